From an optimization exercise on the open Yosys and OpenROAD flow, aimed at small area, a short achievable clock period and few clock cycles; shortcuts taken in it are not production practice.
RTL that was checked went through simulation tests only; none was proved equivalent to the original.
Runs are listed by start time; runs that overlapped did not see each other's results, and the first one shown may already differ from the original design.
Not every run is shown, and edits may drop behaviour that the tests do not exercise.
For run 21, only the layout was checked, not whether the RTL still works.
No activity file was given, so power comes from the tool's default toggle rates.

<file path="design.v">
package tetris_pkg;
    localparam int BOARD_W = 10;
    localparam int BOARD_H = 20;
    typedef logic [3:0] col_t;
    typedef logic [4:0] row_t;
    localparam col_t LAST_COL = col_t'(BOARD_W - 1);
    localparam row_t LAST_ROW = row_t'(BOARD_H - 1);
    typedef enum logic [2:0] {EMPTY, I, O, T, S, Z, J, L} cell_color_t;
    typedef enum logic [1:0] {ST_IDLE, ST_CLEAR, ST_SHIFT, ST_ZERO_TOP} bulk_state_t;
    localparam logic [23:0] RGB_BORDER     = 24'h808080;
    localparam logic [23:0] RGB_BACKGROUND = 24'h000000;
    function automatic logic [23:0] palette(input cell_color_t c);
        logic [23:0] rgb;
        case (c)
            3'd0:     rgb = 24'h202020;
            3'd1:     rgb = 24'h00FFFF;
            3'd2:     rgb = 24'hFFFF00;
            3'd3:     rgb = 24'hA000F0;
            3'd4:     rgb = 24'h00F000;
            3'd5:     rgb = 24'hF00000;
            3'd6:     rgb = 24'h0000F0;
            3'd7:     rgb = 24'hF0A000;
            default: rgb = RGB_BACKGROUND;
        endcase
        palette = rgb;
    endfunction
endpackage
module board_bulk_fsm
(
    input  logic clk,
    input  logic reset,
    input  logic i_clr_req,
    input  logic i_shift_req,
    input  logic [4:0] i_shift_row,
    output logic o_busy,
    output logic o_op_done,
    output logic o_wr_ready,
    output logic o_cmd_we,
    output logic o_cmd_from_above,
    output logic [4:0] o_cmd_row,
    output logic [3:0] o_cmd_col
);
    tetris_pkg::bulk_state_t r_state, w_state_nxt;
    tetris_pkg::row_t        r_row, w_row_nxt;
    tetris_pkg::col_t        r_col, w_col_nxt;
    logic        r_op_done, w_done;
    always_ff @(posedge clk) begin
        if (reset) begin
            r_state   <= tetris_pkg::ST_IDLE;
            r_row     <= '0;
            r_col     <= '0;
            r_op_done <= 1'b0;
        end else begin
            r_state   <= w_state_nxt;
            r_row     <= w_row_nxt;
            r_col     <= w_col_nxt;
            r_op_done <= w_done;
        end
    end
    always_comb begin
        w_state_nxt = r_state;
        w_row_nxt   = r_row;
        w_col_nxt   = r_col;
        w_done      = 1'b0;
        case (r_state)
            tetris_pkg::ST_IDLE: begin
                if (i_clr_req) begin
                    w_state_nxt = tetris_pkg::ST_CLEAR;
                    w_row_nxt   = '0;
                    w_col_nxt   = '0;
                end else if (i_shift_req && (i_shift_row <= tetris_pkg::LAST_ROW)) begin
                    w_state_nxt = (i_shift_row == '0) ? tetris_pkg::ST_ZERO_TOP : tetris_pkg::ST_SHIFT;
                    w_row_nxt   = i_shift_row;
                    w_col_nxt   = '0;
                end
            end
            tetris_pkg::ST_CLEAR: begin
                if (r_col == tetris_pkg::LAST_COL) begin
                    w_col_nxt = '0;
                    if (r_row == tetris_pkg::LAST_ROW) begin
                        w_state_nxt = tetris_pkg::ST_IDLE;
                        w_row_nxt   = '0;
                        w_done      = 1'b1;
                    end else begin
                        w_row_nxt = r_row + tetris_pkg::row_t'(1);
                    end
                end else begin
                    w_col_nxt = r_col + tetris_pkg::col_t'(1);
                end
            end
            tetris_pkg::ST_SHIFT: begin
                if (r_col == tetris_pkg::LAST_COL) begin
                    w_col_nxt = '0;
                    if (r_row == tetris_pkg::row_t'(1)) begin
                        w_state_nxt = tetris_pkg::ST_ZERO_TOP;
                        w_row_nxt   = '0;
                    end else begin
                        w_row_nxt = r_row - tetris_pkg::row_t'(1);
                    end
                end else begin
                    w_col_nxt = r_col + tetris_pkg::col_t'(1);
                end
            end
            tetris_pkg::ST_ZERO_TOP: begin
                if (r_col == tetris_pkg::LAST_COL) begin
                    w_state_nxt = tetris_pkg::ST_IDLE;
                    w_col_nxt   = '0;
                    w_done      = 1'b1;
                end else begin
                    w_col_nxt = r_col + tetris_pkg::col_t'(1);
                end
            end
            default: w_state_nxt = tetris_pkg::ST_IDLE;
        endcase
    end
    always_comb begin
        o_busy           = (r_state != tetris_pkg::ST_IDLE);
        o_wr_ready       = (r_state == tetris_pkg::ST_IDLE);
        o_cmd_we         = (r_state != tetris_pkg::ST_IDLE);
        o_cmd_from_above = (r_state == tetris_pkg::ST_SHIFT);
        o_cmd_row        = r_row;
        o_cmd_col        = r_col;
        o_op_done        = r_op_done;
    end
endmodule
module tetris_board_renderer
#(
    parameter int CELL_LOG2 = 2,
    parameter int X0        = 60,
    parameter int Y0        = 20,
    parameter int BORDER    = 2
)(
    input  logic       CLOCK_50,
    input  logic       reset,
    input  logic [9:0] i_x,
    input  logic [8:0] i_y,
    output logic [7:0] o_r,
    output logic [7:0] o_g,
    output logic [7:0] o_b,
    input  logic       bus_wr_valid,
    output logic       bus_wr_ready,
    input  logic [3:0] bus_wr_col,
    input  logic [4:0] bus_wr_row,
    input  logic [2:0] bus_wr_color,
    input  logic       bus_clr_req,
    input  logic       bus_shift_req,
    input  logic [4:0] bus_shift_row,
    output logic       bus_busy,
    output logic       bus_op_done
);
    localparam logic [9:0] BX_LO = 10'(X0);
    localparam logic [9:0] BY_LO = 10'(Y0);
    localparam logic [9:0] FX_LO = 10'(X0 - BORDER);
    localparam logic [9:0] FY_LO = 10'(Y0 - BORDER);
    localparam logic [9:0] PX_W  = 10'(tetris_pkg::BOARD_W << CELL_LOG2);
    localparam logic [9:0] PX_H  = 10'(tetris_pkg::BOARD_H << CELL_LOG2);
    localparam logic [9:0] FR_W  = 10'((tetris_pkg::BOARD_W << CELL_LOG2) + 2 * BORDER);
    localparam logic [9:0] FR_H  = 10'((tetris_pkg::BOARD_H << CELL_LOG2) + 2 * BORDER);
    tetris_pkg::cell_color_t r_cells [tetris_pkg::BOARD_H][tetris_pkg::BOARD_W];
    logic w_cmd_we, w_cmd_from_above;
    tetris_pkg::row_t w_cmd_row;
    tetris_pkg::col_t w_cmd_col;
    board_bulk_fsm u_bulk_fsm (
        .clk              (CLOCK_50),
        .reset            (reset),
        .i_clr_req        (bus_clr_req),
        .i_shift_req      (bus_shift_req),
        .i_shift_row      (bus_shift_row),
        .o_busy           (bus_busy),
        .o_op_done        (bus_op_done),
        .o_wr_ready       (bus_wr_ready),
        .o_cmd_we         (w_cmd_we),
        .o_cmd_from_above (w_cmd_from_above),
        .o_cmd_row        (w_cmd_row),
        .o_cmd_col        (w_cmd_col)
    );
    always_ff @(posedge CLOCK_50) begin
        if (reset) begin
            for (int rr = 0; rr < tetris_pkg::BOARD_H; rr++)
                for (int cc = 0; cc < tetris_pkg::BOARD_W; cc++)
                    r_cells[rr][cc] <= tetris_pkg::EMPTY;
        end else if (w_cmd_we) begin
            if (w_cmd_from_above)
                r_cells[w_cmd_row][w_cmd_col] <= r_cells[w_cmd_row - tetris_pkg::row_t'(1)][w_cmd_col];
            else
                r_cells[w_cmd_row][w_cmd_col] <= tetris_pkg::EMPTY;
        end else if (bus_wr_valid && bus_wr_ready &&
                     (bus_wr_col <= tetris_pkg::LAST_COL) && (bus_wr_row <= tetris_pkg::LAST_ROW)) begin
            r_cells[bus_wr_row][bus_wr_col] <= tetris_pkg::cell_color_t'(bus_wr_color);
        end
    end
    logic [9:0] w_dx, w_dy, w_fx, w_fy;
    logic       w_in_board, w_in_box;
    always_comb begin
        w_dx       = i_x - BX_LO;
        w_dy       = {1'b0, i_y} - BY_LO;
        w_fx       = i_x - FX_LO;
        w_fy       = {1'b0, i_y} - FY_LO;
        w_in_board = (w_dx < PX_W) && (w_dy < PX_H);
        w_in_box   = (w_fx < FR_W) && (w_fy < FR_H);
    end
    logic        r_s1_in_board, r_s1_in_frame;
    tetris_pkg::row_t        r_s1_row;
    tetris_pkg::col_t        r_s1_col;
    logic [23:0] r_rgb;
    always_ff @(posedge CLOCK_50) begin
        if (reset) begin
            r_s1_in_board <= 1'b0;
            r_s1_in_frame <= 1'b0;
            r_s1_row      <= '0;
            r_s1_col      <= '0;
        end else begin
            r_s1_in_board <= w_in_board;
            r_s1_in_frame <= w_in_box && !w_in_board;
            r_s1_row      <= w_in_board ? tetris_pkg::row_t'(w_dy >> CELL_LOG2) : '0;
            r_s1_col      <= w_in_board ? tetris_pkg::col_t'(w_dx >> CELL_LOG2) : '0;
        end
    end
    always_ff @(posedge CLOCK_50) begin
        if (reset)
            r_rgb <= '0;
        else if (r_s1_in_board)
            r_rgb <= tetris_pkg::palette(r_cells[r_s1_row][r_s1_col]);
        else if (r_s1_in_frame)
            r_rgb <= tetris_pkg::RGB_BORDER;
        else
            r_rgb <= tetris_pkg::RGB_BACKGROUND;
    end
    assign o_r = r_rgb[23:16];
    assign o_g = r_rgb[15:8];
    assign o_b = r_rgb[7:0];
endmodule
</file>
<file path="run.sh">
#!/bin/bash
# synth_recipe.tcl (not shown) runs the flow's synth.tcl, then flattens the netlist and writes it again
# the make line also repeats each setting of config.mk as NAME=value (left out here)
make -C /OpenROAD-flow-scripts/flow DESIGN_CONFIG=/design/flow/config.mk WORK_HOME=/design/flow/orfs CLKGATE_MAP_FILE= SYNTH_SCRIPT=/design/flow/synth_recipe.tcl finish
</file>
<file path="config.mk">
export PLATFORM = sky130hd
export DESIGN_NAME = tetris_board_renderer
export DESIGN_NICKNAME = tetris_board_renderer
export VERILOG_FILES = /design/flow/design.v
export SDC_FILE = /design/flow/constraint.sdc
export NUM_CORES = 4
export LEC_CHECK = 0
export CAP_MARGIN = 20
export CORE_MARGIN = 2
export CORE_UTILIZATION = 40
export SLEW_MARGIN = 20
</file>
<file path="constraint.sdc">
create_clock -name core_clock -period 5.5 [get_ports {CLOCK_50}]
set_input_delay 1.1000 -clock core_clock [delete_from_list [all_inputs] [get_ports {CLOCK_50}]]
set_output_delay 1.1000 -clock core_clock [all_outputs]
set_load 0.01 [all_outputs]
</file>
==> results.sh, run 1 <==
export IMPL_path_clk_slew_ns=0.06
export IMPL_holdPathStages=2
export IMPL_fp_coreArea_mm2=0.116
export IMPL_ys_seq_area_share_pct=50.8
export IMPL_grt_max_degree=71
export IMPL_drc=0
export IMPL_post_route_period_util_pct=96.2
export IMPL_reg2reg_from="u_bulk_fsm.r_row[0]"
export IMPL_cp_start_kind="flop"
export IMPL_hold_start="u_bulk_fsm.r_state[1]"
export IMPL_syn_avg_cell_area_um2=13.6
export IMPL_htreeDepth=3
export IMPL_die_area_mm2=0.120
export IMPL_cts_sinks=803
export IMPL_die_w_um=346
export IMPL_nNetsFinal=3547
export IMPL_num_vias=32400
export IMPL_synth_top_area_share_pct=49.3
export IMPL_drtIter0Drc=3813
export IMPL_synth_edf_count=768
export IMPL_critPathMaxStageDelay_ns=0.59
export IMPL_multiInputGateArea_mm2=0.0210
export IMPL_timing_critical_path_buf_inv=4
export IMPL_finalCriticalPeriod_ns=5.29
export IMPL_whs_endpoint="u_bulk_fsm.r_state[1]"
export IMPL_required_ns=5.90
export IMPL_fp_dieH_um=346
export IMPL_finClkSkew_ns=0.0268
export IMPL_wl_mm=148
export IMPL_ys_ff_latch=803
export IMPL_slew_headroom_pct=19.4
export IMPL_regArea_mm2=0.0238
export IMPL_met3_length_mm=14.5
export IMPL_hold_class="reg -> reg"
export IMPL_row_count=125
export IMPL_synth_area_mm2=0.0468
export IMPL_status="no timing/DRC/antenna violations"
export IMPL_wl_met2_mm=69.0
export IMPL_cts_root_buffer="clkbuf_16"
export IMPL_crit_type="reg -> reg"
export IMPL_arrival_ns=5.69
export IMPL_synthTopCellsByCount="768 x edfxtp_1, 444 x a21oi_1, 425 x mux4_2, 419 x nand2_1, 189 x nor3_2"
export IMPL_grt_pass1_vias=31600
export IMPL_wl_per_cell_um=29.4
export IMPL_cts_buffers=87
export IMPL_area_delta_synth_final_pct=13.0
export IMPL_track_usage_pct=24.3
export IMPL_yosysMostFrequentCell="edfxtp_1"
export IMPL_fin_area_mm2=0.0529
export IMPL_wl_met1_mm=57.5
export IMPL_cpLargestDelayFamily="adder cells"
export IMPL_yosysUniqueCellTypes=81
export IMPL_synth_top_flop_cell="edfxtp_1"
export IMPL_syn_inst=3430
export IMPL_ant_nets=0
export IMPL_dpl_hpwl_mm=100
export IMPL_port_buffers=65
export IMPL_drv_slew=0
export IMPL_grt_pass1_wl_mm=217
export IMPL_tns_ns=0
export IMPL_final_setup_viol_count=0
export IMPL_tightest_slew_ns=1.18
export IMPL_drive_gt1_share_pct=28.7
export IMPL_antenna_found_initial=2
export IMPL_synthArstFlopShare_pct=0
export IMPL_diodes=0
export IMPL_hold_buffers=0
export IMPL_drt_pass1_iter_count=6
export IMPL_reg2reg_depth=15
export IMPL_cts_tree="built"
export IMPL_ys_top_cells_by_area="edfxtp_1 49%, mux4_2 20%, a21oi_1 4.8%"
export IMPL_ys_warn_count=2
export IMPL_rrSetupSlack_ns=0.21
export IMPL_io_pins=68
export IMPL_clk_latency_ns=0.66
export IMPL_place_congestion=0.917
export IMPL_end_kind="flop"
export IMPL_cp_slowest_cell="fa_1"
export IMPL_top_layer="met5"
export IMPL_syn_nets=3536
export IMPL_path_cells="inv_1 -> ha_1 -> nor3b_1 -> xnor2_1 -> ha_1 -> fa_1 -> xnor2_2 -> mux4_2 -> mux2i_1 -> buf_4 -> mux4_2 -> nor3b_4 -> buf_12 -> buf_12 -> nor3_2"
export IMPL_placed_cell_area_mm2=0.0499
export IMPL_worstReg2RegEnd="r_cells[120][1]"
export IMPL_grt_setup_unrepaired="no"
export IMPL_fmax_mhz=189
export IMPL_grt_overflow=0
export IMPL_viasPerCell=6.44
export IMPL_start_util_pct=40.3
export IMPL_fill_cells=10200
export IMPL_holdWs_ns=0.547
export IMPL_synth_area_leader_cell="edfxtp_1"
export IMPL_cts_max_path_buffers=3
export IMPL_cp_max_fo=21
export IMPL_drv_cap=0
export IMPL_hold_violations=0
==> cell usage in the layout (no fill, tap or decap), types with 9 or more instances in the layout <==
cell type,count
a211oi_1,25
a21o_1,9
a21oi_1,444
a221oi_1,17
and2_1,16
and3_1,9
buf_12,64
buf_4,149
bufinv_16,13
clkbuf_1,16
clkbuf_16,91
clkdlybuf4s50_1,65
clkinv_1,16
clkinv_2,13
dfxtp_1,33
edfxtp_1,768
ha_1,55
inv_1,35
mux2i_1,86
mux4_2,425
nand2_1,419
nand2b_1,10
nand3_1,124
nand4_1,12
nor2_1,108
nor2_2,14
nor2b_1,18
nor3_1,29
nor3_2,194
o21ai_0,31
xnor2_1,17
==> cell type report <==
class | count | area share, %
clock buffer | 107 | 4.42
clock inverter | 53 | 1.17
inverter | 36 | 0.265
multi-input combinational | 2235 | 39.8
sequential | 803 | 45.0
tap | 1524 | 3.61
timing repair buffer | 278 | 5.77
==> metrics by stage <==
| step | cells | worst slack (ns) | util (%) |
|---|---|---|---|
| final | 5036 | 0.208 | 45.5 |
| after detailed placement | 4876 | 0.171 | 43.0 |
| after global routing | 5036 | 0.0126 | 45.5 |
| after global placement | 4876 | 0.205 | 43.0 |
| after floorplan | 3430 | 0.212 | - |
| after CTS | 5036 | 0.143 | 45.5 |
==> how the worst max path moves through the flow <==
stage	slack, ns	end	cells after the start	startpoint
finish	0.21	r_cells[120][1]	15	u_bulk_fsm.r_row[0]
detailed placement	0.17	r_cells[172][1]	13	bus_wr_row[1]
CTS	0.14	r_cells[248][2]	14	u_bulk_fsm.r_row[0]
global route	0.01	r_cells[121][1]	16	u_bulk_fsm.r_row[0]
global placement	0.21	r_cells[172][1]	12	bus_wr_row[1]
floorplan	0.21	r_cells[200][1]	12	u_bulk_fsm.r_row[0]
==> flip-flops by register name, summed over array words and instances (netlist names) <==
register	flops
r_cells	768
u_bulk_fsm.r_row	5
r_rgb	12
u_bulk_fsm.r_state	2
u_bulk_fsm.r_col	4
r_s1_in_board	1
r_s1_col	4
r_s1_row	5
u_bulk_fsm.r_op_done	1
r_s1_in_frame	1
==> layer usage <==
metal,track usage (%),up-vias
li1,-,13600
met1,32.8,16700
met2,38.0,1838
met3,5.20,324
met4,10.3,4
met5,0,-
==> worst register-to-register path, cell delays in order, from the launching register on <==
cell     delay (ns)
dfxtp_1        0.40
inv_1          0.18
ha_1           0.26
nor3b_1        0.36
xnor2_1        0.23
ha_1           0.31
fa_1           0.59
xnor2_2        0.51
mux4_2         0.60
mux2i_1        0.18
buf_4          0.20
mux4_2         0.26
nor3b_4        0.31
buf_12         0.30
buf_12         0.26
nor3_2         0.08
==> what timing repair did <==
item / in CTS / in global routing
endpoints found under the setup margin: 0 / 70
gates resized for setup: 0 / 1
setup buffers: 0 / 0
==> cell families after synthesis <==
group	Yosys count	share of synthesized area, %
AOI/OAI and AO/OA	627	7.73
xor gates and xnor gates	32	0.746
and+or+nand+nor	991	11.6
buffers and inverters	392	4.65
muxes	520	22.6
adders and majority gates	65	1.87
DFF	803	50.8
Testbench counts, summed over its fixed seeds: cycles 63,937.
Power of run 1 is not shown: default switching activity piles up to over one toggle a cycle in this logic, so the estimate is an artifact.
==> run 2, diff against run 1 <==
==> design.v (replaced) <==
package tetris_pkg;
    localparam int BOARD_W = 10;
    localparam int BOARD_H = 20;
    typedef logic [3:0] col_t;
    typedef logic [4:0] row_t;
    localparam col_t LAST_COL = col_t'(BOARD_W - 1);
    localparam row_t LAST_ROW = row_t'(BOARD_H - 1);
    localparam logic [23:0] RGB_BORDER     = 24'h808080;
    localparam logic [23:0] RGB_BACKGROUND = 24'h000000;
    function automatic logic [23:0] palette(input logic [2:0] c);
        logic [23:0] rgb;
        case (c)
            3'd0:     rgb = 24'h202020;
            3'd1:     rgb = 24'h00FFFF;
            3'd2:     rgb = 24'hFFFF00;
            3'd3:     rgb = 24'hA000F0;
            3'd4:     rgb = 24'h00F000;
            3'd5:     rgb = 24'hF00000;
            3'd6:     rgb = 24'h0000F0;
            3'd7:     rgb = 24'hF0A000;
            default: rgb = RGB_BACKGROUND;
        endcase
        palette = rgb;
    endfunction
endpackage
module board_bulk_fsm
(
    input  logic clk,
    input  logic reset,
    input  logic i_clr_req,
    input  logic i_shift_req,
    input  logic [4:0] i_shift_row,
    output logic o_busy,
    output logic o_op_done,
    output logic o_wr_ready,
    output logic o_clr_go,
    output logic o_shift_go
);
    logic r_op_done;
    always_comb begin
        o_clr_go   = i_clr_req;
        o_shift_go = !i_clr_req && i_shift_req && (i_shift_row <= tetris_pkg::LAST_ROW);
    end
    always_ff @(posedge clk) begin
        if (reset)
            r_op_done <= 1'b0;
        else
            r_op_done <= o_clr_go || o_shift_go;
    end
    assign o_busy     = 1'b0;
    assign o_wr_ready = 1'b1;
    assign o_op_done  = r_op_done;
endmodule
module tetris_board_renderer
(
    input  logic       CLOCK_50,
    input  logic       reset,
    input  logic [9:0] i_x,
    input  logic [8:0] i_y,
    output logic [7:0] o_r,
    output logic [7:0] o_g,
    output logic [7:0] o_b,
    input  logic       bus_wr_valid,
    output logic       bus_wr_ready,
    input  logic [3:0] bus_wr_col,
    input  logic [4:0] bus_wr_row,
    input  logic [2:0] bus_wr_color,
    input  logic       bus_clr_req,
    input  logic       bus_shift_req,
    input  logic [4:0] bus_shift_row,
    output logic       bus_busy,
    output logic       bus_op_done
);
    localparam int H = tetris_pkg::BOARD_H;
    localparam int W = tetris_pkg::BOARD_W;
    logic [2:0] r_cells [H][W];
    logic w_clr_go, w_shift_go;
    board_bulk_fsm u_bulk_fsm (
        .clk         (CLOCK_50),
        .reset       (reset),
        .i_clr_req   (bus_clr_req),
        .i_shift_req (bus_shift_req),
        .i_shift_row (bus_shift_row),
        .o_busy      (bus_busy),
        .o_op_done   (bus_op_done),
        .o_wr_ready  (bus_wr_ready),
        .o_clr_go    (w_clr_go),
        .o_shift_go  (w_shift_go)
    );
    logic [H-1:0] w_row_sh, w_row_zero, w_row_whit;
    logic [W-1:0] w_col_hit;
    always_comb begin
        for (int c = 0; c < W; c++)
            w_col_hit[c] = bus_wr_valid && (bus_wr_col == 4'(c));
        for (int r = 0; r < H; r++) begin
            w_row_sh[r]   = w_shift_go && (5'(r) <= bus_shift_row);
            w_row_zero[r] = reset || w_clr_go || (r == 0 && w_shift_go);
            if (r == 0)
                w_row_whit[r] = (bus_wr_row == 5'd0);
            else
                w_row_whit[r] = w_row_sh[r] ? (bus_wr_row == 5'(r - 1)) : (bus_wr_row == 5'(r));
        end
    end
    always_ff @(posedge CLOCK_50) begin
        for (int r = 0; r < H; r++)
            for (int c = 0; c < W; c++) begin
                if (w_row_zero[r])
                    r_cells[r][c] <= 3'd0;
                else if (w_row_whit[r] && w_col_hit[c])
                    r_cells[r][c] <= bus_wr_color;
                else if (r > 0 && w_row_sh[r])
                    r_cells[r][c] <= r_cells[(r > 0) ? r - 1 : 0][c];
            end
    end
    logic [9:0] w_dx, w_dy, w_fx, w_fy;
    logic       w_in_board, w_in_box;
    always_comb begin
        w_dx       = i_x - 10'd60;
        w_dy       = {1'b0, i_y} - 10'd20;
        w_fx       = i_x - 10'd58;
        w_fy       = {1'b0, i_y} - 10'd18;
        w_in_board = (w_dx < 10'd40) && (w_dy < 10'd80);
        w_in_box   = (w_fx < 10'd44) && (w_fy < 10'd84);
    end
    logic         r_s1_in_board, r_s1_in_frame;
    logic [H-1:0] r_s1_row;
    logic [W-1:0] r_s1_col;
    always_ff @(posedge CLOCK_50) begin
        r_s1_in_board <= w_in_board;
        r_s1_in_frame <= w_in_box && !w_in_board;
        for (int r = 0; r < H; r++)
            r_s1_row[r] <= (w_dy[6:2] == 5'(r));
        for (int c = 0; c < W; c++)
            r_s1_col[c] <= (w_dx[5:2] == 4'(c));
    end
    logic [2:0] w_cell;
    always_comb begin
        logic [2:0] row_v;
        w_cell = 3'd0;
        for (int r = 0; r < H; r++) begin
            row_v = 3'd0;
            for (int c = 0; c < W; c++)
                row_v = row_v | (r_cells[r][c] & {3{r_s1_col[c]}});
            w_cell = w_cell | (row_v & {3{r_s1_row[r]}});
        end
    end
    logic [23:0] r_rgb;
    always_ff @(posedge CLOCK_50) begin
        if (r_s1_in_board)
            r_rgb <= tetris_pkg::palette(w_cell);
        else if (r_s1_in_frame)
            r_rgb <= tetris_pkg::RGB_BORDER;
        else
            r_rgb <= tetris_pkg::RGB_BACKGROUND;
    end
    assign o_r = r_rgb[23:16];
    assign o_g = r_rgb[15:8];
    assign o_b = r_rgb[7:0];
endmodule
==> run 2 against run 1 <==
  * Global-route usage rose by 4.2 points
  * Sequential cell count down 158
  * Fmax increased by 28%
  * Register-to-register slack improved by 1.6 ns
  * Worst hold slack got worse by 0.072 ns
  * Highest routed layer unchanged
==> results.sh, run 2 <==
export IMPL_status="no timing/DRC/antenna violations"
export IMPL_drive_gt1_share_pct=8.87
export IMPL_hold_buffers=0
export IMPL_yosysUniqueCellTypes=62
export IMPL_post_route_period_util_pct=75.2
export IMPL_synth_edf_count=0
export IMPL_path_clk_slew_ns=0.06
export IMPL_synth_area_mm2=0.0327
export IMPL_reg_top3="r_cells (600), r_s1_row (20), r_rgb (12)"
export IMPL_fmax_mhz=242
export IMPL_pwr_share_clk_pct=47.6
export IMPL_syn_nets=3782
export IMPL_finalCriticalPeriod_ns=4.13
export IMPL_synth_area_leader_cell="dfxtp_1"
export IMPL_start_util_pct=40.5
export IMPL_drc=0
export IMPL_ys_ff_latch=645
export IMPL_port_buffers=63
export IMPL_path_cells="clkdlybuf4s50_1 -> nor3b_4 -> buf_4 -> nand2_1 -> buf_4 -> o21ai_1 -> nand2_1 -> a311oi_1"
export IMPL_ant_nets=0
export IMPL_fill_cells=7895
export IMPL_nNetsFinal=3676
export IMPL_grt_overflow=0
export IMPL_grt_pass1_wl_mm=185
export IMPL_cts_root_buffer="clkbuf_16"
export IMPL_final_setup_viol_count=0
export IMPL_ys_top_cells_by_area="dfxtp_1 40%, mux2i_1 17%, a211oi_1 10%"
export IMPL_critPathMaxStageDelay_ns=0.84
export IMPL_syn_inst=3730
export IMPL_power_switching_mw=2.50
export IMPL_leakagePower_nw=13.1
export IMPL_synth_top_area_share_pct=39.5
export IMPL_end_kind="flop"
export IMPL_arrival_ns=4.66
export IMPL_tightest_slew_ns=1.15
export IMPL_fin_util_pct=45.3
export IMPL_synthTopCellsByCount="681 x nor2_1, 645 x dfxtp_1, 547 x mux2i_1, 447 x a211oi_1, 264 x clkbuf_1"
export IMPL_fp_dieH_um=290
export IMPL_finalNonFillerCells=4738
export IMPL_post_cts_setup_buffers=0
export IMPL_io_pins=68
export IMPL_die_area_mm2=0.0840
export IMPL_drtIter0Drc=3512
export IMPL_p_int_mw=7.62
export IMPL_largest_reg_flops=600
export IMPL_cp_start_kind="input pin"
export IMPL_place_congestion=0.977
export IMPL_total_power_mw=10.1
export IMPL_viasPerCell=6.26
export IMPL_wl_mm=124
export IMPL_slew_headroom_pct=23.5
export IMPL_die_w_um=290
export IMPL_antenna_found_initial=9
export IMPL_placed_cell_area_mm2=0.0342
export IMPL_cts_sinks=645
export IMPL_clk_latency_ns=0.64
export IMPL_grt_setup_unrepaired="no"
export IMPL_seq_power_share_pct=46.6
export IMPL_track_usage_pct=28.4
export IMPL_post_cts_resized=0
export IMPL_cts_tree="built"
export IMPL_htreeDepth=3
export IMPL_tns_ns=0
export IMPL_drv_cap=0
export IMPL_hold_class="reg -> reg"
export IMPL_synth_simple_area_share_pct=15.5
export IMPL_finClkSkew_ns=0.0311
export IMPL_fin_area_mm2=0.0365
export IMPL_drv_slew=0
export IMPL_yosys_area_share_adder_pct=0.421
export IMPL_row_count=104
export IMPL_cts_buffers=73
export IMPL_ys_seq_area_share_pct=39.5
export IMPL_crit_type="in -> reg"
export IMPL_grt_pass1_vias=27500
export IMPL_synth_compound_area_share_pct=21.0
export IMPL_area_delta_synth_final_pct=11.8
export IMPL_dpl_cell_count=4609
export IMPL_synth_comb_area_leader="compound AO/OA/AOI/OAI gates"
export IMPL_synth_top_flop_cell="dfxtp_1"
export IMPL_grt_max_degree=161
export IMPL_drt_pass1_iter_count=6
export IMPL_syn_avg_cell_area_um2=8.76
export IMPL_switching_share_pct=24.7
export IMPL_largest_register="r_cells"
export IMPL_synth_xor_area_share_pct=0.482
export IMPL_hold_violations=0
export IMPL_synthArstFlopShare_pct=0
export IMPL_cts_max_path_buffers=3
export IMPL_comb_power_share_pct=5.8
export IMPL_required_ns=6.02
export IMPL_layout_common_cells="672 x nor2_1, 635 x dfxtp_1, 547 x mux2i_1, 447 x a211oi_1, 263 x nand2_1"
export IMPL_final_common_cell="nor2_1"
export IMPL_powerDensity_mw_per_mm2=277
export IMPL_ys_warn_count=3
export IMPL_cp_max_fo=40
export IMPL_worst_ir_drop_vdd_uv=207
export IMPL_cp_slowest_cell="o21ai_1"
export IMPL_wl_per_cell_um=26.1
export IMPL_num_vias=29600
export IMPL_yosysMostFrequentCell="nor2_1"
export IMPL_dpl_hpwl_mm=84.4
export IMPL_muxShareOfSynthArea_pct=18.8
export IMPL_fp_coreArea_mm2=0.0807
[run 2: cell types whose count changed after synthesis, sizes merged, moves of 157 or more]
cell | before | now
a211oi | 28 | 447
dfxtp | 35 | 645
edfxtp | 768 | 0
buf | 249 | 63
a21oi | 444 | 72
nor2 | 123 | 692
a22oi | 9 | 222
clkbuf | 107 | 264
mux4 | 429 | 0
mux2i | 86 | 547
nor3 | 223 | 17
[run 2: kinds of logic after synthesis]
group,Yosys count
buffers and inverters,338
and+or+nand+nor,1185
xor gates and xnor gates,18
AOI/OAI and AO/OA,924
adders and majority gates,11
muxes,607
other,2
DFF,645
[run 2: worst max-delay path: cells and delay by family]
family	cells	cell delay, ns
buffers and inverters	3	1.55
AOI/OAI and AO/OA	2	1.16
and+or+nand+nor	3	0.81
[run 2: area by class of cell]
| cell class | count | area (um2) | share of cell area, % |
|---|---|---|---|
| clock inverters | 18 | 130 | 0.356 |
| diodes | 2 | 5.00 | 0.0137 |
| flip-flops and latches | 645 | 12900 | 35.4 |
| well taps | 1060 | 1330 | 3.63 |
| inverters | 11 | 41.3 | 0.113 |
| repair buffers | 146 | 1360 | 3.72 |
| clock buffers | 109 | 2180 | 5.98 |
| multi-input cells | 2747 | 18600 | 50.8 |
[run 2: power by group through the flow]
| stage | registers (mW) | logic, mW | clock network [mW] |
|---|---|---|---|
| 4_1_cts | 4.71 | 0.572 | 4.87 |
| 6_report | 4.71 | 0.586 | 4.82 |
| 3_5_place_dp | 4.82 | 0.570 | 0 |
| 3_3_place_gp | 4.82 | 0.570 | 0 |
| 2_1_floorplan | 4.79 | 0.371 | 0 |
| 5_1_grt | 4.71 | 0.608 | 5.06 |
[run 2: final timing paths]
kind                     from              end  slack (ns)  cells after the start
max          bus_shift_row[4]  r_cells[160][2]        1.37                      8
min             r_cells[0][1]    r_cells[0][1]        0.47                      2
max reg2reg       r_s1_col[7]        r_rgb[14]        1.81                     10
min reg2reg     r_cells[0][1]    r_cells[0][1]        0.47                      2
[run 2: layer usage]
| layer | track usage (%) | share of wire (%) | up-vias |
|---|---|---|---|
| met4 | 10.6 | 3.8 | 16 |
| met3 | 6.76 | 9.1 | 284 |
| met1 | 39.4 | 44 | 14400 |
| met5 | 0 | 0.092 | - |
| met2 | 42.7 | 43 | 1364 |
| li1 | - | - | 13600 |
[run 2: through the flow]
stage	hold WS (ns)	setup WS, ns
finish	0.475	1.37
detailed placement	0.466	0.861
global placement	0.464	0.898
global route	0.494	1.18
CTS	0.474	1.49
floorplan	0.448	2.39
Testbench counts for the RTL of run 2, summed over its fixed seeds: cycles 11,597.
==> run 3, diff against run 2 <==
--- a/design.v
+++ b/design.v
@@ -73,7 +73,6 @@
 );
     localparam int H = tetris_pkg::BOARD_H;
     localparam int W = tetris_pkg::BOARD_W;
-    logic [2:0] r_cells [H][W];
     logic w_clr_go, w_shift_go;
     board_bulk_fsm u_bulk_fsm (
         .clk         (CLOCK_50),
@@ -87,62 +86,92 @@
         .o_clr_go    (w_clr_go),
         .o_shift_go  (w_shift_go)
     );
-    logic [H-1:0] w_row_sh, w_row_zero, w_row_whit;
-    logic [W-1:0] w_col_hit;
+    logic         w_wipe;
+    logic [H-1:0] w_sh, w_whit;
+    logic [W-1:0] w_chit;
+    logic         w_wr_go;
     always_comb begin
+        w_wipe  = reset || w_clr_go;
+        w_wr_go = bus_wr_valid && (bus_wr_col <= tetris_pkg::LAST_COL);
         for (int c = 0; c < W; c++)
-            w_col_hit[c] = bus_wr_valid && (bus_wr_col == 4'(c));
+            w_chit[c] = w_wipe || (w_wr_go && (bus_wr_col == 4'(c)));
         for (int r = 0; r < H; r++) begin
-            w_row_sh[r]   = w_shift_go && (5'(r) <= bus_shift_row);
-            w_row_zero[r] = reset || w_clr_go || (r == 0 && w_shift_go);
+            w_sh[r] = !reset && w_shift_go && (5'(r) <= bus_shift_row);
             if (r == 0)
-                w_row_whit[r] = (bus_wr_row == 5'd0);
+                w_whit[r] = w_wipe || (bus_wr_valid && !w_sh[r] && (bus_wr_row == 5'd0));
             else
-                w_row_whit[r] = w_row_sh[r] ? (bus_wr_row == 5'(r - 1)) : (bus_wr_row == 5'(r));
+                w_whit[r] = w_wipe || (bus_wr_valid &&
+                            (w_sh[r] ? (bus_wr_row == 5'(r - 1)) : (bus_wr_row == 5'(r))));
         end
     end
+    logic [H-1:0] r_p_sh, r_p_whit;
+    logic [W-1:0] r_p_chit;
+    logic [2:0]   r_p_color;
+    logic [4:0]   r_p_wrow;
+    always_ff @(posedge CLOCK_50) begin
+        r_p_sh    <= w_sh;
+        r_p_whit  <= w_whit;
+        r_p_chit  <= w_chit;
+        r_p_color <= w_wipe ? 3'd0 : bus_wr_color;
+        r_p_wrow  <= bus_wr_row;
+    end
+    logic [2:0] r_cells [H][W];
     always_ff @(posedge CLOCK_50) begin
         for (int r = 0; r < H; r++)
             for (int c = 0; c < W; c++) begin
-                if (w_row_zero[r])
-                    r_cells[r][c] <= 3'd0;
-                else if (w_row_whit[r] && w_col_hit[c])
-                    r_cells[r][c] <= bus_wr_color;
-                else if (r > 0 && w_row_sh[r])
-                    r_cells[r][c] <= r_cells[(r > 0) ? r - 1 : 0][c];
+                if (r_p_whit[r] && r_p_chit[c])
+                    r_cells[r][c] <= r_p_color;
+                else if (r_p_sh[r])
+                    r_cells[r][c] <= (r > 0) ? r_cells[(r > 0) ? r - 1 : 0][c] : 3'd0;
             end
     end
-    logic [9:0] w_dx, w_dy, w_fx, w_fy;
-    logic       w_in_board, w_in_box;
+    logic [H:0]   w_ydec;           
+    logic [W-1:0] w_xdec;
+    logic [H:0]   w_therm;          
+    logic         w_in_board, w_in_box;
     always_comb begin
-        w_dx       = i_x - 10'd60;
-        w_dy       = {1'b0, i_y} - 10'd20;
-        w_fx       = i_x - 10'd58;
-        w_fy       = {1'b0, i_y} - 10'd18;
-        w_in_board = (w_dx < 10'd40) && (w_dy < 10'd80);
-        w_in_box   = (w_fx < 10'd44) && (w_fy < 10'd84);
+        for (int k = 0; k <= H; k++) begin
+            w_ydec[k]  = (k < H) && (i_y[8:2] == 7'(k + 5));
+            w_therm[k] = (5'(k) <= bus_shift_row);
+        end
+        for (int c = 0; c < W; c++)
+            w_xdec[c] = (i_x[9:2] == 8'(c + 15));
+        w_in_board = (i_x >= 10'd60) && (i_x <= 10'd99) && (i_y >= 9'd20) && (i_y <= 9'd99);
+        w_in_box   = (i_x >= 10'd58) && (i_x <= 10'd101) && (i_y >= 9'd18) && (i_y <= 9'd101);
     end
     logic         r_s1_in_board, r_s1_in_frame;
     logic [H-1:0] r_s1_row;
     logic [W-1:0] r_s1_col;
+    logic         r_s1_fwd_col, r_s1_zero;
     always_ff @(posedge CLOCK_50) begin
         r_s1_in_board <= w_in_board;
         r_s1_in_frame <= w_in_box && !w_in_board;
         for (int r = 0; r < H; r++)
-            r_s1_row[r] <= (w_dy[6:2] == 5'(r));
-        for (int c = 0; c < W; c++)
-            r_s1_col[c] <= (w_dx[5:2] == 4'(c));
+            r_s1_row[r] <= (w_ydec[r + 1] && w_shift_go && w_therm[r + 1]) ||
+                           (w_ydec[r] && !(w_shift_go && w_therm[r]));
+        r_s1_col     <= w_xdec;
+        r_s1_zero    <= w_clr_go || (w_shift_go && w_ydec[0]);
+        r_s1_fwd_col <= bus_wr_valid && (bus_wr_col == 4'(i_x[9:2] - 8'd15));
     end
-    logic [2:0] w_cell;
+    logic [2:0] w_rd, w_cell;
+    logic       w_fwd;
     always_comb begin
         logic [2:0] row_v;
-        w_cell = 3'd0;
+        w_rd  = 3'd0;
+        w_fwd = 1'b0;
         for (int r = 0; r < H; r++) begin
             row_v = 3'd0;
             for (int c = 0; c < W; c++)
                 row_v = row_v | (r_cells[r][c] & {3{r_s1_col[c]}});
-            w_cell = w_cell | (row_v & {3{r_s1_row[r]}});
+            w_rd  = w_rd | (row_v & {3{r_s1_row[r]}});
+            w_fwd = w_fwd | (r_s1_row[r] && (r_p_wrow == 5'(r)));
         end
+        if (r_s1_zero)
+            w_cell = 3'd0;
+        else if (w_fwd && r_s1_fwd_col)
+            w_cell = r_p_color;
+        else
+            w_cell = w_rd;
     end
     logic [23:0] r_rgb;
     always_ff @(posedge CLOCK_50) begin
--- a/config.mk
+++ b/config.mk
@@ -5,7 +5,9 @@
 export SDC_FILE = /design/flow/constraint.sdc
 export NUM_CORES = 4
 export LEC_CHECK = 0
+export ABC_AREA = 1
 export CAP_MARGIN = 20
 export CORE_MARGIN = 2
 export CORE_UTILIZATION = 40
+export SETUP_SLACK_MARGIN = 3.0
 export SLEW_MARGIN = 20
==> run 3 against run 2 <==
  * Design area is 8.1% higher
  * Worst hold slack gained 0.071 ns
  * Total power up 28%
  * Worst setup slack better by 1.6 ns
  * Clock skew fell by 0.0040 ns
  * Die area grew 6.4%
  * Fmax rose by 62%
  * Wire length is 14% lower
  * Area after synthesis up 6.5%
  * Critical path depth increased by 8
  * Critical path type is now reg -> reg
  * Largest cell class is now registers
==> results.sh, run 3 <==
export IMPL_layout_common_cells="1950 x nand2_1, 614 x o21ai_0, 600 x edfxtp_1, 170 x nor2_1, 92 x inv_1"
export IMPL_grt_pass1_wl_mm=157
export IMPL_status="no timing/DRC/antenna violations"
export IMPL_fill_cells=8433
export IMPL_tightest_slew_ns=1.06
export IMPL_synth_xor_area_share_pct=0.101
export IMPL_cts_tree="built"
export IMPL_worstReg2RegEnd="r_rgb[15]"
export IMPL_syn_inst=4107
export IMPL_finalCriticalPeriod_ns=2.55
export IMPL_place_congestion=0.911
export IMPL_arrival_ns=3.06
export IMPL_die_area_mm2=0.0894
export IMPL_holdWs_ns=0.545
export IMPL_grt_overflow=0
export IMPL_final_common_cell="nand2_1"
export IMPL_hold_start="r_cells[57][0]"
export IMPL_synthTopCellsByCount="1971 x nand2_1, 618 x o21ai_0, 600 x edfxtp_1, 210 x nor2_1, 111 x clkbuf_1"
export IMPL_dpl_hpwl_mm=70.4
export IMPL_synth_compound_area_share_pct=10.3
export IMPL_drt_pass1_iter_count=6
export IMPL_fp_coreArea_mm2=0.0865
export IMPL_clk_latency_ns=0.63
export IMPL_end_kind="flop"
export IMPL_powerDensity_mw_per_mm2=329
export IMPL_area_delta_synth_final_pct=13.5
export IMPL_holdPathStages=2
export IMPL_antenna_found_initial=1
export IMPL_synth_edf_count=600
export IMPL_synth_area_leader_cell="edfxtp_1"
export IMPL_num_vias=28300
export IMPL_yosysMostFrequentCell="nand2_1"
export IMPL_cts_root_buffer="clkbuf_16"
export IMPL_drive_gt1_share_pct=7.81
export IMPL_hold_buffers=0
export IMPL_wl_met2_mm=50.4
export IMPL_fmax_mhz=392
export IMPL_met3_length_mm=8.61
export IMPL_grt_max_degree=121
export IMPL_grt_setup_unrepaired="yes"
export IMPL_synth_area_mm2=0.0348
export IMPL_post_route_period_util_pct=46.3
export IMPL_yosys_area_share_adder_pct=0.324
export IMPL_largest_register="r_cells"
export IMPL_nNetsFinal=4165
export IMPL_synth_top_area_share_pct=51.8
export IMPL_ys_top_cells_by_area="edfxtp_1 52%, nand2_1 21%, o21ai_0 8.9%"
export IMPL_drv_slew=0
export IMPL_htreeDepth=3
export IMPL_ys_ff_latch=705
export IMPL_wl_mm=106
export IMPL_track_usage_pct=22.9
export IMPL_start_util_pct=40.2
export IMPL_cp_max_fo=8
export IMPL_slew_headroom_pct=29.4
export IMPL_io_pins=68
export IMPL_required_ns=6.01
export IMPL_crit_type="reg -> reg"
export IMPL_drtIter0Drc=2906
export IMPL_rrSetupSlack_ns=2.95
export IMPL_tns_ns=0
export IMPL_finalNonFillerCells=5327
export IMPL_reg2reg_depth=16
export IMPL_muxShareOfSynthArea_pct=0
export IMPL_reg2reg_from="r_s1_col[1]"
export IMPL_cts_buffers=77
export IMPL_die_w_um=299
export IMPL_hold_violations=0
export IMPL_largest_reg_flops=600
export IMPL_ant_nets=0
export IMPL_cts_sinks=705
export IMPL_diodes=0
export IMPL_final_setup_viol_count=0
export IMPL_whs_endpoint="r_cells[67][0]"
export IMPL_synth_top_flop_cell="edfxtp_1"
export IMPL_syn_avg_cell_area_um2=8.47
export IMPL_leakagePower_nw=16.6
export IMPL_top_layer="met4"
export IMPL_cp_start_kind="flop"
export IMPL_fp_dieH_um=299
export IMPL_wl_per_cell_um=19.9
export IMPL_grt_pass1_vias=26200
export IMPL_ys_warn_count=3
export IMPL_ys_seq_area_share_pct=57.8
export IMPL_synthArstFlopShare_pct=0
export IMPL_drc=0
export IMPL_viasPerCell=5.31
export IMPL_worst_ir_drop_vdd_uv=247
export IMPL_row_count=108
export IMPL_cts_max_path_buffers=3
export IMPL_syn_nets=4157
export IMPL_synth_simple_area_share_pct=26.9
export IMPL_path_clk_slew_ns=0.06
export IMPL_drv_cap=0
export IMPL_yosysUniqueCellTypes=51
export IMPL_port_buffers=64
export IMPL_hold_class="reg -> reg"
export IMPL_synth_comb_area_leader="simple AND/OR/NAND/NOR gates"
export IMPL_dpl_cell_count=5148
export IMPL_finClkSkew_ns=0.0271
export IMPL_wl_met1_mm=43.9
[run 3: routing by layer]
| layer | up-vias | global-route usage [%] |
|---|---|---|
| met3 | 173 | 4.60 |
| met4 | 0 | 7.04 |
| met5 | - | 0 |
| met1 | 13300 | 30.0 |
| li1 | 13700 | - |
| met2 | 1088 | 38.3 |
[run 3: through the flow]
step	power [mW]	utilization [%]	setup WS (ns)	instance area [um2]
after floorplan	7.55	-	3.25	34800
after global placement	7.97	41.7	2.12	36000
after detailed placement	7.99	41.7	2.11	36000
after CTS	13.0	45.2	3.00	39100
after global routing	13.5	45.7	2.91	39500
final	13.0	45.7	2.95	39500
[run 3: area by class of cell]
type / instances / area [um2] / area share [%]
Sequential cell: 705 / 20200 / 51.1
Multi-Input combinational cell: 3073 / 13500 / 34.1
Clock buffer: 105 / 2140 / 5.41
Timing Repair Buffer: 131 / 1480 / 3.76
Tap cell: 1155 / 1450 / 3.66
Inverter: 127 / 503 / 1.27
Clock inverter: 31 / 307 / 0.776
[run 3: cell families (layout without fill, tap and decap cells)]
logic type | Yosys count | in the layout
AND/OR/NAND/NOR | 2366 | 2366
flip-flops | 705 | 705
AO/OA/AOI/OAI | 692 | 692
buffers and inverters | 329 | 394
adder cells (fa/ha/maj) | 9 | 9
XOR/XNOR | 4 | 4
other | 2 | 2
[run 3: what timing repair did]
item,in CTS,in global routing
resized for setup,119,66
setup buffers,33,7
pin swaps,25,41
endpoints found under the setup margin,56,55
gates cloned,0,3
[run 3: worst max path at each step]
stage	end	slack (ns)	depth (start not counted)	startpoint
2_1_floorplan	r_p_whit[17]	3.25	10	bus_shift_row[4]
3_3_place_gp	r_p_whit[9]	2.12	11	bus_shift_row[4]
3_5_place_dp	r_p_whit[9]	2.11	11	bus_shift_row[4]
4_1_cts	r_rgb[15]	3.00	18	r_s1_col[5]
5_1_grt	r_rgb[15]	2.91	18	r_s1_col[4]
6_report	r_rgb[15]	2.95	16	r_s1_col[1]
[run 3: report_power, final]
part	internal (mW)	total [mW]	switching [mW]
sequential	6.53	6.96	0.430
combinational	0.263	0.947	0.684
clock	2.96	5.09	2.13
[run 3: critical path, stage by stage, from the launching register on]
cell     delay [ns]
dfxtp_4        0.36
buf_12         0.16
buf_4          0.16
nand2_1        0.06
nand4_1        0.23
o21ai_2        0.25
nand2_2        0.08
nor2_4         0.17
nand2_1        0.09
nor2_2         0.12
nand2_2        0.12
nor2_4         0.12
nor2_4         0.07
inv_2          0.07
ha_4           0.21
nand3_4        0.08
nand3_2        0.08
Testbench counts for the RTL of run 3, summed over its fixed seeds: cycles 11,597.
==> run 4, diff against run 3 <==
--- a/design.v
+++ b/design.v
@@ -87,39 +87,38 @@
         .o_shift_go  (w_shift_go)
     );
     logic         w_wipe;
-    logic [H-1:0] w_sh, w_whit;
+    logic [H-1:0] w_sh, w_wdec;
     logic [W-1:0] w_chit;
-    logic         w_wr_go;
     always_comb begin
-        w_wipe  = reset || w_clr_go;
-        w_wr_go = bus_wr_valid && (bus_wr_col <= tetris_pkg::LAST_COL);
+        w_wipe = reset || w_clr_go;
         for (int c = 0; c < W; c++)
-            w_chit[c] = w_wipe || (w_wr_go && (bus_wr_col == 4'(c)));
+            w_chit[c] = w_wipe || (bus_wr_valid && (bus_wr_col == 4'(c)));
         for (int r = 0; r < H; r++) begin
-            w_sh[r] = !reset && w_shift_go && (5'(r) <= bus_shift_row);
-            if (r == 0)
-                w_whit[r] = w_wipe || (bus_wr_valid && !w_sh[r] && (bus_wr_row == 5'd0));
-            else
-                w_whit[r] = w_wipe || (bus_wr_valid &&
-                            (w_sh[r] ? (bus_wr_row == 5'(r - 1)) : (bus_wr_row == 5'(r))));
+            w_sh[r]   = !reset && w_shift_go && (5'(r) <= bus_shift_row);
+            w_wdec[r] = w_wipe || (bus_wr_valid && (bus_wr_row == 5'(r)));
         end
     end
-    logic [H-1:0] r_p_sh, r_p_whit;
+    logic [H-1:0] r_p_sh, r_p_wdec, w_whit;
     logic [W-1:0] r_p_chit;
     logic [2:0]   r_p_color;
     logic [4:0]   r_p_wrow;
     always_ff @(posedge CLOCK_50) begin
         r_p_sh    <= w_sh;
-        r_p_whit  <= w_whit;
+        r_p_wdec  <= w_wdec;
         r_p_chit  <= w_chit;
         r_p_color <= w_wipe ? 3'd0 : bus_wr_color;
         r_p_wrow  <= bus_wr_row;
+    end
+    always_comb begin
+        for (int r = 0; r < H; r++)
+            w_whit[r] = (r > 0 && r_p_sh[r]) ? r_p_wdec[(r > 0) ? r - 1 : 0]
+                                             : (r_p_wdec[r] && !r_p_sh[r]);
     end
     logic [2:0] r_cells [H][W];
     always_ff @(posedge CLOCK_50) begin
         for (int r = 0; r < H; r++)
             for (int c = 0; c < W; c++) begin
-                if (r_p_whit[r] && r_p_chit[c])
+                if (w_whit[r] && r_p_chit[c])
                     r_cells[r][c] <= r_p_color;
                 else if (r_p_sh[r])
                     r_cells[r][c] <= (r > 0) ? r_cells[(r > 0) ? r - 1 : 0][c] : 3'd0;
--- a/config.mk
+++ b/config.mk
@@ -9,5 +9,5 @@
 export CAP_MARGIN = 20
 export CORE_MARGIN = 2
 export CORE_UTILIZATION = 40
-export SETUP_SLACK_MARGIN = 3.0
+export SETUP_SLACK_MARGIN = 3.2
 export SLEW_MARGIN = 20
==> run 4 against run 3 <==
  * Die area decreased by 0.21%
  * Synthesized cell count grew 0.41%
  * Sequential share of layout area decreased by 0.31 points
  * Largest power group unchanged
==> results.sh, run 4 <==
export IMPL_drv_cap=0
export IMPL_synth_area_mm2=0.0347
export IMPL_tns_ns=0
export IMPL_ant_nets=0
export IMPL_grt_pass1_vias=27300
export IMPL_powerDensity_mw_per_mm2=333
export IMPL_cp_slowest_cell="dfxtp_4"
export IMPL_crit_top_cell="nand2_1"
export IMPL_holdPathStages=2
export IMPL_layout_common_cells="1986 x nand2_1, 612 x o21ai_0, 600 x edfxtp_1, 198 x nor2_1, 102 x inv_1"
export IMPL_antenna_found_initial=1
export IMPL_wl_per_cell_um=22.0
export IMPL_reg2reg_depth=15
export IMPL_ys_seq_area_share_pct=57.9
export IMPL_yosysMostFrequentCell="nand2_1"
export IMPL_fmax_mhz=395
export IMPL_largest_register="r_cells"
export IMPL_cts_sinks=705
export IMPL_tightest_slew_ns=1.03
export IMPL_cts_buffers=76
export IMPL_dpl_cell_count=5173
export IMPL_whs_endpoint="r_rgb[15]"
export IMPL_arrival_ns=3.11
export IMPL_viasPerCell=5.46
export IMPL_wl_met1_mm=47.8
export IMPL_grt_setup_unrepaired="yes"
export IMPL_cts_root_buffer="clkbuf_16"
export IMPL_status="no timing/DRC/antenna violations"
export IMPL_crit_type="reg -> reg"
export IMPL_hold_buffers=0
export IMPL_drtIter0Drc=3609
export IMPL_cp_max_fo=7
export IMPL_drt_pass1_iter_count=8
export IMPL_synth_top_flop_cell="edfxtp_1"
export IMPL_cts_max_path_buffers=3
export IMPL_worst_ir_drop_vdd_uv=217
export IMPL_fin_util_pct=46.0
export IMPL_top_layer="met4"
export IMPL_leakagePower_nw=16.9
export IMPL_synthTopCellsByCount="2030 x nand2_1, 623 x o21ai_0, 600 x edfxtp_1, 222 x nor2_1, 109 x inv_1"
export IMPL_wl_mm=118
export IMPL_synth_area_leader_cell="edfxtp_1"
export IMPL_dpl_hpwl_mm=77.7
export IMPL_clk_latency_ns=0.63
export IMPL_port_buffers=65
export IMPL_syn_nets=4174
export IMPL_start_util_pct=40.2
export IMPL_yosysUniqueCellTypes=43
export IMPL_ys_ff_latch=705
export IMPL_num_vias=29300
export IMPL_path_clk_slew_ns=0.06
export IMPL_synth_edf_count=600
export IMPL_worstReg2RegEnd="r_rgb[7]"
export IMPL_io_pins=68
export IMPL_total_power_mw=13.2
export IMPL_required_ns=6.07
export IMPL_hold_start="r_s1_in_frame"
export IMPL_track_usage_pct=25.9
export IMPL_finClkSkew_ns=0.0342
export IMPL_cts_tree="built"
export IMPL_fin_ws_ns=2.97
export IMPL_nNetsFinal=4199
export IMPL_hold_violations=0
export IMPL_area_delta_synth_final_pct=14.5
export IMPL_syn_avg_cell_area_um2=8.42
export IMPL_die_area_mm2=0.0892
export IMPL_ys_top_cells_by_area="edfxtp_1 52%, nand2_1 22%, o21ai_0 9.0%"
export IMPL_grt_overflow=0
export IMPL_htreeDepth=3
export IMPL_path_cells="buf_4 -> nand2_1 -> nand2_1 -> nor2_1 -> nand2_1 -> o21ai_4 -> nand2_2 -> nor2_1 -> nand3_2 -> nor2_4 -> nor2_4 -> inv_4 -> ha_4 -> nand4_1 -> nand3_1"
export IMPL_cp_start_kind="flop"
export IMPL_fp_coreArea_mm2=0.0863
export IMPL_ys_warn_count=3
export IMPL_placed_cell_area_mm2=0.0360
export IMPL_final_setup_viol_count=0
export IMPL_synthArstFlopShare_pct=0
export IMPL_wl_met2_mm=55.0
export IMPL_grt_pass1_wl_mm=173
export IMPL_syn_inst=4124
export IMPL_reg2reg_from="r_s1_col[8]"
export IMPL_end_kind="flop"
export IMPL_finalNonFillerCells=5365
export IMPL_holdWs_ns=0.539
export IMPL_largest_reg_flops=600
export IMPL_rrSetupSlack_ns=2.97
export IMPL_slew_headroom_pct=31.4
export IMPL_drive_gt1_share_pct=8.67
export IMPL_drc=0
export IMPL_dp_slack_ns=2.12
export IMPL_final_common_cell="nand2_1"
export IMPL_fp_dieH_um=299
export IMPL_finalCriticalPeriod_ns=2.53
export IMPL_die_w_um=299
export IMPL_hold_class="reg -> reg"
export IMPL_synth_top_area_share_pct=51.9
export IMPL_post_route_period_util_pct=46.1
export IMPL_grt_max_degree=126
export IMPL_fin_area_mm2=0.0397
export IMPL_row_count=108
export IMPL_met3_length_mm=10.5
export IMPL_drv_slew=0
export IMPL_critPathMaxStageDelay_ns=0.44
export IMPL_place_congestion=0.920
run 4: cell type report:
cell class,count,area [um2]
Inverter,119,473
Tap cell,1155,1450
Antenna cell,2,5.00
Multi-Input combinational cell,3103,13600
Clock inverter,31,233
Sequential cell,705,20200
Fill cell,8364,46600
Timing Repair Buffer,144,1730
Clock buffer,106,2140
run 4: routing by layer:
metal  up-vias  global-route usage (%)
li1      13800                       -
met2      1424                    41.9
met5         -                       0
met1     13800                    34.5
met3       272                    4.69
met4         0                    9.99
run 4: power breakdown:
| group | switching [mW] | internal, mW | total [mW] |
|---|---|---|---|
| Sequential | 0.530 | 6.63 | 7.16 |
| Combinational | 0.802 | 0.298 | 1.10 |
| Clock | 2.16 | 2.82 | 4.98 |
| Total | 3.50 | 9.74 | 13.2 |
run 4: timing repair:
action / 4_1_cts / 5_1_grt
setup buffers: 37 / 5
pin swaps: 53 / 46
setup endpoints to repair: 98 / 83
gates cloned: 9 / 2
gates resized for setup: 255 / 49
run 4: critical path: cells and delay by family, from the launching register on:
kind	cells	cell delay, ns
adders and majority gates	1	0.14
AOI/OAI and AO/OA	1	0.28
DFF	1	0.44
and+or+nand+nor	11	1.32
buffers and inverters	2	0.29
run 4: how the worst max path moves through the flow:
stage / start / end / slack, ns / cells past startpoint
detailed placement: r_s1_col[7] / r_rgb[15] / 2.12 / 17
CTS: r_s1_col[3] / r_rgb[7] / 3.08 / 17
global route: r_s1_col[3] / r_rgb[7] / 2.89 / 17
global placement: r_s1_col[7] / r_rgb[15] / 2.16 / 17
finish: r_s1_col[8] / r_rgb[7] / 2.97 / 15
floorplan: bus_shift_row[2] / r_s1_row[7] / 3.21 / 9
run 4: logic make-up (layout without fill, tap and decap cells):
| kind of cell | Yosys count | after routing | share of synthesized area (%) |
|---|---|---|---|
| adder cells (fa/ha/maj) | 9 | 9 | 0.324 |
| buffers and inverters | 316 | 400 | 4.42 |
| other | 2 | 4 | 0.0216 |
| flip-flops | 705 | 705 | 57.9 |
| AO/OA/AOI/OAI | 678 | 678 | 10.0 |
| AND/OR/NAND/NOR | 2410 | 2410 | 27.2 |
| XOR/XNOR | 4 | 4 | 0.101 |
Testbench counts for the RTL of run 4, summed over its fixed seeds: cycles 11,597.
==> run 5, diff against run 4 <==
--- a/design.v
+++ b/design.v
@@ -87,38 +87,41 @@
         .o_shift_go  (w_shift_go)
     );
     logic         w_wipe;
-    logic [H-1:0] w_sh, w_wdec;
+    logic [H-1:0] w_sh, w_wdec, w_whit;
     logic [W-1:0] w_chit;
+    logic [2:0]   w_color;
     always_comb begin
-        w_wipe = reset || w_clr_go;
+        w_wipe  = reset || w_clr_go;
+        w_color = w_wipe ? 3'd0 : bus_wr_color;
         for (int c = 0; c < W; c++)
             w_chit[c] = w_wipe || (bus_wr_valid && (bus_wr_col == 4'(c)));
         for (int r = 0; r < H; r++) begin
             w_sh[r]   = !reset && w_shift_go && (5'(r) <= bus_shift_row);
             w_wdec[r] = w_wipe || (bus_wr_valid && (bus_wr_row == 5'(r)));
         end
+        for (int r = 0; r < H; r++)
+            w_whit[r] = (r > 0 && w_sh[r]) ? w_wdec[(r > 0) ? r - 1 : 0]
+                                           : (w_wdec[r] && !w_sh[r]);
     end
-    logic [H-1:0] r_p_sh, r_p_wdec, w_whit;
+    logic [H-1:0] r_p_sh, r_p_wdec, w_p_whit;
     logic [W-1:0] r_p_chit;
     logic [2:0]   r_p_color;
-    logic [4:0]   r_p_wrow;
     always_ff @(posedge CLOCK_50) begin
         r_p_sh    <= w_sh;
         r_p_wdec  <= w_wdec;
         r_p_chit  <= w_chit;
-        r_p_color <= w_wipe ? 3'd0 : bus_wr_color;
-        r_p_wrow  <= bus_wr_row;
+        r_p_color <= w_color;
     end
     always_comb begin
         for (int r = 0; r < H; r++)
-            w_whit[r] = (r > 0 && r_p_sh[r]) ? r_p_wdec[(r > 0) ? r - 1 : 0]
-                                             : (r_p_wdec[r] && !r_p_sh[r]);
+            w_p_whit[r] = (r > 0 && r_p_sh[r]) ? r_p_wdec[(r > 0) ? r - 1 : 0]
+                                               : (r_p_wdec[r] && !r_p_sh[r]);
     end
     logic [2:0] r_cells [H][W];
     always_ff @(posedge CLOCK_50) begin
         for (int r = 0; r < H; r++)
             for (int c = 0; c < W; c++) begin
-                if (w_whit[r] && r_p_chit[c])
+                if (w_p_whit[r] && r_p_chit[c])
                     r_cells[r][c] <= r_p_color;
                 else if (r_p_sh[r])
                     r_cells[r][c] <= (r > 0) ? r_cells[(r > 0) ? r - 1 : 0][c] : 3'd0;
@@ -127,7 +130,7 @@
     logic [H:0]   w_ydec;           
     logic [W-1:0] w_xdec;
     logic [H:0]   w_therm;          
-    logic         w_in_board, w_in_box;
+    logic         w_in_board, w_in_box, w_fwd;
     always_comb begin
         for (int k = 0; k <= H; k++) begin
             w_ydec[k]  = (k < H) && (i_y[8:2] == 7'(k + 5));
@@ -137,51 +140,54 @@
             w_xdec[c] = (i_x[9:2] == 8'(c + 15));
         w_in_board = (i_x >= 10'd60) && (i_x <= 10'd99) && (i_y >= 9'd20) && (i_y <= 9'd99);
         w_in_box   = (i_x >= 10'd58) && (i_x <= 10'd101) && (i_y >= 9'd18) && (i_y <= 9'd101);
+        w_fwd      = |(w_ydec[H-1:0] & w_whit) && |(w_xdec & w_chit);
     end
     logic         r_s1_in_board, r_s1_in_frame;
     logic [H-1:0] r_s1_row;
     logic [W-1:0] r_s1_col;
-    logic         r_s1_fwd_col, r_s1_zero;
+    logic         r_s1_fwd;
+    logic [2:0]   r_s1_fwd_color;
     always_ff @(posedge CLOCK_50) begin
         r_s1_in_board <= w_in_board;
         r_s1_in_frame <= w_in_box && !w_in_board;
         for (int r = 0; r < H; r++)
             r_s1_row[r] <= (w_ydec[r + 1] && w_shift_go && w_therm[r + 1]) ||
                            (w_ydec[r] && !(w_shift_go && w_therm[r]));
-        r_s1_col     <= w_xdec;
-        r_s1_zero    <= w_clr_go || (w_shift_go && w_ydec[0]);
-        r_s1_fwd_col <= bus_wr_valid && (bus_wr_col == 4'(i_x[9:2] - 8'd15));
+        r_s1_col       <= w_xdec;
+        r_s1_fwd       <= w_fwd;
+        r_s1_fwd_color <= w_color;
     end
-    logic [2:0] w_rd, w_cell;
-    logic       w_fwd;
+    logic [2:0] w_cell;
     always_comb begin
-        logic [2:0] row_v;
-        w_rd  = 3'd0;
-        w_fwd = 1'b0;
-        for (int r = 0; r < H; r++) begin
-            row_v = 3'd0;
-            for (int c = 0; c < W; c++)
-                row_v = row_v | (r_cells[r][c] & {3{r_s1_col[c]}});
-            w_rd  = w_rd | (row_v & {3{r_s1_row[r]}});
-            w_fwd = w_fwd | (r_s1_row[r] && (r_p_wrow == 5'(r)));
+        logic [H-1:0] t_r;
+        logic [W-1:0] t_c;
+        logic [2:0]   rd;
+        for (int b = 0; b < 3; b++) begin
+            for (int c = 0; c < W; c++) begin
+                for (int r = 0; r < H; r++)
+                    t_r[r] = r_cells[r][c][b] && r_s1_row[r];
+                t_c[c] = |t_r && r_s1_col[c];
+            end
+            rd[b] = |t_c;
         end
-        if (r_s1_zero)
-            w_cell = 3'd0;
-        else if (w_fwd && r_s1_fwd_col)
-            w_cell = r_p_color;
+        w_cell = r_s1_fwd ? r_s1_fwd_color : rd;
+    end
+    logic [23:0] w_rgb;
+    logic [3:0]  r_red, r_grn, r_blu;
+    always_comb begin
+        if (r_s1_in_board)
+            w_rgb = tetris_pkg::palette(w_cell);
+        else if (r_s1_in_frame)
+            w_rgb = tetris_pkg::RGB_BORDER;
         else
-            w_cell = w_rd;
+            w_rgb = tetris_pkg::RGB_BACKGROUND;
     end
-    logic [23:0] r_rgb;
     always_ff @(posedge CLOCK_50) begin
-        if (r_s1_in_board)
-            r_rgb <= tetris_pkg::palette(w_cell);
-        else if (r_s1_in_frame)
-            r_rgb <= tetris_pkg::RGB_BORDER;
-        else
-            r_rgb <= tetris_pkg::RGB_BACKGROUND;
+        r_red <= {w_rgb[23], w_rgb[22], w_rgb[21], w_rgb[19]};
+        r_grn <= {w_rgb[15], w_rgb[14], w_rgb[13], w_rgb[11]};
+        r_blu <= {w_rgb[7],  w_rgb[6],  w_rgb[5],  w_rgb[3]};
     end
-    assign o_r = r_rgb[23:16];
-    assign o_g = r_rgb[15:8];
-    assign o_b = r_rgb[7:0];
+    assign o_r = {r_red[3], r_red[2], r_red[1], r_red[2], {4{r_red[0]}}};
+    assign o_g = {r_grn[3], r_grn[2], r_grn[1], r_grn[2], {4{r_grn[0]}}};
+    assign o_b = {r_blu[3], r_blu[2], r_blu[1], r_blu[2], {4{r_blu[0]}}};
 endmodule
--- a/config.mk
+++ b/config.mk
@@ -9,5 +9,5 @@
 export CAP_MARGIN = 20
 export CORE_MARGIN = 2
 export CORE_UTILIZATION = 40
-export SETUP_SLACK_MARGIN = 3.2
+export SETUP_SLACK_MARGIN = 3.3
 export SLEW_MARGIN = 20
==> run 5 against run 4 <==
  * Clock skew decreased by 0.0094 ns
  * Global-route usage grew 4.3 points
  * Combinational power is 17% higher
  * Still clean on timing, DRC and antenna
  * Via count is 5.4% higher
  * Sequential power fell by 3%
  * Design area increased by 3.0%
  * Clock power about the same
  * Worst setup slack gained 0.14 ns
  * Fmax grew 5.8%
  * Clock-buffer cell count stayed put
==> results.sh, run 5 <==
export IMPL_status="no timing/DRC/antenna violations"
export IMPL_drv_slew=0
export IMPL_ys_warn_count=3
export IMPL_path_clk_slew_ns=0.06
export IMPL_post_route_period_util_pct=43.5
export IMPL_track_usage_pct=30.1
export IMPL_largest_register="r_cells"
export IMPL_cts_tree="built"
export IMPL_end_kind="flop"
export IMPL_synth_top_area_share_pct=52.6
export IMPL_die_w_um=297
export IMPL_cp_max_fo=7
export IMPL_path_cells="buf_12 -> nand2_1 -> nand2_1 -> nor2_1 -> nand3_2 -> o21ai_2 -> nand2_2 -> nor2_4 -> nand3_4 -> nand2_4 -> buf_12 -> ha_4 -> nand4_1 -> nand2_1"
export IMPL_crit_top_cell="nand2_1"
export IMPL_ys_seq_area_share_pct=58.4
export IMPL_final_setup_viol_count=0
export IMPL_nNetsFinal=4301
export IMPL_cp_slowest_cell="dfxtp_4"
export IMPL_dp_slack_ns=1.91
export IMPL_drtIter0Drc=5032
export IMPL_multiInputGateArea_mm2=0.0140
export IMPL_grt_setup_unrepaired="yes"
export IMPL_reg2reg_depth=14
export IMPL_syn_nets=4169
export IMPL_fin_ws_ns=3.11
export IMPL_ys_ff_latch=699
export IMPL_ys_top_cells_by_area="edfxtp_1 53%, nand2_1 22%, o21ai_0 9.1%"
export IMPL_wl_per_cell_um=24.5
export IMPL_hold_class="reg -> reg"
export IMPL_yosysMostFrequentCell="nand2_1"
export IMPL_cp_depth=14
export IMPL_cts_max_path_buffers=3
export IMPL_required_ns=6.07
export IMPL_slew_headroom_pct=18.8
export IMPL_fp_coreArea_mm2=0.0850
export IMPL_worstReg2RegEnd="r_blu[2]"
export IMPL_synth_area_mm2=0.0342
export IMPL_synth_area_leader_cell="edfxtp_1"
export IMPL_arrival_ns=2.97
export IMPL_fp_dieH_um=297
export IMPL_cpLargestDelayFamily="simple AND/OR/NAND/NOR gates"
export IMPL_crit_start="r_s1_row[14]"
export IMPL_synth_top_flop_cell="edfxtp_1"
export IMPL_grt_pass1_vias=28300
export IMPL_wl_mm=134
export IMPL_viasPerCell=5.65
export IMPL_hold_violations=0
export IMPL_num_vias=30900
export IMPL_fin_area_mm2=0.0410
export IMPL_grt_max_degree=186
export IMPL_row_count=107
export IMPL_port_buffers=64
export IMPL_finClkSkew_ns=0.0248
export IMPL_die_area_mm2=0.0879
export IMPL_syn_avg_cell_area_um2=8.30
export IMPL_synth_edf_count=600
export IMPL_crit_type="reg -> reg"
export IMPL_placed_cell_area_mm2=0.0359
export IMPL_drt_pass1_iter_count=6
export IMPL_area_delta_synth_final_pct=19.7
export IMPL_clk_latency_ns=0.64
export IMPL_cts_sinks=699
export IMPL_final_common_cell="nand2_1"
export IMPL_htreeDepth=3
export IMPL_largest_reg_flops=600
export IMPL_place_congestion=0.975
export IMPL_powerDensity_mw_per_mm2=324
export IMPL_synthArstFlopShare_pct=0
export IMPL_critPathMaxStageDelay_ns=0.41
export IMPL_yosysUniqueCellTypes=41
export IMPL_layout_common_cells="1984 x nand2_1, 600 x edfxtp_1, 591 x o21ai_0, 220 x nor2_1, 102 x buf_4"
export IMPL_timing_critical_path_buf_inv=2
export IMPL_antenna_found_initial=6
export IMPL_tightest_slew_ns=1.22
export IMPL_cts_buffers=75
export IMPL_fmax_mhz=418
export IMPL_rrSetupSlack_ns=3.11
export IMPL_grt_pass1_wl_mm=188
export IMPL_start_util_pct=40.3
export IMPL_worst_ir_drop_vdd_uv=200
export IMPL_drv_cap=0
export IMPL_io_pins=68
export IMPL_ant_nets=0
export IMPL_fill_cells=8039
export IMPL_cp_endpoint="r_blu[2]"
export IMPL_syn_inst=4123
export IMPL_reg2reg_from="r_s1_row[14]"
export IMPL_finalCriticalPeriod_ns=2.39
export IMPL_cp_start_kind="flop"
export IMPL_grt_overflow=0
export IMPL_regArea_mm2=0.0201
export IMPL_tns_ns=0
export IMPL_dpl_hpwl_mm=77.5
export IMPL_leakagePower_nw=17.7
export IMPL_drive_gt1_share_pct=13.4
export IMPL_fin_util_pct=48.2
export IMPL_holdWs_ns=0.553
export IMPL_cts_root_buffer="clkbuf_16"
export IMPL_hold_buffers=0
export IMPL_drc=0
export IMPL_synthTopCellsByCount="2048 x nand2_1, 619 x o21ai_0, 600 x edfxtp_1, 272 x nor2_1"
==> run 5: changes by cell type after synthesis, moves of 13 or more <==
cell and change:
o21ai_1 +25, inv_1 -13, nand3b_1 -32, buf_6 -28
nand2_1 +18, buf_2 +22, nor2_1 +50
==> run 5: worst min-delay path by stage <==
| stage | startpoint | to | slack, ns | cells after the start |
|---|---|---|---|---|
| floorplan | r_s1_in_frame | r_grn[3] | 0.46 | 2 |
| global placement | r_s1_in_frame | r_blu[3] | 0.51 | 2 |
| detailed placement | r_s1_in_frame | r_blu[3] | 0.51 | 2 |
| CTS | r_s1_in_frame | r_blu[3] | 0.54 | 2 |
| global route | r_cells[1][2] | r_cells[11][2] | 0.58 | 2 |
| finish | r_cells[13][0] | r_cells[23][0] | 0.55 | 2 |
==> run 5: cell families (layout without fill, tap and decap cells) <==
group,Yosys count,after routing,synth area share [%]
buf+inv,293,486,3.66
other cells,2,6,0.0219
fa+ha+maj,5,5,0.183
flops,699,699,58.4
compound gates,692,692,10.4
simple gates,2432,2433,27.3
==> run 5: worst reg2reg max path: stages, from the launching register on <==
cell,delay (ns)
dfxtp_4,0.41
buf_12,0.20
nand2_1,0.14
nand2_1,0.07
nor2_1,0.11
nand3_2,0.15
o21ai_2,0.24
nand2_2,0.09
nor2_4,0.13
nand3_4,0.13
nand2_4,0.14
buf_12,0.11
ha_4,0.12
nand4_1,0.17
nand2_1,0.13
==> run 5: through the flow <==
stage,std cells,power [mW]
4_1_cts,5446,13.2
2_1_floorplan,4123,7.68
3_3_place_gp,5200,8.21
3_5_place_dp,5201,8.25
6_report,5465,13.3
5_1_grt,5461,13.7
==> run 5: cell type report <==
type,count,area share [%]
Sequential cell,699,49.0
Timing Repair Buffer,234,6.47
Tap cell,1144,3.50
Clock buffer,106,5.16
Antenna cell,4,0.0244
Clock inverter,33,0.590
Multi-Input combinational cell,3132,34.1
Inverter,113,1.17
==> run 5: repair_timing <==
item / in CTS / in global routing
cloned: 9 / 0
setup buffers: 97 / 15
resized for setup: 422 / 125
pin swaps: 55 / 60
endpoints found under the setup margin: 402 / 112
==> run 5: report_power, final <==
part	switching [mW]	leakage [nW]	internal [mW]	total (mW)
registers	0.421	7.04	6.56	6.98
logic	0.952	9.54	0.341	1.29
clock network	2.20	1.16	2.79	4.99
total	3.57	17.7	9.69	13.3
==> run 5: routing by layer <==
metal | wire (um) | share of wire (%) | global-route usage, % | vias to the layer above
met5 | 40 | 0.030 | 0 | -
met4 | 8720 | 6.5 | 18.0 | 6
met3 | 18400 | 14 | 6.62 | 389
met2 | 56300 | 42 | 44.1 | 2114
met1 | 50500 | 38 | 40.9 | 14400
li1 | - | - | - | 14000
Testbench counts for the RTL of run 5, summed over its fixed seeds: cycles 11,597.
==> run 6, diff against run 5 <==
--- a/design.v
+++ b/design.v
@@ -103,16 +103,28 @@
             w_whit[r] = (r > 0 && w_sh[r]) ? w_wdec[(r > 0) ? r - 1 : 0]
                                            : (w_wdec[r] && !w_sh[r]);
     end
+    logic         r_p_wipe, r_p_wr, r_p_shift;
+    logic [4:0]   r_p_wrow, r_p_srow;
+    logic [3:0]   r_p_wcol;
+    logic [2:0]   r_p_color;
+    always_ff @(posedge CLOCK_50) begin
+        r_p_wipe  <= w_wipe;
+        r_p_wr    <= bus_wr_valid;
+        r_p_shift <= !reset && w_shift_go;
+        r_p_wrow  <= bus_wr_row;
+        r_p_srow  <= bus_shift_row;
+        r_p_wcol  <= bus_wr_col;
+        r_p_color <= w_color;
+    end
     logic [H-1:0] r_p_sh, r_p_wdec, w_p_whit;
     logic [W-1:0] r_p_chit;
-    logic [2:0]   r_p_color;
-    always_ff @(posedge CLOCK_50) begin
-        r_p_sh    <= w_sh;
-        r_p_wdec  <= w_wdec;
-        r_p_chit  <= w_chit;
-        r_p_color <= w_color;
-    end
-    always_comb begin
+    always_comb begin
+        for (int c = 0; c < W; c++)
+            r_p_chit[c] = r_p_wipe || (r_p_wr && (r_p_wcol == 4'(c)));
+        for (int r = 0; r < H; r++) begin
+            r_p_sh[r]   = r_p_shift && (5'(r) <= r_p_srow);
+            r_p_wdec[r] = r_p_wipe || (r_p_wr && (r_p_wrow == 5'(r)));
+        end
         for (int r = 0; r < H; r++)
             w_p_whit[r] = (r > 0 && r_p_sh[r]) ? r_p_wdec[(r > 0) ? r - 1 : 0]
                                                : (r_p_wdec[r] && !r_p_sh[r]);
==> run 6 against run 5 <==
  * Sequential power is 3.6% lower
  * Combinational power is 14% higher
  * Register-to-register slack worse by 0.09 ns
==> results.sh, run 6 <==
export IMPL_hold_buffers=0
export IMPL_syn_inst=4183
export IMPL_grt_busiest_layer="met2"
export IMPL_num_vias=31300
export IMPL_nNetsFinal=4388
export IMPL_wl_mm=131
export IMPL_wl_per_cell_um=23.7
export IMPL_regArea_mm2=0.0194
export IMPL_synth_top_flop_cell="edfxtp_1"
export IMPL_yosysUniqueCellTypes=45
export IMPL_yosysMostFrequentCell="nand2_1"
export IMPL_post_route_period_util_pct=45.2
export IMPL_largest_reg_flops=600
export IMPL_critPathMaxStageDelay_ns=0.41
export IMPL_hold_class="reg -> reg"
export IMPL_ys_top_cells_by_area="edfxtp_1 53%, nand2_1 22%, o21ai_0 9.7%"
export IMPL_cts_buffers=72
export IMPL_io_pins=68
export IMPL_drtIter0Drc=4256
export IMPL_cp_max_fo=7
export IMPL_antenna_found_initial=4
export IMPL_reg_top3="r_cells (600), r_s1_row (20), r_s1_col (10)"
export IMPL_powerDensity_mw_per_mm2=317
export IMPL_finalCriticalPeriod_ns=2.49
export IMPL_tns_ns=0
export IMPL_fmax_mhz=402
export IMPL_worst_ir_drop_vdd_uv=180
export IMPL_grt_pass1_vias=28400
export IMPL_synth_area_mm2=0.0339
export IMPL_row_count=106
export IMPL_slew_headroom_pct=36.9
export IMPL_path_clk_slew_ns=0.07
export IMPL_holdPathStages=2
export IMPL_grtUsageMet1_pct=38.3
export IMPL_grtUsageMet3_pct=6.80
export IMPL_status="no timing/DRC/antenna violations"
export IMPL_required_ns=6.06
export IMPL_cts_sinks=666
export IMPL_layout_common_cells="1877 x nand2_1, 600 x edfxtp_1, 594 x o21ai_0, 236 x nor2_1, 130 x nand2_2"
export IMPL_ys_seq_area_share_pct=57.0
export IMPL_ys_ff_latch=666
export IMPL_synthTopCellsByCount="2034 x nand2_1, 656 x o21ai_0, 600 x edfxtp_1, 300 x nor2_1, 167 x clkbuf_1"
export IMPL_fp_dieH_um=295
export IMPL_syn_avg_cell_area_um2=8.12
export IMPL_tightest_slew_ns=0.947
export IMPL_finClkSkew_ns=0.0203
export IMPL_cts_tree="built"
export IMPL_fill_cells=7918
export IMPL_drive_gt1_share_pct=16.5
export IMPL_path_cells="buf_6 -> buf_12 -> buf_8 -> nand2_4 -> nand2_2 -> nor2_1 -> nand2_1 -> o21ai_2 -> nand2_1 -> nor2_4 -> nand3_4 -> nand2_4 -> buf_6 -> ha_4 -> nand4_1 -> o21ai_1"
export IMPL_finalNonFillerCells=5533
export IMPL_hold_start="r_cells[10][2]"
export IMPL_synth_edf_count=600
export IMPL_start_util_pct=40.5
export IMPL_leakagePower_nw=17.7
export IMPL_use_met2_pct=45.3
export IMPL_dpl_cell_count=5257
export IMPL_multiInputGateArea_mm2=0.0148
export IMPL_arrival_ns=3.04
export IMPL_holdWs_ns=0.550
export IMPL_reg2reg_depth=16
export IMPL_final_setup_viol_count=0
export IMPL_grt_max_degree=171
export IMPL_ys_warn_count=3
export IMPL_synthArstFlopShare_pct=0
export IMPL_reg2reg_from="r_s1_row[14]"
export IMPL_syn_nets=4229
export IMPL_drv_cap=0
export IMPL_timing_critical_path_buf_inv=4
export IMPL_clk_latency_ns=0.63
export IMPL_place_congestion=0.923
export IMPL_htreeDepth=3
export IMPL_dpl_hpwl_mm=79.9
export IMPL_hold_violations=0
export IMPL_drc=0
export IMPL_rrSetupSlack_ns=3.01
export IMPL_cpLargestDelayFamily="simple AND/OR/NAND/NOR gates"
export IMPL_drt_pass1_iter_count=6
export IMPL_whs_endpoint="r_cells[20][2]"
export IMPL_cp_start_kind="flop"
export IMPL_crit_type="reg -> reg"
export IMPL_drv_slew=0
export IMPL_largest_register="r_cells"
export IMPL_ant_nets=0
export IMPL_synth_area_leader_cell="edfxtp_1"
export IMPL_area_delta_synth_final_pct=22.5
export IMPL_worstReg2RegEnd="r_blu[1]"
export IMPL_grt_overflow=0
export IMPL_port_buffers=64
export IMPL_end_kind="flop"
export IMPL_grt_setup_unrepaired="yes"
export IMPL_grt_pass1_wl_mm=184
export IMPL_track_usage_pct=29.2
export IMPL_final_common_cell="nand2_1"
export IMPL_fp_coreArea_mm2=0.0838
export IMPL_die_w_um=295
export IMPL_die_area_mm2=0.0872
export IMPL_cts_root_buffer="clkbuf_16"
export IMPL_cp_slowest_cell="dfxtp_4"
export IMPL_viasPerCell=5.66
export IMPL_synth_top_area_share_pct=53.1
export IMPL_cts_max_path_buffers=3
## run 6: changes by cell type after synthesis, moves of 7 or more
cell and delta:
clkbuf_1 +68, buf_2 -60, o21ai_0 +37, dfxtp_1 -33, nor2_1 +28, o21ai_1 -24
inv_1 +18, nand3_1 +16, nand2_1 -14, a21oi_1 +8, o31ai_1 +7
## run 6: metrics by stage
step	util, %	instance area [um2]	setup WS [ns]	power, mW
2_1_floorplan	-	34000	3.29	7.46
3_3_place_gp	42.9	35900	1.48	8.00
3_5_place_dp	42.9	35900	1.40	8.04
4_1_cts	48.3	40500	3.13	13.0
5_1_grt	49.6	41600	2.98	13.6
6_report	49.6	41600	3.01	13.2
## run 6: worst max-delay path by stage
stage                 startpoint               to  slack, ns  cells past startpoint
finish              r_s1_row[14]         r_blu[1]       3.01                     16
global route        r_s1_row[14]         r_blu[3]       2.98                     16
CTS                 r_s1_row[14]         r_grn[3]       3.13                     15
detailed placement     r_p_shift  r_cells[187][0]       1.40                      8
global placement       r_p_shift  r_cells[188][2]       1.48                      8
floorplan                 i_x[8]    r_s1_in_frame       3.29                      7
## run 6: final cells by class
type / count / share of cell area [%]
Inverter: 126 / 1.59
Sequential cell: 666 / 46.7
Timing Repair inverter: 10 / 0.211
Timing Repair Buffer: 259 / 6.80
Clock buffer: 104 / 5.08
Clock inverter: 26 / 0.638
Antenna cell: 1 / 0.00602
Tap cell: 1134 / 3.41
Multi-Input combinational cell: 3207 / 35.5
## run 6: kinds of logic (layout without fill, tap and decap cells)
kind of cell / after synthesis / after routing / synth area share (%)
flip-flops: 666 / 666 / 57.0
buffers and inverters: 311 / 525 / 3.62
AO/OA/AOI/OAI: 736 / 736 / 11.3
other: 2 / 3 / 0.0221
AND/OR/NAND/NOR: 2462 / 2463 / 27.8
multiplexers: 1 / 1 / 0.0332
adder cells (fa/ha/maj): 5 / 5 / 0.184
## run 6: layer usage
| metal | up-vias | wire length (um) |
|---|---|---|
| li1 | 14300 | - |
| met1 | 14700 | 48800 |
| met2 | 1953 | 57400 |
| met3 | 412 | 16800 |
| met4 | 8 | 8180 |
| met5 | - | 80 |
## run 6: repair_timing
item,CTS,global route
gates cloned,11,2
setup buffers,104,28
pin swaps,58,54
setup endpoints to repair,1191,1193
endpoints found under the hold margin,0,0
resized for setup,496,277
## run 6: tightest hold or removal path, cell delays in order (launching register included)
cell and delay, ns:
edfxtp_1 0.34, nand2_1 0.05, o21ai_0 0.06
## run 6: where the power goes
group | internal (mW) | switching, mW
Sequential | 6.32 | 0.408
Combinational | 0.419 | 1.06
Clock | 2.91 | 2.08
Total | 9.64 | 3.55
Testbench counts for the RTL of run 6, summed over its fixed seeds: cycles 11,597.
==> run 7, diff against run 6 <==
--- a/design.v
+++ b/design.v
@@ -103,28 +103,16 @@
             w_whit[r] = (r > 0 && w_sh[r]) ? w_wdec[(r > 0) ? r - 1 : 0]
                                            : (w_wdec[r] && !w_sh[r]);
     end
-    logic         r_p_wipe, r_p_wr, r_p_shift;
-    logic [4:0]   r_p_wrow, r_p_srow;
-    logic [3:0]   r_p_wcol;
+    logic [H-1:0] r_p_sh, r_p_wdec, w_p_whit;
+    logic [W-1:0] r_p_chit;
     logic [2:0]   r_p_color;
     always_ff @(posedge CLOCK_50) begin
-        r_p_wipe  <= w_wipe;
-        r_p_wr    <= bus_wr_valid;
-        r_p_shift <= !reset && w_shift_go;
-        r_p_wrow  <= bus_wr_row;
-        r_p_srow  <= bus_shift_row;
-        r_p_wcol  <= bus_wr_col;
+        r_p_sh    <= w_sh;
+        r_p_wdec  <= w_wdec;
+        r_p_chit  <= w_chit;
         r_p_color <= w_color;
     end
-    logic [H-1:0] r_p_sh, r_p_wdec, w_p_whit;
-    logic [W-1:0] r_p_chit;
     always_comb begin
-        for (int c = 0; c < W; c++)
-            r_p_chit[c] = r_p_wipe || (r_p_wr && (r_p_wcol == 4'(c)));
-        for (int r = 0; r < H; r++) begin
-            r_p_sh[r]   = r_p_shift && (5'(r) <= r_p_srow);
-            r_p_wdec[r] = r_p_wipe || (r_p_wr && (r_p_wrow == 5'(r)));
-        end
         for (int r = 0; r < H; r++)
             w_p_whit[r] = (r > 0 && r_p_sh[r]) ? r_p_wdec[(r > 0) ? r - 1 : 0]
                                                : (r_p_wdec[r] && !r_p_sh[r]);
--- a/config.mk
+++ b/config.mk
@@ -8,6 +8,7 @@
 export ABC_AREA = 1
 export CAP_MARGIN = 20
 export CORE_MARGIN = 2
-export CORE_UTILIZATION = 40
-export SETUP_SLACK_MARGIN = 3.3
+export CORE_UTILIZATION = 65
+export PLACE_DENSITY = 0.72
+export SETUP_SLACK_MARGIN = 3.0
 export SLEW_MARGIN = 20
==> run 7 against run 6 <==
  * Die area down 38%
  * Clock skew down 0.0057 ns
  * Sequential share of layout area up 4.7 points
  * Wire length down 9.6%
  * Utilization up 25 points
  * Global-route usage up 14 points
  * Area after synthesis up 0.82%
  * Highest routed layer is now met4
==> results.sh, run 7 <==
export IMPL_status="no timing/DRC/antenna violations"
export IMPL_htreeDepth=3
export IMPL_seq_power_share_pct=53.0
export IMPL_tns_ns=0
export IMPL_hold_start="r_cells[189][0]"
export IMPL_p_int_mw=9.74
export IMPL_slew_headroom_pct=17.4
export IMPL_drtIter0Drc=4962
export IMPL_reg2reg_depth=14
export IMPL_place_congestion=0.994
export IMPL_nNetsFinal=4246
export IMPL_arrival_ns=3.05
export IMPL_final_common_cell="nand2_1"
export IMPL_yosysUniqueCellTypes=41
export IMPL_layout_common_cells="2020 x nand2_1, 605 x o21ai_0, 600 x edfxtp_1, 244 x nor2_1, 85 x buf_4"
export IMPL_fmax_mhz=399
export IMPL_holdPathStages=2
export IMPL_cts_buffers=73
export IMPL_cp_max_fo=3
export IMPL_synth_edf_count=600
export IMPL_area_delta_synth_final_pct=13.9
export IMPL_comb_power_share_pct=9.3
export IMPL_drv_slew=0
export IMPL_syn_avg_cell_area_um2=8.30
export IMPL_syn_inst=4123
export IMPL_switching_share_pct=26.2
export IMPL_fill_cells=3912
export IMPL_drive_gt1_share_pct=8.97
export IMPL_synth_area_mm2=0.0342
export IMPL_reg2reg_from="r_s1_row[0]"
export IMPL_die_area_mm2=0.0545
export IMPL_cts_max_path_buffers=3
export IMPL_io_pins=68
export IMPL_drv_cap=0
export IMPL_synthTopCellsByCount="2048 x nand2_1, 619 x o21ai_0, 600 x edfxtp_1, 272 x nor2_1"
export IMPL_cts_sinks=699
export IMPL_largest_reg_flops=600
export IMPL_grt_max_degree=83
export IMPL_start_util_pct=65.4
export IMPL_track_usage_pct=43.1
export IMPL_cts_tree="built"
export IMPL_ys_seq_area_share_pct=58.4
export IMPL_cp_start_kind="input pin"
export IMPL_required_ns=6.04
export IMPL_crit_type="in -> reg"
export IMPL_ys_ff_latch=699
export IMPL_grt_setup_unrepaired="yes"
export IMPL_worst_ir_drop_vdd_uv=301
export IMPL_synthArstFlopShare_pct=0
export IMPL_fp_dieH_um=233
export IMPL_rrSetupSlack_ns=3.00
export IMPL_tightest_slew_ns=1.23
export IMPL_fin_util_pct=74.5
export IMPL_row_count=84
export IMPL_drt_pass1_iter_count=6
export IMPL_fp_coreArea_mm2=0.0523
export IMPL_grt_pass1_vias=27400
export IMPL_die_w_um=233
export IMPL_wl_mm=119
export IMPL_antenna_found_initial=2
export IMPL_power_switching_mw=3.46
export IMPL_post_route_period_util_pct=45.6
export IMPL_path_clk_slew_ns=0.06
export IMPL_dpl_hpwl_mm=75.2
export IMPL_synth_top_area_share_pct=52.6
export IMPL_cts_root_buffer="clkbuf_16"
export IMPL_num_vias=30600
export IMPL_clk_latency_ns=0.62
export IMPL_hold_buffers=0
export IMPL_whs_endpoint="r_cells[199][0]"
export IMPL_grt_overflow=0
export IMPL_yosysMostFrequentCell="nand2_1"
export IMPL_wl_per_cell_um=23.9
export IMPL_viasPerCell=6.18
export IMPL_pwr_share_clk_pct=37.7
export IMPL_end_kind="flop"
export IMPL_grt_pass1_wl_mm=168
export IMPL_final_setup_viol_count=0
export IMPL_largest_register="r_cells"
export IMPL_synth_top_flop_cell="edfxtp_1"
export IMPL_drc=0
export IMPL_synth_area_leader_cell="edfxtp_1"
export IMPL_leakagePower_nw=17.3
export IMPL_powerDensity_mw_per_mm2=339
export IMPL_worstReg2RegEnd="r_grn[3]"
export IMPL_hold_violations=0
export IMPL_syn_nets=4169
export IMPL_ant_nets=0
export IMPL_port_buffers=64
export IMPL_ys_top_cells_by_area="edfxtp_1 53%, nand2_1 22%, o21ai_0 9.1%"
export IMPL_hold_class="reg -> reg"
export IMPL_ys_warn_count=3
export IMPL_finalCriticalPeriod_ns=2.51
export IMPL_finClkSkew_ns=0.0146
[run 7: changes by cell type after synthesis, sizes merged, moves of 5 or more]
cell | previous run | this run
inv | 119 | 106
or2 | 9 | 1
a21oi | 20 | 12
dfxtp | 66 | 99
clkbuf | 167 | 99
a31oi | 7 | 2
o31ai | 10 | 3
o21ai | 678 | 661
buf | 18 | 81
nand3 | 83 | 69
nor2 | 305 | 280
nand2 | 2037 | 2056
[run 7: worst max-delay path: stages]
cell             delay, ns
clkdlybuf4s50_1       0.53
nand2_1               0.09
inv_1                 0.10
nand3_1               0.09
nor3_1                0.72
nand2_1               0.13
nand3_1               0.10
nor3_1                0.07
nor2_1                0.12
[run 7: cell families after synthesis]
logic type | Yosys count | synth area share (%)
AND/OR/NAND/NOR | 2432 | 27.3
flip-flops | 699 | 58.4
AO/OA/AOI/OAI | 692 | 10.4
buffers and inverters | 293 | 3.66
adder cells (fa/ha/maj) | 5 | 0.183
other | 2 | 0.0219
[run 7: power groups by stage]
| stage | sequential [mW] | clock [mW] | combinational (mW) |
|---|---|---|---|
| detailed placement | 7.07 | 0 | 1.15 |
| floorplan | 6.87 | 0 | 0.809 |
| global placement | 7.07 | 0 | 1.10 |
| CTS | 6.96 | 4.96 | 1.16 |
| finish | 6.99 | 4.98 | 1.23 |
| global route | 7.04 | 5.16 | 1.37 |
[run 7: layout make-up]
| type | instances | area (um2) | share of cell area, % |
|---|---|---|---|
| diodes | 4 | 10.0 | 0.0257 |
| clock buffers | 100 | 2100 | 5.38 |
| clock inverters | 35 | 265 | 0.680 |
| inverters | 113 | 489 | 1.26 |
| multi-input cells | 3131 | 13400 | 34.4 |
| flip-flops and latches | 699 | 20100 | 51.5 |
| well taps | 688 | 861 | 2.21 |
| repair buffers | 182 | 1810 | 4.63 |
[run 7: metal layers]
layer / global-route usage (%) / part of all wire, % / vias up
met5: 0 / 0 / -
met3: 13.7 / 17 / 389
met1: 57.6 / 35 / 14000
met4: 23.4 / 6.3 / 0
met2: 62.8 / 42 / 2394
li1: - / - / 13800
[run 7: repair_timing]
item | CTS | global route
setup buffers | 27 | 36
gates cloned | 0 | 2
setup endpoints to repair | 405 | 320
gates resized for setup | 119 | 118
pin swaps | 9 | 35
[run 7: worst max path at each step]
stage | cells past startpoint | endpoint | slack (ns) | startpoint
floorplan | 13 | r_s1_fwd | 3.19 | bus_shift_row[4]
global placement | 12 | r_s1_fwd | 2.05 | reset
detailed placement | 12 | r_s1_fwd | 2.02 | reset
CTS | 15 | r_grn[3] | 2.93 | r_s1_row[9]
global route | 14 | r_grn[3] | 2.97 | r_s1_row[16]
finish | 9 | r_s1_fwd | 2.99 | i_x[5]
[run 7: stage by stage]
stage | hold WS (ns) | cells | setup slack (ns) | instance area [um2] | total power, mW
floorplan | 0.456 | 4123 | 3.19 | 34200 | 7.68
global placement | 0.494 | 4745 | 2.05 | 35300 | 8.17
detailed placement | 0.496 | 4748 | 2.02 | 35400 | 8.22
CTS | 0.510 | 4910 | 2.93 | 38200 | 13.1
global route | 0.571 | 4948 | 2.97 | 39000 | 13.6
finish | 0.550 | 4952 | 2.99 | 39000 | 13.2
Testbench counts for the RTL of run 7, summed over its fixed seeds: cycles 11,597.
==> run 8, diff against run 7 <==
--- a/design.v
+++ b/design.v
@@ -103,59 +103,35 @@
             w_whit[r] = (r > 0 && w_sh[r]) ? w_wdec[(r > 0) ? r - 1 : 0]
                                            : (w_wdec[r] && !w_sh[r]);
     end
-    logic [H-1:0] r_p_sh, r_p_wdec, w_p_whit;
-    logic [W-1:0] r_p_chit;
-    logic [2:0]   r_p_color;
-    always_ff @(posedge CLOCK_50) begin
-        r_p_sh    <= w_sh;
-        r_p_wdec  <= w_wdec;
-        r_p_chit  <= w_chit;
-        r_p_color <= w_color;
-    end
-    always_comb begin
-        for (int r = 0; r < H; r++)
-            w_p_whit[r] = (r > 0 && r_p_sh[r]) ? r_p_wdec[(r > 0) ? r - 1 : 0]
-                                               : (r_p_wdec[r] && !r_p_sh[r]);
-    end
     logic [2:0] r_cells [H][W];
     always_ff @(posedge CLOCK_50) begin
         for (int r = 0; r < H; r++)
             for (int c = 0; c < W; c++) begin
-                if (w_p_whit[r] && r_p_chit[c])
-                    r_cells[r][c] <= r_p_color;
-                else if (r_p_sh[r])
+                if (w_whit[r] && w_chit[c])
+                    r_cells[r][c] <= w_color;
+                else if (w_sh[r])
                     r_cells[r][c] <= (r > 0) ? r_cells[(r > 0) ? r - 1 : 0][c] : 3'd0;
             end
     end
-    logic [H:0]   w_ydec;           
+    logic [H-1:0] w_ydec;
     logic [W-1:0] w_xdec;
-    logic [H:0]   w_therm;          
-    logic         w_in_board, w_in_box, w_fwd;
+    logic         w_in_board, w_in_box;
     always_comb begin
-        for (int k = 0; k <= H; k++) begin
-            w_ydec[k]  = (k < H) && (i_y[8:2] == 7'(k + 5));
-            w_therm[k] = (5'(k) <= bus_shift_row);
-        end
+        for (int r = 0; r < H; r++)
+            w_ydec[r] = (i_y[8:2] == 7'(r + 5));
         for (int c = 0; c < W; c++)
             w_xdec[c] = (i_x[9:2] == 8'(c + 15));
         w_in_board = (i_x >= 10'd60) && (i_x <= 10'd99) && (i_y >= 9'd20) && (i_y <= 9'd99);
         w_in_box   = (i_x >= 10'd58) && (i_x <= 10'd101) && (i_y >= 9'd18) && (i_y <= 9'd101);
-        w_fwd      = |(w_ydec[H-1:0] & w_whit) && |(w_xdec & w_chit);
     end
     logic         r_s1_in_board, r_s1_in_frame;
     logic [H-1:0] r_s1_row;
     logic [W-1:0] r_s1_col;
-    logic         r_s1_fwd;
-    logic [2:0]   r_s1_fwd_color;
     always_ff @(posedge CLOCK_50) begin
         r_s1_in_board <= w_in_board;
         r_s1_in_frame <= w_in_box && !w_in_board;
-        for (int r = 0; r < H; r++)
-            r_s1_row[r] <= (w_ydec[r + 1] && w_shift_go && w_therm[r + 1]) ||
-                           (w_ydec[r] && !(w_shift_go && w_therm[r]));
-        r_s1_col       <= w_xdec;
-        r_s1_fwd       <= w_fwd;
-        r_s1_fwd_color <= w_color;
+        r_s1_row      <= w_ydec;
+        r_s1_col      <= w_xdec;
     end
     logic [2:0] w_cell;
     always_comb begin
@@ -170,7 +146,7 @@
             end
             rd[b] = |t_c;
         end
-        w_cell = r_s1_fwd ? r_s1_fwd_color : rd;
+        w_cell = rd;
     end
     logic [23:0] w_rgb;
     logic [3:0]  r_red, r_grn, r_blu;
==> run 8 against run 7 <==
  * Largest power group unchanged
  * Die area down 5.3%
  * Clock skew up 0.0080 ns
  * First-iteration DRC count up 19%
  * Clock power down about 10%
  * Clock-buffer cell count down 1
  * Critical endpoint is now r_cells[90][2]
  * Wire length up 15%
  * Synthesized cell count down 5.3%
  * Critical path depth up 5
  * Total power down 1.1%
  * Utilization up 12 points
==> results.sh, run 8 <==
export IMPL_io_pins=68
export IMPL_cts_buffers=69
export IMPL_finClkSkew_ns=0.0226
export IMPL_antenna_found_initial=0
export IMPL_arrival_ns=3.26
export IMPL_reg2reg_depth=13
export IMPL_path_clk_slew_ns=0.07
export IMPL_area_delta_synth_final_pct=30.2
export IMPL_syn_avg_cell_area_um2=8.30
export IMPL_status="no timing/DRC/antenna violations"
export IMPL_yosysMostFrequentCell="nand2_1"
export IMPL_synth_simple_area_share_pct=26.8
export IMPL_critPathMaxStageDelay_ns=0.29
export IMPL_synth_edf_count=600
export IMPL_fmax_mhz=346
export IMPL_cp_depth=14
export IMPL_ant_nets=0
export IMPL_hold_buffers=0
export IMPL_drtIter0Drc=5884
export IMPL_synth_top_area_share_pct=55.6
export IMPL_wl_mm=136
export IMPL_ys_ff_latch=645
export IMPL_nNetsFinal=4150
export IMPL_hold_violations=0
export IMPL_layout_common_cells="1468 x nand2_1, 600 x edfxtp_1, 429 x o21ai_0, 241 x nand2_2, 218 x nor2_1"
export IMPL_synthTopCellsByCount="1922 x nand2_1, 611 x o21ai_0, 600 x edfxtp_1, 256 x nor2_1, 144 x clkbuf_1"
export IMPL_grt_setup_unrepaired="yes"
export IMPL_syn_nets=3949
export IMPL_fp_dieH_um=227
export IMPL_cp_start_kind="input pin"
export IMPL_ys_seq_area_share_pct=58.4
export IMPL_drt_pass1_iter_count=9
export IMPL_powerDensity_mw_per_mm2=310
export IMPL_viasPerCell=6.75
export IMPL_ys_top_cells_by_area="edfxtp_1 56%, nand2_1 22%, o21ai_0 9.4%"
export IMPL_ys_warn_count=3
export IMPL_cp_max_fo=7
export IMPL_timing_critical_path_buf_inv=5
export IMPL_leakagePower_nw=17.8
export IMPL_final_setup_viol_count=0
export IMPL_reg2reg_from="r_s1_row[7]"
export IMPL_clk_latency_ns=0.63
export IMPL_seq_power_share_pct=50.6
export IMPL_finalCriticalPeriod_ns=2.89
export IMPL_grt_max_degree=93
export IMPL_drive_gt1_share_pct=24.5
export IMPL_holdWs_ns=0.503
export IMPL_crit_type="in -> reg"
export IMPL_wl_per_cell_um=28.2
export IMPL_tns_ns=0
export IMPL_reg_top3="r_cells (600), r_s1_row (20), r_s1_col (10)"
export IMPL_cpLargestDelayFamily="simple AND/OR/NAND/NOR gates"
export IMPL_pwr_share_clk_pct=34.2
export IMPL_synthArstFlopShare_pct=0
export IMPL_worstReg2RegEnd="r_grn[3]"
export IMPL_fin_util_pct=86.0
export IMPL_required_ns=5.87
export IMPL_start_util_pct=66.0
export IMPL_largest_register="r_cells"
export IMPL_crit_top_cell="nor2_4"
export IMPL_cts_max_path_buffers=3
export IMPL_p_int_mw=9.27
export IMPL_power_switching_mw=3.79
export IMPL_grt_overflow=0
export IMPL_grt_pass1_wl_mm=176
export IMPL_synth_area_mm2=0.0324
export IMPL_path_cells="buf_12 -> nor2_4 -> buf_12 -> o21ai_4 -> nor2_4 -> buf_12 -> o21ai_4 -> nor2_4 -> nand3_2 -> o21ai_4 -> buf_6 -> nor2_4 -> inv_2 -> nand2_2"
export IMPL_whs_endpoint="r_grn[3]"
export IMPL_cts_sinks=645
export IMPL_die_area_mm2=0.0516
export IMPL_place_congestion=1.02
export IMPL_drv_slew=0
export IMPL_die_w_um=227
export IMPL_worst_ir_drop_vdd_uv=367
export IMPL_largest_reg_flops=600
export IMPL_synth_comb_area_leader="simple AND/OR/NAND/NOR gates"
export IMPL_row_count=81
export IMPL_syn_inst=3903
export IMPL_synth_top_flop_cell="edfxtp_1"
export IMPL_cts_root_buffer="clkbuf_16"
export IMPL_synth_area_leader_cell="edfxtp_1"
export IMPL_hold_start="r_s1_in_frame"
export IMPL_port_buffers=64
export IMPL_switching_share_pct=29.0
export IMPL_holdPathStages=2
export IMPL_tightest_slew_ns=0.909
export IMPL_rrSetupSlack_ns=2.73
export IMPL_fin_area_mm2=0.0422
export IMPL_yosysUniqueCellTypes=35
export IMPL_comb_power_share_pct=15.2
export IMPL_hold_class="reg -> reg"
export IMPL_num_vias=32600
export IMPL_placed_cell_area_mm2=0.0348
export IMPL_synth_compound_area_share_pct=10.9
export IMPL_track_usage_pct=47.7
export IMPL_grt_pass1_vias=28800
export IMPL_synth_xor_area_share_pct=0
export IMPL_final_common_cell="nand2_1"
export IMPL_end_kind="flop"
export IMPL_fp_coreArea_mm2=0.0491
export IMPL_htreeDepth=3
export IMPL_drv_cap=0
export IMPL_drc=0
export IMPL_crit_start="bus_shift_row[3]"
export IMPL_cts_tree="built"
export IMPL_yosys_area_share_adder_pct=0.193
export IMPL_post_route_period_util_pct=52.5
export IMPL_muxShareOfSynthArea_pct=0
export IMPL_cp_slowest_cell="nor2_4"
export IMPL_dpl_hpwl_mm=77.7
export IMPL_slew_headroom_pct=39.4
-- run 8: cell count changes in the layout (fill, tap and decap cells not counted), moves of 16 or more --
| cell | previous run | this run |
|---|---|---|
| o21ai_0 | 605 | 429 |
| buf_4 | 85 | 119 |
| nor2_4 | 11 | 27 |
| o21ai_1 | 36 | 126 |
| buf_6 | 9 | 47 |
| o21ai_2 | 14 | 61 |
| buf_12 | 15 | 61 |
| nand2_8 | 1 | 75 |
| nand2_2 | 30 | 241 |
| nand2_1 | 2020 | 1468 |
| dfxtp_1 | 84 | 33 |
| nor2_1 | 244 | 218 |
| nand2_4 | 5 | 139 |
| o21ai_4 | 6 | 26 |
-- run 8: power groups by stage --
stage | Sequential, mW | Combinational [mW] | Clock, mW
2_1_floorplan | 6.45 | 0.905 | 0
3_3_place_gp | 6.61 | 1.21 | 0
3_5_place_dp | 6.62 | 1.30 | 0
4_1_cts | 6.52 | 1.48 | 4.39
5_1_grt | 6.62 | 2.08 | 4.61
6_report | 6.60 | 1.99 | 4.47
-- run 8: worst max-delay path by stage --
| stage | endpoint | slack, ns |
|---|---|---|
| 3_3_place_gp | r_cells[171][1] | 0.95 |
| 3_5_place_dp | r_cells[178][2] | 0.81 |
| 5_1_grt | r_cells[93][0] | 2.59 |
| 2_1_floorplan | r_cells[30][0] | 2.74 |
| 6_report | r_cells[90][2] | 2.61 |
| 4_1_cts | r_cells[85][1] | 3.01 |
-- run 8: cell families (layout without fill, tap and decap cells) --
family	Yosys count	count (layout)
simple gates	2275	2276
compound gates	685	685
flops	645	645
buf+inv	291	546
fa+ha+maj	5	5
other cells	2	8
-- run 8: cell type report --
type	count	area, um2
well taps	664	831
diodes	6	15.0
flip-flops and latches	645	19000
repair buffers	298	3390
fillers	2549	6880
clock buffers	99	1940
repair inverters	3	41.3
clock inverters	27	146
multi-input cells	2968	16200
inverters	119	677
-- run 8: per-layer routing --
metal | GRT usage (%) | up-vias | wire length, um
li1 | - | 13400 | -
met1 | 58.2 | 14800 | 40500
met2 | 68.6 | 3303 | 54800
met3 | 17.9 | 1086 | 25000
met4 | 37.0 | 0 | 15600
met5 | 0 | - | 0
-- run 8: timing repair --
action / in CTS / in global routing
gates resized for setup: 373 / 759
setup buffers: 89 / 73
cloned: 5 / 2
pin swaps: 36 / 90
setup endpoints to repair: 1237 / 1096
-- run 8: worst register-to-register path, cell delays in order (launching register included) --
cell and delay (ns):
dfxtp_4 0.45, buf_6 0.23, nand2_1 0.11, nand2_1 0.05, nor2_1 0.13, nand4_1 0.16
o21ai_2 0.52, nand2_4 0.18, nor2_4 0.18, nand2_4 0.11, ha_4 0.30, inv_1 0.04
nand3_1 0.12, nand3_1 0.08
-- run 8: metrics by stage --
stage,cells,worst slack (ns),power [mW]
after floorplan,3903,2.74,7.36
after global placement,4528,0.947,7.82
after global routing,4823,2.59,13.3
after CTS,4748,3.01,12.4
final,4829,2.61,13.1
after detailed placement,4528,0.809,7.92
Testbench counts for the RTL of run 8, summed over its fixed seeds: cycles 11,597.
==> run 9, diff against run 8 <==
--- a/config.mk
+++ b/config.mk
@@ -10,5 +10,6 @@
 export CORE_MARGIN = 2
 export CORE_UTILIZATION = 65
 export PLACE_DENSITY = 0.72
-export SETUP_SLACK_MARGIN = 3.0
+export SETUP_SLACK_MARGIN = 3.2
 export SLEW_MARGIN = 20
+export TNS_END_PERCENT = 5
==> run 9 against run 8 <==
  * Clock skew increased by 0.00076 ns
  * Register-to-register slack improved by 0.10 ns
  * Fmax increased by 0.55%
  * Worst hold slack got worse by 0.0036 ns
  * Sequential share of layout area increased by 2.1 points
  * Critical path type unchanged
  * Critical endpoint is now r_cells[53][2]
==> results.sh, run 9 <==
export IMPL_tns_ns=0
export IMPL_grt_pass1_vias=28900
export IMPL_worst_ir_drop_vdd_uv=250
export IMPL_cts_tree="built"
export IMPL_synth_area_mm2=0.0324
export IMPL_largest_reg_flops=600
export IMPL_hold_class="reg -> reg"
export IMPL_ys_top_cells_by_area="edfxtp_1 56%, nand2_1 22%, o21ai_0 9.4%"
export IMPL_nNetsFinal=4124
export IMPL_grt_pass1_wl_mm=174
export IMPL_row_count=81
export IMPL_dpl_cell_count=4535
export IMPL_finalNonFillerCells=4800
export IMPL_fin_ws_ns=2.63
export IMPL_powerDensity_mw_per_mm2=322
export IMPL_synth_top_flop_cell="edfxtp_1"
export IMPL_finClkSkew_ns=0.0233
export IMPL_synthArstFlopShare_pct=0
export IMPL_cp_start_kind="input pin"
export IMPL_tightest_slew_ns=1.22
export IMPL_required_ns=5.86
export IMPL_drv_slew=0
export IMPL_dpl_hpwl_mm=75.4
export IMPL_io_pins=68
export IMPL_ys_ff_latch=645
export IMPL_wl_mm=132
export IMPL_reg2reg_depth=12
export IMPL_final_setup_viol_count=0
export IMPL_clk_latency_ns=0.64
export IMPL_syn_nets=3949
export IMPL_synth_area_leader_cell="edfxtp_1"
export IMPL_synthTopCellsByCount="1922 x nand2_1, 611 x o21ai_0, 600 x edfxtp_1, 256 x nor2_1, 144 x clkbuf_1"
export IMPL_final_common_cell="nand2_1"
export IMPL_port_buffers=64
export IMPL_hold_violations=0
export IMPL_ys_seq_area_share_pct=58.4
export IMPL_cts_sinks=645
export IMPL_worstReg2RegEnd="r_blu[3]"
export IMPL_antenna_found_initial=4
export IMPL_slew_headroom_pct=18.1
export IMPL_drt_pass1_iter_count=12
export IMPL_track_usage_pct=47.0
export IMPL_synth_edf_count=600
export IMPL_rrSetupSlack_ns=2.83
export IMPL_dp_slack_ns=0.558
export IMPL_cts_buffers=69
export IMPL_fmax_mhz=348
export IMPL_place_congestion=0.953
export IMPL_drive_gt1_share_pct=19.3
export IMPL_area_delta_synth_final_pct=24.2
export IMPL_yosysUniqueCellTypes=35
export IMPL_arrival_ns=3.23
export IMPL_drv_cap=0
export IMPL_finalCriticalPeriod_ns=2.87
export IMPL_whs_endpoint="r_grn[3]"
export IMPL_crit_type="in -> reg"
export IMPL_post_route_period_util_pct=52.2
export IMPL_ys_warn_count=3
export IMPL_viasPerCell=6.67
export IMPL_yosysMostFrequentCell="nand2_1"
export IMPL_fp_coreArea_mm2=0.0491
export IMPL_drc=0
export IMPL_status="no timing/DRC/antenna violations"
export IMPL_start_util_pct=66.0
export IMPL_grt_max_degree=77
export IMPL_fp_dieH_um=227
export IMPL_grt_overflow=0
export IMPL_holdPathStages=2
export IMPL_syn_avg_cell_area_um2=8.30
export IMPL_fill_cells=2975
export IMPL_cp_max_fo=5
export IMPL_end_kind="flop"
export IMPL_cts_max_path_buffers=3
export IMPL_syn_inst=3903
export IMPL_reg_top3="r_cells (600), r_s1_row (20), r_s1_col (10)"
export IMPL_layout_common_cells="1641 x nand2_1, 600 x edfxtp_1, 556 x o21ai_0, 227 x nand2_2, 220 x nor2_1"
export IMPL_htreeDepth=3
export IMPL_die_area_mm2=0.0516
export IMPL_grt_setup_unrepaired="yes"
export IMPL_cts_root_buffer="clkbuf_16"
export IMPL_die_w_um=227
export IMPL_path_clk_slew_ns=0.06
export IMPL_reg2reg_from="r_s1_row[15]"
export IMPL_hold_start="r_s1_in_frame"
export IMPL_largest_register="r_cells"
export IMPL_synth_top_area_share_pct=55.6
export IMPL_wl_per_cell_um=27.5
export IMPL_drtIter0Drc=5753
export IMPL_leakagePower_nw=17.3
export IMPL_num_vias=32000
export IMPL_ant_nets=0
run 9: cell counts after synthesis:
No cell type changed its count.
run 9: stage by stage:
stage	hold WS [ns]	utilization [%]	total power [mW]	cell area [um2]
2_1_floorplan	0.456	-	7.27	32700
6_report	0.500	82.0	13.0	40200
4_1_cts	0.519	78.4	12.6	38500
3_5_place_dp	0.494	69.4	7.82	34100
5_1_grt	0.519	82.0	13.2	40200
3_3_place_gp	0.494	69.4	7.73	34100
run 9: kinds of logic (layout without fill, tap and decap cells):
kind of cell | after synthesis | count (layout) | synth area share, %
AOI/OAI and AO/OA | 685 | 685 | 10.9
DFF | 645 | 645 | 58.4
other | 2 | 6 | 0.0232
and+or+nand+nor | 2275 | 2277 | 26.8
adders and majority gates | 5 | 5 | 0.193
buffers and inverters | 291 | 518 | 3.57
run 9: area by class of cell:
class / count / area (um2) / share of cell area (%)
flip-flops and latches: 645 / 19000 / 47.1
diodes: 4 / 10.0 / 0.0249
repair buffers: 270 / 3310 / 8.23
multi-input cells: 2969 / 14300 / 35.4
repair inverters: 4 / 35.0 / 0.0871
well taps: 664 / 831 / 2.06
clock buffers: 92 / 1920 / 4.76
clock inverters: 33 / 290 / 0.721
inverters: 119 / 627 / 1.56
run 9: worst max path at each step:
stage / to / slack [ns] / start
after floorplan: r_cells[37][0] / 2.74 / bus_shift_row[2]
after global placement: r_cells[124][0] / 0.64 / bus_shift_row[2]
after detailed placement: r_cells[126][0] / 0.56 / bus_shift_row[2]
after CTS: r_grn[3] / 2.94 / r_s1_row[6]
after global routing: r_cells[53][2] / 2.58 / bus_wr_row[0]
final: r_cells[53][2] / 2.63 / bus_wr_row[1]
run 9: report_power, final:
group | internal, mW | switching [mW] | total, mW
Combinational | 0.514 | 1.18 | 1.69
Clock | 2.65 | 2.05 | 4.71
Sequential | 6.16 | 0.412 | 6.57
Total | 9.33 | 3.64 | 13.0
run 9: worst max-delay path: stages:
cell and delay [ns]:
dlygate4sd2_1 0.29, nor2_1 0.16, inv_1 0.14, nor2_2 0.23
inv_2 0.11, o21ai_0 0.22, o21ai_1 0.17, nor2_1 0.22
inv_1 0.14, o21ai_0 0.45
run 9: repair_timing:
item	CTS	global route
endpoints found under the setup margin	1240	1241
gates cloned	9	9
pin swaps	30	58
endpoints found under the hold margin	0	0
setup buffers	61	57
hold buffers	0	0
gates resized for setup	473	334
run 9: routing by layer:
metal	up-vias	global-route usage, %	part of all wire [%]
li1	13300	-	-
met1	14500	57.4	30
met2	3264	67.8	41
met3	880	16.7	19
met4	2	37.3	10
met5	-	0	0.0091
==> run 10, diff against run 9 <==
==> design.v: back to that of run 5 <==
--- a/config.mk
+++ b/config.mk
@@ -8,8 +8,7 @@
 export ABC_AREA = 1
 export CAP_MARGIN = 20
 export CORE_MARGIN = 2
-export CORE_UTILIZATION = 65
-export PLACE_DENSITY = 0.72
-export SETUP_SLACK_MARGIN = 3.2
+export CORE_UTILIZATION = 55
+export PLACE_DENSITY = 0.65
+export SETUP_SLACK_MARGIN = 2.0
 export SLEW_MARGIN = 20
-export TNS_END_PERCENT = 5
==> run 10 against run 9 <==
  * Critical endpoint is now r_grn[3]
  * Design area shrank 5.7%
  * Fmax decreased by 17%
  * Worst hold slack better by 0.035 ns
==> results.sh, run 10 <==
export IMPL_io_pins=68
export IMPL_grt_max_degree=111
export IMPL_hold_class="reg -> reg"
export IMPL_row_count=91
export IMPL_die_area_mm2=0.0642
export IMPL_drt_pass1_iter_count=6
export IMPL_leakagePower_nw=16.6
export IMPL_cts_root_buffer="clkbuf_16"
export IMPL_antenna_found_initial=5
export IMPL_viasPerCell=5.84
export IMPL_place_congestion=0.950
export IMPL_fin_ws_ns=2.05
export IMPL_dp_slack_ns=1.81
export IMPL_ys_seq_area_share_pct=58.4
export IMPL_die_w_um=253
export IMPL_synth_edf_count=600
export IMPL_synthTopCellsByCount="2048 x nand2_1, 619 x o21ai_0, 600 x edfxtp_1, 272 x nor2_1"
export IMPL_crit_type="reg -> reg"
export IMPL_grt_setup_unrepaired="no"
export IMPL_synth_top_area_share_pct=52.6
export IMPL_arrival_ns=4.00
export IMPL_area_delta_synth_final_pct=10.9
export IMPL_yosysUniqueCellTypes=41
export IMPL_drtIter0Drc=3801
export IMPL_ant_nets=0
export IMPL_slew_headroom_pct=17.5
export IMPL_ys_warn_count=3
export IMPL_cp_max_fo=23
export IMPL_port_buffers=64
export IMPL_required_ns=6.05
export IMPL_path_cells="buf_4 -> nand2_1 -> nand2_1 -> nor2_1 -> nand4_1 -> o21ai_0 -> nand2_1 -> nor2_1 -> nand3_1 -> nand2_1 -> inv_1 -> ha_1 -> nand3b_2 -> nand3_1"
export IMPL_cts_max_path_buffers=3
export IMPL_clk_latency_ns=0.62
export IMPL_worst_ir_drop_vdd_uv=232
export IMPL_placed_cell_area_mm2=0.0355
export IMPL_diodes=0
export IMPL_drc=0
export IMPL_finalCriticalPeriod_ns=3.45
export IMPL_syn_avg_cell_area_um2=8.30
export IMPL_drive_gt1_share_pct=5.25
export IMPL_nNetsFinal=4182
export IMPL_tightest_slew_ns=1.24
export IMPL_cp_start_kind="flop"
export IMPL_post_cts_setup_buffers=0
export IMPL_drv_cap=0
export IMPL_largest_register="r_cells"
export IMPL_cp_slowest_cell="dfxtp_2"
export IMPL_syn_inst=4123
export IMPL_cts_tree="built"
export IMPL_post_route_period_util_pct=62.7
export IMPL_grt_pass1_wl_mm=170
export IMPL_largest_reg_flops=600
export IMPL_crit_top_cell="nand2_1"
export IMPL_hold_violations=0
export IMPL_fill_cells=5432
export IMPL_start_util_pct=55.6
export IMPL_cts_buffers=77
export IMPL_htreeDepth=3
export IMPL_synthArstFlopShare_pct=0
export IMPL_finalNonFillerCells=5028
export IMPL_synth_top_flop_cell="edfxtp_1"
export IMPL_fin_area_mm2=0.0380
export IMPL_synth_area_mm2=0.0342
export IMPL_regArea_mm2=0.0200
export IMPL_ys_top_cells_by_area="edfxtp_1 53%, nand2_1 22%, o21ai_0 9.1%"
export IMPL_critPathMaxStageDelay_ns=0.60
export IMPL_end_kind="flop"
export IMPL_synth_area_leader_cell="edfxtp_1"
export IMPL_tns_ns=0
export IMPL_final_common_cell="nand2_1"
export IMPL_track_usage_pct=36.9
export IMPL_reg2reg_depth=14
export IMPL_fin_util_pct=61.6
export IMPL_wl_mm=119
export IMPL_grt_pass1_vias=27000
export IMPL_path_clk_slew_ns=0.06
export IMPL_rrSetupSlack_ns=2.05
export IMPL_multiInputGateArea_mm2=0.0130
export IMPL_dpl_cell_count=4894
export IMPL_drv_slew=0
export IMPL_syn_nets=4169
export IMPL_fp_dieH_um=253
export IMPL_layout_common_cells="2048 x nand2_1, 617 x o21ai_0, 600 x edfxtp_1, 272 x nor2_1, 93 x inv_1"
export IMPL_fmax_mhz=290
export IMPL_powerDensity_mw_per_mm2=348
export IMPL_num_vias=29400
export IMPL_holdPathStages=2
export IMPL_yosysMostFrequentCell="nand2_1"
export IMPL_fp_coreArea_mm2=0.0616
export IMPL_finClkSkew_ns=0.0266
export IMPL_final_setup_viol_count=0
export IMPL_cts_sinks=699
export IMPL_dpl_hpwl_mm=77.0
export IMPL_grt_overflow=0
export IMPL_ys_ff_latch=699
export IMPL_wl_per_cell_um=23.6
export IMPL_status="no timing/DRC/antenna violations"
run 10: cell types whose count changed after synthesis, sizes merged, moves of 4 or more:
cell,change
o21a,-9
nand3,+11
nor3,-5
a21oi,-6
nor2,+18
buf,+53
o21ai,+19
clkinv,-6
clkbuf,-45
nand2,+134
o22ai,+4
a31oi,-4
dfxtp,+54
run 10: worst paths after layout:
check | startpoint | endpoint
setup / recovery | r_s1_row[11] | r_grn[3]
hold / removal | r_s1_in_frame | r_grn[3]
setup reg to reg | r_s1_row[11] | r_grn[3]
hold reg to reg | r_s1_in_frame | r_grn[3]
run 10: kinds of logic (layout without fill, tap and decap cells):
group,Yosys count,after routing,synth area share [%]
buf+inv,293,361,3.66
flops,699,699,58.4
simple gates,2432,2432,27.3
fa+ha+maj,5,5,0.183
other cells,2,2,0.0219
compound gates,692,692,10.4
run 10: per-stage QoR:
| stage | total power, mW | hold WS, ns |
|---|---|---|
| 6_report | 13.2 | 0.535 |
| 5_1_grt | 13.6 | 0.570 |
| 4_1_cts | 13.2 | 0.541 |
| 3_5_place_dp | 8.24 | 0.515 |
| 3_3_place_gp | 8.20 | 0.504 |
| 2_1_floorplan | 7.68 | 0.456 |
run 10: cell type report:
class	instances	share of cell area, %
Clock buffer	105	5.76
Clock inverter	29	0.603
Inverter	113	1.16
Multi-Input combinational cell	3131	34.3
Sequential cell	699	52.7
Tap cell	837	2.76
Timing Repair Buffer	114	2.71
run 10: timing repair:
action                                  4_1_cts  5_1_grt
resized for setup                             0        2
hold buffers                                  0        0
endpoints found under the setup margin        0        3
run 10: routing by layer:
| layer | track usage, % | wire [um] | vias up |
|---|---|---|---|
| met1 | 50.2 | 45200 | 13600 |
| met4 | 17.5 | 6040 | 4 |
| li1 | - | - | 13700 |
| met5 | 0 | 29 | - |
| met3 | 8.21 | 15400 | 284 |
| met2 | 56.4 | 52000 | 1772 |
run 10: where the power goes:
group / leakage (nW) / switching [mW] / total (mW) / internal [mW]
sequential: 7.04 / 0.432 / 7.01 / 6.57
combinational: 8.36 / 0.874 / 1.18 / 0.304
clock: 1.18 / 2.12 / 5.04 / 2.92
run 10: worst max-delay path: cells and delay by family (launching register included):
family / cells / cell delay, ns
and+or+nand+nor: 10 / 1.50
DFF: 1 / 0.60
AOI/OAI and AO/OA: 1 / 0.48
buffers and inverters: 2 / 0.45
adders and majority gates: 1 / 0.31
Testbench counts for the RTL of run 10, summed over its fixed seeds: cycles 11,597.
==> run 11, diff against run 10 <==
--- a/design.v
+++ b/design.v
@@ -118,14 +118,22 @@
                                                : (r_p_wdec[r] && !r_p_sh[r]);
     end
     logic [2:0] r_cells [H][W];
-    always_ff @(posedge CLOCK_50) begin
+    logic [2:0] w_next  [H][W];     
+    always_comb begin
         for (int r = 0; r < H; r++)
             for (int c = 0; c < W; c++) begin
                 if (w_p_whit[r] && r_p_chit[c])
-                    r_cells[r][c] <= r_p_color;
+                    w_next[r][c] = r_p_color;
                 else if (r_p_sh[r])
-                    r_cells[r][c] <= (r > 0) ? r_cells[(r > 0) ? r - 1 : 0][c] : 3'd0;
+                    w_next[r][c] = (r > 0) ? r_cells[(r > 0) ? r - 1 : 0][c] : 3'd0;
+                else
+                    w_next[r][c] = r_cells[r][c];
             end
+    end
+    always_ff @(posedge CLOCK_50) begin
+        for (int r = 0; r < H; r++)
+            for (int c = 0; c < W; c++)
+                r_cells[r][c] <= w_next[r][c];
     end
     logic [H:0]   w_ydec;           
     logic [W-1:0] w_xdec;
@@ -143,31 +151,37 @@
         w_fwd      = |(w_ydec[H-1:0] & w_whit) && |(w_xdec & w_chit);
     end
     logic         r_s1_in_board, r_s1_in_frame;
-    logic [H-1:0] r_s1_row;
+    logic [H-1:0] w_src;
     logic [W-1:0] r_s1_col;
     logic         r_s1_fwd;
     logic [2:0]   r_s1_fwd_color;
+    logic [2:0]   r_s1_rowdata [W];
+    always_comb begin
+        for (int r = 0; r < H; r++)
+            w_src[r] = (w_ydec[r + 1] && w_shift_go && w_therm[r + 1]) ||
+                       (w_ydec[r] && !(w_shift_go && w_therm[r]));
+    end
     always_ff @(posedge CLOCK_50) begin
         r_s1_in_board <= w_in_board;
         r_s1_in_frame <= w_in_box && !w_in_board;
-        for (int r = 0; r < H; r++)
-            r_s1_row[r] <= (w_ydec[r + 1] && w_shift_go && w_therm[r + 1]) ||
-                           (w_ydec[r] && !(w_shift_go && w_therm[r]));
         r_s1_col       <= w_xdec;
         r_s1_fwd       <= w_fwd;
         r_s1_fwd_color <= w_color;
+        for (int c = 0; c < W; c++)
+            for (int b = 0; b < 3; b++) begin
+                logic [H-1:0] t_r;
+                for (int r = 0; r < H; r++)
+                    t_r[r] = w_next[r][c][b] && w_src[r];
+                r_s1_rowdata[c][b] <= |t_r;
+            end
     end
     logic [2:0] w_cell;
     always_comb begin
-        logic [H-1:0] t_r;
         logic [W-1:0] t_c;
         logic [2:0]   rd;
         for (int b = 0; b < 3; b++) begin
-            for (int c = 0; c < W; c++) begin
-                for (int r = 0; r < H; r++)
-                    t_r[r] = r_cells[r][c][b] && r_s1_row[r];
-                t_c[c] = |t_r && r_s1_col[c];
-            end
+            for (int c = 0; c < W; c++)
+                t_c[c] = r_s1_rowdata[c][b] && r_s1_col[c];
             rd[b] = |t_c;
         end
         w_cell = r_s1_fwd ? r_s1_fwd_color : rd;
--- a/config.mk
+++ b/config.mk
@@ -10,5 +10,5 @@
 export CORE_MARGIN = 2
 export CORE_UTILIZATION = 55
 export PLACE_DENSITY = 0.65
-export SETUP_SLACK_MARGIN = 2.0
+export SETUP_SLACK_MARGIN = 3.5
 export SLEW_MARGIN = 20
==> run 11 against run 10 <==
  * Still clean on timing, DRC and antenna
  * Die area up 1.3%
  * Global-route usage rose by 0.38 points
  * Wire length increased by 10%
  * Via count up 23%
  * Non-clock buffer count up 160
  * Critical endpoint is now r_s1_fwd
  * Largest cell class is now multi-input gates
==> results.sh, run 11 <==
export IMPL_leakagePower_nw=17.9
export IMPL_dpl_hpwl_mm=73.7
export IMPL_synth_top_area_share_pct=40.9
export IMPL_die_w_um=255
export IMPL_slew_headroom_pct=43.8
export IMPL_reg2reg_depth=11
export IMPL_dpl_cell_count=5859
export IMPL_comb_power_share_pct=11.9
export IMPL_viasPerCell=5.85
export IMPL_synth_top_flop_cell="dfxtp_1"
export IMPL_cts_tree="built"
export IMPL_critPathMaxStageDelay_ns=0.45
export IMPL_grt_pass1_vias=32300
export IMPL_cp_start_kind="input pin"
export IMPL_yosys_area_share_adder_pct=0.180
export IMPL_hold_class="reg -> reg"
export IMPL_worstReg2RegEnd="r_s1_rowdata[1][1]"
export IMPL_htreeDepth=3
export IMPL_drive_gt1_share_pct=16.5
export IMPL_cp_depth=13
export IMPL_synthTopCellsByCount="1798 x nand2_1, 709 x dfxtp_1, 681 x o21ai_0, 640 x inv_1, 510 x o211ai_1"
export IMPL_grtUsageMet3_pct=7.12
export IMPL_cts_max_path_buffers=3
export IMPL_crit_type="in -> reg"
export IMPL_arrival_ns=3.12
export IMPL_num_vias=36100
export IMPL_wl_per_cell_um=21.2
export IMPL_final_common_cell="nand2_1"
export IMPL_place_congestion=1.00
export IMPL_yosysMostFrequentCell="nand2_1"
export IMPL_grt_max_degree=89
export IMPL_grtUsageMet1_pct=48.7
export IMPL_hold_buffers=0
export IMPL_fp_dieH_um=255
export IMPL_synth_compound_area_share_pct=23.6
export IMPL_nNetsFinal=5311
export IMPL_powerDensity_mw_per_mm2=290
export IMPL_grt_pass1_wl_mm=185
export IMPL_grt_setup_unrepaired="yes"
export IMPL_fill_cells=5372
export IMPL_timing_critical_path_buf_inv=2
export IMPL_tightest_slew_ns=0.842
export IMPL_largest_reg_flops=600
export IMPL_seq_power_share_pct=46.2
export IMPL_layout_common_cells="1592 x nand2_1, 679 x dfxtp_1, 669 x o21ai_0, 618 x inv_1, 510 x o211ai_1"
export IMPL_cpLargestDelayFamily="simple AND/OR/NAND/NOR gates"
export IMPL_pwr_share_clk_pct=41.9
export IMPL_track_usage_pct=37.3
export IMPL_grt_overflow=0
export IMPL_cp_endpoint="r_s1_fwd"
export IMPL_syn_nets=5237
export IMPL_io_pins=68
export IMPL_path_cells="clkdlybuf4s15_1 -> inv_1 -> nor2_1 -> nand2_1 -> nand2_1 -> nand3_1 -> nand2_1 -> nor2_1 -> nand2_1 -> nor2_1 -> nand3_1 -> nor2_2 -> nor2_2"
export IMPL_synth_xor_area_share_pct=0
export IMPL_antenna_found_initial=4
export IMPL_regArea_mm2=0.0143
export IMPL_hold_start="r_cells[196][0]"
export IMPL_row_count=92
export IMPL_crit_start="bus_wr_row[2]"
export IMPL_cts_root_buffer="clkbuf_16"
export IMPL_finalNonFillerCells=6167
export IMPL_p_int_mw=9.12
export IMPL_cts_buffers=78
export IMPL_drtIter0Drc=4174
export IMPL_multiInputGateArea_mm2=0.0196
export IMPL_syn_avg_cell_area_um2=6.68
export IMPL_synth_area_leader_cell="dfxtp_1"
export IMPL_status="no timing/DRC/antenna violations"
export IMPL_synth_comb_area_leader="simple AND/OR/NAND/NOR gates"
export IMPL_clk_latency_ns=0.62
export IMPL_drv_cap=0
export IMPL_ys_seq_area_share_pct=40.9
export IMPL_post_route_period_util_pct=47.6
export IMPL_tns_ns=0
export IMPL_reg2reg_from="r_p_wdec[6]"
export IMPL_holdWs_ns=0.515
export IMPL_start_util_pct=55.3
export IMPL_drc=0
export IMPL_largest_register="r_cells"
export IMPL_wl_mm=131
export IMPL_path_clk_slew_ns=0.06
export IMPL_syn_inst=5191
export IMPL_die_area_mm2=0.0651
export IMPL_crit_top_cell="nand2_1"
export IMPL_muxShareOfSynthArea_pct=0.0325
export IMPL_worst_ir_drop_vdd_uv=264
export IMPL_fp_coreArea_mm2=0.0627
export IMPL_required_ns=6.00
export IMPL_ys_top_cells_by_area="dfxtp_1 41%, nand2_1 19%, o211ai_1 11%"
export IMPL_power_switching_mw=3.43
export IMPL_synthArstFlopShare_pct=0
export IMPL_switching_share_pct=27.3
export IMPL_final_setup_viol_count=0
export IMPL_drt_pass1_iter_count=7
export IMPL_ant_nets=0
export IMPL_cts_sinks=709
export IMPL_ys_warn_count=5
export IMPL_ys_ff_latch=709
export IMPL_diodes=0
export IMPL_rrSetupSlack_ns=3.10
export IMPL_end_kind="flop"
export IMPL_cp_max_fo=4
export IMPL_drv_slew=0
export IMPL_port_buffers=64
export IMPL_cp_slowest_cell="clkdlybuf4s15_1"
export IMPL_finClkSkew_ns=0.0127
export IMPL_fmax_mhz=382
export IMPL_area_delta_synth_final_pct=25.0
export IMPL_finalCriticalPeriod_ns=2.62
export IMPL_reg_top3="r_cells (600), r_s1_rowdata (30)"
export IMPL_synth_area_mm2=0.0347
export IMPL_grt_busiest_layer="met2"
export IMPL_yosysUniqueCellTypes=37
export IMPL_synth_simple_area_share_pct=24.6
export IMPL_hold_violations=0
export IMPL_use_met2_pct=58.5
export IMPL_synth_edf_count=0
==> run 11: changes by cell type after synthesis, moves of 20 or more <==
cell / previous run / this run
dfxtp_1: 99 / 709
edfxtp_1: 600 / 0
inv_1: 96 / 640
o211ai_1: 1 / 510
nand2_1: 2048 / 1798
clkbuf_1: 99 / 185
o21ai_0: 619 / 681
nand3_1: 67 / 125
buf_1: 2 / 49
a22o_1: 3 / 40
o21ai_1: 39 / 12
a22oi_1: 0 / 20
nor2_1: 272 / 252
==> run 11: how the worst min path moves through the flow <==
stage,end,slack [ns],cells after the start
CTS,r_cells[196][0],0.51,2
global route,r_cells[194][0],0.54,2
global placement,r_cells[196][0],0.49,2
floorplan,r_blu[3],0.46,2
finish,r_cells[196][0],0.51,2
detailed placement,r_cells[196][0],0.49,2
==> run 11: stage by stage <==
step                power, mW  utilization [%]  cell area (um2)  worst slack (ns)
floorplan                6.73                -            34800              3.13
global placement         7.11             57.0            35800              1.19
detailed placement       7.13             57.0            35800              1.14
CTS                      12.4             66.1            41400              3.07
global route             13.0             69.1            43300              2.77
finish                   12.5             69.1            43300              2.88
==> run 11: worst min-delay path, stage by stage, from the launching register on <==
cell	delay [ns]
dfxtp_1	0.31
o211ai_1	0.07
o21ai_0	0.10
==> run 11: cell families after synthesis <==
logic type                 Yosys count
and+or+nand+nor                   2209
AOI/OAI and AO/OA                 1320
buffers and inverters              945
DFF                                709
adders and majority gates            5
other                                2
muxes                                1
==> run 11: power groups by stage <==
stage,logic [mW],registers (mW),clock network (mW)
finish,1.50,5.80,5.25
CTS,1.38,5.79,5.27
global placement,1.22,5.89,0
floorplan,0.910,5.82,0
global route,1.65,5.83,5.50
detailed placement,1.23,5.90,0
==> run 11: cell type report <==
cell class	instances	share of cell area [%]
tap	846	2.44
inverter	644	5.75
sequential	709	32.9
multi-input combinational	3558	45.2
clock buffer	126	5.58
timing repair buffer	274	7.84
clock inverter	10	0.245
==> run 11: per-layer routing <==
metal | share of wire [%] | vias up | wire length (um)
li1 | - | 17100 | -
met2 | 43 | 1818 | 56300
met4 | 6.2 | 2 | 8150
met1 | 41 | 16700 | 52900
met5 | 0.011 | - | 14
met3 | 10 | 436 | 13200
==> run 11: timing repair <==
action	4_1_cts	5_1_grt
pin swaps	106	207
cloned	26	11
endpoints found under the hold margin	0	0
setup buffers	96	39
endpoints found under the setup margin	442	76
resized for setup	630	363
Testbench counts for the RTL of run 11, summed over its fixed seeds: cycles 11,597.
==> run 12, diff against run 11 <==
==> design.v: back to that of run 5 <==
--- a/config.mk
+++ b/config.mk
@@ -9,6 +9,8 @@
 export CAP_MARGIN = 20
 export CORE_MARGIN = 2
 export CORE_UTILIZATION = 55
+export CTS_CLUSTER_DIAMETER = 80
+export CTS_CLUSTER_SIZE = 24
 export PLACE_DENSITY = 0.65
-export SETUP_SLACK_MARGIN = 3.5
+export SETUP_SLACK_MARGIN = 3.0
 export SLEW_MARGIN = 20
==> run 12 against run 11 <==
  * Largest power group unchanged
  * Area after synthesis decreased by 1.3%
  * Sequential share of layout area is 20 points higher
  * Still clean
  * Non-clock buffer count fell by 112
==> results.sh, run 12 <==
export IMPL_seq_power_share_pct=60.3
export IMPL_cts_buffers=39
export IMPL_fin_area_mm2=0.0378
export IMPL_cpLargestDelayFamily="buffers and inverters"
export IMPL_num_vias=29800
export IMPL_drt_pass1_iter_count=7
export IMPL_cp_slowest_cell="inv_1"
export IMPL_htreeDepth=2
export IMPL_dpl_hpwl_mm=77.0
export IMPL_comb_power_share_pct=10.4
export IMPL_drv_slew=0
export IMPL_row_count=91
export IMPL_synth_top_flop_cell="edfxtp_1"
export IMPL_yosysUniqueCellTypes=41
export IMPL_fp_coreArea_mm2=0.0616
export IMPL_finClkSkew_ns=0.0323
export IMPL_nNetsFinal=4192
export IMPL_drtIter0Drc=4131
export IMPL_grt_pass1_wl_mm=173
export IMPL_regArea_mm2=0.0201
export IMPL_area_delta_synth_final_pct=10.5
export IMPL_final_common_cell="nand2_1"
export IMPL_path_cells="inv_1 -> nand2_1 -> o21ai_1 -> buf_4 -> nand2_1 -> nand2_1"
export IMPL_grt_setup_unrepaired="yes"
export IMPL_post_route_period_util_pct=46.1
export IMPL_status="no timing/DRC/antenna violations"
export IMPL_ant_nets=0
export IMPL_path_clk_slew_ns=0.10
export IMPL_cts_sinks=699
export IMPL_reg2reg_from="r_p_sh[6]"
export IMPL_worst_ir_drop_vdd_uv=315
export IMPL_slew_headroom_pct=19.3
export IMPL_hold_buffers=0
export IMPL_multiInputGateArea_mm2=0.0133
export IMPL_timing_critical_path_buf_inv=2
export IMPL_cts_root_buffer="clkbuf_16"
export IMPL_fmax_mhz=394
export IMPL_ys_top_cells_by_area="edfxtp_1 53%, nand2_1 22%, o21ai_0 9.1%"
export IMPL_syn_inst=4123
export IMPL_finalCriticalPeriod_ns=2.54
export IMPL_hold_class="reg -> reg"
export IMPL_io_pins=68
export IMPL_powerDensity_mw_per_mm2=306
export IMPL_drc=0
export IMPL_fp_dieH_um=253
export IMPL_layout_common_cells="2033 x nand2_1, 600 x o21ai_0, 600 x edfxtp_1, 252 x nor2_1, 85 x inv_1"
export IMPL_rrSetupSlack_ns=2.96
export IMPL_tightest_slew_ns=1.21
export IMPL_fin_util_pct=61.4
export IMPL_largest_register="r_cells"
export IMPL_ys_warn_count=3
export IMPL_hold_start="r_s1_in_frame"
export IMPL_grt_overflow=0
export IMPL_wl_per_cell_um=24.4
export IMPL_ys_ff_latch=699
export IMPL_dpl_cell_count=4894
export IMPL_final_setup_viol_count=0
export IMPL_required_ns=5.82
export IMPL_syn_avg_cell_area_um2=8.30
export IMPL_cp_start_kind="flop"
export IMPL_tns_ns=0
export IMPL_synth_edf_count=600
export IMPL_clk_latency_ns=0.63
export IMPL_synth_area_mm2=0.0342
export IMPL_power_switching_mw=3.21
export IMPL_synth_top_area_share_pct=52.6
export IMPL_yosysMostFrequentCell="nand2_1"
export IMPL_crit_top_cell="nand2_1"
export IMPL_synthArstFlopShare_pct=0
export IMPL_place_congestion=0.950
export IMPL_p_int_mw=8.38
export IMPL_finalNonFillerCells=5012
export IMPL_ys_seq_area_share_pct=58.4
export IMPL_die_area_mm2=0.0642
export IMPL_grt_pass1_vias=27000
export IMPL_wl_mm=122
export IMPL_grt_max_degree=111
export IMPL_port_buffers=64
export IMPL_synth_area_leader_cell="edfxtp_1"
export IMPL_pwr_share_clk_pct=29.3
export IMPL_viasPerCell=5.94
export IMPL_placed_cell_area_mm2=0.0355
export IMPL_switching_share_pct=27.7
export IMPL_die_w_um=253
export IMPL_syn_nets=4169
export IMPL_end_kind="flop"
export IMPL_synthTopCellsByCount="2048 x nand2_1, 619 x o21ai_0, 600 x edfxtp_1, 272 x nor2_1"
export IMPL_crit_start="r_p_sh[6]"
export IMPL_crit_type="reg -> reg"
export IMPL_drv_cap=0
export IMPL_cp_max_fo=12
export IMPL_start_util_pct=55.6
export IMPL_fill_cells=5469
export IMPL_critPathMaxStageDelay_ns=0.82
export IMPL_arrival_ns=2.85
export IMPL_total_power_mw=11.6
export IMPL_cts_tree="built"
export IMPL_antenna_found_initial=5
export IMPL_hold_violations=0
export IMPL_leakagePower_nw=16.6
export IMPL_track_usage_pct=37.9
export IMPL_drive_gt1_share_pct=7.12
export IMPL_largest_reg_flops=600
export IMPL_cts_max_path_buffers=3
## run 12: cell types whose count changed in the layout (fill, tap and decap cells not counted), moves of 65 or more
cell	before	now
inv_1	618	85
o211ai_1	510	1
nor2_1	113	252
nand2_2	120	17
nand2_4	71	6
dfxtp_1	679	79
nand2_1	1592	2033
o21ai_0	669	600
edfxtp_1	0	600
## run 12: cell families (layout without fill, tap and decap cells)
kind of cell	count (synthesis)	after routing	synth area share [%]
AND/OR/NAND/NOR	2432	2432	27.3
other	2	4	0.0219
AO/OA/AOI/OAI	692	692	10.4
adder cells (fa/ha/maj)	5	5	0.183
buffers and inverters	293	343	3.66
flip-flops	699	699	58.4
## run 12: tightest hold or removal path, stage by stage, from the launching register on
cell	delay [ns]
dfxtp_1	0.32
nand2_1	0.09
nand3_1	0.10
## run 12: final cells by class
cell class	count	share of cell area, %
tap	837	2.77
clock inverter	20	0.559
timing repair buffer	162	4.47
clock buffer	48	2.78
sequential	699	53.1
multi-input combinational	3131	35.1
inverter	113	1.22
antenna	2	0.0132
## run 12: worst paths after layout
check / end / cells past startpoint
worst min-delay path: r_red[3] / 2
worst max-delay path: r_cells[64][0] / 6
worst max register to register: r_cells[64][0] / 6
worst min register to register: r_red[3] / 2
## run 12: per-stage QoR
stage / hold WS (ns) / setup slack (ns)
finish: 0.533 / 2.96
floorplan: 0.456 / 3.19
global route: 0.551 / 2.91
detailed placement: 0.515 / 1.81
CTS: 0.538 / 2.97
global placement: 0.504 / 1.78
## run 12: routing by layer
metal | GRT usage [%] | wire length (um) | share of wire, % | vias to the layer above
met5 | 0 | 47 | 0.038 | -
met4 | 18.3 | 6760 | 5.5 | 8
met3 | 9.76 | 16400 | 13 | 317
met2 | 57.4 | 53500 | 44 | 1915
met1 | 51.0 | 45700 | 37 | 13800
li1 | - | - | - | 13700
## run 12: power groups by stage
| stage | Combinational [mW] | Sequential (mW) | Clock [mW] |
|---|---|---|---|
| floorplan | 0.809 | 6.87 | 0 |
| global placement | 1.11 | 7.09 | 0 |
| detailed placement | 1.15 | 7.09 | 0 |
| CTS | 1.17 | 6.96 | 3.38 |
| global route | 1.36 | 7.03 | 3.58 |
| finish | 1.21 | 6.99 | 3.39 |
## run 12: timing repair
action,4_1_cts,5_1_grt
pin swaps,8,18
gates resized for setup,103,72
endpoints found under the setup margin,297,129
setup buffers,40,8
endpoints found under the hold margin,0,0
Testbench counts for the RTL of run 12, summed over its fixed seeds: cycles 11,597.
==> run 13, diff against run 12 <==
--- a/design.v
+++ b/design.v
@@ -103,34 +103,37 @@
             w_whit[r] = (r > 0 && w_sh[r]) ? w_wdec[(r > 0) ? r - 1 : 0]
                                            : (w_wdec[r] && !w_sh[r]);
     end
-    logic [H-1:0] r_p_sh, r_p_wdec, w_p_whit;
+    logic [H-1:0] r_p_sh, r_p_whit;
     logic [W-1:0] r_p_chit;
     logic [2:0]   r_p_color;
     always_ff @(posedge CLOCK_50) begin
         r_p_sh    <= w_sh;
-        r_p_wdec  <= w_wdec;
+        r_p_whit  <= w_whit;
         r_p_chit  <= w_chit;
         r_p_color <= w_color;
     end
-    always_comb begin
-        for (int r = 0; r < H; r++)
-            w_p_whit[r] = (r > 0 && r_p_sh[r]) ? r_p_wdec[(r > 0) ? r - 1 : 0]
-                                               : (r_p_wdec[r] && !r_p_sh[r]);
-    end
     logic [2:0] r_cells [H][W];
-    always_ff @(posedge CLOCK_50) begin
+    logic [2:0] w_next  [H][W];     
+    always_comb begin
         for (int r = 0; r < H; r++)
             for (int c = 0; c < W; c++) begin
-                if (w_p_whit[r] && r_p_chit[c])
-                    r_cells[r][c] <= r_p_color;
+                if (r_p_whit[r] && r_p_chit[c])
+                    w_next[r][c] = r_p_color;
                 else if (r_p_sh[r])
-                    r_cells[r][c] <= (r > 0) ? r_cells[(r > 0) ? r - 1 : 0][c] : 3'd0;
+                    w_next[r][c] = (r > 0) ? r_cells[(r > 0) ? r - 1 : 0][c] : 3'd0;
+                else
+                    w_next[r][c] = r_cells[r][c];
             end
+    end
+    always_ff @(posedge CLOCK_50) begin
+        for (int r = 0; r < H; r++)
+            for (int c = 0; c < W; c++)
+                r_cells[r][c] <= w_next[r][c];
     end
     logic [H:0]   w_ydec;           
     logic [W-1:0] w_xdec;
     logic [H:0]   w_therm;          
-    logic         w_in_board, w_in_box, w_fwd;
+    logic         w_in_board, w_in_box;
     always_comb begin
         for (int k = 0; k <= H; k++) begin
             w_ydec[k]  = (k < H) && (i_y[8:2] == 7'(k + 5));
@@ -140,37 +143,45 @@
             w_xdec[c] = (i_x[9:2] == 8'(c + 15));
         w_in_board = (i_x >= 10'd60) && (i_x <= 10'd99) && (i_y >= 9'd20) && (i_y <= 9'd99);
         w_in_box   = (i_x >= 10'd58) && (i_x <= 10'd101) && (i_y >= 9'd18) && (i_y <= 9'd101);
-        w_fwd      = |(w_ydec[H-1:0] & w_whit) && |(w_xdec & w_chit);
     end
     logic         r_s1_in_board, r_s1_in_frame;
-    logic [H-1:0] r_s1_row;
+    logic [H-1:0] w_src;
     logic [W-1:0] r_s1_col;
-    logic         r_s1_fwd;
-    logic [2:0]   r_s1_fwd_color;
+    logic [4:0]   r_s1_yrow;
+    logic [2:0]   r_s1_rowdata [W];
+    always_comb begin
+        for (int r = 0; r < H; r++)
+            w_src[r] = (w_ydec[r + 1] && w_shift_go && w_therm[r + 1]) ||
+                       (w_ydec[r] && !(w_shift_go && w_therm[r]));
+    end
     always_ff @(posedge CLOCK_50) begin
         r_s1_in_board <= w_in_board;
         r_s1_in_frame <= w_in_box && !w_in_board;
-        for (int r = 0; r < H; r++)
-            r_s1_row[r] <= (w_ydec[r + 1] && w_shift_go && w_therm[r + 1]) ||
-                           (w_ydec[r] && !(w_shift_go && w_therm[r]));
         r_s1_col       <= w_xdec;
-        r_s1_fwd       <= w_fwd;
-        r_s1_fwd_color <= w_color;
+        r_s1_yrow      <= 5'(i_y[8:2] - 7'd5);
+        for (int c = 0; c < W; c++)
+            for (int b = 0; b < 3; b++) begin
+                logic [H-1:0] t_r;
+                for (int r = 0; r < H; r++)
+                    t_r[r] = w_next[r][c][b] && w_src[r];
+                r_s1_rowdata[c][b] <= |t_r;
+            end
     end
     logic [2:0] w_cell;
-    always_comb begin
-        logic [H-1:0] t_r;
+    logic       w_fwd;
+    always_comb begin
         logic [W-1:0] t_c;
         logic [2:0]   rd;
+        w_fwd = 1'b0;
+        for (int r = 0; r < H; r++)
+            w_fwd = w_fwd || (r_s1_yrow == 5'(r) && r_p_whit[r]);
+        w_fwd = w_fwd && |(r_s1_col & r_p_chit);
         for (int b = 0; b < 3; b++) begin
-            for (int c = 0; c < W; c++) begin
-                for (int r = 0; r < H; r++)
-                    t_r[r] = r_cells[r][c][b] && r_s1_row[r];
-                t_c[c] = |t_r && r_s1_col[c];
-            end
+            for (int c = 0; c < W; c++)
+                t_c[c] = r_s1_rowdata[c][b] && r_s1_col[c];
             rd[b] = |t_c;
         end
-        w_cell = r_s1_fwd ? r_s1_fwd_color : rd;
+        w_cell = w_fwd ? r_p_color : rd;
     end
     logic [23:0] w_rgb;
     logic [3:0]  r_red, r_grn, r_blu;
--- a/config.mk
+++ b/config.mk
@@ -9,8 +9,6 @@
 export CAP_MARGIN = 20
 export CORE_MARGIN = 2
 export CORE_UTILIZATION = 55
-export CTS_CLUSTER_DIAMETER = 80
-export CTS_CLUSTER_SIZE = 24
 export PLACE_DENSITY = 0.65
-export SETUP_SLACK_MARGIN = 3.0
+export SETUP_SLACK_MARGIN = 3.1
 export SLEW_MARGIN = 20
==> run 13 against run 12 <==
  * Clock-buffer cell count increased by 65
  * Clock power increased by 59%
  * Die area decreased by 5.3%
  * Critical endpoint is now r_s1_rowdata[5][2]
  * Total power increased by 13%
  * Critical path type is now in -> reg
  * Design area increased by 2.6%
  * Clock skew decreased by 0.012 ns
  * Highest routed layer unchanged
==> results.sh, run 13 <==
export IMPL_slew_headroom_pct=39.8
export IMPL_grt_setup_unrepaired="yes"
export IMPL_ys_warn_count=5
export IMPL_cts_root_buffer="clkbuf_16"
export IMPL_area_delta_synth_final_pct=19.9
export IMPL_ys_seq_area_share_pct=44.1
export IMPL_cts_max_path_buffers=3
export IMPL_fill_cells=5096
export IMPL_diodes=0
export IMPL_cp_start_kind="input pin"
export IMPL_drt_pass1_iter_count=7
export IMPL_yosysMostFrequentCell="nand2_1"
export IMPL_layout_common_cells="1305 x nand2_1, 691 x dfxtp_1, 535 x o21ai_0, 465 x nor2_1, 232 x o22ai_1"
export IMPL_die_w_um=247
export IMPL_synth_top_area_share_pct=44.1
export IMPL_synth_edf_count=0
export IMPL_clk_latency_ns=0.64
export IMPL_grt_pass1_wl_mm=189
export IMPL_cts_buffers=77
export IMPL_crit_type="in -> reg"
export IMPL_ys_ff_latch=713
export IMPL_dpl_hpwl_mm=80.4
export IMPL_cts_tree="built"
export IMPL_viasPerCell=6.22
export IMPL_yosysUniqueCellTypes=44
export IMPL_syn_avg_cell_area_um2=7.00
export IMPL_ant_nets=0
export IMPL_hold_violations=0
export IMPL_io_pins=68
export IMPL_syn_nets=4673
export IMPL_arrival_ns=3.07
export IMPL_status="no timing/DRC/antenna violations"
export IMPL_path_clk_slew_ns=0.06
export IMPL_wl_mm=130
export IMPL_hold_buffers=0
export IMPL_hold_class="reg -> reg"
export IMPL_syn_inst=4623
export IMPL_holdWs_ns=0.494
export IMPL_path_cells="buf_12 -> inv_16 -> nand2_8 -> nand2_8 -> nand2_8 -> buf_8 -> inv_8 -> buf_6 -> nand3_4 -> o21ai_4 -> buf_12 -> nand2_2 -> nand2_1 -> nand3b_1 -> nor3_4 -> nand3_1"
export IMPL_fmax_mhz=389
export IMPL_end_kind="flop"
export IMPL_finalCriticalPeriod_ns=2.57
export IMPL_critPathMaxStageDelay_ns=0.40
export IMPL_grt_max_degree=84
export IMPL_required_ns=6.00
export IMPL_powerDensity_mw_per_mm2=337
export IMPL_nNetsFinal=4709
export IMPL_grt_overflow=0
export IMPL_largest_register="r_cells"
export IMPL_synthArstFlopShare_pct=0
export IMPL_htreeDepth=3
export IMPL_tns_ns=0
export IMPL_final_common_cell="nand2_1"
export IMPL_grt_pass1_vias=30600
export IMPL_drc=0
export IMPL_antenna_found_initial=1
export IMPL_drv_slew=0
export IMPL_finClkSkew_ns=0.0203
export IMPL_drv_cap=0
export IMPL_largest_reg_flops=600
export IMPL_drive_gt1_share_pct=12.5
export IMPL_synth_top_flop_cell="dfxtp_1"
export IMPL_cp_slowest_cell="nor3_4"
export IMPL_port_buffers=65
export IMPL_fp_dieH_um=247
export IMPL_cp_max_fo=8
export IMPL_ys_top_cells_by_area="dfxtp_1 44%, nand2_1 16%, o21ai_0 8.4%"
export IMPL_synth_area_leader_cell="dfxtp_1"
export IMPL_num_vias=34100
export IMPL_row_count=88
export IMPL_synthTopCellsByCount="1350 x nand2_1, 713 x dfxtp_1, 541 x o21ai_0, 510 x nor2_1, 237 x o22ai_1"
export IMPL_leakagePower_nw=16.5
export IMPL_post_route_period_util_pct=46.7
export IMPL_start_util_pct=55.9
export IMPL_drtIter0Drc=4419
export IMPL_final_setup_viol_count=0
export IMPL_crit_top_cell="nand2_8"
export IMPL_cts_sinks=713
export IMPL_wl_per_cell_um=23.6
export IMPL_reg_top3="r_cells (600), r_s1_rowdata (30)"
export IMPL_tightest_slew_ns=0.903
export IMPL_worst_ir_drop_vdd_uv=284
export IMPL_synth_area_mm2=0.0324
export IMPL_die_area_mm2=0.0608
export IMPL_place_congestion=0.978
export IMPL_track_usage_pct=41.0
export IMPL_fp_coreArea_mm2=0.0579
[run 13: cell types whose count changed in the layout (fill, tap and decap cells not counted), moves of 40 or more]
cell,delta
o211ai_1,+148
dfxtp_1,+612
o21ai_0,-65
edfxtp_1,-600
nand4_1,+103
nand3_1,+40
nor2_1,+213
o22ai_1,+229
clkbuf_16,+42
buf_4,+55
nand2_1,-728
inv_1,+101
a31oi_1,+132
[run 13: cells by family after synthesis]
kind of cell             count (synthesis)  synth area share (%)
AND/OR/NAND/NOR                       2157                  26.9
AO/OA/AOI/OAI                         1213                  21.9
flip-flops                             713                  44.1
buffers and inverters                  525                  6.55
adder cells (fa/ha/maj)                  9                 0.348
XOR/XNOR                                 3                0.0812
other                                    2                0.0232
multiplexers                             1                0.0348
[run 13: timing repair]
item                       CTS  global route
setup endpoints to repair   74            50
cloned                      17             5
gates resized for setup    315           142
pin swaps                   58            73
setup buffers               68            32
[run 13: per-stage QoR]
| step | instances | total power [mW] | setup slack (ns) | util (%) | instance area, um2 |
|---|---|---|---|---|---|
| 5_1_grt | 5480 | 13.5 | 2.93 | 67.0 | 38800 |
| 2_1_floorplan | 4623 | 7.05 | 3.08 | - | 32600 |
| 3_5_place_dp | 5223 | 7.57 | 1.13 | 57.9 | 33600 |
| 3_3_place_gp | 5223 | 7.55 | 1.20 | 57.9 | 33600 |
| 6_report | 5480 | 13.1 | 2.93 | 67.0 | 38800 |
| 4_1_cts | 5443 | 12.9 | 3.08 | 65.6 | 38000 |
[run 13: worst paths after layout]
kind | from | end | slack, ns | cells past startpoint
setup / recovery | bus_shift_row[2] | r_s1_rowdata[5][2] | 2.93 | 16
hold / removal | r_cells[191][1] | r_cells[191][1] | 0.49 | 2
setup reg to reg | r_p_color[1] | r_s1_rowdata[0][1] | 3.05 | 7
hold reg to reg | r_cells[191][1] | r_cells[191][1] | 0.49 | 2
[run 13: power breakdown]
group	total, mW	internal, mW	switching, mW
registers	6.06	5.70	0.362
clock network	5.39	3.18	2.20
logic	1.61	0.512	1.10
[run 13: worst max-delay path: cells and delay by family]
kind | cells | cell delay (ns)
buffers and inverters | 6 | 0.60
AOI/OAI and AO/OA | 1 | 0.14
and+or+nand+nor | 9 | 1.19
[run 13: per-layer routing]
metal  GRT usage, %  share of wire [%]  vias up
li1               -                  -    15900
met1           53.6                 40    15700
met2           63.7                 44     1996
met3           7.39                9.8      471
met4           23.2                6.6        2
met5              0             0.0093        -
[run 13: layout make-up]
cell class / count / area (um2) / share of cell area [%]
tap: 765 / 957 / 2.47
multi-input combinational: 3395 / 17300 / 44.6
clock inverter: 22 / 288 / 0.742
sequential: 713 / 14300 / 36.9
clock buffer: 113 / 2300 / 5.94
timing repair buffer: 245 / 2620 / 6.76
timing repair inverter: 3 / 28.8 / 0.0742
inverter: 224 / 980 / 2.53
Testbench counts for the RTL of run 13, summed over its fixed seeds: cycles 11,597.
==> run 14, diff against run 13 <==
==> design.v: back to that of run 5 <==
--- a/config.mk
+++ b/config.mk
@@ -8,7 +8,9 @@
 export ABC_AREA = 1
 export CAP_MARGIN = 20
 export CORE_MARGIN = 2
-export CORE_UTILIZATION = 55
-export PLACE_DENSITY = 0.65
-export SETUP_SLACK_MARGIN = 3.1
+export CORE_UTILIZATION = 60
+export CTS_CLUSTER_DIAMETER = 80
+export CTS_CLUSTER_SIZE = 24
+export PLACE_DENSITY = 0.7
+export SETUP_SLACK_MARGIN = 3.2
 export SLEW_MARGIN = 20
==> run 14 against run 13 <==
  * Sequential cell count fell by 14
  * First-iteration DRC count rose by 6.1%
  * Sequential power rose by 15%
  * Global-route usage fell by 0.067 points
  * Clock skew rose by 0.012 ns
  * Die area fell by 3.0%
  * Worst hold slack improved by 0.017 ns
  * Total power fell by 11%
  * Largest cell class is now registers
==> results.sh, run 14 <==
export IMPL_clk_latency_ns=0.62
export IMPL_slew_headroom_pct=21.0
export IMPL_tns_ns=0
export IMPL_multiInputGateArea_mm2=0.0136
export IMPL_path_clk_slew_ns=0.09
export IMPL_finalCriticalPeriod_ns=2.44
export IMPL_grt_pass1_vias=27500
export IMPL_synth_top_flop_cell="edfxtp_1"
export IMPL_drv_slew=0
export IMPL_yosysUniqueCellTypes=41
export IMPL_cts_sinks=699
export IMPL_io_pins=68
export IMPL_drt_pass1_iter_count=8
export IMPL_worstReg2RegEnd="r_grn[3]"
export IMPL_synth_area_leader_cell="edfxtp_1"
export IMPL_leakagePower_nw=16.8
export IMPL_fp_dieH_um=243
export IMPL_ys_seq_area_share_pct=58.4
export IMPL_syn_nets=4169
export IMPL_ant_nets=0
export IMPL_holdPathStages=2
export IMPL_viasPerCell=6.11
export IMPL_end_kind="flop"
export IMPL_port_buffers=64
export IMPL_drive_gt1_share_pct=9.86
export IMPL_reg2reg_depth=14
export IMPL_required_ns=5.99
export IMPL_drv_cap=0
export IMPL_post_route_period_util_pct=44.3
export IMPL_finClkSkew_ns=0.0320
export IMPL_status="no timing/DRC/antenna violations"
export IMPL_whs_endpoint="r_grn[3]"
export IMPL_grt_pass1_wl_mm=174
export IMPL_rrSetupSlack_ns=3.06
export IMPL_cts_tree="built"
export IMPL_hold_violations=0
export IMPL_final_setup_viol_count=0
export IMPL_cp_max_fo=8
export IMPL_cts_buffers=38
export IMPL_powerDensity_mw_per_mm2=302
export IMPL_ys_top_cells_by_area="edfxtp_1 53%, nand2_1 22%, o21ai_0 9.1%"
export IMPL_synth_edf_count=600
export IMPL_num_vias=30300
export IMPL_ys_ff_latch=699
export IMPL_largest_register="r_cells"
export IMPL_antenna_found_initial=5
export IMPL_synthTopCellsByCount="2048 x nand2_1, 619 x o21ai_0, 600 x edfxtp_1, 272 x nor2_1"
export IMPL_largest_reg_flops=600
export IMPL_grt_overflow=0
export IMPL_grtUsageMet1_pct=55.4
export IMPL_dpl_hpwl_mm=75.2
export IMPL_regArea_mm2=0.0201
export IMPL_cts_max_path_buffers=3
export IMPL_fp_coreArea_mm2=0.0564
export IMPL_drc=0
export IMPL_die_w_um=243
export IMPL_track_usage_pct=40.9
export IMPL_grt_setup_unrepaired="yes"
export IMPL_grt_max_degree=111
export IMPL_arrival_ns=2.93
export IMPL_tightest_slew_ns=1.18
export IMPL_hold_buffers=0
export IMPL_holdWs_ns=0.511
export IMPL_crit_type="reg -> reg"
export IMPL_synthArstFlopShare_pct=0
export IMPL_cts_root_buffer="clkbuf_16"
export IMPL_fill_cells=4659
export IMPL_syn_inst=4123
export IMPL_yosysMostFrequentCell="nand2_1"
export IMPL_syn_avg_cell_area_um2=8.30
export IMPL_worst_ir_drop_vdd_uv=301
export IMPL_drtIter0Drc=4690
export IMPL_grt_busiest_layer="met2"
export IMPL_synth_top_area_share_pct=52.6
export IMPL_layout_common_cells="2007 x nand2_1, 600 x edfxtp_1, 596 x o21ai_0, 236 x nor2_1, 76 x inv_1"
export IMPL_die_area_mm2=0.0590
export IMPL_use_met2_pct=60.0
export IMPL_grtUsageMet3_pct=9.64
export IMPL_fmax_mhz=411
export IMPL_hold_start="r_s1_in_frame"
export IMPL_wl_mm=123
export IMPL_row_count=87
export IMPL_start_util_pct=60.7
export IMPL_final_common_cell="nand2_1"
export IMPL_area_delta_synth_final_pct=12.5
export IMPL_cp_start_kind="flop"
export IMPL_ys_warn_count=3
export IMPL_place_congestion=0.941
export IMPL_hold_class="reg -> reg"
export IMPL_wl_per_cell_um=24.7
export IMPL_reg2reg_from="r_s1_row[9]"
export IMPL_synth_area_mm2=0.0342
export IMPL_htreeDepth=2
export IMPL_nNetsFinal=4218
## run 14: changes by cell type after synthesis, sizes merged, moves of 98 or more
cell | before | now
clkbuf | 204 | 99
a31oi | 134 | 2
o211ai | 149 | 1
nor2 | 512 | 280
edfxtp | 0 | 600
o21ai | 563 | 661
nand4 | 112 | 9
inv | 212 | 106
o22ai | 237 | 4
dfxtp | 713 | 99
nand2 | 1358 | 2056
## run 14: cell families (layout without fill, tap and decap cells)
logic type / after synthesis / after routing / synth area share, %
flip-flops: 699 / 699 / 58.4
buffers and inverters: 293 / 368 / 3.66
AO/OA/AOI/OAI: 692 / 692 / 10.4
AND/OR/NAND/NOR: 2432 / 2432 / 27.3
other: 2 / 6 / 0.0219
adder cells (fa/ha/maj): 5 / 5 / 0.183
## run 14: metrics by stage
stage                     cell area (um2)  util, %  worst slack [ns]  power, mW  std cells
after floorplan                     34200        -              3.22       7.68       4123
after global placement              35400     62.8              1.95       8.17       4812
after detailed placement            35400     62.8              1.96       8.22       4812
after CTS                           38100     67.5              3.16       11.5       4936
after global routing                38500     68.2              3.04       12.0       4954
final                               38500     68.3              3.06       11.6       4958
## run 14: timing repair
| action | in CTS | in global routing |
|---|---|---|
| pin swaps | 56 | 53 |
| setup endpoints to repair | 685 | 308 |
| resized for setup | 270 | 112 |
| cloned | 4 | 2 |
| setup buffers | 54 | 16 |
## run 14: layer usage
| metal | vias to the layer above | part of all wire (%) |
|---|---|---|
| met5 | - | 0.061 |
| met1 | 13900 | 36 |
| met3 | 411 | 15 |
| li1 | 13800 | - |
| met4 | 10 | 7.3 |
| met2 | 2187 | 42 |
## run 14: critical path: stages, from the launching register on
cell and delay, ns:
dfxtp_4 0.47, buf_4 0.19, nand2_1 0.09, nand2_1 0.06
nor2_1 0.12, nand3_1 0.11, o21ai_2 0.25, nand2_1 0.10
nor2_2 0.14, nand3_4 0.13, nand2_4 0.11, inv_6 0.05
ha_4 0.28, nand3b_4 0.15, nand3_2 0.07
## run 14: area by class of cell
type,instances,area share [%]
clock inverter,10,0.465
inverter,113,1.27
multi-input combinational,3131,35.4
timing repair buffer,189,5.35
tap,756,2.46
clock buffer,56,2.86
antenna,4,0.0260
sequential,699,52.1
## run 14: worst max path at each step
stage / start / end / slack [ns] / cells after the start
global route: bus_wr_row[1] / r_s1_fwd / 3.04 / 11
finish: r_s1_row[9] / r_grn[3] / 3.06 / 14
floorplan: bus_shift_row[4] / r_s1_fwd / 3.22 / 13
CTS: r_grn[2] / o_g[6] / 3.16 / 1
detailed placement: reset / r_s1_fwd / 1.96 / 12
global placement: reset / r_s1_fwd / 1.95 / 12
## run 14: where the power goes
group | internal [mW] | total [mW] | switching [mW]
Sequential | 6.55 | 6.98 | 0.426
Combinational | 0.328 | 1.24 | 0.914
Clock | 1.58 | 3.42 | 1.84
Total | 8.46 | 11.6 | 3.18
Testbench counts for the RTL of run 14, summed over its fixed seeds: cycles 11,597.
==> run 15, diff against run 14 <==
==> design.v: back to that of run 13 <==
==> flow/run.sh (new file) <==
#!/bin/bash
# Layout flow: the standard flow (standard.sh, all steps, unchanged
# synthesis), except that the port buffers are inserted as
# sky130_fd_sc_hd__buf_4. The default pick is a delay cell
# (clkdlybuf4s50_1), which the footprint-matched resizer cannot later swap
# for a real buffer, so it stays on every input and output path.
# Each tool's full output goes to standard.log in the work folder.
set -euo pipefail
bash standard.sh BUFFER_PORTS_ARGS="-buffer_cell sky130_fd_sc_hd__buf_4" finish > standard.log 2>&1
==> standard.sh (new file) <==
#!/bin/bash
# synth_recipe.tcl (not shown) runs the flow's synth.tcl, then flattens the netlist and writes it again
# the make line also repeats each setting of config.mk as NAME=value (left out here)
make -C /OpenROAD-flow-scripts/flow DESIGN_CONFIG=/design/flow/config.mk WORK_HOME=/design/flow/orfs CLKGATE_MAP_FILE= SYNTH_SCRIPT=/design/flow/synth_recipe.tcl "${@:-finish}"
removed: run.sh
==> run 15 against run 14 <==
  * First-iteration DRC count fell by 6.9%
  * Still clean
  * Largest power group unchanged
  * Sequential power decreased by 13%
  * Critical path type is now in -> reg
  * Global-route usage rose by 3.5 points
  * Total power decreased by 6.8%
  * Critical path depth is 1 higher
==> results.sh, run 15 <==
export IMPL_status="no timing/DRC/antenna violations"
export IMPL_cts_sinks=713
export IMPL_io_pins=68
export IMPL_viasPerCell=6.44
export IMPL_start_util_pct=60.4
export IMPL_grt_setup_unrepaired="yes"
export IMPL_path_clk_slew_ns=0.10
export IMPL_slew_headroom_pct=42.3
export IMPL_finClkSkew_ns=0.0279
export IMPL_wl_mm=131
export IMPL_drtIter0Drc=4367
export IMPL_reg_top3="r_cells (600), r_s1_rowdata (30)"
export IMPL_place_congestion=0.989
export IMPL_syn_inst=4623
export IMPL_track_usage_pct=44.4
export IMPL_final_setup_viol_count=0
export IMPL_cp_start_kind="input pin"
export IMPL_synth_edf_count=0
export IMPL_use_met2_pct=68.0
export IMPL_die_area_mm2=0.0558
export IMPL_final_common_cell="nand2_1"
export IMPL_crit_type="in -> reg"
export IMPL_reg2reg_from="r_p_sh[8]"
export IMPL_hold_violations=0
export IMPL_port_buffers=65
export IMPL_dpl_hpwl_mm=78.8
export IMPL_die_w_um=236
export IMPL_synthArstFlopShare_pct=0
export IMPL_grtUsageMet3_pct=9.67
export IMPL_synth_top_area_share_pct=44.1
export IMPL_area_delta_synth_final_pct=16.6
export IMPL_grtUsageMet1_pct=56.9
export IMPL_worst_ir_drop_vdd_uv=277
export IMPL_required_ns=6.01
export IMPL_synth_top_flop_cell="dfxtp_1"
export IMPL_grt_busiest_layer="met2"
export IMPL_wl_per_cell_um=24.4
export IMPL_syn_avg_cell_area_um2=7.00
export IMPL_drv_cap=0
export IMPL_fmax_mhz=409
export IMPL_synthTopCellsByCount="1350 x nand2_1, 713 x dfxtp_1, 541 x o21ai_0, 510 x nor2_1, 237 x o22ai_1"
export IMPL_antenna_found_initial=3
export IMPL_critPathMaxStageDelay_ns=0.29
export IMPL_grt_max_degree=65
export IMPL_placed_cell_area_mm2=0.0333
export IMPL_synth_area_mm2=0.0324
export IMPL_arrival_ns=2.95
export IMPL_ys_top_cells_by_area="dfxtp_1 44%, nand2_1 16%, o21ai_0 8.4%"
export IMPL_post_route_period_util_pct=44.5
export IMPL_hold_class="reg -> reg"
export IMPL_drc=0
export IMPL_num_vias=34500
export IMPL_row_count=85
export IMPL_htreeDepth=2
export IMPL_grt_pass1_wl_mm=190
export IMPL_syn_nets=4673
export IMPL_drv_slew=0
export IMPL_tns_ns=0
export IMPL_grt_overflow=0
export IMPL_cp_slowest_cell="nor2_1"
export IMPL_leakagePower_nw=15.9
export IMPL_largest_register="r_cells"
export IMPL_finalCriticalPeriod_ns=2.45
export IMPL_powerDensity_mw_per_mm2=288
export IMPL_path_cells="buf_12 -> inv_16 -> nand2_8 -> nand2_8 -> nand2_8 -> inv_12 -> o21ai_4 -> nand4_1 -> buf_4 -> o21ai_4 -> buf_12 -> nand2_1 -> nand4_1 -> nor2_1 -> nand3_2"
export IMPL_drt_pass1_iter_count=9
export IMPL_ys_seq_area_share_pct=44.1
export IMPL_diodes=0
export IMPL_cts_max_path_buffers=3
export IMPL_cts_buffers=37
export IMPL_ys_ff_latch=713
export IMPL_ant_nets=0
export IMPL_ys_warn_count=5
export IMPL_largest_reg_flops=600
export IMPL_layout_common_cells="1291 x nand2_1, 682 x dfxtp_1, 536 x o21ai_0, 476 x nor2_1, 232 x o22ai_1"
export IMPL_multiInputGateArea_mm2=0.0176
export IMPL_yosysUniqueCellTypes=44
export IMPL_synth_area_leader_cell="dfxtp_1"
export IMPL_fin_util_pct=70.4
export IMPL_fill_cells=4501
export IMPL_regArea_mm2=0.0143
export IMPL_drive_gt1_share_pct=13.9
export IMPL_rrSetupSlack_ns=3.17
export IMPL_crit_start="bus_shift_row[2]"
export IMPL_yosysMostFrequentCell="nand2_1"
export IMPL_cp_max_fo=8
export IMPL_tightest_slew_ns=0.865
export IMPL_end_kind="flop"
export IMPL_clk_latency_ns=0.62
export IMPL_cts_root_buffer="clkbuf_16"
export IMPL_crit_top_cell="nand2_8"
export IMPL_fp_coreArea_mm2=0.0536
export IMPL_fin_area_mm2=0.0377
export IMPL_fp_dieH_um=236
export IMPL_grt_pass1_vias=30500
export IMPL_hold_start="r_cells[191][2]"
export IMPL_cts_tree="built"
export IMPL_nNetsFinal=4697
export IMPL_holdWs_ns=0.492
[run 15: cell count changes in the layout (fill, tap and decap cells not counted), moves of 132 or more]
cell,previous run,this run
o22ai_1,3,232
nand2_1,2007,1291
o211ai_1,1,149
edfxtp_1,600,0
nor2_1,236,476
dfxtp_1,74,682
a31oi_1,2,134
[run 15: worst paths after layout]
check / to / cells past startpoint
worst max-delay path: r_s1_rowdata[9][2] / 15
worst min-delay path: r_cells[191][2] / 2
worst max register to register: r_s1_rowdata[4][1] / 9
worst min register to register: r_cells[191][2] / 2
[run 15: final cells by class]
| cell class | count | area share (%) |
|---|---|---|
| Multi-Input combinational cell | 3398 | 46.6 |
| Sequential cell | 713 | 38.0 |
| Timing Repair Buffer | 269 | 7.47 |
| Inverter | 224 | 2.67 |
| Clock buffer | 43 | 2.54 |
| Tap cell | 696 | 2.31 |
| Clock inverter | 8 | 0.312 |
| Timing Repair inverter | 4 | 0.0928 |
[run 15: cell families after synthesis]
kind of cell	synth area share, %
compound gates	21.9
other cells	0.0232
simple gates	26.9
mux	0.0348
fa+ha+maj	0.348
flops	44.1
xor+xnor	0.0812
buf+inv	6.55
[run 15: timing repair]
item | in CTS | in global routing
hold buffers | 0 | 0
endpoints found under the setup margin | 68 | 41
cloned | 20 | 7
setup buffers | 97 | 36
gates resized for setup | 275 | 144
pin swaps | 75 | 84
[run 15: stage by stage]
stage	power [mW]	setup slack [ns]	instances
after global placement	7.52	1.79	5144
after detailed placement	7.54	1.81	5144
after floorplan	7.05	3.08	4623
after CTS	10.7	3.15	5312
after global routing	11.2	3.04	5355
final	10.9	3.05	5355
[run 15: report_power, final]
part,internal [mW],switching (mW)
Sequential,5.69,0.375
Clock,1.36,1.80
Combinational,0.519,1.11
Total,7.57,3.29
[run 15: metal layers]
| metal | vias up | share of wire, % |
|---|---|---|
| met3 | 581 | 12 |
| met2 | 2268 | 42 |
| li1 | 15800 | - |
| met1 | 15900 | 37 |
| met5 | - | 0.026 |
| met4 | 6 | 8.1 |
[run 15: critical path, delay by kind of cell]
kind,cells,cell delay [ns]
AO/OA/AOI/OAI,2,0.18
AND/OR/NAND/NOR,8,1.05
buffers and inverters,5,0.60
Testbench counts for the RTL of run 15, summed over its fixed seeds: cycles 11,597.
==> run 16, diff against run 15 <==
--- a/config.mk
+++ b/config.mk
@@ -8,9 +8,7 @@
 export ABC_AREA = 1
 export CAP_MARGIN = 20
 export CORE_MARGIN = 2
-export CORE_UTILIZATION = 60
-export CTS_CLUSTER_DIAMETER = 80
-export CTS_CLUSTER_SIZE = 24
-export PLACE_DENSITY = 0.7
-export SETUP_SLACK_MARGIN = 3.2
+export CORE_UTILIZATION = 55
+export PLACE_DENSITY = 0.65
+export SETUP_SLACK_MARGIN = 3.1
 export SLEW_MARGIN = 20
==> run 16 against run 15 <==
  * Die area is 8.9% higher
  * Worst setup slack better by 0.025 ns
  * Non-clock buffer count is 46 lower
  * Clock power is 63% higher
  * Fmax is 1.0% higher
  * Largest power group unchanged
  * Via count is 2.2% lower
  * Area after synthesis stayed put
  * Critical path depth is 1 higher
  * Synthesized cell count stayed put
  * Sequential power hardly changed
  * Clock-buffer cell count is 69 higher
==> results.sh, run 16 <==
export IMPL_status="no timing/DRC/antenna violations"
export IMPL_ys_top_cells_by_area="dfxtp_1 44%, nand2_1 16%, o21ai_0 8.4%"
export IMPL_drtIter0Drc=4250
export IMPL_synth_top_flop_cell="dfxtp_1"
export IMPL_top_layer="met5"
export IMPL_start_util_pct=55.9
export IMPL_synthTopCellsByCount="1350 x nand2_1, 713 x dfxtp_1, 541 x o21ai_0, 510 x nor2_1, 237 x o22ai_1"
export IMPL_ys_warn_count=5
export IMPL_final_common_cell="nand2_1"
export IMPL_p_int_mw=9.18
export IMPL_ys_ff_latch=713
export IMPL_wl_met1_mm=51.0
export IMPL_met3_length_mm=15.2
export IMPL_seq_power_share_pct=47.5
export IMPL_num_vias=33700
export IMPL_grt_max_degree=102
export IMPL_syn_nets=4673
export IMPL_crit_top_cell="nand2_8"
export IMPL_grt_pass1_wl_mm=189
export IMPL_cp_slowest_cell="nor3_4"
export IMPL_fill_cells=5246
export IMPL_synth_edf_count=0
export IMPL_synth_top_area_share_pct=44.1
export IMPL_syn_avg_cell_area_um2=7.00
export IMPL_pwr_share_clk_pct=40.4
export IMPL_fmax_mhz=413
export IMPL_grt_pass1_vias=30200
export IMPL_tns_ns=0
export IMPL_nNetsFinal=4686
export IMPL_post_route_period_util_pct=44.0
export IMPL_dpl_hpwl_mm=81.8
export IMPL_clk_latency_ns=0.64
export IMPL_critPathMaxStageDelay_ns=0.37
export IMPL_yosysMostFrequentCell="nand2_1"
export IMPL_io_pins=68
export IMPL_tightest_slew_ns=1.16
export IMPL_dp_slack_ns=1.92
export IMPL_drv_slew=0
export IMPL_wl_mm=130
export IMPL_drv_cap=0
export IMPL_die_w_um=247
export IMPL_area_delta_synth_final_pct=17.4
export IMPL_cts_root_buffer="clkbuf_16"
export IMPL_arrival_ns=2.90
export IMPL_yosysUniqueCellTypes=44
export IMPL_cp_max_fo=7
export IMPL_fin_ws_ns=3.08
export IMPL_drive_gt1_share_pct=12.6
export IMPL_leakagePower_nw=16.1
export IMPL_die_area_mm2=0.0608
export IMPL_holdWs_ns=0.483
export IMPL_largest_reg_flops=600
export IMPL_cts_max_path_buffers=3
export IMPL_place_congestion=0.962
export IMPL_grt_setup_unrepaired="yes"
export IMPL_cts_tree="built"
export IMPL_crit_type="in -> reg"
export IMPL_required_ns=5.98
export IMPL_wl_per_cell_um=23.8
export IMPL_finClkSkew_ns=0.0390
export IMPL_final_setup_viol_count=0
export IMPL_syn_inst=4623
export IMPL_viasPerCell=6.18
export IMPL_fp_coreArea_mm2=0.0579
export IMPL_placed_cell_area_mm2=0.0334
export IMPL_cts_buffers=77
export IMPL_slew_headroom_pct=22.5
export IMPL_powerDensity_mw_per_mm2=337
export IMPL_hold_buffers=0
export IMPL_switching_share_pct=28.3
export IMPL_ys_seq_area_share_pct=44.1
export IMPL_finalCriticalPeriod_ns=2.42
export IMPL_layout_common_cells="1315 x nand2_1, 682 x dfxtp_1, 536 x o21ai_0, 476 x nor2_1, 232 x o22ai_1"
export IMPL_worst_ir_drop_vdd_uv=235
export IMPL_path_clk_slew_ns=0.06
export IMPL_total_power_mw=12.8
export IMPL_reg_top3="r_cells (600), r_s1_rowdata (30)"
export IMPL_comb_power_share_pct=12.2
export IMPL_track_usage_pct=41.2
export IMPL_drc=0
export IMPL_hold_class="reg -> reg"
export IMPL_grt_overflow=0
export IMPL_synthArstFlopShare_pct=0
export IMPL_wl_met2_mm=55.4
export IMPL_htreeDepth=3
export IMPL_synth_area_mm2=0.0324
export IMPL_power_switching_mw=3.62
export IMPL_end_kind="flop"
export IMPL_cts_sinks=713
export IMPL_synth_area_leader_cell="dfxtp_1"
export IMPL_cp_start_kind="input pin"
export IMPL_antenna_found_initial=4
export IMPL_row_count=88
export IMPL_hold_violations=0
export IMPL_ant_nets=0
export IMPL_fp_dieH_um=247
export IMPL_path_cells="buf_12 -> inv_16 -> nand2_8 -> nand2_8 -> nand2_8 -> clkinv_8 -> buf_6 -> nand2_4 -> nand4_1 -> o21ai_4 -> buf_12 -> buf_8 -> nand2_2 -> nand2_2 -> nor3_4 -> nand3_1"
export IMPL_drt_pass1_iter_count=8
export IMPL_port_buffers=65
export IMPL_fin_area_mm2=0.0380
export IMPL_largest_register="r_cells"
run 16: area by class of cell:
| class | instances | area [um2] | area share [%] |
|---|---|---|---|
| multi-input cells | 3396 | 17100 | 45.0 |
| flip-flops and latches | 713 | 14300 | 37.7 |
| clock buffers | 112 | 2260 | 5.95 |
| repair buffers | 223 | 2170 | 5.72 |
| inverters | 224 | 961 | 2.53 |
| well taps | 765 | 957 | 2.52 |
| clock inverters | 23 | 199 | 0.523 |
| repair inverters | 1 | 6.26 | 0.0165 |
| diodes | 2 | 5.00 | 0.0132 |
run 16: cells by family (layout without fill, tap and decap cells):
group | after synthesis | in the layout | share of synthesized area (%)
fa+ha+maj | 9 | 9 | 0.348
compound gates | 1213 | 1222 | 21.9
xor+xnor | 3 | 3 | 0.0812
buf+inv | 525 | 583 | 6.55
simple gates | 2157 | 2159 | 26.9
mux | 1 | 1 | 0.0348
other cells | 2 | 4 | 0.0232
flops | 713 | 713 | 44.1
run 16: power by group through the flow:
stage / combinational (mW) / sequential (mW) / clock, mW
after floorplan: 1.08 / 5.97 / 0
after global placement: 1.40 / 6.15 / 0
after detailed placement: 1.41 / 6.16 / 0
after CTS: 1.46 / 6.05 / 5.17
after global routing: 1.72 / 6.11 / 5.36
final: 1.55 / 6.08 / 5.17
run 16: worst paths after layout:
path / slack (ns) / cells past startpoint / from / to
max: 3.08 / 16 / bus_shift_row[2] / r_s1_rowdata[4][0]
min: 0.48 / 2 / r_cells[191][1] / r_cells[191][1]
max reg2reg: 3.14 / 7 / r_p_color[1] / r_s1_rowdata[5][1]
min reg2reg: 0.48 / 2 / r_cells[191][1] / r_cells[191][1]
run 16: critical path, delay by kind of cell:
| kind | cells | cell delay [ns] |
|---|---|---|
| AO/OA/AOI/OAI | 1 | 0.09 |
| buffers and inverters | 6 | 0.64 |
| AND/OR/NAND/NOR | 9 | 1.07 |
run 16: metrics by stage:
step | util (%) | cells
finish | 65.6 | 5459
global route | 65.6 | 5457
CTS | 63.8 | 5408
detailed placement | 57.7 | 5226
global placement | 57.7 | 5226
floorplan | - | 4623
run 16: timing repair:
| action | 4_1_cts | 5_1_grt |
|---|---|---|
| setup buffers | 35 | 47 |
| hold endpoints to repair | 0 | 0 |
| resized for setup | 164 | 147 |
| pin swaps | 30 | 43 |
| endpoints found under the setup margin | 47 | 40 |
| gates cloned | 12 | 2 |
run 16: routing by layer:
| layer | GRT usage [%] | vias up |
|---|---|---|
| li1 | - | 15800 |
| met1 | 55.0 | 15600 |
| met4 | 21.9 | 6 |
| met5 | 0 | - |
| met3 | 9.13 | 419 |
| met2 | 61.9 | 1949 |
==> run 17, diff against run 16 <==
--- a/config.mk
+++ b/config.mk
@@ -10,5 +10,5 @@
 export CORE_MARGIN = 2
 export CORE_UTILIZATION = 55
 export PLACE_DENSITY = 0.65
-export SETUP_SLACK_MARGIN = 3.1
+export SETUP_SLACK_MARGIN = 3.4
 export SLEW_MARGIN = 20
==> run 17 against run 16 <==
  * Wire length is 4.8% higher
  * Worst setup slack got worse by 0.14 ns
  * Final cell count increased by 1.6%
  * Utilization up 3.5 points
  * Sequential share of layout area is 1.8 points lower
  * Clock skew down 0.017 ns
  * Synthesized cell count did not move
  * Combinational power up 8%
  * Design area rose by 5.3%
  * Critical endpoint is now r_s1_rowdata[4][2]
==> results.sh, run 17 <==
export IMPL_use_met2_pct=64.3
export IMPL_wl_per_cell_um=24.5
export IMPL_die_w_um=247
export IMPL_multiInputGateArea_mm2=0.0177
export IMPL_arrival_ns=3.05
export IMPL_grt_overflow=0
export IMPL_cts_sinks=713
export IMPL_track_usage_pct=42.4
export IMPL_final_common_cell="nand2_1"
export IMPL_drt_pass1_iter_count=6
export IMPL_synthArstFlopShare_pct=0
export IMPL_post_route_period_util_pct=46.6
export IMPL_p_int_mw=9.21
export IMPL_tns_ns=0
export IMPL_cp_start_kind="input pin"
export IMPL_synth_top_area_share_pct=44.1
export IMPL_dp_slack_ns=1.81
export IMPL_syn_avg_cell_area_um2=7.00
export IMPL_slew_headroom_pct=25.8
export IMPL_syn_nets=4673
export IMPL_fp_dieH_um=247
export IMPL_syn_inst=4623
export IMPL_tightest_slew_ns=1.11
export IMPL_ys_top_cells_by_area="dfxtp_1 44%, nand2_1 16%, o21ai_0 8.4%"
export IMPL_ys_seq_area_share_pct=44.1
export IMPL_finClkSkew_ns=0.0220
export IMPL_largest_reg_flops=600
export IMPL_largest_register="r_cells"
export IMPL_cts_root_buffer="clkbuf_16"
export IMPL_cts_buffers=75
export IMPL_leakagePower_nw=17.0
export IMPL_synth_area_mm2=0.0324
export IMPL_grtUsageMet1_pct=54.3
export IMPL_synth_area_leader_cell="dfxtp_1"
export IMPL_grt_pass1_wl_mm=195
export IMPL_finalCriticalPeriod_ns=2.56
export IMPL_synthTopCellsByCount="1350 x nand2_1, 713 x dfxtp_1, 541 x o21ai_0, 510 x nor2_1, 237 x o22ai_1"
export IMPL_synth_top_flop_cell="dfxtp_1"
export IMPL_ys_warn_count=5
export IMPL_power_switching_mw=3.68
export IMPL_nNetsFinal=4775
export IMPL_grt_setup_unrepaired="yes"
export IMPL_grtUsageMet3_pct=8.85
export IMPL_grt_pass1_vias=31000
export IMPL_powerDensity_mw_per_mm2=322
export IMPL_end_kind="flop"
export IMPL_pwr_share_clk_pct=40.0
export IMPL_fill_cells=4838
export IMPL_antenna_found_initial=1
export IMPL_comb_power_share_pct=13.0
export IMPL_area_delta_synth_final_pct=23.7
export IMPL_clk_latency_ns=0.62
export IMPL_regArea_mm2=0.0144
export IMPL_yosysMostFrequentCell="nand2_1"
export IMPL_start_util_pct=55.9
export IMPL_drtIter0Drc=4246
export IMPL_grt_busiest_layer="met2"
export IMPL_cts_max_path_buffers=3
export IMPL_port_buffers=65
export IMPL_required_ns=5.99
export IMPL_drv_slew=0
export IMPL_seq_power_share_pct=47.0
export IMPL_drive_gt1_share_pct=16.3
export IMPL_row_count=88
export IMPL_place_congestion=0.978
export IMPL_reg_top3="r_cells (600), r_s1_rowdata (30)"
export IMPL_yosysUniqueCellTypes=44
export IMPL_cp_max_fo=15
export IMPL_final_setup_viol_count=0
export IMPL_worst_ir_drop_vdd_uv=287
export IMPL_holdWs_ns=0.492
export IMPL_path_clk_slew_ns=0.06
export IMPL_hold_violations=0
export IMPL_grt_max_degree=109
export IMPL_fmax_mhz=391
export IMPL_cts_tree="built"
export IMPL_hold_class="reg -> reg"
export IMPL_die_area_mm2=0.0608
export IMPL_status="no timing/DRC/antenna violations"
export IMPL_layout_common_cells="1292 x nand2_1, 663 x dfxtp_1, 529 x o21ai_0, 467 x nor2_1, 232 x o22ai_1"
export IMPL_htreeDepth=3
export IMPL_viasPerCell=6.27
export IMPL_fin_ws_ns=2.94
export IMPL_synth_edf_count=0
export IMPL_ys_ff_latch=713
export IMPL_fin_util_pct=69.1
export IMPL_drc=0
export IMPL_fp_coreArea_mm2=0.0579
export IMPL_ant_nets=0
export IMPL_wl_mm=136
export IMPL_io_pins=68
export IMPL_crit_type="in -> reg"
export IMPL_num_vias=34800
export IMPL_switching_share_pct=28.5
export IMPL_drv_cap=0
export IMPL_dpl_hpwl_mm=78.7
## run 17: cell counts after synthesis
No cell type changed its count.
## run 17: timing repair
| action | CTS | global route |
|---|---|---|
| hold buffers | 0 | 0 |
| setup endpoints to repair | 98 | 72 |
| resized for setup | 375 | 131 |
| gates cloned | 25 | 5 |
| pin swaps | 76 | 81 |
| setup buffers | 124 | 43 |
## run 17: logic make-up after synthesis
family / count (synthesis) / synth area share, %
adders and majority gates: 9 / 0.348
buffers and inverters: 525 / 6.55
AOI/OAI and AO/OA: 1213 / 21.9
xor gates and xnor gates: 3 / 0.0812
other: 2 / 0.0232
muxes: 1 / 0.0348
DFF: 713 / 44.1
and+or+nand+nor: 2157 / 26.9
## run 17: path summary, 6_finish.rpt
path | from | endpoint | slack [ns] | cells past startpoint
max reg2reg | r_p_sh[3] | r_s1_rowdata[4][2] | 3.12 | 9
min reg2reg | r_cells[23][1] | r_cells[33][1] | 0.49 | 2
max | i_y[6] | r_s1_rowdata[4][2] | 2.94 | 12
min | r_cells[23][1] | r_cells[33][1] | 0.49 | 2
## run 17: power groups by stage
stage	sequential (mW)	combinational [mW]	clock, mW
2_1_floorplan	5.97	1.08	0
3_3_place_gp	6.14	1.38	0
4_1_cts	6.02	1.55	5.13
6_report	6.05	1.68	5.16
5_1_grt	6.09	1.83	5.35
3_5_place_dp	6.14	1.39	0
## run 17: routing by layer
| layer | up-vias | wire length, um |
|---|---|---|
| li1 | 16000 | - |
| met1 | 16000 | 52400 |
| met2 | 2230 | 58200 |
| met3 | 533 | 14500 |
| met4 | 2 | 10800 |
| met5 | - | 65 |
## run 17: layout make-up
cell class | instances | area share [%]
sequential | 713 | 36.0
tap | 765 | 2.39
multi-input combinational | 3399 | 44.2
timing repair buffer | 309 | 8.75
clock buffer | 112 | 5.72
clock inverter | 19 | 0.394
timing repair inverter | 3 | 0.0656
inverter | 224 | 2.50
antenna | 1 | 0.00625
## run 17: worst max-delay path, stage by stage
cell	delay, ns
buf_4	0.13
clkinvlp_4	0.17
nand2_8	0.17
clkinv_8	0.11
nand3_4	0.15
o21ai_4	0.09
buf_12	0.16
nand2_1	0.08
nand2_1	0.07
nand3b_1	0.27
nor3_4	0.40
nand3_1	0.12
## run 17: through the flow
step | total power, mW | std cells | area [um2]
floorplan | 7.05 | 4623 | 32600
global placement | 7.52 | 5214 | 33400
detailed placement | 7.53 | 5216 | 33500
CTS | 12.7 | 5496 | 39000
global route | 13.3 | 5544 | 40000
finish | 12.9 | 5545 | 40000
==> run 18, diff against run 17 <==
==> design.v: back to that of run 5 <==
--- a/config.mk
+++ b/config.mk
@@ -8,7 +8,9 @@
 export ABC_AREA = 1
 export CAP_MARGIN = 20
 export CORE_MARGIN = 2
-export CORE_UTILIZATION = 55
-export PLACE_DENSITY = 0.65
-export SETUP_SLACK_MARGIN = 3.4
+export CORE_UTILIZATION = 60
+export CTS_CLUSTER_DIAMETER = 80
+export CTS_CLUSTER_SIZE = 24
+export PLACE_DENSITY = 0.7
+export SETUP_SLACK_MARGIN = 3.2
 export SLEW_MARGIN = 20
==> run 18 against run 17 <==
  * Still clean
  * Final cell count decreased by 11%
  * Clock-buffer cell count shrank 57
  * Clock power is 36% lower
  * Fmax increased by 8.1%
  * Area after synthesis rose by 5.7%
  * Total power decreased by 11%
  * Utilization is 1.7 points lower
  * Sequential power up 15%
  * Global-route usage shrank 3.1 points
==> results.sh, run 18 <==
export IMPL_finalCriticalPeriod_ns=2.37
export IMPL_status="no timing/DRC/antenna violations"
export IMPL_whs_endpoint="r_red[3]"
export IMPL_tightest_slew_ns=1.14
export IMPL_tns_ns=0
export IMPL_synth_area_leader_cell="edfxtp_1"
export IMPL_powerDensity_mw_per_mm2=302
export IMPL_grtUsageMet3_pct=10.6
export IMPL_viasPerCell=6.02
export IMPL_cts_tree="built"
export IMPL_grt_pass1_vias=26900
export IMPL_port_buffers=64
export IMPL_synth_top_flop_cell="edfxtp_1"
export IMPL_end_kind="flop"
export IMPL_total_power_mw=11.5
export IMPL_wl_per_cell_um=23.9
export IMPL_row_count=87
export IMPL_wl_mm=118
export IMPL_clk_latency_ns=0.62
export IMPL_syn_avg_cell_area_um2=8.30
export IMPL_fp_coreArea_mm2=0.0564
export IMPL_post_route_period_util_pct=43.1
export IMPL_use_met2_pct=58.3
export IMPL_cts_max_path_buffers=3
export IMPL_final_setup_viol_count=0
export IMPL_num_vias=29800
export IMPL_place_congestion=0.982
export IMPL_synth_edf_count=600
export IMPL_largest_reg_flops=600
export IMPL_syn_inst=4123
export IMPL_hold_start="r_s1_in_frame"
export IMPL_ys_top_cells_by_area="edfxtp_1 53%, nand2_1 22%, o21ai_0 9.1%"
export IMPL_drc=0
export IMPL_required_ns=5.98
export IMPL_path_cells="buf_8 -> nand2_1 -> nand2_1 -> nor2_1 -> nand2_1 -> o21ai_2 -> nand2_2 -> nor2_4 -> nand3_4 -> nand2_4 -> inv_6 -> ha_4 -> nand3b_4 -> nand3_2"
export IMPL_drv_slew=0
export IMPL_reg2reg_from="r_s1_row[17]"
export IMPL_slew_headroom_pct=23.4
export IMPL_dpl_hpwl_mm=75.1
export IMPL_grt_setup_unrepaired="yes"
export IMPL_arrival_ns=2.84
export IMPL_worst_ir_drop_vdd_uv=276
export IMPL_cts_root_buffer="clkbuf_16"
export IMPL_ys_warn_count=3
export IMPL_io_pins=68
export IMPL_grt_overflow=0
export IMPL_grtUsageMet1_pct=53.7
export IMPL_layout_common_cells="2015 x nand2_1, 602 x o21ai_0, 600 x edfxtp_1, 241 x nor2_1, 122 x buf_4"
export IMPL_grt_busiest_layer="met2"
export IMPL_drive_gt1_share_pct=9.89
export IMPL_die_w_um=243
export IMPL_largest_register="r_cells"
export IMPL_cts_sinks=699
export IMPL_antenna_found_initial=2
export IMPL_critPathMaxStageDelay_ns=0.44
export IMPL_final_common_cell="nand2_1"
export IMPL_finClkSkew_ns=0.0380
export IMPL_yosysUniqueCellTypes=41
export IMPL_syn_nets=4169
export IMPL_synthTopCellsByCount="2048 x nand2_1, 619 x o21ai_0, 600 x edfxtp_1, 272 x nor2_1"
export IMPL_cp_start_kind="flop"
export IMPL_fp_dieH_um=243
export IMPL_track_usage_pct=39.2
export IMPL_cp_slowest_cell="dfxtp_4"
export IMPL_yosysMostFrequentCell="nand2_1"
export IMPL_start_util_pct=60.7
export IMPL_synth_top_area_share_pct=52.6
export IMPL_drv_cap=0
export IMPL_leakagePower_nw=16.6
export IMPL_ant_nets=0
export IMPL_hold_class="reg -> reg"
export IMPL_path_clk_slew_ns=0.09
export IMPL_synth_area_mm2=0.0342
export IMPL_cp_max_fo=18
export IMPL_htreeDepth=2
export IMPL_drt_pass1_iter_count=7
export IMPL_reg2reg_depth=14
export IMPL_area_delta_synth_final_pct=11.0
export IMPL_synthArstFlopShare_pct=0
export IMPL_hold_violations=0
export IMPL_ys_ff_latch=699
export IMPL_drtIter0Drc=4676
export IMPL_holdPathStages=2
export IMPL_fmax_mhz=422
export IMPL_worstReg2RegEnd="r_grn[3]"
export IMPL_cts_buffers=38
export IMPL_crit_type="reg -> reg"
export IMPL_rrSetupSlack_ns=3.13
export IMPL_crit_top_cell="nand2_1"
export IMPL_die_area_mm2=0.0590
export IMPL_nNetsFinal=4203
export IMPL_grt_max_degree=127
export IMPL_grt_pass1_wl_mm=169
export IMPL_ys_seq_area_share_pct=58.4
==> run 18: logic make-up after synthesis <==
| logic type | count (synthesis) | share of synthesized area, % |
|---|---|---|
| other | 2 | 0.0219 |
| flip-flops | 699 | 58.4 |
| adder cells (fa/ha/maj) | 5 | 0.183 |
| AO/OA/AOI/OAI | 692 | 10.4 |
| buffers and inverters | 293 | 3.66 |
| AND/OR/NAND/NOR | 2432 | 27.3 |
==> run 18: how the worst max path moves through the flow <==
stage | startpoint | endpoint | slack (ns)
floorplan | bus_shift_row[4] | r_s1_fwd | 3.22
global placement | r_s1_row[9] | r_grn[3] | 2.19
detailed placement | r_s1_row[9] | r_grn[3] | 2.18
CTS | r_s1_row[9] | r_grn[3] | 3.10
global route | r_s1_row[1] | r_grn[3] | 3.07
finish | r_s1_row[17] | r_grn[3] | 3.13
==> run 18: cell type report <==
type | instances | area [um2]
multi-input cells | 3131 | 13500
clock buffers | 55 | 1100
well taps | 756 | 946
repair buffers | 174 | 1740
inverters | 113 | 492
fillers | 4678 | 18400
diodes | 4 | 10.0
clock inverters | 12 | 125
flip-flops and latches | 699 | 20100
==> run 18: timing repair <==
item / 4_1_cts / 5_1_grt
resized for setup: 134 / 99
setup buffers: 45 / 21
hold buffers: 0 / 0
pin swaps: 31 / 69
gates cloned: 0 / 1
endpoints found under the setup margin: 688 / 233
==> run 18: where the power goes <==
group / leakage (nW) / internal [mW] / switching [mW]
clock network: 0.580 / 1.47 / 1.84
logic: 9.00 / 0.311 / 0.894
registers: 7.04 / 6.55 / 0.424
==> run 18: critical path: cells and delay by family, from the launching register on <==
kind            cells  cell delay [ns]
simple gates       10             1.11
flops               1             0.44
buf+inv             2             0.26
fa+ha+maj           1             0.25
compound gates      1             0.18
==> run 18: per-layer routing <==
| metal | up-vias | wire (um) |
|---|---|---|
| li1 | 13700 | - |
| met1 | 13600 | 42900 |
| met2 | 2136 | 50600 |
| met3 | 337 | 18200 |
| met4 | 2 | 6610 |
| met5 | - | 12 |
==> run 18: stage by stage <==
stage	util (%)	cells	hold WS [ns]	setup slack, ns	area [um2]
after floorplan	-	4123	0.456	3.22	34200
after global placement	62.5	4806	0.492	2.19	35200
after detailed placement	62.5	4806	0.495	2.18	35200
after CTS	66.3	4918	0.503	3.10	37400
after global routing	67.4	4940	0.562	3.07	38000
final	67.4	4944	0.541	3.13	38000
Testbench counts for the RTL of run 18, summed over its fixed seeds: cycles 11,597.
==> run 19, diff against run 18 <==
--- a/config.mk
+++ b/config.mk
@@ -14,3 +14,4 @@
 export PLACE_DENSITY = 0.7
 export SETUP_SLACK_MARGIN = 3.2
 export SLEW_MARGIN = 20
+export TNS_END_PERCENT = 10
==> run 19 against run 18 <==
  * Still clean on timing, DRC and antenna
  * Synthesized cell count is the same
  * Final cell count down 0.38%
  * Clock-buffer cell count is the same
  * First-iteration DRC count grew 2.4%
  * Worst hold slack got worse by 0.029 ns
  * Global-route usage is essentially flat
  * Die area unchanged
  * Design area shrank 1.2%
  * Non-clock buffer count decreased by 16
  * Area after synthesis did not move
  * Worst setup slack lost 0.098 ns
  * Sequential cell count unchanged
  * Critical endpoint is now r_cells[138][0]
  * Largest power group unchanged
==> results.sh, run 19 <==
export IMPL_dpl_hpwl_mm=75.1
export IMPL_place_congestion=0.982
export IMPL_rrSetupSlack_ns=3.03
export IMPL_grt_pass1_wl_mm=169
export IMPL_viasPerCell=6.03
export IMPL_row_count=87
export IMPL_leakagePower_nw=16.5
export IMPL_slew_headroom_pct=24.5
export IMPL_synthArstFlopShare_pct=0
export IMPL_synthTopCellsByCount="2048 x nand2_1, 619 x o21ai_0, 600 x edfxtp_1, 272 x nor2_1"
export IMPL_cpLargestDelayFamily="simple AND/OR/NAND/NOR gates"
export IMPL_ys_top_cells_by_area="edfxtp_1 53%, nand2_1 22%, o21ai_0 9.1%"
export IMPL_ys_ff_latch=699
export IMPL_tightest_slew_ns=1.13
export IMPL_track_usage_pct=39.2
export IMPL_finalNonFillerCells=4925
export IMPL_drtIter0Drc=4788
export IMPL_port_buffers=64
export IMPL_end_kind="flop"
export IMPL_final_common_cell="nand2_1"
export IMPL_drv_cap=0
export IMPL_syn_avg_cell_area_um2=8.30
export IMPL_wl_per_cell_um=23.8
export IMPL_fill_cells=4766
export IMPL_cp_start_kind="flop"
export IMPL_synth_area_leader_cell="edfxtp_1"
export IMPL_worstReg2RegEnd="r_cells[138][0]"
export IMPL_syn_nets=4169
export IMPL_required_ns=5.84
export IMPL_synth_top_area_share_pct=52.6
export IMPL_arrival_ns=2.80
export IMPL_layout_common_cells="2033 x nand2_1, 603 x o21ai_0, 600 x edfxtp_1, 256 x nor2_1, 121 x buf_4"
export IMPL_grt_max_degree=127
export IMPL_crit_top_cell="nand2_1"
export IMPL_total_power_mw=11.5
export IMPL_cts_tree="built"
export IMPL_synth_area_mm2=0.0342
export IMPL_syn_inst=4123
export IMPL_antenna_found_initial=3
export IMPL_grt_pass1_vias=26900
export IMPL_status="no timing/DRC/antenna violations"
export IMPL_htreeDepth=2
export IMPL_drv_slew=0
export IMPL_grt_setup_unrepaired="yes"
export IMPL_cts_sinks=699
export IMPL_holdPathStages=2
export IMPL_fp_coreArea_mm2=0.0564
export IMPL_dpl_cell_count=4806
export IMPL_critPathMaxStageDelay_ns=0.56
export IMPL_cts_max_path_buffers=3
export IMPL_die_w_um=243
export IMPL_grt_overflow=0
export IMPL_synth_edf_count=600
export IMPL_hold_violations=0
export IMPL_yosysMostFrequentCell="nand2_1"
export IMPL_fp_dieH_um=243
export IMPL_drt_pass1_iter_count=8
export IMPL_clk_latency_ns=0.62
export IMPL_ys_seq_area_share_pct=58.4
export IMPL_hold_buffers=0
export IMPL_reg2reg_from="r_p_sh[13]"
export IMPL_worst_ir_drop_vdd_uv=278
export IMPL_synth_top_flop_cell="edfxtp_1"
export IMPL_die_area_mm2=0.0590
export IMPL_reg2reg_depth=5
export IMPL_largest_reg_flops=600
export IMPL_area_delta_synth_final_pct=9.69
export IMPL_ant_nets=0
export IMPL_post_route_period_util_pct=44.9
export IMPL_path_clk_slew_ns=0.10
export IMPL_yosysUniqueCellTypes=41
export IMPL_cp_max_fo=11
export IMPL_hold_start="r_s1_in_frame"
export IMPL_final_setup_viol_count=0
export IMPL_whs_endpoint="r_red[3]"
export IMPL_cts_root_buffer="clkbuf_16"
export IMPL_finalCriticalPeriod_ns=2.47
export IMPL_timing_critical_path_buf_inv=1
export IMPL_io_pins=68
export IMPL_path_cells="clkinvlp_4 -> nand2_1 -> nand2_2 -> nand2_1 -> nand2_1"
export IMPL_finClkSkew_ns=0.0422
export IMPL_powerDensity_mw_per_mm2=305
export IMPL_cts_buffers=38
export IMPL_nNetsFinal=4187
export IMPL_drive_gt1_share_pct=8.33
export IMPL_ys_warn_count=3
export IMPL_num_vias=29700
export IMPL_tns_ns=0
export IMPL_drc=0
export IMPL_start_util_pct=60.7
export IMPL_wl_mm=117
export IMPL_largest_register="r_cells"
export IMPL_hold_class="reg -> reg"
export IMPL_crit_type="reg -> reg"
export IMPL_cp_slowest_cell="clkinvlp_4"
export IMPL_fmax_mhz=405
run 19: cell counts after synthesis:
Identical to the previous run, type by type.
run 19: kinds of logic (layout without fill, tap and decap cells):
family	after synthesis	after routing	share of synthesized area, %
fa+ha+maj	5	5	0.183
other cells	2	3	0.0219
flops	699	699	58.4
simple gates	2432	2432	27.3
compound gates	692	692	10.4
buf+inv	293	338	3.66
run 19: worst max path at each step:
stage	startpoint	endpoint	slack (ns)	cells past startpoint
2_1_floorplan	bus_shift_row[4]	r_s1_fwd	3.22	13
3_3_place_gp	r_s1_row[9]	r_grn[3]	2.19	14
3_5_place_dp	r_s1_row[9]	r_grn[3]	2.18	14
4_1_cts	r_p_sh[10]	r_cells[102][1]	2.98	5
5_1_grt	r_s1_row[9]	r_grn[3]	3.00	15
6_report	r_p_sh[13]	r_cells[138][0]	3.03	5
run 19: tightest hold or removal path, stage by stage, from the launching register on:
cell and delay, ns:
dfxtp_1 0.31, nand2_1 0.09, nand3_1 0.09
run 19: final cells by class:
| type | count | area [um2] | share of cell area, % |
|---|---|---|---|
| inverters | 113 | 479 | 1.28 |
| well taps | 756 | 946 | 2.52 |
| repair buffers | 158 | 1500 | 4.00 |
| diodes | 1 | 2.50 | 0.00667 |
| clock buffers | 55 | 1100 | 2.93 |
| clock inverters | 12 | 125 | 0.333 |
| multi-input cells | 3131 | 13300 | 35.5 |
| flip-flops and latches | 699 | 20100 | 53.4 |
run 19: what timing repair did:
action                     CTS  global route
setup endpoints to repair  688           553
gates resized for setup    127            23
setup buffers               40            10
pin swaps                   31            16
run 19: per-stage QoR:
step	hold WS [ns]	utilization [%]	setup WS, ns	instance area, um2
finish	0.512	66.6	3.03	37500
global route	0.528	66.6	3.00	37500
CTS	0.503	66.2	2.98	37300
detailed placement	0.495	62.5	2.18	35200
global placement	0.492	62.5	2.19	35200
floorplan	0.456	-	3.22	34200
run 19: per-layer routing:
layer	share of wire, %	vias up	wire (um)	GRT usage [%]
met3	15	338	17300	10.5
met4	5.4	2	6320	18.1
met5	0.0094	-	11	0
met2	43	2105	50300	58.6
li1	-	13700	-	-
met1	37	13600	43100	53.7
run 19: power breakdown:
part | leakage, nW | total, mW | internal, mW | switching, mW
Sequential | 7.04 | 6.97 | 6.55 | 0.420
Clock | 0.580 | 3.30 | 1.47 | 1.83
Combinational | 8.83 | 1.20 | 0.307 | 0.890
==> run 20, diff against run 19 <==
--- a/config.mk
+++ b/config.mk
@@ -12,6 +12,5 @@
 export CTS_CLUSTER_DIAMETER = 80
 export CTS_CLUSTER_SIZE = 24
 export PLACE_DENSITY = 0.7
-export SETUP_SLACK_MARGIN = 3.2
+export SETUP_SLACK_MARGIN = 3.05
 export SLEW_MARGIN = 20
-export TNS_END_PERCENT = 10
==> run 20 against run 19 <==
  * Sequential cell count is the same
  * Largest cell class unchanged
  * Worst setup slack is essentially flat
  * Area after synthesis is the same
  * Clock power shrank 4%
  * Non-clock buffer count shrank 7
  * Fmax is essentially flat
  * Critical path depth grew 1
  * Still clean
  * Via count grew 0.36%
==> results.sh, run 20 <==
export IMPL_status="no timing/DRC/antenna violations"
export IMPL_grt_overflow=0
export IMPL_row_count=87
export IMPL_finalNonFillerCells=4919
export IMPL_cp_slowest_cell="inv_1"
export IMPL_grt_max_degree=139
export IMPL_tightest_slew_ns=1.17
export IMPL_leakagePower_nw=16.3
export IMPL_reg2reg_depth=6
export IMPL_finalCriticalPeriod_ns=2.47
export IMPL_dp_slack_ns=2.25
export IMPL_synth_top_area_share_pct=52.6
export IMPL_powerDensity_mw_per_mm2=305
export IMPL_synth_area_leader_cell="edfxtp_1"
export IMPL_crit_top_cell="nand2_1"
export IMPL_fmax_mhz=405
export IMPL_cts_root_buffer="clkbuf_16"
export IMPL_worst_ir_drop_vdd_uv=316
export IMPL_place_congestion=0.952
export IMPL_die_area_mm2=0.0590
export IMPL_cp_max_fo=12
export IMPL_final_setup_viol_count=0
export IMPL_drive_gt1_share_pct=7.70
export IMPL_wl_mm=119
export IMPL_wl_per_cell_um=24.2
export IMPL_cts_buffers=37
export IMPL_fin_util_pct=66.0
export IMPL_synth_edf_count=600
export IMPL_drtIter0Drc=4482
export IMPL_hold_buffers=0
export IMPL_grt_setup_unrepaired="yes"
export IMPL_worstReg2RegEnd="r_cells[125][2]"
export IMPL_viasPerCell=6.06
export IMPL_synth_area_mm2=0.0342
export IMPL_whs_endpoint="r_grn[3]"
export IMPL_end_kind="flop"
export IMPL_tns_ns=0
export IMPL_port_buffers=64
export IMPL_num_vias=29800
export IMPL_drt_pass1_iter_count=6
export IMPL_syn_nets=4169
export IMPL_layout_common_cells="2036 x nand2_1, 604 x o21ai_0, 600 x edfxtp_1, 257 x nor2_1, 121 x buf_4"
export IMPL_cp_start_kind="flop"
export IMPL_fp_coreArea_mm2=0.0564
export IMPL_largest_register="r_cells"
export IMPL_finClkSkew_ns=0.0318
export IMPL_drv_cap=0
export IMPL_ys_seq_area_share_pct=58.4
export IMPL_path_clk_slew_ns=0.10
export IMPL_fin_ws_ns=3.03
export IMPL_ant_nets=0
export IMPL_drv_slew=0
export IMPL_nNetsFinal=4179
export IMPL_reg2reg_from="r_p_sh[12]"
export IMPL_start_util_pct=60.7
export IMPL_arrival_ns=2.77
export IMPL_dpl_cell_count=4808
export IMPL_drc=0
export IMPL_io_pins=68
export IMPL_ys_ff_latch=699
export IMPL_grt_pass1_vias=26800
export IMPL_post_route_period_util_pct=44.9
export IMPL_largest_reg_flops=600
export IMPL_final_common_cell="nand2_1"
export IMPL_grt_pass1_wl_mm=170
export IMPL_track_usage_pct=39.6
export IMPL_yosysMostFrequentCell="nand2_1"
export IMPL_area_delta_synth_final_pct=8.70
export IMPL_rrSetupSlack_ns=3.03
export IMPL_synthTopCellsByCount="2048 x nand2_1, 619 x o21ai_0, 600 x edfxtp_1, 272 x nor2_1"
export IMPL_yosysUniqueCellTypes=41
export IMPL_dpl_hpwl_mm=74.5
export IMPL_syn_avg_cell_area_um2=8.30
export IMPL_cts_tree="built"
export IMPL_die_w_um=243
export IMPL_clk_latency_ns=0.62
export IMPL_htreeDepth=2
export IMPL_cts_sinks=699
export IMPL_crit_type="reg -> reg"
export IMPL_syn_inst=4123
export IMPL_synthArstFlopShare_pct=0
export IMPL_hold_class="reg -> reg"
export IMPL_critPathMaxStageDelay_ns=0.80
export IMPL_fill_cells=4844
export IMPL_holdPathStages=2
export IMPL_ys_warn_count=3
export IMPL_slew_headroom_pct=21.3
export IMPL_ys_top_cells_by_area="edfxtp_1 53%, nand2_1 22%, o21ai_0 9.1%"
export IMPL_synth_top_flop_cell="edfxtp_1"
export IMPL_path_cells="inv_1 -> nand2_1 -> o21ai_1 -> buf_4 -> nand2_1 -> nand2_1"
export IMPL_hold_violations=0
export IMPL_fp_dieH_um=243
export IMPL_hold_start="r_s1_in_frame"
export IMPL_required_ns=5.80
export IMPL_cts_max_path_buffers=3
export IMPL_antenna_found_initial=7
## run 20: cell counts after synthesis
Identical to the previous run, type by type.
## run 20: worst max-delay path by stage
stage / startpoint / endpoint
finish: r_p_sh[12] / r_cells[125][2]
detailed placement: r_s1_row[5] / r_grn[3]
floorplan: bus_shift_row[4] / r_s1_fwd
global route: r_s1_row[7] / r_grn[3]
CTS: r_s1_row[7] / r_grn[3]
global placement: r_s1_row[5] / r_grn[3]
## run 20: through the flow
step	total power, mW	hold slack, ns	cell area, um2
4_1_cts	11.2	0.518	36900
5_1_grt	11.7	0.575	37200
3_3_place_gp	8.17	0.481	35200
2_1_floorplan	7.68	0.456	34200
6_report	11.4	0.521	37200
3_5_place_dp	8.22	0.491	35200
## run 20: kinds of logic after synthesis
group | Yosys count | share of synthesized area, %
and+or+nand+nor | 2432 | 27.3
DFF | 699 | 58.4
AOI/OAI and AO/OA | 692 | 10.4
buffers and inverters | 293 | 3.66
adders and majority gates | 5 | 0.183
other | 2 | 0.0219
## run 20: area by class of cell
type,count,area (um2),share of cell area [%]
clock inverters,13,126,0.340
clock buffers,50,985,2.65
inverters,113,475,1.28
flip-flops and latches,699,20100,53.9
well taps,756,946,2.54
diodes,6,15.0,0.0404
repair buffers,151,1370,3.68
multi-input cells,3131,13200,35.6
## run 20: timing repair
item / in CTS / in global routing
setup buffers: 27 / 15
pin swaps: 8 / 20
setup endpoints to repair: 152 / 158
resized for setup: 82 / 45
gates cloned: 0 / 0
## run 20: power breakdown
| part | internal (mW) | switching, mW | total, mW |
|---|---|---|---|
| Clock | 1.35 | 1.83 | 3.18 |
| Sequential | 6.55 | 0.415 | 6.97 |
| Combinational | 0.306 | 0.901 | 1.21 |
| Total | 8.21 | 3.14 | 11.4 |
## run 20: per-layer routing
| metal | global-route usage (%) | wire, um | vias up |
|---|---|---|---|
| met5 | 0 | 58 | - |
| met4 | 18.9 | 6680 | 8 |
| met3 | 10.1 | 17500 | 336 |
| met2 | 59.2 | 51300 | 2073 |
| met1 | 54.3 | 43400 | 13700 |
| li1 | - | - | 13700 |
## run 20: critical path: cells and delay by family, from the launching register on
kind                   cells  cell delay [ns]
DFF                        1             0.31
and+or+nand+nor            3             0.56
buffers and inverters      2             1.17
AOI/OAI and AO/OA          1             0.12
==> run 21, diff against run 20 <==
--- a/design.v
+++ b/design.v
@@ -21,6 +21,34 @@
             default: rgb = RGB_BACKGROUND;
         endcase
         palette = rgb;
+    endfunction
+    function automatic logic [2:0] cell_enc(input logic [2:0] c);
+        logic [2:0] e;
+        case (c)
+            3'd0:    e = 3'b000;
+            3'd1:    e = 3'b011;
+            3'd2:    e = 3'b111;
+            3'd3:    e = 3'b101;
+            3'd4:    e = 3'b010;
+            3'd5:    e = 3'b100;
+            3'd6:    e = 3'b001;
+            default: e = 3'b110;
+        endcase
+        cell_enc = e;
+    endfunction
+    function automatic logic [2:0] cell_dec(input logic [2:0] e);
+        logic [2:0] c;
+        case (e)
+            3'b000:  c = 3'd0;
+            3'b011:  c = 3'd1;
+            3'b111:  c = 3'd2;
+            3'b101:  c = 3'd3;
+            3'b010:  c = 3'd4;
+            3'b100:  c = 3'd5;
+            3'b001:  c = 3'd6;
+            default: c = 3'd7;
+        endcase
+        cell_dec = c;
     endfunction
 endpackage
 module board_bulk_fsm
@@ -92,7 +120,7 @@
     logic [2:0]   w_color;
     always_comb begin
         w_wipe  = reset || w_clr_go;
-        w_color = w_wipe ? 3'd0 : bus_wr_color;
+        w_color = w_wipe ? 3'd0 : tetris_pkg::cell_enc(bus_wr_color);
         for (int c = 0; c < W; c++)
             w_chit[c] = w_wipe || (bus_wr_valid && (bus_wr_col == 4'(c)));
         for (int r = 0; r < H; r++) begin
@@ -176,7 +204,7 @@
     logic [3:0]  r_red, r_grn, r_blu;
     always_comb begin
         if (r_s1_in_board)
-            w_rgb = tetris_pkg::palette(w_cell);
+            w_rgb = tetris_pkg::palette(tetris_pkg::cell_dec(w_cell));
         else if (r_s1_in_frame)
             w_rgb = tetris_pkg::RGB_BORDER;
         else
--- a/config.mk
+++ b/config.mk
@@ -12,5 +12,5 @@
 export CTS_CLUSTER_DIAMETER = 80
 export CTS_CLUSTER_SIZE = 24
 export PLACE_DENSITY = 0.7
-export SETUP_SLACK_MARGIN = 3.05
+export SETUP_SLACK_MARGIN = 3.2
 export SLEW_MARGIN = 20
==> run 21 against run 20 <==
  * Critical path depth grew 11
  * Via count unchanged
  * Fmax shrank 9.1%
  * Clock skew increased by 0.0027 ns
  * Clock-buffer cell count grew 5
  * Sequential power up 0.9%
  * Sequential cell count stayed put
  * First-iteration DRC count is 7.3% higher
  * Utilization up 1.3 points
  * Global-route usage down 0.71 points
  * Largest power group unchanged
  * Highest routed layer is now met4
==> results.sh, run 21 <==
export IMPL_arrival_ns=3.27
export IMPL_nNetsFinal=4159
export IMPL_cp_start_kind="flop"
export IMPL_final_common_cell="nand2_1"
export IMPL_drv_slew=0
export IMPL_drt_pass1_iter_count=6
export IMPL_layout_common_cells="1943 x nand2_1, 608 x o21ai_0, 600 x edfxtp_1, 216 x nor2_1, 133 x buf_4"
export IMPL_post_route_period_util_pct=49.4
export IMPL_synth_area_mm2=0.0342
export IMPL_wl_per_cell_um=23.7
export IMPL_hold_violations=0
export IMPL_hold_buffers=0
export IMPL_track_usage_pct=38.9
export IMPL_wl_mm=116
export IMPL_placed_cell_area_mm2=0.0352
export IMPL_finClkSkew_ns=0.0345
export IMPL_grt_pass1_wl_mm=167
export IMPL_leakagePower_nw=16.3
export IMPL_port_buffers=64
export IMPL_rrSetupSlack_ns=2.78
export IMPL_fp_dieH_um=243
export IMPL_cts_root_buffer="clkbuf_16"
export IMPL_end_kind="flop"
export IMPL_cp_max_fo=15
export IMPL_holdWs_ns=0.552
export IMPL_final_setup_viol_count=0
export IMPL_reg2reg_from="r_s1_row[12]"
export IMPL_dpl_hpwl_mm=74.3
export IMPL_drc=0
export IMPL_grt_overflow=0
export IMPL_worst_ir_drop_vdd_uv=284
export IMPL_path_clk_slew_ns=0.10
export IMPL_ys_warn_count=3
export IMPL_fp_coreArea_mm2=0.0564
export IMPL_drtIter0Drc=4808
export IMPL_multiInputGateArea_mm2=0.0135
export IMPL_row_count=87
export IMPL_synthArstFlopShare_pct=0
export IMPL_fmax_mhz=368
export IMPL_fill_cells=4688
export IMPL_cts_tree="built"
export IMPL_syn_nets=4122
export IMPL_antenna_found_initial=3
export IMPL_grt_max_degree=115
export IMPL_finalCriticalPeriod_ns=2.72
export IMPL_grt_setup_unrepaired="yes"
export IMPL_yosysMostFrequentCell="nand2_1"
export IMPL_cts_max_path_buffers=3
export IMPL_clk_latency_ns=0.61
export IMPL_status="no timing/DRC/antenna violations"
export IMPL_area_delta_synth_final_pct=11.0
export IMPL_fin_area_mm2=0.0380
export IMPL_worstReg2RegEnd="r_blu[0]"
export IMPL_ant_nets=0
export IMPL_drv_cap=0
export IMPL_synth_area_leader_cell="edfxtp_1"
export IMPL_crit_type="reg -> reg"
export IMPL_synth_edf_count=600
export IMPL_slew_headroom_pct=16.4
export IMPL_required_ns=6.05
export IMPL_largest_register="r_cells"
export IMPL_die_w_um=243
export IMPL_ys_seq_area_share_pct=58.5
export IMPL_ys_top_cells_by_area="edfxtp_1 53%, nand2_1 22%, o21ai_0 9.2%"
export IMPL_reg2reg_depth=17
export IMPL_grt_pass1_vias=26800
export IMPL_die_area_mm2=0.0589
export IMPL_num_vias=29800
export IMPL_start_util_pct=60.6
export IMPL_syn_avg_cell_area_um2=8.39
export IMPL_hold_start="r_cells[129][1]"
export IMPL_synth_top_flop_cell="edfxtp_1"
export IMPL_viasPerCell=6.09
export IMPL_cts_sinks=699
export IMPL_synth_top_area_share_pct=52.7
export IMPL_dp_slack_ns=1.78
export IMPL_cts_buffers=38
export IMPL_largest_reg_flops=600
export IMPL_holdPathStages=2
export IMPL_powerDensity_mw_per_mm2=305
export IMPL_syn_inst=4076
export IMPL_htreeDepth=2
export IMPL_regArea_mm2=0.0200
export IMPL_place_congestion=0.964
export IMPL_io_pins=68
export IMPL_yosysUniqueCellTypes=48
export IMPL_synthTopCellsByCount="1984 x nand2_1, 626 x o21ai_0, 600 x edfxtp_1, 243 x nor2_1, 109 x inv_1"
export IMPL_hold_class="reg -> reg"
export IMPL_tightest_slew_ns=1.25
export IMPL_fin_ws_ns=2.78
export IMPL_tns_ns=0
export IMPL_ys_ff_latch=699
export IMPL_whs_endpoint="r_cells[139][1]"
export IMPL_drive_gt1_share_pct=9.73
[run 21: stage by stage]
step | total power, mW | cells | utilization, %
final | 11.6 | 4898 | 67.3
after global routing | 11.9 | 4897 | 67.3
after CTS | 11.5 | 4881 | 66.5
after detailed placement | 8.30 | 4760 | 62.4
after global placement | 8.26 | 4760 | 62.4
after floorplan | 7.75 | 4076 | -
[run 21: how the worst max path moves through the flow]
| stage | start | to | slack [ns] |
|---|---|---|---|
| after floorplan | bus_shift_row[3] | r_s1_fwd | 3.01 |
| after global placement | r_s1_row[13] | r_grn[2] | 1.81 |
| after detailed placement | r_s1_row[13] | r_grn[2] | 1.78 |
| after CTS | r_s1_row[15] | r_grn[2] | 2.90 |
| after global routing | r_s1_row[15] | r_grn[2] | 2.74 |
| final | r_s1_row[12] | r_blu[0] | 2.78 |
[run 21: routing by layer]
layer / GRT usage [%] / vias up / wire (um)
li1: - / 13700 / -
met1: 53.0 / 13700 / 41800
met2: 57.8 / 2168 / 49400
met3: 9.03 / 333 / 17100
met4: 21.6 / 0 / 7910
met5: 0 / - / 0
[run 21: where the power goes]
| group | switching [mW] | internal [mW] |
|---|---|---|
| combinational | 0.930 | 0.329 |
| sequential | 0.445 | 6.59 |
| clock | 1.82 | 1.45 |
[run 21: worst max-delay path, cell delays in order (launching register included)]
cell      delay, ns
dfxtp_4        0.40
buf_12         0.17
nand2_1        0.11
nand2_1        0.07
nor2_1         0.10
nand3b_1       0.12
o21ai_2        0.29
nand2_2        0.15
nor2_2         0.12
nand3_2        0.17
nand2_4        0.16
nand2_2        0.10
buf_4          0.14
buf_4          0.12
buf_4          0.12
buf_4          0.12
buf_4          0.12
nor2_1         0.07
[run 21: what timing repair did]
| item | in CTS | in global routing |
|---|---|---|
| setup endpoints to repair | 590 | 528 |
| pin swaps | 38 | 48 |
| resized for setup | 178 | 89 |
| setup buffers | 53 | 15 |
| cloned | 0 | 1 |
[run 21: layout make-up]
type,instances,area share [%]
timing repair buffer,178,4.46
sequential,699,52.8
tap,756,2.49
inverter,120,1.43
clock buffer,55,2.92
antenna,1,0.00659
clock inverter,13,0.280
multi-input combinational,3076,35.6
[run 21: cells by family after synthesis]
group           count (synthesis)  share of synthesized area (%)
compound gates                717                           11.0
xor+xnor                        1                         0.0256
fa+ha+maj                       5                          0.183
buf+inv                       301                           3.70
flops                         699                           58.5
other cells                     2                         0.0220
simple gates                 2351                           26.6
==> run 22, diff against run 21 <==
--- a/design.v
+++ b/design.v
@@ -21,34 +21,6 @@
             default: rgb = RGB_BACKGROUND;
         endcase
         palette = rgb;
-    endfunction
-    function automatic logic [2:0] cell_enc(input logic [2:0] c);
-        logic [2:0] e;
-        case (c)
-            3'd0:    e = 3'b000;
-            3'd1:    e = 3'b011;
-            3'd2:    e = 3'b111;
-            3'd3:    e = 3'b101;
-            3'd4:    e = 3'b010;
-            3'd5:    e = 3'b100;
-            3'd6:    e = 3'b001;
-            default: e = 3'b110;
-        endcase
-        cell_enc = e;
-    endfunction
-    function automatic logic [2:0] cell_dec(input logic [2:0] e);
-        logic [2:0] c;
-        case (e)
-            3'b000:  c = 3'd0;
-            3'b011:  c = 3'd1;
-            3'b111:  c = 3'd2;
-            3'b101:  c = 3'd3;
-            3'b010:  c = 3'd4;
-            3'b100:  c = 3'd5;
-            3'b001:  c = 3'd6;
-            default: c = 3'd7;
-        endcase
-        cell_dec = c;
     endfunction
 endpackage
 module board_bulk_fsm
@@ -120,7 +92,7 @@
     logic [2:0]   w_color;
     always_comb begin
         w_wipe  = reset || w_clr_go;
-        w_color = w_wipe ? 3'd0 : tetris_pkg::cell_enc(bus_wr_color);
+        w_color = w_wipe ? 3'd0 : bus_wr_color;
         for (int c = 0; c < W; c++)
             w_chit[c] = w_wipe || (bus_wr_valid && (bus_wr_col == 4'(c)));
         for (int r = 0; r < H; r++) begin
@@ -204,7 +176,7 @@
     logic [3:0]  r_red, r_grn, r_blu;
     always_comb begin
         if (r_s1_in_board)
-            w_rgb = tetris_pkg::palette(tetris_pkg::cell_dec(w_cell));
+            w_rgb = tetris_pkg::palette(w_cell);
         else if (r_s1_in_frame)
             w_rgb = tetris_pkg::RGB_BORDER;
         else
--- a/config.mk
+++ b/config.mk
@@ -11,6 +11,6 @@
 export CORE_UTILIZATION = 60
 export CTS_CLUSTER_DIAMETER = 80
 export CTS_CLUSTER_SIZE = 24
-export PLACE_DENSITY = 0.7
+export PLACE_DENSITY = 0.8
 export SETUP_SLACK_MARGIN = 3.2
 export SLEW_MARGIN = 20
==> run 22 against run 21 <==
  * Still clean
  * Global-route usage fell by 0.56 points
  * Wire length up 1.4%
  * Synthesized cell count up 1.2%
  * Sequential cell count unchanged
  * Worst hold slack better by 0.0077 ns
  * Via count rose by 1.8%
  * Fmax is 11% higher
  * Final cell count grew 0.51%
  * Register-to-register slack improved by 0.28 ns
  * Utilization fell by 0.65 points
  * Critical path type unchanged
  * Critical endpoint is now r_grn[3]
  * Largest cell class unchanged
==> results.sh, run 22 <==
export IMPL_syn_avg_cell_area_um2=8.30
export IMPL_final_common_cell="nand2_1"
export IMPL_grt_overflow=0
export IMPL_finalCriticalPeriod_ns=2.44
export IMPL_slew_headroom_pct=18.6
export IMPL_num_vias=30400
export IMPL_fin_util_pct=66.7
export IMPL_tightest_slew_ns=1.21
export IMPL_nNetsFinal=4188
export IMPL_hold_class="reg -> reg"
export IMPL_drc=0
export IMPL_fmax_mhz=410
export IMPL_ys_ff_latch=699
export IMPL_arrival_ns=2.94
export IMPL_place_congestion=1.00
export IMPL_cts_max_path_buffers=3
export IMPL_area_delta_synth_final_pct=9.84
export IMPL_die_area_mm2=0.0590
export IMPL_wl_mm=118
export IMPL_drv_cap=0
export IMPL_viasPerCell=6.17
export IMPL_fill_cells=4593
export IMPL_post_route_period_util_pct=44.3
export IMPL_powerDensity_mw_per_mm2=299
export IMPL_cp_endpoint="r_grn[3]"
export IMPL_grt_busiest_layer="met2"
export IMPL_yosysMostFrequentCell="nand2_1"
export IMPL_wl_per_cell_um=23.9
export IMPL_clk_latency_ns=0.60
export IMPL_reg2reg_depth=14
export IMPL_worst_ir_drop_vdd_uv=227
export IMPL_cts_sinks=699
export IMPL_cp_start_kind="flop"
export IMPL_row_count=87
export IMPL_drv_slew=0
export IMPL_final_setup_viol_count=0
export IMPL_reg2reg_from="r_s1_row[16]"
export IMPL_syn_nets=4169
export IMPL_rrSetupSlack_ns=3.06
export IMPL_ys_warn_count=3
export IMPL_track_usage_pct=38.3
export IMPL_port_buffers=64
export IMPL_layout_common_cells="2012 x nand2_1, 602 x o21ai_0, 600 x edfxtp_1, 246 x nor2_1, 123 x buf_4"
export IMPL_synthTopCellsByCount="2048 x nand2_1, 619 x o21ai_0, 600 x edfxtp_1, 272 x nor2_1"
export IMPL_end_kind="flop"
export IMPL_grtUsageMet1_pct=50.1
export IMPL_leakagePower_nw=16.5
export IMPL_grt_setup_unrepaired="yes"
export IMPL_finClkSkew_ns=0.0265
export IMPL_synthArstFlopShare_pct=0
export IMPL_crit_type="reg -> reg"
export IMPL_cts_tree="built"
export IMPL_cts_buffers=35
export IMPL_path_clk_slew_ns=0.10
export IMPL_syn_inst=4123
export IMPL_yosysUniqueCellTypes=41
export IMPL_htreeDepth=2
export IMPL_synth_top_flop_cell="edfxtp_1"
export IMPL_start_util_pct=60.7
export IMPL_antenna_found_initial=2
export IMPL_drive_gt1_share_pct=8.60
export IMPL_grt_pass1_vias=27400
export IMPL_hold_buffers=0
export IMPL_cp_max_fo=8
export IMPL_io_pins=68
export IMPL_drtIter0Drc=5250
export IMPL_fp_dieH_um=243
export IMPL_ant_nets=0
export IMPL_dpl_hpwl_mm=72.1
export IMPL_fp_coreArea_mm2=0.0564
export IMPL_synth_area_leader_cell="edfxtp_1"
export IMPL_worstReg2RegEnd="r_grn[3]"
export IMPL_status="no timing/DRC/antenna violations"
export IMPL_crit_start="r_s1_row[16]"
export IMPL_tns_ns=0
export IMPL_largest_reg_flops=600
export IMPL_synth_edf_count=600
export IMPL_required_ns=6.00
export IMPL_largest_register="r_cells"
export IMPL_use_met2_pct=56.5
export IMPL_drt_pass1_iter_count=8
export IMPL_die_w_um=243
export IMPL_ys_top_cells_by_area="edfxtp_1 53%, nand2_1 22%, o21ai_0 9.1%"
export IMPL_synth_top_area_share_pct=52.6
export IMPL_synth_area_mm2=0.0342
export IMPL_cts_root_buffer="clkbuf_16"
export IMPL_grtUsageMet3_pct=11.1
export IMPL_ys_seq_area_share_pct=58.4
export IMPL_grt_pass1_wl_mm=166
export IMPL_grt_max_degree=202
export IMPL_hold_violations=0
[run 22: cell types whose count changed in the layout (fill, tap and decap cells not counted), sizes merged, moves of 7 or more]
cell	before	now
nand3	39	69
inv	108	96
nor2	247	280
nand4	35	9
o211ai	8	1
or2	8	1
buf	177	157
nand3b	13	1
nand2	1992	2056
[run 22: how the worst min path moves through the flow]
| stage | startpoint | endpoint | slack (ns) | cells past startpoint |
|---|---|---|---|---|
| after floorplan | r_s1_in_frame | r_grn[3] | 0.46 | 2 |
| after global placement | r_s1_in_frame | r_red[3] | 0.51 | 2 |
| after detailed placement | r_s1_in_frame | r_red[3] | 0.52 | 2 |
| after CTS | r_s1_in_frame | r_red[3] | 0.54 | 2 |
| after global routing | r_cells[119][2] | r_cells[129][2] | 0.58 | 2 |
| final | r_cells[34][1] | r_cells[44][1] | 0.56 | 2 |
[run 22: power breakdown]
| group | internal, mW | total (mW) | switching [mW] | leakage (nW) |
|---|---|---|---|---|
| clock network | 1.32 | 3.04 | 1.72 | 0.509 |
| registers | 6.56 | 6.99 | 0.428 | 7.03 |
| logic | 0.310 | 1.22 | 0.912 | 8.95 |
[run 22: logic make-up (layout without fill, tap and decap cells)]
logic type,count (synthesis),after routing,share of synthesized area (%)
and+or+nand+nor,2432,2432,27.3
AOI/OAI and AO/OA,692,692,10.4
DFF,699,699,58.4
other,2,5,0.0219
buffers and inverters,293,334,3.66
adders and majority gates,5,5,0.183
[run 22: layer usage]
| layer | vias up | routed length [um] |
|---|---|---|
| met2 | 2491 | 49600 |
| met5 | - | 45 |
| met4 | 4 | 9000 |
| met3 | 465 | 20600 |
| li1 | 13700 | - |
| met1 | 13700 | 38600 |
[run 22: repair_timing]
action,4_1_cts,5_1_grt
pin swaps,24,51
gates resized for setup,109,122
setup buffers,19,18
endpoints found under the setup margin,593,463
gates cloned,2,5
[run 22: cell type report]
type	count	area, um2	share of cell area (%)
clock inverter	2	12.5	0.0333
timing repair buffer	162	1570	4.17
clock buffer	57	1040	2.77
inverter	113	488	1.30
multi-input combinational	3131	13500	35.9
tap	756	946	2.52
antenna	3	7.51	0.0200
sequential	699	20000	53.3
[run 22: stage by stage]
step           power [mW]  setup slack (ns)  cells  hold slack (ns)  cell area, um2
3_5_place_dp         8.21              2.20   4817            0.523           35300
4_1_cts              11.1              3.08   4897            0.545           36900
6_report             11.2              3.06   4923            0.559           37600
2_1_floorplan        7.68              3.22   4123            0.456           34200
5_1_grt              11.6              3.00   4920            0.585           37600
3_3_place_gp         8.14              2.19   4816            0.513           35300
[run 22: critical path: stages, from the launching register on]
cell and delay [ns]:
dfxtp_4 0.43, buf_8 0.17, nand2_1 0.10, nand2_1 0.10, nor2_4 0.12, nand3_2 0.10, o21ai_4 0.25, nand2_1 0.10
nor2_2 0.14, nand3_4 0.13, nand2_4 0.11, inv_6 0.05, ha_4 0.27, nand3b_4 0.15, nand3_2 0.08
Testbench counts for the RTL of run 22, summed over its fixed seeds: cycles 11,597.
==> run 23, diff against run 22 <==
--- a/config.mk
+++ b/config.mk
@@ -11,6 +11,6 @@
 export CORE_UTILIZATION = 60
 export CTS_CLUSTER_DIAMETER = 80
 export CTS_CLUSTER_SIZE = 24
-export PLACE_DENSITY = 0.8
-export SETUP_SLACK_MARGIN = 3.2
+export PLACE_DENSITY = 0.7
+export SETUP_SLACK_MARGIN = 3.3
 export SLEW_MARGIN = 20
==> run 23 against run 22 <==
  * Sequential cell count is the same
  * Worst setup slack gained 0.029 ns
  * Critical path depth grew 1
  * Via count shrank 1.3%
  * Clock-buffer cell count shrank 6
  * Sequential share of layout area shrank 0.31 points
  * Die area is the same
  * Global-route usage grew 0.93 points
==> results.sh, run 23 <==
export IMPL_slew_headroom_pct=23.4
export IMPL_hold_class="reg -> reg"
export IMPL_synth_top_flop_cell="edfxtp_1"
export IMPL_cts_root_buffer="clkbuf_16"
export IMPL_synth_top_area_share_pct=52.6
export IMPL_syn_avg_cell_area_um2=8.30
export IMPL_placed_cell_area_mm2=0.0353
export IMPL_yosysUniqueCellTypes=41
export IMPL_timing_critical_path_buf_inv=3
export IMPL_fin_area_mm2=0.0379
export IMPL_status="no timing/DRC/antenna violations"
export IMPL_finalCriticalPeriod_ns=2.41
export IMPL_nNetsFinal=4207
export IMPL_synth_edf_count=600
export IMPL_power_switching_mw=3.11
export IMPL_die_area_mm2=0.0590
export IMPL_cp_max_fo=6
export IMPL_synth_area_mm2=0.0342
export IMPL_cts_max_path_buffers=3
export IMPL_viasPerCell=6.06
export IMPL_reg2reg_from="r_s1_row[6]"
export IMPL_final_common_cell="nand2_1"
export IMPL_final_setup_viol_count=0
export IMPL_grt_pass1_wl_mm=168
export IMPL_largest_reg_flops=600
export IMPL_end_kind="flop"
export IMPL_worst_ir_drop_vdd_uv=342
export IMPL_largest_register="r_cells"
export IMPL_syn_nets=4169
export IMPL_multiInputGateArea_mm2=0.0135
export IMPL_port_buffers=64
export IMPL_ys_top_cells_by_area="edfxtp_1 53%, nand2_1 22%, o21ai_0 9.1%"
export IMPL_p_int_mw=8.28
export IMPL_fmax_mhz=415
export IMPL_tns_ns=0
export IMPL_fp_dieH_um=243
export IMPL_crit_start="r_s1_row[6]"
export IMPL_fill_cells=4692
export IMPL_pwr_share_clk_pct=28.1
export IMPL_holdWs_ns=0.537
export IMPL_powerDensity_mw_per_mm2=301
export IMPL_cts_sinks=699
export IMPL_track_usage_pct=39.2
export IMPL_switching_share_pct=27.3
export IMPL_synthTopCellsByCount="2048 x nand2_1, 619 x o21ai_0, 600 x edfxtp_1, 272 x nor2_1"
export IMPL_drt_pass1_iter_count=8
export IMPL_grt_setup_unrepaired="yes"
export IMPL_cpLargestDelayFamily="simple AND/OR/NAND/NOR gates"
export IMPL_finClkSkew_ns=0.0231
export IMPL_dpl_hpwl_mm=74.8
export IMPL_wl_mm=118
export IMPL_arrival_ns=2.91
export IMPL_die_w_um=243
export IMPL_cp_slowest_cell="dfxtp_2"
export IMPL_ys_seq_area_share_pct=58.4
export IMPL_htreeDepth=2
export IMPL_grt_max_degree=123
export IMPL_hold_start="r_s1_in_frame"
export IMPL_place_congestion=0.954
export IMPL_cts_tree="built"
export IMPL_path_cells="buf_12 -> buf_12 -> nand2_4 -> nand2_2 -> nor2_2 -> nand4_1 -> o21ai_2 -> nand2_2 -> nor2_4 -> nand3_4 -> nand2_4 -> inv_6 -> ha_4 -> nand3b_4 -> nand3_2"
export IMPL_seq_power_share_pct=61.3
export IMPL_ys_ff_latch=699
export IMPL_required_ns=6.00
export IMPL_critPathMaxStageDelay_ns=0.34
export IMPL_ys_warn_count=3
export IMPL_crit_type="reg -> reg"
export IMPL_row_count=87
export IMPL_wl_per_cell_um=23.9
export IMPL_io_pins=68
export IMPL_path_clk_slew_ns=0.09
export IMPL_yosysMostFrequentCell="nand2_1"
export IMPL_drc=0
export IMPL_cp_start_kind="flop"
export IMPL_hold_violations=0
export IMPL_post_route_period_util_pct=43.8
export IMPL_layout_common_cells="2016 x nand2_1, 601 x o21ai_0, 600 x edfxtp_1, 246 x nor2_1, 127 x buf_4"
export IMPL_area_delta_synth_final_pct=10.7
export IMPL_regArea_mm2=0.0201
export IMPL_synthArstFlopShare_pct=0
export IMPL_clk_latency_ns=0.62
export IMPL_grt_overflow=0
export IMPL_drv_cap=0
export IMPL_ant_nets=0
export IMPL_drv_slew=0
export IMPL_hold_buffers=0
export IMPL_drive_gt1_share_pct=9.68
export IMPL_comb_power_share_pct=10.7
export IMPL_syn_inst=4123
export IMPL_fp_coreArea_mm2=0.0564
export IMPL_cts_buffers=37
export IMPL_num_vias=30000
export IMPL_start_util_pct=60.7
export IMPL_leakagePower_nw=16.6
export IMPL_grt_pass1_vias=26600
export IMPL_synth_area_leader_cell="edfxtp_1"
export IMPL_drtIter0Drc=4325
export IMPL_tightest_slew_ns=1.14
export IMPL_antenna_found_initial=7
## run 23: cell counts after synthesis
No cell type changed its count.
## run 23: path summary, 6_finish.rpt
kind                            endpoint  slack (ns)  cells past startpoint
worst max register to register  r_grn[3]        3.09                     15
worst max-delay path            r_grn[3]        3.09                     15
worst min-delay path            r_grn[3]        0.54                      2
worst min register to register  r_grn[3]        0.54                      2
## run 23: cell families (layout without fill, tap and decap cells)
logic type      Yosys count  after routing  share of synthesized area, %
simple gates           2432           2432                          27.3
compound gates          692            692                          10.4
fa+ha+maj                 5              5                         0.183
buf+inv                 293            356                          3.66
other cells               2              9                        0.0219
flops                   699            699                          58.4
## run 23: power groups by stage
stage,clock network (mW),logic (mW),registers [mW]
2_1_floorplan,0,0.809,6.87
3_3_place_gp,0,1.10,7.07
6_report,3.20,1.22,6.98
4_1_cts,3.17,1.16,6.95
5_1_grt,3.35,1.36,7.03
3_5_place_dp,0,1.14,7.07
## run 23: final cells by class
type	count	area share (%)
diodes	7	0.0462
clock buffers	51	2.61
clock inverters	13	0.409
inverters	113	1.29
multi-input cells	3131	35.6
flip-flops and latches	699	53.0
well taps	756	2.50
repair buffers	179	4.61
## run 23: per-stage QoR
step | utilization (%) | std cells | total power, mW | setup slack [ns]
finish | 67.2 | 4949 | 11.4 | 3.09
global route | 67.2 | 4944 | 11.7 | 3.03
CTS | 66.3 | 4922 | 11.3 | 3.04
detailed placement | 62.6 | 4812 | 8.21 | 2.20
global placement | 62.5 | 4810 | 8.17 | 2.22
floorplan | - | 4123 | 7.68 | 3.22
## run 23: routing by layer
layer	vias to the layer above	track usage, %	routed length (um)
met3	384	9.54	17400
met1	13700	53.3	41900
met4	6	21.5	7680
li1	13700	-	-
met5	-	0	42
met2	2147	58.4	51100
## run 23: repair_timing
| action | 4_1_cts | 5_1_grt |
|---|---|---|
| endpoints found under the setup margin | 643 | 272 |
| gates resized for setup | 137 | 88 |
| setup buffers | 43 | 18 |
| pin swaps | 34 | 48 |
| cloned | 3 | 1 |
## run 23: tightest hold or removal path: stages, from the launching register on
cell,delay [ns]
dfxtp_1,0.32
nand2_1,0.11
nand3_2,0.09
==> run 24, diff against run 23 <==
--- a/config.mk
+++ b/config.mk
@@ -5,12 +5,12 @@
 export SDC_FILE = /design/flow/constraint.sdc
 export NUM_CORES = 4
 export LEC_CHECK = 0
-export ABC_AREA = 1
+export ABC_AREA = 0
 export CAP_MARGIN = 20
 export CORE_MARGIN = 2
 export CORE_UTILIZATION = 60
 export CTS_CLUSTER_DIAMETER = 80
 export CTS_CLUSTER_SIZE = 24
 export PLACE_DENSITY = 0.7
-export SETUP_SLACK_MARGIN = 3.3
+export SETUP_SLACK_MARGIN = 3.2
 export SLEW_MARGIN = 20
==> run 24 against run 23 <==
  * Clock power rose by 6.6%
  * Via count is 10% lower
  * Wire length rose by 16%
  * Design area rose by 2.9%
  * Worst setup slack worse by 0.53 ns
  * Total power up 4.0%
  * Clock-buffer cell count up 2
  * Fmax down 18%
  * Critical path depth fell by 3
  * Non-clock buffer count up 27
  * Critical path type unchanged
  * Critical endpoint is now r_grn[1]
  * Highest routed layer unchanged
==> results.sh, run 24 <==
export IMPL_nNetsFinal=2720
export IMPL_seq_power_share_pct=58.8
export IMPL_ys_ff_latch=699
export IMPL_top_layer="met5"
export IMPL_row_count=88
export IMPL_drv_slew=0
export IMPL_track_usage_pct=44.6
export IMPL_fp_dieH_um=246
export IMPL_drv_cap=0
export IMPL_wl_met2_mm=55.9
export IMPL_grt_pass1_wl_mm=188
export IMPL_wl_met1_mm=46.2
export IMPL_ys_warn_count=3
export IMPL_grt_max_degree=82
export IMPL_die_area_mm2=0.0604
export IMPL_synth_top_area_share_pct=51.4
export IMPL_num_vias=27000
export IMPL_tns_ns=0
export IMPL_required_ns=6.00
export IMPL_comb_power_share_pct=12.5
export IMPL_syn_avg_cell_area_um2=13.1
export IMPL_area_delta_synth_final_pct=11.2
export IMPL_crit_type="reg -> reg"
export IMPL_syn_inst=2669
export IMPL_syn_nets=2715
export IMPL_post_route_period_util_pct=53.5
export IMPL_yosysMostFrequentCell="edfxtp_1"
export IMPL_largest_reg_flops=600
export IMPL_start_util_pct=60.8
export IMPL_place_congestion=0.971
export IMPL_met3_length_mm=22.9
export IMPL_finalCriticalPeriod_ns=2.94
export IMPL_powerDensity_mw_per_mm2=304
export IMPL_finClkSkew_ns=0.0382
export IMPL_cp_max_fo=20
export IMPL_viasPerCell=7.77
export IMPL_layout_common_cells="600 x edfxtp_1, 580 x mux2_2, 224 x nand2_1, 202 x a21o_1, 160 x buf_4"
export IMPL_wl_mm=136
export IMPL_cts_sinks=699
export IMPL_switching_share_pct=26.6
export IMPL_slew_headroom_pct=29.4
export IMPL_end_kind="flop"
export IMPL_synthArstFlopShare_pct=0
export IMPL_cts_buffers=38
export IMPL_synth_top_flop_cell="edfxtp_1"
export IMPL_grt_setup_unrepaired="yes"
export IMPL_status="no timing/DRC/antenna violations"
export IMPL_synth_area_leader_cell="edfxtp_1"
export IMPL_drc=0
export IMPL_antenna_found_initial=7
export IMPL_ys_seq_area_share_pct=57.0
export IMPL_yosysUniqueCellTypes=67
export IMPL_hold_class="reg -> reg"
export IMPL_die_w_um=246
export IMPL_ant_nets=0
export IMPL_io_pins=68
export IMPL_grt_overflow=0
export IMPL_pwr_share_clk_pct=28.7
export IMPL_fp_coreArea_mm2=0.0577
export IMPL_grt_pass1_vias=26000
export IMPL_synth_area_mm2=0.0351
export IMPL_wl_per_cell_um=39.3
export IMPL_htreeDepth=2
export IMPL_drt_pass1_iter_count=7
export IMPL_cts_root_buffer="clkbuf_16"
export IMPL_port_buffers=63
export IMPL_final_common_cell="edfxtp_1"
export IMPL_power_switching_mw=3.15
export IMPL_fmax_mhz=340
export IMPL_synthTopCellsByCount="600 x edfxtp_1, 589 x mux2_2, 226 x nand2_1, 202 x a21o_1, 177 x clkbuf_1"
export IMPL_largest_register="r_cells"
export IMPL_final_setup_viol_count=0
export IMPL_arrival_ns=3.44
export IMPL_cts_max_path_buffers=3
export IMPL_hold_violations=0
export IMPL_path_clk_slew_ns=0.09
export IMPL_cts_tree="built"
export IMPL_dpl_hpwl_mm=81.3
export IMPL_clk_latency_ns=0.63
export IMPL_synth_edf_count=600
export IMPL_holdWs_ns=0.542
export IMPL_cp_start_kind="flop"
export IMPL_total_power_mw=11.9
export IMPL_fin_util_pct=67.6
export IMPL_p_int_mw=8.70
export IMPL_drive_gt1_share_pct=37.0
export IMPL_drtIter0Drc=4929
export IMPL_ys_top_cells_by_area="edfxtp_1 51%, mux2_2 19%, dfxtp_1 5.7%"
export IMPL_hold_buffers=0
export IMPL_leakagePower_nw=15.7
export IMPL_worst_ir_drop_vdd_uv=293
export IMPL_tightest_slew_ns=1.06
-- run 24: cell types whose count changed after synthesis, sizes merged, moves of 78 or more --
cell | previous run | this run
a21o | 0 | 202
a221oi | 0 | 86
a22o | 3 | 84
a22oi | 0 | 141
clkbuf | 99 | 177
inv | 106 | 10
mux2 | 0 | 589
nand2 | 2056 | 227
nor2 | 280 | 58
o21ai | 661 | 74
-- run 24: final timing paths --
check	slack (ns)	cells after the start	from	to
hold / removal	0.54	2	r_s1_in_frame	r_grn[3]
setup reg to reg	2.56	12	r_s1_row[2]	r_grn[1]
hold reg to reg	0.54	2	r_s1_in_frame	r_grn[3]
setup / recovery	2.56	12	r_s1_row[2]	r_grn[1]
-- run 24: what timing repair did --
action / in CTS / in global routing
setup buffers: 60 / 1
pin swaps: 38 / 13
setup endpoints to repair: 357 / 128
gates resized for setup: 181 / 29
cloned: 4 / 0
-- run 24: per-stage QoR --
stage / cells / setup slack [ns] / cell area [um2]
global route: 3464 / 2.53 / 39000
detailed placement: 3334 / 1.76 / 36100
CTS: 3463 / 2.69 / 38800
finish: 3472 / 2.56 / 39000
global placement: 3333 / 1.80 / 36100
floorplan: 2669 / 2.68 / 35300
-- run 24: metal layers --
| metal | vias up | global-route usage, % |
|---|---|---|
| li1 | 10400 | - |
| met3 | 630 | 16.6 |
| met2 | 2672 | 62.9 |
| met4 | 10 | 29.7 |
| met5 | - | 0 |
| met1 | 13200 | 57.4 |
-- run 24: area by class of cell --
| type | instances | area, um2 |
|---|---|---|
| Clock inverter | 12 | 143 |
| Multi-Input combinational cell | 1718 | 14600 |
| Sequential cell | 699 | 20100 |
| Tap cell | 765 | 957 |
| Antenna cell | 8 | 20.0 |
| Timing Repair Buffer | 206 | 1990 |
| Inverter | 11 | 46.3 |
| Fill cell | 4173 | 18700 |
| Clock buffer | 53 | 1140 |
-- run 24: power by group through the flow --
stage / Combinational [mW] / Clock [mW] / Sequential (mW)
after detailed placement: 1.38 / 0 / 7.04
final: 1.48 / 3.41 / 6.97
after global placement: 1.31 / 0 / 7.04
after floorplan: 1.02 / 0 / 6.77
after CTS: 1.42 / 3.38 / 6.92
after global routing: 1.54 / 3.55 / 6.98
-- run 24: kinds of logic (layout without fill, tap and decap cells) --
group	after synthesis	in the layout	synth area share, %
compound gates	633	634	13.8
fa+ha+maj	5	5	0.178
buf+inv	254	282	3.39
flops	699	699	57.0
mux	597	597	19.1
other cells	2	10	0.0214
simple gates	479	480	6.45
-- run 24: critical path, cell delays in order (launching register included) --
cell and delay [ns]:
dfxtp_4 0.45, buf_12 0.22, a22o_1 0.23, a221oi_2 0.21, nand4_1 0.20, o21ai_2 0.27, nand3_2 0.14, o32a_4 0.49
inv_6 0.11, ha_4 0.22, inv_2 0.05, mux2i_1 0.06, and2_1 0.15
==> run 25, diff against run 24 <==
--- a/config.mk
+++ b/config.mk
@@ -5,12 +5,12 @@
 export SDC_FILE = /design/flow/constraint.sdc
 export NUM_CORES = 4
 export LEC_CHECK = 0
-export ABC_AREA = 0
+export ABC_AREA = 1
 export CAP_MARGIN = 20
 export CORE_MARGIN = 2
 export CORE_UTILIZATION = 60
-export CTS_CLUSTER_DIAMETER = 80
-export CTS_CLUSTER_SIZE = 24
+export CTS_CLUSTER_DIAMETER = 90
+export CTS_CLUSTER_SIZE = 30
 export PLACE_DENSITY = 0.7
 export SETUP_SLACK_MARGIN = 3.2
 export SLEW_MARGIN = 20
==> run 25 against run 24 <==
  * Still clean on timing, DRC and antenna
  * Sequential cell count did not move
  * Global-route usage decreased by 5.3 points
  * Clock skew is 0.0041 ns higher
  * Utilization decreased by 0.86 points
  * Wire length is 14% lower
  * Non-clock buffer count fell by 38
  * Synthesized cell count up 54%
  * Total power shrank 3.5%
  * Combinational power decreased by 19%
==> results.sh, run 25 <==
export IMPL_yosysMostFrequentCell="nand2_1"
export IMPL_synthTopCellsByCount="2048 x nand2_1, 619 x o21ai_0, 600 x edfxtp_1, 272 x nor2_1"
export IMPL_antenna_found_initial=1
export IMPL_grt_pass1_vias=27000
export IMPL_tightest_slew_ns=1.14
export IMPL_die_w_um=243
export IMPL_tns_ns=0
export IMPL_muxShareOfSynthArea_pct=0
export IMPL_cts_root_buffer="clkbuf_16"
export IMPL_synth_area_leader_cell="edfxtp_1"
export IMPL_dp_slack_ns=2.18
export IMPL_viasPerCell=6.02
export IMPL_drt_pass1_iter_count=6
export IMPL_grt_max_degree=127
export IMPL_grt_overflow=0
export IMPL_start_util_pct=60.7
export IMPL_drv_cap=0
export IMPL_p_int_mw=8.21
export IMPL_grt_setup_unrepaired="yes"
export IMPL_cts_buffers=36
export IMPL_synth_comb_area_leader="simple AND/OR/NAND/NOR gates"
export IMPL_area_delta_synth_final_pct=9.97
export IMPL_cts_sinks=699
export IMPL_drc=0
export IMPL_arrival_ns=2.88
export IMPL_wl_mm=117
export IMPL_required_ns=5.99
export IMPL_total_power_mw=11.4
export IMPL_post_route_period_util_pct=43.4
export IMPL_grt_pass1_wl_mm=169
export IMPL_fill_cells=4747
export IMPL_path_clk_slew_ns=0.11
export IMPL_slew_headroom_pct=23.7
export IMPL_worst_ir_drop_vdd_uv=286
export IMPL_largest_reg_flops=600
export IMPL_ys_warn_count=3
export IMPL_yosysUniqueCellTypes=41
export IMPL_port_buffers=64
export IMPL_htreeDepth=2
export IMPL_seq_power_share_pct=60.9
export IMPL_io_pins=68
export IMPL_ant_nets=0
export IMPL_syn_avg_cell_area_um2=8.30
export IMPL_drv_slew=0
export IMPL_hold_class="reg -> reg"
export IMPL_synth_area_mm2=0.0342
export IMPL_comb_power_share_pct=10.5
export IMPL_synth_simple_area_share_pct=27.3
export IMPL_yosys_area_share_adder_pct=0.183
export IMPL_synth_top_area_share_pct=52.6
export IMPL_ys_top_cells_by_area="edfxtp_1 53%, nand2_1 22%, o21ai_0 9.1%"
export IMPL_cts_max_path_buffers=3
export IMPL_syn_inst=4123
export IMPL_row_count=87
export IMPL_clk_latency_ns=0.61
export IMPL_nNetsFinal=4195
export IMPL_layout_common_cells="2033 x nand2_1, 603 x o21ai_0, 600 x edfxtp_1, 251 x nor2_1, 127 x buf_4"
export IMPL_drive_gt1_share_pct=8.98
export IMPL_powerDensity_mw_per_mm2=304
export IMPL_synth_compound_area_share_pct=10.4
export IMPL_ys_seq_area_share_pct=58.4
export IMPL_fp_coreArea_mm2=0.0564
export IMPL_cp_start_kind="flop"
export IMPL_finalCriticalPeriod_ns=2.39
export IMPL_cts_tree="built"
export IMPL_leakagePower_nw=16.5
export IMPL_largest_register="r_cells"
export IMPL_num_vias=29700
export IMPL_fin_ws_ns=3.11
export IMPL_crit_type="reg -> reg"
export IMPL_cp_max_fo=7
export IMPL_ys_ff_latch=699
export IMPL_hold_buffers=0
export IMPL_wl_per_cell_um=23.8
export IMPL_power_switching_mw=3.23
export IMPL_final_setup_viol_count=0
export IMPL_synth_xor_area_share_pct=0
export IMPL_switching_share_pct=28.2
export IMPL_place_congestion=0.982
export IMPL_fp_dieH_um=243
export IMPL_finClkSkew_ns=0.0422
export IMPL_status="no timing/DRC/antenna violations"
export IMPL_synthArstFlopShare_pct=0
export IMPL_final_common_cell="nand2_1"
export IMPL_syn_nets=4169
export IMPL_track_usage_pct=39.3
export IMPL_pwr_share_clk_pct=28.6
export IMPL_drtIter0Drc=4561
export IMPL_end_kind="flop"
export IMPL_synth_top_flop_cell="edfxtp_1"
export IMPL_die_area_mm2=0.0590
export IMPL_hold_violations=0
export IMPL_fin_util_pct=66.7
export IMPL_dpl_hpwl_mm=75.1
export IMPL_fmax_mhz=419
export IMPL_synth_edf_count=600
==> run 25: changes by cell type after synthesis, sizes merged, moves of 78 or more <==
| cell | before | now |
|---|---|---|
| a21o | 202 | 0 |
| a221oi | 86 | 0 |
| a22o | 84 | 3 |
| a22oi | 141 | 0 |
| clkbuf | 177 | 99 |
| inv | 10 | 106 |
| mux2 | 589 | 0 |
| nand2 | 227 | 2056 |
| nor2 | 58 | 280 |
| o21ai | 74 | 661 |
==> run 25: logic make-up after synthesis <==
kind of cell	after synthesis
AND/OR/NAND/NOR	2432
flip-flops	699
AO/OA/AOI/OAI	692
buffers and inverters	293
adder cells (fa/ha/maj)	5
other	2
==> run 25: path summary, 6_finish.rpt <==
path | start | to | slack, ns | cells after the start
worst min-delay path | r_cells[121][2] | r_cells[131][2] | 0.54 | 2
worst max register to register | r_s1_row[9] | r_grn[3] | 3.11 | 15
worst max-delay path | r_s1_row[9] | r_grn[3] | 3.11 | 15
worst min register to register | r_cells[121][2] | r_cells[131][2] | 0.54 | 2
==> run 25: what timing repair did <==
item,4_1_cts,5_1_grt
pin swaps,30,26
gates resized for setup,118,46
endpoints found under the setup margin,696,215
setup buffers,50,11
==> run 25: final cells by class <==
class	instances	area, um2	area share [%]
Timing Repair Buffer	168	1590	4.22
Sequential cell	699	20100	53.3
Tap cell	756	946	2.51
Antenna cell	1	2.50	0.00665
Clock buffer	41	951	2.53
Multi-Input combinational cell	3131	13300	35.4
Clock inverter	23	254	0.675
Inverter	113	489	1.30
==> run 25: power by group through the flow <==
stage               clock (mW)  sequential (mW)  combinational, mW
global route              3.44             7.02               1.35
detailed placement           0             7.07               1.14
global placement             0             7.07               1.10
finish                    3.27             6.97               1.20
CTS                       3.26             6.94               1.16
floorplan                    0             6.87              0.809
==> run 25: worst max-delay path, stage by stage (launching register included) <==
cell      delay, ns
dfxtp_4        0.40
buf_12         0.14
buf_12         0.14
nand2_4        0.07
nand2_2        0.05
nor2_2         0.11
nand3_2        0.10
o21ai_4        0.27
nand2_1        0.10
nor2_2         0.14
nand3_4        0.14
nand2_4        0.10
inv_4          0.05
ha_4           0.25
nand3b_4       0.14
nand3_2        0.07
==> run 25: through the flow <==
step	std cells	hold WS (ns)	cell area, um2
after floorplan	4123	0.456	34200
after global placement	4806	0.492	35200
after detailed placement	4806	0.495	35200
after CTS	4920	0.507	37400
after global routing	4931	0.546	37600
final	4932	0.537	37600
==> run 25: metal layers <==
metal | vias to the layer above | track usage, % | wire length, um
met5 | - | 0 | 14
li1 | 13700 | - | -
met1 | 13500 | 53.5 | 42400
met2 | 2147 | 58.3 | 49900
met4 | 2 | 18.1 | 6540
met3 | 335 | 11.6 | 18400

==> what the ideal ports hide <==
The flow's constraints put no driver on any port. The routed layouts listed below were extracted and timed again, unchanged, in two steps.
Step 1 sets driving cells, clkbuf_16 on the clock port and buf_2 on the other inputs (assumed; they add their load-dependent delay and slew).
Step 2 also shifts input and output timing later by t, the mid clock arrival at the registers, as if the neighbouring blocks saw the same clock.
a / b / c = no drivers / after step 1 / after step 2; a / b = the first two.
| run | t, ns | setup WS [ns] | worst data-port slew with drivers (ns) |
|---|---|---|---|
| run 1 | 0.726 | 0.208 / 0.208 / 0.128 | 0.09 |
| run 2 | 0.688 | 1.365 / 1.405 / 0.717 | 0.11 |
| run 3 | 0.679 | 2.951 / 2.951 / 2.416 | 0.06 |
| run 4 | 0.688 | 2.967 / 2.967 / 2.613 | 0.05 |
| run 5 | 0.694 | 3.106 / 3.101 / 2.673 | 0.03 |
| run 6 | 0.688 | 3.014 / 3.014 / 2.661 | 0.06 |
| run 7 | 0.683 | 2.994 / 3.004 / 2.336 | 0.04 |
| run 8 | 0.681 | 2.613 / 2.625 / 1.943 | 0.10 |
| run 9 | 0.693 | 2.629 / 2.674 / 1.981 | 0.09 |
| run 10 | 0.678 | 2.052 / 2.052 / 1.726 | 0.05 |
| run 11 | 0.681 | 2.883 / 2.898 / 2.217 | 0.17 |
| run 12 | 0.687 | 2.965 / 2.965 / 2.408 | 0.05 |
| run 13 | 0.693 | 2.931 / 2.928 / 2.235 | 0.07 |
| run 14 | 0.664 | 3.064 / 3.064 / 2.511 | 0.04 |
| run 15 | 0.668 | 3.055 / 3.067 / 2.399 | 0.07 |
| run 16 | 0.678 | 3.080 / 3.092 / 2.414 | 0.13 |
| run 17 | 0.678 | 2.939 / 2.959 / 2.281 | 0.09 |
| run 18 | 0.665 | 3.131 / 3.131 / 2.621 | 0.06 |
| run 19 | 0.664 | 3.033 / 3.033 / 2.523 | 0.06 |
| run 20 | 0.672 | 3.032 / 3.032 / 2.535 | 0.04 |
| run 21 | 0.658 | 2.784 / 2.784 / 2.626 | 0.05 |
| run 22 | 0.659 | 3.063 / 3.063 / 2.586 | 0.05 |
| run 23 | 0.667 | 3.092 / 3.092 / 2.756 | 0.05 |
| run 24 | 0.672 | 2.558 / 2.558 / 2.479 | 0.06 |
| run 25 | 0.653 | 3.111 / 3.111 / 2.614 | 0.06 |
After both steps every run listed still meets setup and hold. For run 13, which loses most, drivers alone change the setup slack by -0.003 ns; drivers and shift together by -0.696 ns.
